What follows belongs to an exercise in optimizing a design on an open flow for small area and few clock cycles per item; a production flow would make more cautious choices.
RTL that was checked went through simulation tests only; none was proved equivalent to the original.
Order is by start time. A run may have started before the one above it ended, and the first run may already hold edits.
Some runs may be left out. An edit can pass the tests and still lose a function that they never use.
The RTL of runs 2 to 4 was laid out without a check of its function.
Power is estimated from default activity; no workload was simulated.

File: config.mk
export PLATFORM = sky130hd
export DESIGN_NAME = sorted_top_n_score_table_unit
export DESIGN_NICKNAME = sorted_top_n_score_table_unit
export VERILOG_FILES = /design/flow/design.v
export SDC_FILE = /design/flow/constraint.sdc
export NUM_CORES = 4
export LEC_CHECK = 0
export CAP_MARGIN = 20
export CORE_MARGIN = 2
export CORE_UTILIZATION = 25
export PLACE_DENSITY = 0.35
export SLEW_MARGIN = 20
File: run.sh
#!/bin/bash
# synth_recipe.tcl (not shown) runs the flow's synth.tcl, then flattens the netlist and writes it again
# the make line also repeats each setting of config.mk as NAME=value (left out here)
make -C /OpenROAD-flow-scripts/flow DESIGN_CONFIG=/design/flow/config.mk WORK_HOME=/design/flow/orfs CLKGATE_MAP_FILE= SYNTH_SCRIPT=/design/flow/synth_recipe.tcl finish
File: design.v
package stst_pkg;
	localparam int TableDepthDef = 16;
	localparam int NameBytesDef  = 8;
	localparam int FuncW   = 2;
	localparam int ScoreW  = 31;
	localparam int NameW   = 64;
	localparam int RankW   = 5;
	localparam int StatusW = 3;
	localparam int CountW  = 5;
	localparam int InW  = 104;
	localparam int OutW = 104;
	localparam logic [FuncW-1:0] FUNC_INSERT = 2'd0;
	localparam logic [FuncW-1:0] FUNC_DELETE = 2'd1;
	localparam logic [FuncW-1:0] FUNC_READ   = 2'd2;
	localparam logic [StatusW-1:0] ST_DONE    = 3'd0;
	localparam logic [StatusW-1:0] ST_LOW     = 3'd1;
	localparam logic [StatusW-1:0] ST_BADRANK = 3'd2;
	localparam logic [StatusW-1:0] ST_EMPTY   = 3'd3;
	localparam logic [StatusW-1:0] ST_CANCEL  = 3'd4;
	typedef struct packed {
		logic [ScoreW-1:0] score;
		logic [NameW-1:0]  name;
	} entry_t;
	typedef struct packed {
		logic ins;
		logic del;
	} cmd_t;
endpackage
module stst_cell #(
	parameter int TABLE_DEPTH = stst_pkg::TableDepthDef,
	parameter int IDX         = 0
) (
	input  logic                                   clk,
	input  logic [1:0]                              cmd,
	input  logic [$clog2(TABLE_DEPTH+1)-1:0]       count,
	input  logic [stst_pkg::RankW-1:0]             rank,
	input  logic [stst_pkg::ScoreW+stst_pkg::NameW-1:0] new_ent,
	input  logic [stst_pkg::ScoreW+stst_pkg::NameW-1:0] prev_ent,
	input  logic                                   prev_ge,
	input  logic [stst_pkg::ScoreW+stst_pkg::NameW-1:0] next_ent,
	output logic [stst_pkg::ScoreW+stst_pkg::NameW-1:0] ent,
	output logic                                   ge,
	output logic [stst_pkg::ScoreW+stst_pkg::NameW-1:0] rd_ent
);
	localparam int CW = $clog2(TABLE_DEPTH + 1);
	localparam int RW = ((CW > stst_pkg::RankW) ? CW : stst_pkg::RankW) + 1;
	logic [stst_pkg::ScoreW+stst_pkg::NameW-1:0] ent_q;
	logic [stst_pkg::ScoreW-1:0] ent_score;
	logic [stst_pkg::ScoreW-1:0] new_score;
	logic           valid;
	logic           at_or_past;
	logic           hit;
	logic [RW-1:0]  my_idx;
	logic [RW-1:0]  my_pos;
	logic [RW-1:0]  cnt_w;
	logic [RW-1:0]  rank_w;
	assign my_idx = RW'(IDX);
	assign my_pos = RW'(IDX + 1);
	assign cnt_w  = RW'(count);
	assign rank_w = RW'(rank);
	assign valid      = my_idx < cnt_w;
	assign ge         = valid && (ent_score >= new_score);
	assign at_or_past = my_pos >= rank_w;
	assign hit        = my_pos == rank_w;
	assign ent_score = ent_q[stst_pkg::ScoreW+stst_pkg::NameW-1:stst_pkg::NameW];
	assign new_score = new_ent[stst_pkg::ScoreW+stst_pkg::NameW-1:stst_pkg::NameW];
	assign ent    = ent_q;
	assign rd_ent = hit ? ent_q : '0;
	always_ff @(posedge clk) begin
		if (cmd[1]) begin
			if (!ge) begin
				ent_q <= prev_ge ? new_ent : prev_ent;
			end
		end else if (cmd[0]) begin
			if (at_or_past) begin
				ent_q <= next_ent;
			end
		end
	end
endmodule
module sorted_top_n_score_table_unit #(
	parameter int TABLE_DEPTH = stst_pkg::TableDepthDef,
	parameter int NAME_BYTES  = stst_pkg::NameBytesDef
) (
	input  logic                       clk,
	input  logic                       arst_n,
	input  logic                       s_tvalid,
	output logic                       s_tready,
	input  logic [stst_pkg::InW-1:0]   s_tdata,
	output logic                       m_tvalid,
	input  logic                       m_tready,
	output logic [stst_pkg::OutW-1:0]  m_tdata
);
	localparam int CW = $clog2(TABLE_DEPTH + 1);
	localparam int RW = ((CW > stst_pkg::RankW) ? CW : stst_pkg::RankW) + 1;
	localparam int EW = stst_pkg::ScoreW + stst_pkg::NameW;
	logic [stst_pkg::FuncW-1:0]   func;
	logic [stst_pkg::ScoreW-1:0]  new_score;
	logic [stst_pkg::NameW-1:0]   new_name;
	logic [stst_pkg::RankW-1:0]   rank;
	logic [CW-1:0]      count_q;
	logic [CW-1:0]      count_nxt;
	logic               m_tvalid_q;
	logic [stst_pkg::OutW-1:0]    m_tdata_q;
	logic               accept;
	logic               empty;
	logic               full;
	logic               rank_ok;
	logic [RW-1:0]      rank_w;
	logic [RW-1:0]      cnt_w;
	logic [stst_pkg::StatusW-1:0] status;
	logic               is_read_ok;
	logic [1:0]         cmd;
	logic [EW-1:0]      new_ent;
	logic [EW-1:0]      rd_all;
	logic [EW-1:0]      rd_out;
	logic [stst_pkg::NameW-1:0]   packed_name;
	logic [TABLE_DEPTH*EW-1:0] ents;
	logic [TABLE_DEPTH*EW-1:0] rds;
	logic [TABLE_DEPTH-1:0]    ges;
	assign func      = s_tdata[1:0];
	assign new_score = s_tdata[32:2];
	assign new_name  = s_tdata[96:33];
	assign rank      = s_tdata[101:97];
	assign s_tready = !m_tvalid_q || m_tready;
	assign accept   = s_tvalid && s_tready;
	logic [7:0] name_alive;
	always_comb begin
		for (int b = 0; b < 8; b++) begin
			if (b == 0) begin
				name_alive[b] = (b < NAME_BYTES) && (new_name[8*b +: 8] != 8'd0);
			end else begin
				name_alive[b] = name_alive[b-1] && (b < NAME_BYTES) && (new_name[8*b +: 8] != 8'd0);
			end
			packed_name[8*b +: 8] = name_alive[b] ? new_name[8*b +: 8] : 8'd0;
		end
	end
	assign new_ent = {new_score, packed_name};
	assign empty   = count_q == '0;
	assign full    = count_q == CW'(TABLE_DEPTH);
	assign rank_w  = RW'(rank);
	assign cnt_w   = RW'(count_q);
	assign rank_ok = (rank != '0) && (rank_w <= cnt_w);
	always_comb begin
		status     = stst_pkg::ST_DONE;
		cmd        = '0;
		count_nxt  = count_q;
		is_read_ok = 1'b0;
		unique case (func)
			stst_pkg::FUNC_INSERT: begin
				if (full && ges[TABLE_DEPTH-1]) begin
					status = stst_pkg::ST_LOW;
				end else begin
					cmd[1] = accept;
					if (!full) begin
						count_nxt = count_q + 1'b1;
					end
				end
			end
			stst_pkg::FUNC_DELETE, stst_pkg::FUNC_READ: begin
				if (empty) begin
					status = stst_pkg::ST_EMPTY;
				end else if (rank == '0) begin
					status = stst_pkg::ST_CANCEL;
				end else if (!rank_ok) begin
					status = stst_pkg::ST_BADRANK;
				end else if (func == stst_pkg::FUNC_DELETE) begin
					cmd[0]   = accept;
					count_nxt = count_q - 1'b1;
				end else begin
					is_read_ok = 1'b1;
				end
			end
			default: begin
				status = stst_pkg::ST_BADRANK;
			end
		endcase
	end
	genvar gi;
	generate
		for (gi = 0; gi < TABLE_DEPTH; gi++) begin : g_cell
			logic [EW-1:0] prev_e;
			logic [EW-1:0] next_e;
			logic   prev_g;
			if (gi == 0) begin : g_first
				assign prev_e = new_ent;
				assign prev_g = 1'b1;
			end else begin : g_mid
				assign prev_e = ents[(gi-1)*EW +: EW];
				assign prev_g = ges[gi-1];
			end
			if (gi == TABLE_DEPTH - 1) begin : g_last
				assign next_e = ents[gi*EW +: EW];
			end else begin : g_inner
				assign next_e = ents[(gi+1)*EW +: EW];
			end
			stst_cell #(
				.TABLE_DEPTH(TABLE_DEPTH),
				.IDX        (gi)
			) u_cell (
				.clk     (clk),
				.cmd     (cmd),
				.count   (count_q),
				.rank    (rank),
				.new_ent (new_ent),
				.prev_ent(prev_e),
				.prev_ge (prev_g),
				.next_ent(next_e),
				.ent     (ents[gi*EW +: EW]),
				.ge      (ges[gi]),
				.rd_ent  (rds[gi*EW +: EW])
			);
		end
	endgenerate
	always_comb begin
		rd_all = '0;
		for (int i = 0; i < TABLE_DEPTH; i++) begin
			rd_all = rd_all | rds[i*EW +: EW];
		end
	end
	assign rd_out = is_read_ok ? rd_all : '0;
	always_ff @(posedge clk or negedge arst_n) begin
		if (!arst_n) begin
			count_q    <= '0;
			m_tvalid_q <= 1'b0;
		end else begin
			if (accept) begin
				count_q    <= count_nxt;
				m_tvalid_q <= 1'b1;
			end else if (m_tready) begin
				m_tvalid_q <= 1'b0;
			end
		end
	end
	always_ff @(posedge clk) begin
		if (accept) begin
			m_tdata_q <= {1'b0, rd_out[stst_pkg::NameW-1:0], rd_out[EW-1:stst_pkg::NameW], stst_pkg::CountW'(count_nxt), status};
		end
	end
	assign m_tvalid = m_tvalid_q;
	assign m_tdata  = m_tdata_q;
endmodule
File: constraint.sdc
create_clock -name core_clock -period 6.0 [get_ports {clk}]
set_input_delay 1.2000 -clock core_clock [delete_from_list [all_inputs] [get_ports {clk}]]
set_output_delay 1.2000 -clock core_clock [all_outputs]
set_load 0.01 [all_outputs]
==> flow_summary.json, run 1 <==
{
  "status": "timing/DRC/antenna clean",
  "grt_pass1_wl_mm": 844,
  "combPwrFrac_pct": 25.5,
  "syn_area_um2": 108000,
  "cts_tree": "built",
  "start_util_pct": 25.1,
  "num_rows": 241,
  "yosysSeqAreaShare_pct": 45.1,
  "grt_max_degree": 151,
  "die_y_um": 663,
  "place_area_um2": 123000,
  "drc_errors": 0,
  "worstSetupStartpointType": "input port",
  "slew_headroom_pct": 17.2,
  "clkPwrFrac_pct": 36.4,
  "synth_enable_flop_cells": 1623,
  "crit_cells": 12,
  "fp.dieArea_um2": 439000,
  "grt_pass1_vias": 96900,
  "detail_route.iter0.violations": 13300,
  "ys_async_sr_fraction_pct": 0.368,
  "path_delay_family": "buffers and inverters",
  "clock-skew-final_ns": 0.0440,
  "grt_use_total_pct": 27.1,
  "antenna_found_initial": 24,
  "critPathKind": "input port to flop",
  "reg2reg_slack_ns": 1.19,
  "path_buf_inv": 5,
  "cts_root_buf": "clkbuf_16",
  "postLayoutCellArea_um2": 129000,
  "crit_required_ns": 6.60,
  "io_pins": 214,
  "fin_nets": 11800,
  "period_minus_slack_ns": 5.05,
  "arrival_ns": 5.65,
  "port_buffers": 210,
  "crit_start": "s_tdata[32]",
  "grt-ovfl-total": 0,
  "slew_violations": 0,
  "drt-total-wl_mm": 622,
  "timing_hold_violations_final": 0,
  "r2r_cells": 14,
  "final_common_cell": "edfxtp_1",
  "clkSinkCount": 1629,
  "switchingPower_w": 0.0126,
  "crit_fanout": 29,
  "synth.distinct_cells": 74,
  "p_per_area_nw_per_um2": 278,
  "swShare_pct": 35.0,
  "finalSetupViolations": 0,
  "synth_nets": 11800,
  "holdWs_ns": 0.555,
  "syn_area_per_cell_um2": 9.70,
  "synthCells": 11200,
  "first_pass_iters": 7,
  "synthToLayoutAreaGrowth_pct": 19.1,
  "cp_slowest_cell": "clkdlybuf4s50_1",
  "wl_per_cell_um": 36.4,
  "r2r-start": "g_cell[15].u_cell.ent_q[64]$_DFFE_PP_",
  "holdBufCountCts": 0,
  "antenna_left": 0,
  "max_freq_mhz": 198,
  "drv_cap": 0,
  "rsz0062_at_grt": "false",
  "vias": 102000,
  "dp_hpwl_mm": 399,
  "fin_crit_sh_pct": 84.2,
  "yosys_warnings": 17,
  "ys_ff_latch": 1629,
  "reg2reg_to": "g_cell[6].u_cell.ent_q[56]$_DFFE_PP_",
  "crit_path_end_kind": "flop",
  "via_per_inst": 6.00,
  "p_int_w": 0.0234,
  "cts_resized": 0,
  "finalWeightedCongestion": 0.882,
  "post-cts-setup-buffers": 0,
  "layout_common_cells": "1623 x edfxtp_1, 1406 x nand2_1, 853 x mux2i_1",
  "synthFlopType": "edfxtp_1",
  "power_leakage_nw": 47.4,
  "drive_gt1_share_pct": 11.1,
  "clock_latency_ns": 0.97,
  "cpPeakStageDelay_ns": 0.78,
  "worst_pin_slew_ns": 1.23,
  "path_cells": "clkdlybuf4s50_1, inv_1, buf_4, ha_1, nand4_1, or2_4, or3_1, o221a_4, o21ai_0, a31oi_4, buf_12, buf_12",
  "crit_top_cell": "buf_12",
  "core_area_um2": 432000,
  "cts_made_buffers": 222,
  "cts.path.max_buffers": 4,
  "hold_path.class": "input port to async pin",
  "clk_pin_slew_ns": 0.06,
  "pwr-share-seq_pct": 38.1,
  "die_w_um": 663,
  "htree_levels": 4,
  "vdd_drop_max_uv": 231
}
cells by family after synthesis:
kind of cell / share of synthesized area, %
buf+inv: 4.70
mux: 9.44
flops: 45.1
simple gates: 13.1
other cells: 0.00346
compound gates: 21.9
fa+ha+maj: 5.85
worst reg2reg max path: cells and delay by family, from the launching register on:
family / cells / cell delay [ns]
adders and majority gates: 1 / 0.28
buffers and inverters: 5 / 1.10
AOI/OAI and AO/OA: 5 / 1.59
DFF: 1 / 0.70
and+or+nand+nor: 3 / 0.74
per-layer routing:
metal | track usage, % | wire length (um)
met1 | 36.9 | 266000
met2 | 43.2 | 280000
met3 | 4.23 | 49300
met4 | 10.0 | 26900
met5 | 0 | 18
sequential cells by signal, summed over array words and instances (netlist names):
name / flops
m_tdata: 103
m_tvalid_q: 1
g_cell.u_cell.ent_q: 1520
count_q: 5
synth_stat cells, types with 147 or more instances:
master	number	area [um^2]
edfxtp_1	1623	48700
nand2_1	1411	5300
mux2i_1	853	8540
a21oi_1	768	3840
nor2_1	754	2830
clkbuf_1	717	2690
o21ai_1	595	2980
ha_1	507	6340
nand3_1	506	2530
a31oi_1	410	2560
buf_2	302	1510
a221oi_1	293	2570
a22o_1	284	2490
nand4_1	204	1280
a22oi_1	198	1490
o21ai_0	190	951
mux2_2	151	1700
a21o_1	148	1110
o31ai_1	147	1100
stage by stage:
stage	std cells	setup WS, ns	utilization [%]	total power (W)	setup TNS (ns)
2_1_floorplan	11200	-0.412	-	0.0184	-66.53
3_3_place_gp	16700	0.0858	28.4	0.0229	0
3_5_place_dp	16700	0.0537	28.4	0.0230	0
4_1_cts	17100	1.05	29.9	0.0361	0
5_1_grt	17100	0.987	29.9	0.0370	0
6_report	17100	0.946	29.9	0.0360	0
power groups by stage:
| stage | Combinational (W) | Clock [W] | Sequential [W] |
|---|---|---|---|
| floorplan | 0.00469 | 0 | 0.0137 |
| global placement | 0.00896 | 0 | 0.0139 |
| detailed placement | 0.00902 | 0 | 0.0139 |
| CTS | 0.00905 | 0.0134 | 0.0137 |
| global route | 0.00956 | 0.0137 | 0.0137 |
| finish | 0.00917 | 0.0131 | 0.0137 |
final cells by class:
class	count	area (um^2)
antenna	10	25.0
clock inverter	99	744
timing repair buffer	920	10900
inverter	104	394
sequential	1629	48900
tap	5710	7140
multi-input combinational	8324	55300
fill	44400	302000
clock buffer	288	5880
worst max-delay path by stage:
stage / slack, ns / to
floorplan: -0.41 / g_cell[6].u_cell.ent_q[0]$_DFFE_PP_
global placement: 0.09 / g_cell[6].u_cell.ent_q[72]$_DFFE_PP_
detailed placement: 0.05 / g_cell[7].u_cell.ent_q[47]$_DFFE_PP_
CTS: 1.05 / g_cell[7].u_cell.ent_q[47]$_DFFE_PP_
global route: 0.99 / g_cell[1].u_cell.ent_q[49]$_DFFE_PP_
finish: 0.95 / g_cell[7].u_cell.ent_q[33]$_DFFE_PP_
Testbench counts, summed over its fixed seeds: cycles 4,808, items 4,800.
==> run 2: changes to the inputs <==
==> design.v (replaced) <==
package stst_pkg;
	localparam int TableDepthDef = 16;
	localparam int NameBytesDef  = 8;
	localparam int FuncW   = 2;
	localparam int ScoreW  = 31;
	localparam int NameW   = 64;
	localparam int RankW   = 5;
	localparam int StatusW = 3;
	localparam int CountW  = 5;
	localparam int InW  = 104;
	localparam int OutW = 104;
	localparam logic [FuncW-1:0] FUNC_INSERT = 2'd0;
	localparam logic [FuncW-1:0] FUNC_DELETE = 2'd1;
	localparam logic [FuncW-1:0] FUNC_READ   = 2'd2;
	localparam logic [StatusW-1:0] ST_DONE    = 3'd0;
	localparam logic [StatusW-1:0] ST_LOW     = 3'd1;
	localparam logic [StatusW-1:0] ST_BADRANK = 3'd2;
	localparam logic [StatusW-1:0] ST_EMPTY   = 3'd3;
	localparam logic [StatusW-1:0] ST_CANCEL  = 3'd4;
	typedef struct packed {
		logic [ScoreW-1:0] score;
		logic [NameW-1:0]  name;
	} entry_t;
	typedef struct packed {
		logic ins;
		logic del;
	} cmd_t;
endpackage
module stst_cell #(
	parameter int TABLE_DEPTH = stst_pkg::TableDepthDef
) (
	input  logic                                        clk,
	input  logic                                        arst_n,
	input  logic                                        ins,       
	input  logic                                        del,       
	input  logic                                        tsel,      
	input  logic [$clog2(TABLE_DEPTH)-1:0]              new_rank,
	input  logic [$clog2(TABLE_DEPTH)-1:0]              del_rank,  
	input  logic [stst_pkg::ScoreW+stst_pkg::NameW-1:0] new_ent,
	output logic [stst_pkg::ScoreW+stst_pkg::NameW-1:0] ent,
	output logic [$clog2(TABLE_DEPTH)-1:0]              rk,
	output logic                                        valid,
	output logic                                        ge,        
	output logic                                        hit        
);
	localparam int KW = $clog2(TABLE_DEPTH);
	localparam int SW = stst_pkg::ScoreW;
	localparam int NW = stst_pkg::NameW;
	logic [SW+NW-1:0] ent_q;
	logic [KW-1:0]    rk_q;
	logic             v_q;
	logic             below;
	function automatic logic score_ge(input logic [SW-1:0] a, input logic [SW-1:0] b);
		logic [31:0] g;
		logic [31:0] p;
		g = '0;
		p = '1;
		for (int i = 0; i < SW; i++) begin
			g[i] = a[i] & ~b[i];
			p[i] = a[i] | ~b[i];
		end
		for (int w = 1; w < 32; w = w * 2) begin
			for (int i = 0; i < 32; i = i + 2 * w) begin
				g[i] = g[i + w] | (p[i + w] & g[i]);
				p[i] = p[i + w] & p[i];
			end
		end
		score_ge = g[0] | p[0];
	endfunction
	assign ge    = v_q && score_ge(ent_q[SW+NW-1:NW], new_ent[SW+NW-1:NW]);
	assign hit   = v_q && (rk_q == del_rank);
	assign below = rk_q > del_rank;
	assign ent   = ent_q;
	assign rk    = rk_q;
	assign valid = v_q;
	always_ff @(posedge clk) begin
		if (ins && tsel) begin
			ent_q <= new_ent;
		end
	end
	always_ff @(posedge clk) begin
		if (ins) begin
			if (tsel) begin
				rk_q <= new_rank;
			end else if (!ge) begin
				rk_q <= rk_q + 1'b1;
			end
		end else if (del && below) begin
			rk_q <= rk_q - 1'b1;
		end
	end
	always_ff @(posedge clk or negedge arst_n) begin
		if (!arst_n) begin
			v_q <= 1'b0;
		end else if (ins && tsel) begin
			v_q <= 1'b1;
		end else if (del && hit) begin
			v_q <= 1'b0;
		end
	end
endmodule
module sorted_top_n_score_table_unit #(
	parameter int TABLE_DEPTH = stst_pkg::TableDepthDef,
	parameter int NAME_BYTES  = stst_pkg::NameBytesDef
) (
	input  logic                       clk,
	input  logic                       arst_n,
	input  logic                       s_tvalid,
	output logic                       s_tready,
	input  logic [stst_pkg::InW-1:0]   s_tdata,
	output logic                       m_tvalid,
	input  logic                       m_tready,
	output logic [stst_pkg::OutW-1:0]  m_tdata
);
	localparam int CW = $clog2(TABLE_DEPTH + 1);
	localparam int KW = $clog2(TABLE_DEPTH);
	localparam int SW = stst_pkg::ScoreW;
	localparam int NW = stst_pkg::NameW;
	localparam int EW = SW + NW;
	logic [stst_pkg::FuncW-1:0]   func;
	logic [SW-1:0]                new_score;
	logic [NW-1:0]                new_name;
	logic [stst_pkg::RankW-1:0]   rank;
	logic [NW-1:0]                packed_name;
	logic [EW-1:0]                new_ent;
	logic [CW-1:0]                count_q;
	logic [CW-1:0]                count_nxt;
	logic                         m_tvalid_q;
	logic [stst_pkg::StatusW-1:0] status_q;
	logic [KW-1:0]                rsel_q;
	logic                         rok_q;
	logic                         accept;
	logic                         empty;
	logic                         full;
	logic                         rank_ok;
	logic                         all_ge;
	logic                         ins_ok;
	logic                         del_ok;
	logic                         rd_ok;
	logic [stst_pkg::StatusW-1:0] status;
	logic [KW-1:0]                del_rank;
	logic [KW-1:0]                new_rank;
	logic [KW-1:0]                hit_idx;
	logic [TABLE_DEPTH*EW-1:0]    ents;
	logic [TABLE_DEPTH*KW-1:0]    rks;
	logic [TABLE_DEPTH-1:0]       vs;
	logic [TABLE_DEPTH-1:0]       ges;
	logic [TABLE_DEPTH-1:0]       hits;
	logic [TABLE_DEPTH-1:0]       free;
	logic [TABLE_DEPTH-1:0]       tsel;
	logic                         seen;
	logic [TABLE_DEPTH-1:0]       rsel_oh;
	logic [EW-1:0]                rd_all;
	assign func      = s_tdata[1:0];
	assign new_score = s_tdata[32:2];
	assign new_name  = s_tdata[96:33];
	assign rank      = s_tdata[101:97];
	assign s_tready = !m_tvalid_q || m_tready;
	assign accept   = s_tvalid && s_tready;
	logic [7:0] name_alive;
	always_comb begin
		for (int b = 0; b < 8; b++) begin
			if (b == 0) begin
				name_alive[b] = (b < NAME_BYTES) && (new_name[8*b +: 8] != 8'd0);
			end else begin
				name_alive[b] = name_alive[b-1] && (b < NAME_BYTES) && (new_name[8*b +: 8] != 8'd0);
			end
			packed_name[8*b +: 8] = name_alive[b] ? new_name[8*b +: 8] : 8'd0;
		end
	end
	assign new_ent = {new_score, packed_name};
	assign empty    = count_q == '0;
	assign full     = count_q[CW-1];
	assign rank_ok  = (rank != '0) && ({1'b0, rank} <= {{(stst_pkg::RankW+1-CW){1'b0}}, count_q});
	assign del_rank = KW'(rank - 1'b1);
	assign all_ge   = &ges;
	always_comb begin
		new_rank = '0;
		for (int i = 0; i < TABLE_DEPTH; i++) begin
			new_rank = new_rank + KW'(ges[i]);
		end
	end
	always_comb begin
		for (int i = 0; i < TABLE_DEPTH; i++) begin
			free[i] = !vs[i] || (rks[i*KW +: KW] == KW'(TABLE_DEPTH - 1));
		end
		seen = 1'b0;
		for (int i = 0; i < TABLE_DEPTH; i++) begin
			tsel[i] = free[i] && !seen;
			seen    = seen || free[i];
		end
	end
	always_comb begin
		hit_idx = '0;
		for (int i = 0; i < TABLE_DEPTH; i++) begin
			hit_idx = hit_idx | (hits[i] ? KW'(i) : KW'(0));
		end
	end
	always_comb begin
		status    = stst_pkg::ST_DONE;
		count_nxt = count_q;
		ins_ok    = 1'b0;
		del_ok    = 1'b0;
		rd_ok     = 1'b0;
		unique case (func)
			stst_pkg::FUNC_INSERT: begin
				if (full && all_ge) begin
					status = stst_pkg::ST_LOW;
				end else begin
					ins_ok = 1'b1;
					if (!full) begin
						count_nxt = count_q + 1'b1;
					end
				end
			end
			stst_pkg::FUNC_DELETE, stst_pkg::FUNC_READ: begin
				if (empty) begin
					status = stst_pkg::ST_EMPTY;
				end else if (rank == '0) begin
					status = stst_pkg::ST_CANCEL;
				end else if (!rank_ok) begin
					status = stst_pkg::ST_BADRANK;
				end else if (func == stst_pkg::FUNC_DELETE) begin
					del_ok    = 1'b1;
					count_nxt = count_q - 1'b1;
				end else begin
					rd_ok = 1'b1;
				end
			end
			default: begin
				status = stst_pkg::ST_BADRANK;
			end
		endcase
	end
	genvar gi;
	generate
		for (gi = 0; gi < TABLE_DEPTH; gi++) begin : g_cell
			stst_cell #(
				.TABLE_DEPTH(TABLE_DEPTH)
			) u_cell (
				.clk     (clk),
				.arst_n  (arst_n),
				.ins     (accept && ins_ok),
				.del     (accept && del_ok),
				.tsel    (tsel[gi]),
				.new_rank(new_rank),
				.del_rank(del_rank),
				.new_ent (new_ent),
				.ent     (ents[gi*EW +: EW]),
				.rk      (rks[gi*KW +: KW]),
				.valid   (vs[gi]),
				.ge      (ges[gi]),
				.hit     (hits[gi])
			);
		end
	endgenerate
	always_ff @(posedge clk or negedge arst_n) begin
		if (!arst_n) begin
			count_q    <= '0;
			m_tvalid_q <= 1'b0;
		end else begin
			if (accept) begin
				count_q    <= count_nxt;
				m_tvalid_q <= 1'b1;
			end else if (m_tready) begin
				m_tvalid_q <= 1'b0;
			end
		end
	end
	always_ff @(posedge clk) begin
		if (accept) begin
			status_q <= status;
			rsel_q   <= hit_idx;
			rok_q    <= rd_ok;
		end
	end
	always_comb begin
		rd_all = '0;
		for (int i = 0; i < TABLE_DEPTH; i++) begin
			rsel_oh[i] = rok_q && (rsel_q == KW'(i));
			rd_all = rd_all | (rsel_oh[i] ? ents[i*EW +: EW] : '0);
		end
	end
	assign m_tvalid = m_tvalid_q;
	assign m_tdata  = {1'b0, rd_all[NW-1:0], rd_all[EW-1:NW], stst_pkg::CountW'(count_q), status_q};
endmodule
--- a/config.mk
+++ b/config.mk
@@ -9,4 +9,4 @@
 export CORE_MARGIN = 2
-export CORE_UTILIZATION = 25
-export PLACE_DENSITY = 0.35
+export CORE_UTILIZATION = 55
+export PLACE_DENSITY = 0.65
 export SLEW_MARGIN = 20
==> run 2 against run 1 <==
Effect of this change: now fails the layout checks on setup timing; final cell count shrank 55%; via count decreased by 49%; utilization rose by 38 points; critical path type unchanged; sequential power fell by 7%; routed wire length shrank 59%; register-to-register slack worse by 1.8 ns; non-clock buffer count decreased by 5; worst hold slack improved by 0.0089 ns; flip-flop and latch count shrank 15; clock power down 24%; area after synthesis fell by 34%.
==> flow_summary.json, run 2 <==
{
  "status": "complete, but fails checks",
  "so.violations": "setup timing",
  "timing_hold_violations_final": 0,
  "cts_made_buffers": 164,
  "synthToLayoutAreaGrowth_pct": 22.8,
  "vdd_drop_max_uv": 371,
  "port_buffers": 210,
  "final_common_cell": "edfxtp_1",
  "drv_cap": 0,
  "p_per_area_nw_per_um2": 304,
  "dp_hpwl_mm": 168,
  "antenna_found_initial": 6,
  "cts.path.max_buffers": 3,
  "first_pass_iters": 9,
  "ys_ff_latch": 1614,
  "syn_area_um2": 71600,
  "worst_pin_slew_ns": 1.14,
  "die_y_um": 365,
  "fin_util_pct": 68.0,
  "crit_path_end_kind": "flop",
  "synthFlopType": "edfxtp_1",
  "arrival_ns": 7.29,
  "synth.distinct_cells": 92,
  "vias": 52600,
  "final_cells": 7688,
  "antenna_left": 0,
  "fin_nets": 6048,
  "hold_path.class": "flop to flop",
  "fp.dieArea_um2": 133000,
  "postLayoutCellArea_um2": 87900,
  "setup_slack_ns": -0.633,
  "holdBufCountCts": 0,
  "finalSetupViolations": 48,
  "place_inst": 7383,
  "clock-skew-final_ns": 0.0458,
  "worstSetupStartpointType": "input port",
  "min_from": "m_tvalid_q$_DFFE_PN0P_",
  "grt_pass1_wl_mm": 361,
  "drt-total-wl_mm": 254,
  "io_pins": 214,
  "clkSinkCount": 1614,
  "ys_async_sr_fraction_pct": 1.36,
  "fin_crit_sh_pct": 111,
  "drive_gt1_share_pct": 18.7,
  "core_area_um2": 129000,
  "largest_reg_flops": 1520,
  "clock_latency_ns": 0.82,
  "die_w_um": 365,
  "yosys-top-cells-count": "1592 x edfxtp_1, 243 x a22oi_1, 200 x clkbuf_1, 196 x inv_1, 187 x a221oi_1",
  "clk_pin_slew_ns": 0.06,
  "slew_headroom_pct": 24.0,
  "num_rows": 132,
  "period_minus_slack_ns": 6.63,
  "layout_common_cells": "1592 x edfxtp_1, 557 x buf_4, 243 x a22oi_1",
  "yosysMostFrequentCell": "edfxtp_1",
  "yosys_warnings": 2,
  "critPathKind": "input port to flop",
  "r2r-start": "g_cell[0].u_cell.ent_q[64]$_DFFE_PP_",
  "grt_pass1_vias": 50300,
  "syn_area_per_cell_um2": 14.3,
  "cts_tree": "built",
  "synth_nets": 5250,
  "synthCells": 5017,
  "synthTopCellsByArea": "edfxtp_1 67%, a22oi_1 2.5%, a221oi_1 2.3%, ha_1 2.0%, a22o_1 1.9%",
  "grt-ovfl-total": 0,
  "synth_enable_flop_cells": 1592,
  "start_util_pct": 55.3,
  "detail_route.iter0.violations": 8295,
  "slew_violations": 0,
  "synth_top_area_cell": "edfxtp_1",
  "cts_root_buf": "clkbuf_16",
  "wl_per_cell_um": 33.0,
  "crit_required_ns": 6.65,
  "grt_use_total_pct": 37.9,
  "crit_start": "s_tdata[24]",
  "finalWeightedCongestion": 1.03,
  "crit_fanout": 8,
  "reg2reg_slack_ns": -0.58,
  "cp_slowest_cell": "clkdlybuf4s50_1",
  "synth_top_area_share_pct": 66.8,
  "power_w": 0.0267,
  "yosysSeqAreaShare_pct": 67.6,
  "max_freq_mhz": 151,
  "top_register": "g_cell.u_cell.ent_q",
  "htree_levels": 4,
  "drc_errors": 0,
  "cpPeakStageDelay_ns": 0.61,
  "grt_max_degree": 83,
  "place_area_um2": 82100,
  "rsz0062_at_grt": "true",
  "power_leakage_nw": 30.0,
  "via_per_inst": 6.84
}
==> run 2: changes by cell type after synthesis, moves of 380 or more <==
cell      delta
nand2_1   -1251
mux2i_1    -746
a21oi_1    -612
o21ai_1    -592
nor2_1     -581
clkbuf_1   -517
ha_1       -392
nand3_1    -382
a31oi_1    -380
==> run 2: worst max-delay path: cells and delay by family <==
family / cells / cell delay (ns)
buffers and inverters: 9 / 1.83
adder cells (fa/ha/maj): 5 / 2.19
XOR/XNOR: 1 / 0.12
AO/OA/AOI/OAI: 7 / 1.26
AND/OR/NAND/NOR: 5 / 0.66
==> run 2: area by class of cell <==
type | instances | area [um^2]
clock buffer | 201 | 4320
timing repair buffer | 915 | 9210
tap | 1742 | 2180
sequential | 1614 | 48400
clock inverter | 95 | 918
antenna | 1 | 2.50
fill | 9100 | 41400
multi-input combinational | 2911 | 22100
inverter | 209 | 805
==> run 2: kinds of logic after synthesis <==
logic type | count (synthesis) | share of synthesized area, %
adder cells (fa/ha/maj) | 260 | 4.18
flip-flops | 1614 | 67.6
buffers and inverters | 492 | 2.72
AND/OR/NAND/NOR | 1102 | 8.35
multiplexers | 124 | 1.80
other | 1 | 0.00524
XOR/XNOR | 63 | 0.771
AO/OA/AOI/OAI | 1361 | 14.6
==> run 2: path summary, 6_finish.rpt <==
kind / endpoint / cells after the start
max: g_cell[3].u_cell.rk_q[3]$_DFFE_PP_ / 27
min: m_tvalid_q$_DFFE_PN0P_ / 2
max reg2reg: g_cell[3].u_cell.rk_q[3]$_DFFE_PP_ / 30
min reg2reg: m_tvalid_q$_DFFE_PN0P_ / 2
max in group asynchronous: g_cell[9].u_cell.v_q$_DFFE_PN0P_ / 2
min in group asynchronous: g_cell[13].u_cell.v_q$_DFFE_PN0P_ / 2
==> run 2: metrics by stage <==
stage | hold WS, ns | worst slack (ns) | TNS (ns)
finish | 0.564 | -0.633 | -25.26
floorplan | 0.488 | -0.800 | -149.62
CTS | 0.562 | -0.582 | -24.70
global route | 0.610 | -0.796 | -33.19
detailed placement | 0.547 | -1.97 | -496.01
global placement | 0.538 | -1.92 | -447.10
==> run 2: where the power goes <==
part	leakage (nW)	internal (W)	total (W)	switching (W)
Sequential	14.6	0.0126	0.0127	0.000160
Clock	2.53	0.00562	0.0100	0.00443
Combinational	12.8	0.00164	0.00397	0.00233
Total	30.0	0.0198	0.0267	0.00692
==> run 2: what timing repair did <==
action | 4_1_cts | 5_1_grt
endpoints found under the setup margin | 64 | 64
cloned | 2 | 0
pin swaps | 40 | 47
setup buffers | 5 | 2
resized for setup | 70 | 59
==> run 2: metal layers <==
| layer | GRT usage (%) | routed length [um] | vias up |
|---|---|---|---|
| met5 | 0 | 34 | - |
| met4 | 15.4 | 11400 | 6 |
| met3 | 7.32 | 29000 | 590 |
| met2 | 57.9 | 114000 | 3567 |
| met1 | 53.9 | 98900 | 26500 |
| li1 | - | - | 21900 |
==> run 3: changes to the inputs <==
--- a/design.v
+++ b/design.v
@@ -129,4 +129,3 @@
 	logic [stst_pkg::StatusW-1:0] status_q;
-	logic [KW-1:0]                rsel_q;
-	logic                         rok_q;
+	logic [TABLE_DEPTH-1:0]       rsel_q;
 	logic                         accept;
@@ -142,3 +141,2 @@
 	logic [KW-1:0]                new_rank;
-	logic [KW-1:0]                hit_idx;
 	logic [TABLE_DEPTH*EW-1:0]    ents;
@@ -151,3 +149,2 @@
 	logic                         seen;
-	logic [TABLE_DEPTH-1:0]       rsel_oh;
 	logic [EW-1:0]                rd_all;
@@ -176,7 +173,16 @@
 	assign all_ge   = &ges;
-	always_comb begin
-		new_rank = '0;
-		for (int i = 0; i < TABLE_DEPTH; i++) begin
-			new_rank = new_rank + KW'(ges[i]);
-		end
+	logic [1:0] pc1 [8];
+	logic [2:0] pc2 [4];
+	logic [3:0] pc3 [2];
+	always_comb begin
+		for (int j = 0; j < 8; j++) begin
+			pc1[j] = {1'b0, ges[2*j]} + {1'b0, ges[2*j+1]};
+		end
+		for (int j = 0; j < 4; j++) begin
+			pc2[j] = {1'b0, pc1[2*j]} + {1'b0, pc1[2*j+1]};
+		end
+		for (int j = 0; j < 2; j++) begin
+			pc3[j] = {1'b0, pc2[2*j]} + {1'b0, pc2[2*j+1]};
+		end
+		new_rank = pc3[0] + pc3[1];
 	end
@@ -190,8 +196,2 @@
 			seen    = seen || free[i];
-		end
-	end
-	always_comb begin
-		hit_idx = '0;
-		for (int i = 0; i < TABLE_DEPTH; i++) begin
-			hit_idx = hit_idx | (hits[i] ? KW'(i) : KW'(0));
 		end
@@ -272,4 +272,3 @@
 			status_q <= status;
-			rsel_q   <= hit_idx;
-			rok_q    <= rd_ok;
+			rsel_q   <= rd_ok ? hits : '0;
 		end
@@ -279,4 +278,3 @@
 		for (int i = 0; i < TABLE_DEPTH; i++) begin
-			rsel_oh[i] = rok_q && (rsel_q == KW'(i));
-			rd_all = rd_all | (rsel_oh[i] ? ents[i*EW +: EW] : '0);
+			rd_all = rd_all | (rsel_q[i] ? ents[i*EW +: EW] : '0);
 		end
==> run 3 against run 2 <==
Effect of this change: sequential power is essentially flat; largest cell class unchanged; clock power is essentially flat; still fails the layout checks on setup timing; register-to-register slack lost 0.21 ns; flip-flop and latch count grew 11; maximum frequency shrank 3.2%; non-clock buffer count shrank 20; critical path depth shrank 7; worst hold slack lost 0.019 ns; routed wire length shrank 3.5%; utilization shrank 0.18 points; largest power group unchanged; critical endpoint is now g_cell[2].u_cell.rk_q[1]$_DFFE_PP_; synthesized cell count shrank 2.5%; sequential share of layout area grew 1.2 points.
==> flow_summary.json, run 3 <==
{
  "r2r_cells": 24,
  "dp_hpwl_mm": 159,
  "wl_met3_mm": 27.7,
  "timing_hold_violations_final": 0,
  "cpPeakStageDelay_ns": 0.59,
  "setup_slack_ns": -0.851,
  "fp.dieArea_um2": 132000,
  "worstSetupEndpoint": "g_cell[2].u_cell.rk_q[1]$_DFFE_PP_",
  "clock-skew-final_ns": 0.0498,
  "cts_root_buf": "clkbuf_16",
  "so.violations": "setup timing",
  "place_inst": 7137,
  "finalSetupTns_ns": -31.67,
  "ys_ff_latch": 1625,
  "synth_top_area_share_pct": 67.7,
  "syn_area_per_cell_um2": 14.5,
  "top_register": "g_cell.u_cell.ent_q",
  "multiInputGateArea_um2": 20800,
  "finalSetupViolations": 54,
  "clkPwrFrac_pct": 39.2,
  "drv_cap": 0,
  "synthFlopType": "edfxtp_1",
  "worstSetupStartpointType": "input port",
  "pwr-share-seq_pct": 49.6,
  "fill_cells": 9014,
  "clk_pin_slew_ns": 0.06,
  "wl_met2_mm": 112,
  "via_per_inst": 6.90,
  "p_per_area_nw_per_um2": 298,
  "clkSinkCount": 1625,
  "cts_tree": "built",
  "crit_fanout": 6,
  "antenna_left": 0,
  "worst_pin_slew_ns": 1.23,
  "path_buf_inv": 6,
  "p_int_w": 0.0194,
  "post-place-ws_ns": -2.12,
  "grt_pass1_vias": 49700,
  "rsz0062_at_grt": "true",
  "max_freq_mhz": 146,
  "path_delay_family": "adder cells",
  "syn_area_um2": 71100,
  "cts_made_buffers": 168,
  "largest_reg_flops": 1520,
  "io_pins": 214,
  "power_leakage_nw": 30.1,
  "die_y_um": 363,
  "synth_nets": 5124,
  "fin_nets": 5891,
  "switchingPower_w": 0.00642,
  "fin_crit_sh_pct": 114,
  "drive_gt1_share_pct": 18.6,
  "arrival_ns": 7.39,
  "ys_async_sr_fraction_pct": 1.35,
  "hold_path.class": "flop to flop",
  "htree_levels": 4,
  "crit_start": "s_tdata[9]",
  "clock_latency_ns": 0.82,
  "critPathKind": "input port to flop",
  "vdd_drop_max_uv": 312,
  "layout_common_cells": "1603 x edfxtp_1, 553 x buf_4, 404 x a22o_1",
  "period_minus_slack_ns": 6.85,
  "synth_top_area_cell": "edfxtp_1",
  "postLayoutCellArea_um2": 86700,
  "first_pass_iters": 8,
  "r2r-start": "g_cell[0].u_cell.ent_q[64]$_DFFE_PP_",
  "drt-total-wl_mm": 245,
  "crit_top_cell": "fa_2",
  "swShare_pct": 24.9,
  "slew_violations": 0,
  "m1WireLength_mm": 93.2,
  "place_area_um2": 80800,
  "yosysMostFrequentCell": "edfxtp_1",
  "yosys_warnings": 5,
  "reg2reg_to": "g_cell[2].u_cell.rk_q[1]$_DFFE_PP_",
  "num_rows": 131,
  "yosys-top-cells-count": "1603 x edfxtp_1, 404 x a22o_1, 399 x a221oi_1, 238 x inv_1, 233 x clkbuf_1",
  "grt_max_degree": 96,
  "synth_enable_flop_cells": 1603,
  "yosysSeqAreaShare_pct": 68.5,
  "crit_path_end_kind": "flop",
  "drc_errors": 0,
  "synth.distinct_cells": 96,
  "wl_per_cell_um": 32.8,
  "power_w": 0.0258,
  "cp_slowest_cell": "fa_2",
  "path_cells": "clkdlybuf4s50_1, inv_1, o211a_1, a221oi_1, nor3b_1, o221ai_1, buf_4, a41oi_1, a31oi_2, fa_1, fa_2, fa_2, fa_2, ha_4, inv_2, fa_2, clkinvlp_4, buf_4, nor3_2, a211oi_1",
  "grt_use_total_pct": 36.8,
  "start_util_pct": 55.6,
  "antenna_found_initial": 5,
  "grt-ovfl-total": 0,
  "slew_headroom_pct": 17.9,
  "status": "complete, but fails checks",
  "cts.path.max_buffers": 3,
  "crit_required_ns": 6.54,
  "highest_layer": "met5",
  "finalWeightedCongestion": 1.04,
  "synthTopCellsByArea": "edfxtp_1 68%, a22o_1 5.0%, a221oi_1 4.9%, ha_1 2.0%, maj3_1 2.0%",
  "synthCells": 4892,
  "seqCellArea_um2": 48700,
  "port_buffers": 210,
  "combPwrFrac_pct": 11.2,
  "detail_route.iter0.violations": 7677,
  "core_area_um2": 128000,
  "die_w_um": 363,
  "vias": 51400,
  "final_common_cell": "edfxtp_1",
  "crit_cells": 20,
  "grt_pass1_wl_mm": 350,
  "synthToLayoutAreaGrowth_pct": 21.9,
  "final_cells": 7454,
  "reg2reg_slack_ns": -0.79
}
run 3: cell types whose count changed after synthesis, sizes merged, moves of 38 or more:
cell / previous run / this run
a221oi: 187 / 399
a222oi: 109 / 26
a22o: 158 / 404
a22oi: 243 / 32
inv: 201 / 240
mux2i: 107 / 11
nand2b: 138 / 92
nand3: 124 / 56
nand4: 74 / 123
nor2: 173 / 135
run 3: final cells by class:
| type | count | area share, % |
|---|---|---|
| clock buffers | 216 | 5.20 |
| inverters | 252 | 1.18 |
| flip-flops and latches | 1625 | 56.2 |
| repair buffers | 895 | 10.2 |
| clock inverters | 85 | 0.869 |
| diodes | 2 | 0.00577 |
| well taps | 1662 | 2.40 |
| multi-input cells | 2717 | 24.0 |
run 3: worst register-to-register path: cells and delay by family, from the launching register on:
family / cells / cell delay [ns]
AO/OA/AOI/OAI: 3 / 0.39
adder cells (fa/ha/maj): 14 / 4.77
buffers and inverters: 4 / 0.52
flip-flops: 1 / 0.40
AND/OR/NAND/NOR: 3 / 0.48
run 3: kinds of logic (layout without fill, tap and decap cells):
| group | count (synthesis) | count (layout) | synth area share (%) |
|---|---|---|---|
| adders and majority gates | 273 | 273 | 4.40 |
| buffers and inverters | 550 | 1448 | 3.00 |
| AOI/OAI and AO/OA | 1472 | 1472 | 16.4 |
| DFF | 1625 | 1625 | 68.5 |
| other | 1 | 3 | 0.00528 |
| muxes | 17 | 17 | 0.250 |
| and+or+nand+nor | 920 | 920 | 7.02 |
| xor gates and xnor gates | 34 | 34 | 0.419 |
run 3: worst min-delay path by stage:
stage | from | endpoint | slack [ns] | cells past startpoint
global placement | g_cell[4].u_cell.v_q$_DFFE_PN0P_ | g_cell[4].u_cell.v_q$_DFFE_PN0P_ | 0.52 | 2
CTS | g_cell[7].u_cell.v_q$_DFFE_PN0P_ | g_cell[7].u_cell.v_q$_DFFE_PN0P_ | 0.54 | 2
global route | g_cell[7].u_cell.v_q$_DFFE_PN0P_ | g_cell[7].u_cell.v_q$_DFFE_PN0P_ | 0.59 | 2
finish | g_cell[4].u_cell.v_q$_DFFE_PN0P_ | g_cell[4].u_cell.v_q$_DFFE_PN0P_ | 0.55 | 2
floorplan | g_cell[4].u_cell.v_q$_DFFE_PN0P_ | g_cell[4].u_cell.v_q$_DFFE_PN0P_ | 0.49 | 2
detailed placement | g_cell[4].u_cell.v_q$_DFFE_PN0P_ | g_cell[4].u_cell.v_q$_DFFE_PN0P_ | 0.53 | 2
run 3: per-stage QoR:
step | hold slack (ns) | util, %
global placement | 0.517 | 63.2
global route | 0.589 | 67.8
finish | 0.545 | 67.8
floorplan | 0.494 | -
CTS | 0.544 | 67.6
detailed placement | 0.526 | 63.2
run 3: timing repair:
action                                  in CTS  in global routing
setup buffers                                7                  7
endpoints found under the setup margin     593                 64
hold buffers                                 0                  0
resized for setup                           79                 47
pin swaps                                   31                 19
run 3: routing by layer:
| metal | vias up | global-route usage (%) |
|---|---|---|
| met5 | - | 0 |
| met1 | 25800 | 50.5 |
| met4 | 2 | 14.9 |
| met2 | 3440 | 57.7 |
| met3 | 598 | 7.77 |
| li1 | 21600 | - |
run 3: power groups by stage:
| stage | Combinational (W) | Clock [W] | Sequential, W |
|---|---|---|---|
| global route | 0.00302 | 0.0106 | 0.0128 |
| CTS | 0.00266 | 0.0102 | 0.0128 |
| detailed placement | 0.00247 | 0 | 0.0130 |
| global placement | 0.00243 | 0 | 0.0130 |
| floorplan | 0.00126 | 0 | 0.0130 |
| finish | 0.00289 | 0.0101 | 0.0128 |
==> run 4: changes to the inputs <==
--- a/config.mk
+++ b/config.mk
@@ -7,6 +7,7 @@
 export LEC_CHECK = 0
-export CAP_MARGIN = 20
+export CAP_MARGIN = 5
 export CORE_MARGIN = 2
 export CORE_UTILIZATION = 55
+export CTS_BUF_LIST = sky130_fd_sc_hd__clkbuf_4 sky130_fd_sc_hd__clkbuf_8
 export PLACE_DENSITY = 0.65
-export SLEW_MARGIN = 20
+export SLEW_MARGIN = 5
==> run 4 against run 3 <==
Effect of this change: the layout still fails its checks (setup timing); non-clock buffer count grew 1; area after synthesis is the same; first-iteration DRC count fell by 0.16%; combinational power hardly changed; worst setup slack better by 0.066 ns; clock-buffer cell count increased by 171; register-to-register slack improved by 0.02 ns; critical path depth increased by 5; sequential share of layout area rose by 0.061 points; routed wire length increased by 0.29%; largest cell class unchanged; global-route usage up 0.12 points; synthesized cell count did not move.
==> flow_summary.json, run 4 <==
{
  "status": "complete, but fails checks",
  "so.violations": "setup timing",
  "drv_cap": 0,
  "yosys_warnings": 5,
  "largest_reg_flops": 1520,
  "yosys-top-cells-count": "1603 x edfxtp_1, 404 x a22o_1, 399 x a221oi_1, 238 x inv_1, 233 x clkbuf_1",
  "fin_util_pct": 67.7,
  "synth_nets": 5124,
  "worstSetupStartpointType": "input port",
  "setup_slack_ns": -0.785,
  "layout_common_cells": "1603 x edfxtp_1, 555 x buf_4, 404 x a22o_1",
  "yosysSeqAreaShare_pct": 68.5,
  "num_rows": 131,
  "cts_made_buffers": 287,
  "reg2reg_slack_ns": -0.77,
  "synthFlopType": "edfxtp_1",
  "min_to": "g_cell[4].u_cell.v_q$_DFFE_PN0P_",
  "wl_per_cell_um": 32.2,
  "cp_slowest_cell": "fa_2",
  "clk_pin_slew_ns": 0.06,
  "crit_start": "s_tdata[2]",
  "finalSetupViolations": 53,
  "fp.dieArea_um2": 132000,
  "synth.distinct_cells": 96,
  "timing_hold_violations_final": 0,
  "seqCellArea_um2": 48700,
  "crit_required_ns": 6.71,
  "finalSetupTns_ns": -29.95,
  "clock_latency_ns": 1.00,
  "grt_use_total_pct": 36.9,
  "grt_pass1_wl_mm": 352,
  "io_pins": 214,
  "cts_tree": "built",
  "hold_path.class": "flop to flop",
  "period_minus_slack_ns": 6.79,
  "dp_hpwl_mm": 159,
  "cts_root_buf": "clkbuf_8",
  "min_from": "g_cell[4].u_cell.v_q$_DFFE_PN0P_",
  "syn_area_per_cell_um2": 14.5,
  "cpPeakStageDelay_ns": 0.57,
  "clock-skew-final_ns": 0.0708,
  "reg2reg_to": "g_cell[4].u_cell.rk_q[1]$_DFFE_PP_",
  "synth_enable_flop_cells": 1603,
  "path_delay_family": "adder cells",
  "crit_fanout": 6,
  "fin_nets": 6011,
  "die_y_um": 363,
  "crit_path_end_kind": "flop",
  "r2r_cells": 25,
  "postLayoutCellArea_um2": 86600,
  "htree_levels": 5,
  "path_buf_inv": 5,
  "holdWs_ns": 0.544,
  "clkSinkCount": 1625,
  "drive_gt1_share_pct": 21.1,
  "ys_ff_latch": 1625,
  "power_leakage_nw": 30.2,
  "grt-ovfl-total": 0,
  "via_per_inst": 6.83,
  "critPathKind": "input port to flop",
  "synth_top_area_share_pct": 67.7,
  "die_w_um": 363,
  "yosysMostFrequentCell": "edfxtp_1",
  "grt_max_degree": 96,
  "cts.path.max_buffers": 4,
  "drt-total-wl_mm": 246,
  "finalWeightedCongestion": 1.04,
  "port_buffers": 210,
  "p_per_area_nw_per_um2": 293,
  "worst_pin_slew_ns": 1.31,
  "slew_violations": 0,
  "grt_pass1_vias": 50600,
  "synthTopCellsByArea": "edfxtp_1 68%, a22o_1 5.0%, a221oi_1 4.9%, ha_1 2.0%, maj3_1 2.0%",
  "arrival_ns": 7.50,
  "slew_headroom_pct": 12.8,
  "crit_top_cell": "maj3_2",
  "place_area_um2": 80800,
  "core_area_um2": 128000,
  "fill_cells": 9101,
  "power_w": 0.0254,
  "top_register": "g_cell.u_cell.ent_q",
  "max_freq_mhz": 147,
  "syn_area_um2": 71100,
  "ys_async_sr_fraction_pct": 1.35,
  "first_pass_iters": 9,
  "detail_route.iter0.violations": 7665,
  "vdd_drop_max_uv": 249,
  "synthCells": 4892,
  "fin_crit_sh_pct": 113,
  "antenna_left": 0,
  "drc_errors": 0,
  "final_common_cell": "edfxtp_1",
  "start_util_pct": 55.6,
  "synthToLayoutAreaGrowth_pct": 21.8,
  "r2r-start": "g_cell[1].u_cell.ent_q[64]$_DFFE_PP_",
  "multiInputGateArea_um2": 20700,
  "rsz0062_at_grt": "true",
  "antenna_found_initial": 4,
  "vias": 52100,
  "synth_top_area_cell": "edfxtp_1",
  "hold_depth": 2
}
run 4: worst reg2reg max path, stage by stage, from the launching register on:
cell,delay (ns)
edfxtp_1,0.39
nand2b_4,0.15
maj3_2,0.30
maj3_2,0.30
maj3_2,0.31
maj3_2,0.31
maj3_2,0.30
a21oi_2,0.16
maj3_2,0.27
o211ai_1,0.12
a31oi_1,0.16
buf_4,0.16
nor2_1,0.07
inv_1,0.11
fa_1,0.44
inv_2,0.09
fa_2,0.44
fa_2,0.44
fa_2,0.57
ha_4,0.14
inv_2,0.04
fa_2,0.57
clkinvlp_4,0.21
buf_4,0.20
nor3_1,0.18
a211oi_1,0.06
run 4: final cells by class:
| class | count | share of cell area (%) |
|---|---|---|
| tap | 1662 | 2.40 |
| timing repair buffer | 896 | 10.2 |
| clock inverter | 86 | 0.556 |
| clock buffer | 387 | 5.47 |
| inverter | 252 | 1.17 |
| multi-input combinational | 2717 | 24.0 |
| sequential | 1625 | 56.2 |
| antenna | 6 | 0.0173 |
run 4: kinds of logic (layout without fill, tap and decap cells):
logic type / count (synthesis) / after routing / share of synthesized area (%)
AOI/OAI and AO/OA: 1472 / 1472 / 16.4
buffers and inverters: 550 / 1621 / 3.00
muxes: 17 / 17 / 0.250
DFF: 1625 / 1625 / 68.5
other: 1 / 7 / 0.00528
and+or+nand+nor: 920 / 920 / 7.02
xor gates and xnor gates: 34 / 34 / 0.419
adders and majority gates: 273 / 273 / 4.40
run 4: worst max-delay path by stage:
stage | endpoint | slack, ns | depth (start not counted)
after floorplan | g_cell[14].u_cell.rk_q[3]$_DFFE_PP_ | -1.16 | 18
after global placement | g_cell[7].u_cell.rk_q[3]$_DFFE_PP_ | -2.05 | 26
after detailed placement | g_cell[1].u_cell.rk_q[3]$_DFFE_PP_ | -2.12 | 26
after CTS | g_cell[4].u_cell.rk_q[1]$_DFFE_PP_ | -0.72 | 24
after global routing | g_cell[4].u_cell.rk_q[1]$_DFFE_PP_ | -0.94 | 24
final | g_cell[4].u_cell.rk_q[1]$_DFFE_PP_ | -0.79 | 25
run 4: repair_timing:
item | CTS | global route
pin swaps | 28 | 19
resized for setup | 56 | 52
hold buffers | 0 | 0
setup buffers | 8 | 11
endpoints found under the setup margin | 64 | 146
run 4: stage by stage:
step | setup WS, ns | cells
detailed placement | -2.12 | 7134
finish | -0.785 | 7631
global placement | -2.05 | 7134
floorplan | -1.16 | 4892
CTS | -0.722 | 7615
global route | -0.936 | 7630
run 4: power by group:
group,internal [W],switching [W]
combinational,0.00113,0.00173
clock,0.00525,0.00444
sequential,0.0127,0.000160
total,0.0190,0.00633
run 4: routing by layer:
layer	up-vias	GRT usage, %	wire (um)
met1	26000	50.4	93200
met5	-	0	11
met3	698	8.69	28800
li1	21900	-	-
met4	2	16.8	12400
met2	3626	56.7	111000
==> run 5: changes to the inputs <==
--- a/design.v
+++ b/design.v
@@ -173,16 +173,14 @@
 	assign all_ge   = &ges;
-	logic [1:0] pc1 [8];
-	logic [2:0] pc2 [4];
-	logic [3:0] pc3 [2];
-	always_comb begin
-		for (int j = 0; j < 8; j++) begin
-			pc1[j] = {1'b0, ges[2*j]} + {1'b0, ges[2*j+1]};
-		end
-		for (int j = 0; j < 4; j++) begin
-			pc2[j] = {1'b0, pc1[2*j]} + {1'b0, pc1[2*j+1]};
-		end
-		for (int j = 0; j < 2; j++) begin
-			pc3[j] = {1'b0, pc2[2*j]} + {1'b0, pc2[2*j+1]};
-		end
-		new_rank = pc3[0] + pc3[1];
+	logic [TABLE_DEPTH-1:0] ge_at;
+	always_comb begin
+		for (int m = 0; m < TABLE_DEPTH; m++) begin
+			ge_at[m] = 1'b0;
+			for (int i = 0; i < TABLE_DEPTH; i++) begin
+				ge_at[m] = ge_at[m] | (ges[i] && (rks[i*KW +: KW] == KW'(m)));
+			end
+		end
+		new_rank[3] = ge_at[7];
+		new_rank[2] = (ge_at[3] && !ge_at[7]) || ge_at[11];
+		new_rank[1] = (ge_at[1] && !ge_at[3]) || (ge_at[5] && !ge_at[7]) || (ge_at[9] && !ge_at[11]) || ge_at[13];
+		new_rank[0] = ^ges;
 	end
--- a/config.mk
+++ b/config.mk
@@ -7,7 +7,6 @@
 export LEC_CHECK = 0
-export CAP_MARGIN = 5
+export CAP_MARGIN = 20
 export CORE_MARGIN = 2
 export CORE_UTILIZATION = 55
-export CTS_BUF_LIST = sky130_fd_sc_hd__clkbuf_4 sky130_fd_sc_hd__clkbuf_8
 export PLACE_DENSITY = 0.65
-export SLEW_MARGIN = 5
+export SLEW_MARGIN = 20
==> run 5 against run 4 <==
Effect of this change: the run now finishes clean; via count grew 2.6%; sequential share of layout area increased by 0.25 points; first-iteration DRC count is 1.2% higher.
==> flow_summary.json, run 5 <==
{
  "status": "timing/DRC/antenna clean",
  "fin_crit_sh_pct": 98.2,
  "reg2reg_slack_ns": 0.81,
  "finalSetupTns_ns": 0,
  "final_common_cell": "edfxtp_1",
  "cpPeakStageDelay_ns": 0.79,
  "grt_max_degree": 96,
  "min_to": "m_tvalid_q$_DFFE_PN0P_",
  "period_minus_slack_ns": 5.89,
  "max_freq_mhz": 170,
  "path_cells": "clkdlybuf4s50_1, nor2b_1, a2111oi_0, a21oi_1, or4_1, o31ai_1, o21ai_1, inv_1, ha_1, nand4_1, nor3_1, buf_4, or2_4, buf_4, nor2_1, a22oi_1, nor2_1, a21oi_1, o21ai_0",
  "vdd_drop_max_uv": 305,
  "vias": 53500,
  "rsz0062_at_grt": "false",
  "crit_path_end_kind": "flop",
  "critPathKind": "input port to flop",
  "drc_errors": 0,
  "cp_slowest_cell": "o31ai_1",
  "drv_cap": 0,
  "crit_required_ns": 6.54,
  "power_leakage_nw": 29.3,
  "ys_ff_latch": 1625,
  "via_per_inst": 7.07,
  "path_delay_family": "compound AO/OA/AOI/OAI gates",
  "final_cells": 7569,
  "slew_headroom_pct": 12.0,
  "r2r_cells": 18,
  "cts_tree": "built",
  "drive_gt1_share_pct": 14.4,
  "synthTopCellsByArea": "edfxtp_1 66%, a22o_1 5.1%, a221oi_1 5.0%, ha_1 2.3%, nand2b_1 1.4%",
  "layout_common_cells": "1603 x edfxtp_1, 418 x a22o_1, 414 x a221oi_1",
  "synthToLayoutAreaGrowth_pct": 18.9,
  "arrival_ns": 6.43,
  "clock_latency_ns": 0.81,
  "htree_levels": 4,
  "crit_fanout": 16,
  "synthFlopType": "edfxtp_1",
  "hold_path.class": "flop to flop",
  "cts.path.max_buffers": 3,
  "finalWeightedCongestion": 1.02,
  "first_pass_iters": 7,
  "yosysMostFrequentCell": "edfxtp_1",
  "cts_resized": 0,
  "hold_depth": 2,
  "min_from": "m_tvalid_q$_DFFE_PN0P_",
  "place_inst": 7267,
  "p_per_area_nw_per_um2": 293,
  "synth.distinct_cells": 97,
  "yosysSeqAreaShare_pct": 67.2,
  "synth_enable_flop_cells": 1603,
  "synth_top_area_cell": "edfxtp_1",
  "worstSetupStartpointType": "input port",
  "post-cts-setup-buffers": 0,
  "antenna_left": 0,
  "fp.dieArea_um2": 135000,
  "syn_area_um2": 72500,
  "start_util_pct": 55.3,
  "r2r-start": "g_cell[3].u_cell.ent_q[79]$_DFFE_PP_",
  "yosys_warnings": 2,
  "core_area_um2": 131000,
  "detail_route.iter0.violations": 7758,
  "num_rows": 133,
  "grt_pass1_wl_mm": 360,
  "clock-skew-final_ns": 0.0338,
  "antenna_found_initial": 5,
  "wl_per_cell_um": 33.4,
  "io_pins": 214,
  "holdBufCountCts": 0,
  "cts_root_buf": "clkbuf_16",
  "path_buf_inv": 4,
  "worst_pin_slew_ns": 1.32,
  "timing_hold_violations_final": 0,
  "syn_area_per_cell_um2": 14.2,
  "finalSetupViolations": 0,
  "port_buffers": 210,
  "reg2reg_to": "g_cell[15].u_cell.rk_q[2]$_DFFE_PP_",
  "grt_pass1_vias": 50800,
  "fill_cells": 9650,
  "slew_violations": 0,
  "die_w_um": 367,
  "clkSinkCount": 1625,
  "cts_made_buffers": 166,
  "synthCells": 5121,
  "fin_nets": 5921,
  "drt-total-wl_mm": 253,
  "grt_use_total_pct": 36.9,
  "synth_nets": 5362,
  "grt-ovfl-total": 0,
  "die_y_um": 367,
  "yosys-top-cells-count": "1603 x edfxtp_1, 418 x a22o_1, 414 x a221oi_1, 234 x clkbuf_1, 197 x inv_1",
  "clk_pin_slew_ns": 0.06,
  "top_register": "g_cell.u_cell.ent_q",
  "ys_async_sr_fraction_pct": 1.35,
  "dp_hpwl_mm": 163,
  "largest_reg_flops": 1520,
  "synth_top_area_share_pct": 66.4
}
[run 5: changes by cell type in the layout (fill, tap and decap cells not counted), moves of 74 or more]
cell,previous run,this run
clkbuf_16,0,169
maj3_1,128,36
buf_4,555,377
nand2b_1,90,164
clkbuf_8,293,1
clkbuf_4,94,0
[run 5: where the power goes]
group	total (W)	internal, W	switching, W
clock	0.0100	0.00556	0.00446
sequential	0.0128	0.0126	0.000160
combinational	0.00240	0.000915	0.00149
[run 5: kinds of logic after synthesis]
family          count (synthesis)  share of synthesized area (%)
mux                            18                          0.249
simple gates                 1141                           8.88
other cells                     1                        0.00517
buf+inv                       538                           2.97
xor+xnor                       13                          0.157
fa+ha+maj                     179                           2.95
compound gates               1606                           17.6
flops                        1625                           67.2
[run 5: area by class of cell]
class / instances / area (um^2) / area share (%)
clock inverters: 90 / 776 / 0.900
clock buffers: 211 / 4400 / 5.10
repair buffers: 720 / 7590 / 8.81
diodes: 1 / 2.50 / 0.00290
well taps: 1755 / 2200 / 2.55
multi-input cells: 2958 / 21700 / 25.2
inverters: 209 / 842 / 0.977
flip-flops and latches: 1625 / 48700 / 56.5
[run 5: how the worst max path moves through the flow]
stage / start / endpoint / slack, ns / depth (start not counted)
floorplan: s_tdata[16] / g_cell[2].u_cell.rk_q[3]$_DFFE_PP_ / -0.23 / 17
global placement: s_tdata[17] / g_cell[0].u_cell.rk_q[3]$_DFFE_PP_ / -0.36 / 19
detailed placement: s_tdata[17] / g_cell[0].u_cell.rk_q[3]$_DFFE_PP_ / -0.39 / 19
CTS: s_tdata[17] / g_cell[0].u_cell.rk_q[3]$_DFFE_PP_ / 0.40 / 19
global route: s_tdata[17] / g_cell[0].u_cell.rk_q[3]$_DFFE_PP_ / 0.05 / 19
finish: s_tdata[17] / g_cell[15].u_cell.rk_q[2]$_DFFE_PP_ / 0.11 / 19
[run 5: per-stage QoR]
step           worst slack [ns]  total power, W  instance area [um^2]  utilization (%)  hold WS, ns
3_5_place_dp             -0.394          0.0154                 81000             61.8        0.527
3_3_place_gp             -0.356          0.0153                 81000             61.8        0.506
4_1_cts                   0.395          0.0252                 86200             65.7        0.542
5_1_grt                  0.0540          0.0258                 86200             65.7        0.599
2_1_floorplan            -0.233          0.0141                 72500                -        0.478
6_report                  0.109          0.0252                 86200             65.7        0.536
[run 5: per-layer routing]
metal | vias to the layer above | share of wire, % | track usage (%)
li1 | 22200 | - | -
met1 | 27100 | 39 | 51.9
met2 | 3522 | 45 | 56.7
met3 | 644 | 11 | 6.54
met4 | 6 | 4.8 | 16.1
met5 | - | 0.020 | 0
[run 5: worst reg2reg max path, delay by kind of cell (launching register included)]
| kind | cells | cell delay, ns |
|---|---|---|
| buffers and inverters | 3 | 0.53 |
| AOI/OAI and AO/OA | 7 | 2.44 |
| and+or+nand+nor | 7 | 1.35 |
| DFF | 1 | 0.43 |
| adders and majority gates | 1 | 0.16 |
Testbench counts for the RTL of run 5, summed over its fixed seeds: cycles 4,808, items 4,800.
==> run 6: changes to the inputs <==
--- a/config.mk
+++ b/config.mk
@@ -10,2 +10,4 @@
 export CORE_UTILIZATION = 55
+export CTS_CLUSTER_DIAMETER = 60
+export CTS_CLUSTER_SIZE = 24
 export PLACE_DENSITY = 0.65
==> run 6 against run 5 <==
Effect of this change: still clean; first-iteration DRC count down 0.18%; maximum frequency is 0.80% higher; largest power group unchanged; final cell count down 1.1%.
==> flow_summary.json, run 6 <==
{
  "cts_tree": "built",
  "crit_fanout": 16,
  "critPathKind": "input port to flop",
  "seqCellArea_um2": 48700,
  "timing_hold_violations_final": 0,
  "ys_ff_latch": 1625,
  "cts_resized": 0,
  "vdd_drop_max_uv": 258,
  "clkSinkCount": 1625,
  "crit_path_end_kind": "flop",
  "fin_nets": 5874,
  "synthFlopType": "edfxtp_1",
  "synth_top_area_share_pct": 66.4,
  "slew_violations": 0,
  "drc_errors": 0,
  "postLayoutCellArea_um2": 85200,
  "grt_pass1_wl_mm": 358,
  "yosys-top-cells-count": "1603 x edfxtp_1, 418 x a22o_1, 414 x a221oi_1, 234 x clkbuf_1, 197 x inv_1",
  "status": "timing/DRC/antenna clean",
  "largest_reg_flops": 1520,
  "synthTopCellsByArea": "edfxtp_1 66%, a22o_1 5.1%, a221oi_1 5.0%, ha_1 2.3%, nand2b_1 1.4%",
  "holdBufCountCts": 0,
  "dp_hpwl_mm": 163,
  "synth_nets": 5362,
  "fp.dieArea_um2": 135000,
  "antenna_found_initial": 7,
  "worstSetupStartpointType": "input port",
  "r2r_cells": 18,
  "htree_levels": 3,
  "hold_depth": 2,
  "cts_made_buffers": 118,
  "drt-total-wl_mm": 251,
  "power_w": 0.0238,
  "p_per_area_nw_per_um2": 280,
  "start_util_pct": 55.3,
  "clock_latency_ns": 0.78,
  "hold_path.class": "flop to flop",
  "num_rows": 133,
  "reg2reg_slack_ns": 0.84,
  "core_area_um2": 131000,
  "top_register": "g_cell.u_cell.ent_q",
  "yosysMostFrequentCell": "edfxtp_1",
  "cts_root_buf": "clkbuf_16",
  "synth_enable_flop_cells": 1603,
  "drv_cap": 0,
  "vias": 53200,
  "clk_pin_slew_ns": 0.08,
  "cts.path.max_buffers": 3,
  "synthToLayoutAreaGrowth_pct": 17.6,
  "finalSetupViolations": 0,
  "min_from": "m_tvalid_q$_DFFE_PN0P_",
  "wl_per_cell_um": 33.5,
  "period_minus_slack_ns": 5.84,
  "grt_pass1_vias": 50000,
  "fin_util_pct": 65.0,
  "multiInputGateArea_um2": 21700,
  "die_y_um": 367,
  "final_common_cell": "edfxtp_1",
  "syn_area_per_cell_um2": 14.2,
  "worst_pin_slew_ns": 1.19,
  "max_freq_mhz": 171,
  "io_pins": 214,
  "grt_max_degree": 96,
  "synth_top_area_cell": "edfxtp_1",
  "via_per_inst": 7.10,
  "finalWeightedCongestion": 1.02,
  "power_leakage_nw": 28.8,
  "first_pass_iters": 7,
  "clock-skew-final_ns": 0.0498,
  "rsz0062_at_grt": "false",
  "synth.distinct_cells": 97,
  "crit_required_ns": 6.48,
  "grt_use_total_pct": 36.6,
  "yosysSeqAreaShare_pct": 67.2,
  "place_area_um2": 81000,
  "fill_cells": 9697,
  "min_to": "m_tvalid_q$_DFFE_PN0P_",
  "yosys_warnings": 2,
  "antenna_left": 0,
  "reg2reg_to": "g_cell[15].u_cell.rk_q[2]$_DFFE_PP_",
  "slew_headroom_pct": 20.7,
  "ys_async_sr_fraction_pct": 1.35,
  "fin_crit_sh_pct": 97.4,
  "port_buffers": 210,
  "grt-ovfl-total": 0,
  "drive_gt1_share_pct": 14.2,
  "die_w_um": 367,
  "synthCells": 5121,
  "arrival_ns": 6.32,
  "layout_common_cells": "1603 x edfxtp_1, 418 x a22o_1, 414 x a221oi_1",
  "syn_area_um2": 72500,
  "finalSetupTns_ns": 0,
  "r2r-start": "g_cell[3].u_cell.ent_q[79]$_DFFE_PP_",
  "detail_route.iter0.violations": 7744,
  "post-cts-setup-buffers": 0
}
-- run 6: cell counts after synthesis --
Identical to the previous run, type by type.
-- run 6: worst max-delay path, stage by stage --
cell and delay [ns]:
clkdlybuf4s50_1 0.56, nor2b_1 0.22, a2111oi_0 0.70, a21oi_1 0.31, or4_1 0.47, o31ai_1 0.79
o21ai_1 0.19, inv_1 0.13, ha_1 0.16, nand4_1 0.11, nor3_1 0.21, buf_4 0.17
or2_4 0.31, buf_4 0.23, nor2_1 0.08, a22oi_1 0.16, nor2_1 0.06, a21oi_1 0.12
o21ai_0 0.11
-- run 6: power by group --
group | total [W] | switching [W] | leakage [nW] | internal (W)
sequential | 0.0128 | 0.000158 | 14.7 | 0.0126
combinational | 0.00240 | 0.00149 | 12.1 | 0.000915
clock | 0.00865 | 0.00454 | 2.00 | 0.00411
-- run 6: layout make-up --
class                      instances  share of cell area, %
antenna                            5                 0.0147
multi-input combinational       2958                   25.5
clock buffer                     124                   3.54
tap                             1755                   2.58
clock inverter                    90                   1.35
sequential                      1625                   57.1
inverter                         209                  0.988
timing repair buffer             721                   8.92
-- run 6: how the worst max path moves through the flow --
stage | startpoint | end | slack, ns
after global placement | s_tdata[17] | g_cell[0].u_cell.rk_q[3]$_DFFE_PP_ | -0.36
after CTS | s_tdata[17] | g_cell[0].u_cell.rk_q[3]$_DFFE_PP_ | 0.35
after floorplan | s_tdata[16] | g_cell[2].u_cell.rk_q[3]$_DFFE_PP_ | -0.23
after detailed placement | s_tdata[17] | g_cell[0].u_cell.rk_q[3]$_DFFE_PP_ | -0.39
final | s_tdata[17] | g_cell[15].u_cell.rk_q[2]$_DFFE_PP_ | 0.16
after global routing | s_tdata[17] | g_cell[15].u_cell.rk_q[2]$_DFFE_PP_ | 0.01
-- run 6: logic make-up (layout without fill, tap and decap cells) --
family | after synthesis | count (layout) | share of synthesized area (%)
xor gates and xnor gates | 13 | 13 | 0.157
buffers and inverters | 538 | 1144 | 2.97
and+or+nand+nor | 1141 | 1141 | 8.88
DFF | 1625 | 1625 | 67.2
other | 1 | 6 | 0.00517
adders and majority gates | 179 | 179 | 2.95
muxes | 18 | 18 | 0.249
AOI/OAI and AO/OA | 1606 | 1606 | 17.6
-- run 6: through the flow --
| step | setup WS [ns] | hold slack [ns] | std cells |
|---|---|---|---|
| floorplan | -0.233 | 0.478 | 5121 |
| global placement | -0.356 | 0.506 | 7266 |
| detailed placement | -0.394 | 0.527 | 7267 |
| CTS | 0.349 | 0.548 | 7481 |
| global route | 0.0122 | 0.602 | 7483 |
| finish | 0.155 | 0.541 | 7487 |
-- run 6: routing by layer --
metal  up-vias  GRT usage [%]  part of all wire (%)  wire (um)
met5         -              0                0.0096         24
met4         4           14.6                   4.6      11600
met3       604           5.93                    10      25200
met2      3340           56.9                    46     115000
met1     27100           51.8                    39      98900
li1      22100              -                     -          -
==> run 7: changes to the inputs <==
--- a/config.mk
+++ b/config.mk
@@ -10,4 +10,4 @@
 export CORE_UTILIZATION = 55
-export CTS_CLUSTER_DIAMETER = 60
-export CTS_CLUSTER_SIZE = 24
+export CTS_CLUSTER_DIAMETER = 50
+export CTS_CLUSTER_SIZE = 36
 export PLACE_DENSITY = 0.65
==> run 7 against run 6 <==
Effect of this change: clock power rose by 13%; still clean on timing, DRC and antenna; critical path depth unchanged; die area did not move; largest power group unchanged; clock skew up 0.0016 ns; final cell count increased by 0.67%; critical endpoint unchanged; area after synthesis stayed put.
==> flow_summary.json, run 7 <==
{
  "finalSetupViolations": 0,
  "grt_pass1_wl_mm": 359,
  "synthCells": 5121,
  "slew_headroom_pct": 11.9,
  "vdd_drop_max_uv": 266,
  "port_buffers": 210,
  "io_pins": 214,
  "wl_per_cell_um": 33.5,
  "crit_required_ns": 6.50,
  "synth.distinct_cells": 97,
  "grt_use_total_pct": 36.8,
  "reg2reg_slack_ns": 0.81,
  "slew_violations": 0,
  "synth_top_area_cell": "edfxtp_1",
  "rsz0062_at_grt": "false",
  "r2r_cells": 18,
  "ys_ff_latch": 1625,
  "drive_gt1_share_pct": 14.8,
  "yosysMostFrequentCell": "edfxtp_1",
  "period_minus_slack_ns": 5.90,
  "grt-ovfl-total": 0,
  "drt-total-wl_mm": 252,
  "setup_slack_ns": 0.0955,
  "worst_pin_slew_ns": 1.32,
  "cts.path.max_buffers": 3,
  "crit_path_end_kind": "flop",
  "start_util_pct": 55.3,
  "synth_top_area_share_pct": 66.4,
  "post-cts-setup-buffers": 0,
  "fin_nets": 5900,
  "dp_hpwl_mm": 163,
  "crit_fanout": 16,
  "ys_async_sr_fraction_pct": 1.35,
  "vias": 53300,
  "cts_root_buf": "clkbuf_16",
  "arrival_ns": 6.40,
  "synthFlopType": "edfxtp_1",
  "cts_resized": 0,
  "clkSinkCount": 1625,
  "drc_errors": 0,
  "fin_util_pct": 65.6,
  "grt_pass1_vias": 50600,
  "yosysSeqAreaShare_pct": 67.2,
  "yosys_warnings": 2,
  "syn_area_per_cell_um2": 14.2,
  "top_register": "g_cell.u_cell.ent_q",
  "power_leakage_nw": 29.2,
  "detail_route.iter0.violations": 7709,
  "hold_path.class": "flop to flop",
  "antenna_found_initial": 4,
  "clock_latency_ns": 0.80,
  "finalWeightedCongestion": 1.02,
  "layout_common_cells": "1603 x edfxtp_1, 418 x a22o_1, 414 x a221oi_1",
  "timing_hold_violations_final": 0,
  "syn_area_um2": 72500,
  "max_freq_mhz": 169,
  "first_pass_iters": 9,
  "synthTopCellsByArea": "edfxtp_1 66%, a22o_1 5.1%, a221oi_1 5.0%, ha_1 2.3%, nand2b_1 1.4%",
  "synth_enable_flop_cells": 1603,
  "cts_made_buffers": 145,
  "fin_crit_sh_pct": 98.4,
  "holdBufCountCts": 0,
  "synthToLayoutAreaGrowth_pct": 18.6,
  "final_common_cell": "edfxtp_1",
  "cts_tree": "built",
  "worstSetupStartpointType": "input port",
  "yosys-top-cells-count": "1603 x edfxtp_1, 418 x a22o_1, 414 x a221oi_1, 234 x clkbuf_1, 197 x inv_1",
  "fp.dieArea_um2": 135000,
  "post-place-ws_ns": -0.394,
  "power_w": 0.0249,
  "critPathKind": "input port to flop",
  "die_w_um": 367,
  "clk_pin_slew_ns": 0.07,
  "die_y_um": 367,
  "num_rows": 133,
  "synth_nets": 5362,
  "clock-skew-final_ns": 0.0513,
  "drv_cap": 0,
  "antenna_left": 0,
  "core_area_um2": 131000,
  "htree_levels": 4,
  "via_per_inst": 7.08,
  "p_per_area_nw_per_um2": 290,
  "largest_reg_flops": 1520,
  "hold_depth": 2,
  "status": "timing/DRC/antenna clean",
  "grt_max_degree": 96
}
==> run 7: cell counts after synthesis <==
Identical to the previous run, type by type.
==> run 7: layout make-up <==
class / instances / area [um^2]
flip-flops and latches: 1625 / 48700
fillers: 9642 / 45100
multi-input cells: 2958 / 21700
repair buffers: 720 / 7590
clock buffers: 161 / 3740
well taps: 1755 / 2200
clock inverters: 107 / 1220
inverters: 209 / 842
diodes: 2 / 5.00
==> run 7: cells by family (layout without fill, tap and decap cells) <==
| group | after synthesis | count (layout) | share of synthesized area (%) |
|---|---|---|---|
| other | 1 | 3 | 0.00517 |
| multiplexers | 18 | 18 | 0.249 |
| flip-flops | 1625 | 1625 | 67.2 |
| adder cells (fa/ha/maj) | 179 | 179 | 2.95 |
| AND/OR/NAND/NOR | 1141 | 1141 | 8.88 |
| buffers and inverters | 538 | 1197 | 2.97 |
| AO/OA/AOI/OAI | 1606 | 1606 | 17.6 |
| XOR/XNOR | 13 | 13 | 0.157 |
==> run 7: metrics by stage <==
stage               area [um^2]  hold WS, ns  instances  setup TNS [ns]
global placement          81000        0.506       7266         -207.55
finish                    86000        0.541       7537               0
detailed placement        81000        0.527       7267         -313.36
global route              86000        0.598       7535               0
floorplan                 72500        0.478       5121           -4.06
CTS                       86000        0.546       7535               0
==> run 7: report_power, final <==
group,leakage (nW),internal [W],total [W],switching [W]
Sequential,14.7,0.0126,0.0128,0.000161
Clock,2.39,0.00515,0.00976,0.00461
Combinational,12.1,0.000915,0.00241,0.00149
==> run 7: per-layer routing <==
layer	global-route usage (%)	routed length [um]
met5	0	29
met3	6.54	27700
met4	15.3	11700
met1	51.7	97900
met2	57.1	115000
==> run 7: worst paths after layout <==
path,startpoint,to
max reg2reg,g_cell[3].u_cell.ent_q[79]$_DFFE_PP_,g_cell[15].u_cell.rk_q[2]$_DFFE_PP_
max in group asynchronous,arst_n,g_cell[12].u_cell.v_q$_DFFE_PN0P_
min reg2reg,m_tvalid_q$_DFFE_PN0P_,m_tvalid_q$_DFFE_PN0P_
min,m_tvalid_q$_DFFE_PN0P_,m_tvalid_q$_DFFE_PN0P_
max,s_tdata[17],g_cell[15].u_cell.rk_q[2]$_DFFE_PP_
min in group asynchronous,arst_n,g_cell[11].u_cell.v_q$_DFFE_PN0P_
==> run 7: critical path, cell delays in order <==
cell and delay, ns:
clkdlybuf4s50_1 0.57, nor2b_1 0.22, a2111oi_0 0.75, a21oi_1 0.32, or4_1 0.48, o31ai_1 0.76, o21ai_1 0.19, inv_1 0.13
ha_1 0.16, nand4_1 0.11, nor3_1 0.21, buf_4 0.17, or2_4 0.32, buf_4 0.24, nor2_1 0.08, a22oi_1 0.18
nor2_1 0.07, a21oi_1 0.13, o21ai_0 0.11
==> run 8: changes to the inputs <==
--- a/design.v
+++ b/design.v
@@ -173,14 +173,15 @@
 	assign all_ge   = &ges;
-	logic [TABLE_DEPTH-1:0] ge_at;
-	always_comb begin
-		for (int m = 0; m < TABLE_DEPTH; m++) begin
-			ge_at[m] = 1'b0;
-			for (int i = 0; i < TABLE_DEPTH; i++) begin
-				ge_at[m] = ge_at[m] | (ges[i] && (rks[i*KW +: KW] == KW'(m)));
-			end
-		end
-		new_rank[3] = ge_at[7];
-		new_rank[2] = (ge_at[3] && !ge_at[7]) || ge_at[11];
-		new_rank[1] = (ge_at[1] && !ge_at[3]) || (ge_at[5] && !ge_at[7]) || (ge_at[9] && !ge_at[11]) || ge_at[13];
+	logic [TABLE_DEPTH-1:0] ge_r7;
+	logic [TABLE_DEPTH-1:0] ge_r1;
+	logic [TABLE_DEPTH-1:0] ge_r3;
+	always_comb begin
+		for (int i = 0; i < TABLE_DEPTH; i++) begin
+			ge_r1[i] = ges[i] && rks[i*KW];
+			ge_r3[i] = ges[i] && (rks[i*KW +: 2] == 2'b11);
+			ge_r7[i] = ges[i] && (rks[i*KW +: KW] == KW'(7));
+		end
 		new_rank[0] = ^ges;
+		new_rank[1] = ^ge_r1;
+		new_rank[2] = ^ge_r3;
+		new_rank[3] = |ge_r7;
 	end
==> flow/run.sh (new file) <==
#!/bin/bash
# The standard layout, except that the port buffers that global placement
# inserts (buffer_ports) are sky130_fd_sc_hd__buf_1 cells instead of the
# delay buffer buffer_ports picks by default. make's output goes to flow.log;
# each ORFS step keeps its own log under orfs/logs/.
set -euo pipefail
export BUFFER_PORTS_ARGS="-buffer_cell sky130_fd_sc_hd__buf_1"
bash standard.sh finish > flow.log 2>&1
==> standard.sh (new file) <==
#!/bin/bash
# synth_recipe.tcl (not shown) runs the flow's synth.tcl, then flattens the netlist and writes it again
# the make line also repeats each setting of config.mk as NAME=value (left out here)
make -C /OpenROAD-flow-scripts/flow DESIGN_CONFIG=/design/flow/config.mk WORK_HOME=/design/flow/orfs CLKGATE_MAP_FILE= SYNTH_SCRIPT=/design/flow/synth_recipe.tcl "${@:-finish}"
--- a/config.mk
+++ b/config.mk
@@ -10,4 +10,4 @@
 export CORE_UTILIZATION = 55
-export CTS_CLUSTER_DIAMETER = 50
-export CTS_CLUSTER_SIZE = 36
+export CTS_CLUSTER_DIAMETER = 70
+export CTS_CLUSTER_SIZE = 30
 export PLACE_DENSITY = 0.65
removed: run.sh
==> run 8 against run 7 <==
Effect of this change: still clean on timing, DRC and antenna; clock-buffer cell count decreased by 52; routed wire length decreased by 5.8%; non-clock buffer count decreased by 145; combinational power increased by 2%.
==> flow_summary.json, run 8 <==
{
  "status": "timing/DRC/antenna clean",
  "wl_per_cell_um": 33.0,
  "reg2reg_slack_ns": 0.62,
  "syn_area_per_cell_um2": 14.4,
  "vias": 50700,
  "htree_levels": 3,
  "worst_pin_slew_ns": 1.13,
  "finalSetupViolations": 0,
  "ys_ff_latch": 1625,
  "yosys_warnings": 2,
  "drv_cap": 0,
  "layout_common_cells": "1603 x edfxtp_1, 402 x a221oi_1, 396 x a22o_1",
  "path_delay_family": "simple AND/OR/NAND/NOR gates",
  "max_freq_mhz": 179,
  "r2r_cells": 17,
  "path_buf_inv": 4,
  "path_cells": "buf_1, or2b_1, nand4_1, or4_1, or4_1, a31oi_1, nor2_1, inv_1, ha_1, nand4_1, nor3_2, or2_4, buf_4, buf_4, a21oi_1, nor3_1, a221oi_1, o21a_1",
  "fin_nets": 5583,
  "slew_headroom_pct": 24.3,
  "start_util_pct": 55.3,
  "via_per_inst": 7.04,
  "grt_pass1_vias": 48300,
  "num_rows": 132,
  "drt-total-wl_mm": 238,
  "timing_hold_violations_final": 0,
  "detail_route.iter0.violations": 7142,
  "synth_enable_flop_cells": 1603,
  "crit_fanout": 11,
  "post-cts-setup-buffers": 0,
  "synth_top_area_cell": "edfxtp_1",
  "top_register": "g_cell.u_cell.ent_q",
  "synth.distinct_cells": 97,
  "rsz0062_at_grt": "false",
  "reg2reg_to": "g_cell[14].u_cell.rk_q[3]$_DFFE_PP_",
  "critPathKind": "input port to flop",
  "antenna_left": 0,
  "synthFlopType": "edfxtp_1",
  "finalWeightedCongestion": 0.956,
  "cts_resized": 0,
  "switchingPower_w": 0.00620,
  "crit_required_ns": 6.50,
  "dp_hpwl_mm": 148,
  "port_buffers": 210,
  "synth-adder-area-share_pct": 3.62,
  "cts_made_buffers": 103,
  "power_w": 0.0234,
  "io_pins": 214,
  "highest_layer": "met5",
  "clkPwrFrac_pct": 34.8,
  "synth_comb_area_leader": "compound AO/OA/AOI/OAI gates",
  "grt_use_total_pct": 35.4,
  "synthTopCellsByArea": "edfxtp_1 67%, a221oi_1 4.9%, a22o_1 4.8%, ha_1 2.0%, maj3_1 1.6%",
  "holdBufCountCts": 0,
  "p_int_w": 0.0172,
  "yosysMostFrequentCell": "edfxtp_1",
  "first_pass_iters": 8,
  "core_area_um2": 129000,
  "combPwrFrac_pct": 10.5,
  "multiInputGateArea_um2": 21300,
  "arrival_ns": 6.08,
  "fill_cells": 9836,
  "synth_nets": 5201,
  "clock-skew-final_ns": 0.0551,
  "cts.path.max_buffers": 3,
  "period_minus_slack_ns": 5.58,
  "final_common_cell": "edfxtp_1",
  "cpPeakStageDelay_ns": 0.72,
  "die_w_um": 365,
  "r2r-start": "g_cell[9].u_cell.ent_q[91]$_DFFE_PP_",
  "cp_slowest_cell": "a31oi_1",
  "die_y_um": 365,
  "min_to": "g_cell[15].u_cell.v_q$_DFFE_PN0P_",
  "synth_top_area_share_pct": 67.2,
  "largest_reg_flops": 1520,
  "synthToLayoutAreaGrowth_pct": 13.2,
  "wl_met2_mm": 107,
  "cts_tree": "built",
  "slew_violations": 0,
  "hold_path.class": "flop to flop",
  "yosysSeqAreaShare_pct": 67.9,
  "place_inst": 6994,
  "wl_met3_mm": 25.6,
  "fin_crit_sh_pct": 93.0,
  "p_per_area_nw_per_um2": 288,
  "drc_errors": 0,
  "vdd_drop_max_uv": 261,
  "m1WireLength_mm": 93.4,
  "synth_mux_area_share_pct": 0.251,
  "clk_pin_slew_ns": 0.09,
  "drive_gt1_share_pct": 12.0,
  "grt_pass1_wl_mm": 340,
  "seqCellArea_um2": 48700,
  "clkSinkCount": 1625,
  "fp.dieArea_um2": 133000,
  "min_from": "g_cell[15].u_cell.v_q$_DFFE_PN0P_",
  "crit_path_end_kind": "flop",
  "clock_latency_ns": 0.77,
  "crit_start": "s_tdata[28]",
  "power_leakage_nw": 26.8,
  "ys_async_sr_fraction_pct": 1.35,
  "cts_root_buf": "clkbuf_16",
  "yosys-top-cells-count": "1603 x edfxtp_1, 405 x a221oi_1, 396 x a22o_1, 202 x clkbuf_1, 196 x inv_1",
  "grt_max_degree": 96,
  "pwr-share-seq_pct": 54.7,
  "synth_compound_area_share_pct": 17.3,
  "finalSetupTns_ns": 0,
  "antenna_found_initial": 13,
  "synthXorXnorAreaFrac_pct": 0.560,
  "worstSetupStartpointType": "input port",
  "final_cells": 7193,
  "synthCells": 4976,
  "synth-simple-area-share_pct": 7.49,
  "swShare_pct": 26.5,
  "hold_depth": 2,
  "grt-ovfl-total": 0,
  "syn_area_um2": 71700
}
[run 8: changes by cell type in the layout (fill, tap and decap cells not counted), sizes merged, moves of 20 or more]
cell / change
nand2b: -37
clkdlybuf4s50: -210
o221ai: +21
nor2: +27
buf: +64
o2111ai: -20
o211ai: +22
clkbuf: -51
nor3: -30
clkinvlp: -23
nand2: +21
a22o: -22
maj3: +67
nand3: -28
[run 8: how the worst max path moves through the flow]
stage          slack (ns)  cells past startpoint                                   to
6_report             0.42                     18  g_cell[14].u_cell.rk_q[3]$_DFFE_PP_
5_1_grt              0.37                     18  g_cell[14].u_cell.rk_q[3]$_DFFE_PP_
4_1_cts              0.53                     18  g_cell[14].u_cell.rk_q[3]$_DFFE_PP_
3_5_place_dp        -0.25                     18  g_cell[14].u_cell.rk_q[3]$_DFFE_PP_
3_3_place_gp        -0.24                     16   g_cell[6].u_cell.rk_q[3]$_DFFE_PP_
2_1_floorplan       -1.02                     17  g_cell[11].u_cell.rk_q[0]$_DFFE_PP_
[run 8: final cells by class]
cell class,count,area share [%]
sequential,1625,60.0
multi-input combinational,2845,26.2
timing repair buffer,575,5.39
clock buffer,109,3.26
tap,1742,2.69
clock inverter,83,1.41
inverter,208,1.00
antenna,6,0.0185
[run 8: tightest hold or removal path, cell delays in order, from the launching register on]
cell and delay [ns]:
dfrtp_1 0.37, o21ai_0 0.08, o21ai_0 0.07
[run 8: through the flow]
| stage | hold slack [ns] | instance area [um^2] | worst slack, ns | utilization [%] |
|---|---|---|---|---|
| finish | 0.551 | 81100 | 0.421 | 62.6 |
| global route | 0.576 | 81100 | 0.372 | 62.6 |
| CTS | 0.544 | 81100 | 0.533 | 62.6 |
| detailed placement | 0.526 | 77300 | -0.249 | 59.7 |
| floorplan | 0.494 | 72000 | -1.02 | - |
| global placement | 0.504 | 77300 | -0.239 | 59.7 |
[run 8: power by group through the flow]
stage                     combinational [W]  clock [W]  sequential (W)
final                               0.00245    0.00814          0.0128
after global routing                0.00259    0.00857          0.0128
after CTS                           0.00240    0.00820          0.0128
after detailed placement            0.00239          0          0.0130
after global placement              0.00236          0          0.0130
after floorplan                     0.00129          0          0.0130
[run 8: routing by layer]
layer  vias to the layer above  track usage (%)
met5                         -                0
met4                         8             14.7
met3                       534             6.33
met2                      3358             54.4
met1                     25600             50.1
li1                      21200                -
[run 8: logic make-up (layout without fill, tap and decap cells)]
group                      after synthesis  in the layout
DFF                                   1625           1625
AOI/OAI and AO/OA                     1576           1576
and+or+nand+nor                        992            992
buffers and inverters                  506            975
adders and majority gates              230            230
xor gates and xnor gates                28             28
muxes                                   18             18
other                                    1              7
Testbench counts for the RTL of run 8, summed over its fixed seeds: cycles 4,808, items 4,800.
==> run 9: changes to the inputs <==
--- a/design.v
+++ b/design.v
@@ -34,2 +34,3 @@
 	input  logic                                        ins,       
+	input  logic                                        full,      
 	input  logic                                        del,       
@@ -52,2 +53,3 @@
 	logic             below;
+	logic             wr;
 	function automatic logic score_ge(input logic [SW-1:0] a, input logic [SW-1:0] b);
@@ -72,2 +74,3 @@
 	assign below = rk_q > del_rank;
+	assign wr    = ins && tsel && !(full && ge);
 	assign ent   = ent_q;
@@ -76,3 +79,3 @@
 	always_ff @(posedge clk) begin
-		if (ins && tsel) begin
+		if (wr) begin
 			ent_q <= new_ent;
@@ -82,3 +85,3 @@
 		if (ins) begin
-			if (tsel) begin
+			if (wr) begin
 				rk_q <= new_rank;
@@ -94,3 +97,3 @@
 			v_q <= 1'b0;
-		end else if (ins && tsel) begin
+		end else if (wr) begin
 			v_q <= 1'b1;
@@ -135,3 +138,2 @@
 	logic                         all_ge;
-	logic                         ins_ok;
 	logic                         del_ok;
@@ -200,3 +202,2 @@
 		count_nxt = count_q;
-		ins_ok    = 1'b0;
 		del_ok    = 1'b0;
@@ -208,3 +209,2 @@
 				end else begin
-					ins_ok = 1'b1;
 					if (!full) begin
@@ -241,3 +241,4 @@
 				.arst_n  (arst_n),
-				.ins     (accept && ins_ok),
+				.ins     (accept && func == stst_pkg::FUNC_INSERT),
+				.full    (full),
 				.del     (accept && del_ok),
--- a/config.mk
+++ b/config.mk
@@ -9,6 +9,6 @@
 export CORE_MARGIN = 2
-export CORE_UTILIZATION = 55
-export CTS_CLUSTER_DIAMETER = 70
+export CORE_UTILIZATION = 65
+export CTS_CLUSTER_DIAMETER = 90
 export CTS_CLUSTER_SIZE = 30
-export PLACE_DENSITY = 0.65
+export PLACE_DENSITY = 0.72
 export SLEW_MARGIN = 20
==> run 9 against run 8 <==
Effect of this change: critical path depth stayed put; area after synthesis hardly changed; total power is 11% lower; die area is 15% lower; maximum frequency is 0.58% higher; routed wire length is 2.8% lower; combinational power is 7% lower; global-route usage is 5.5 points higher; non-clock buffer count is 114 lower; sequential share of layout area is 2.6 points higher; clock power is 29% lower; critical path type unchanged; largest cell class unchanged.
==> flow_summary.json, run 9 <==
{
  "status": "timing/DRC/antenna clean",
  "layout_common_cells": "1603 x edfxtp_1, 406 x a22o_1, 398 x a221oi_1",
  "drt-total-wl_mm": 231,
  "via_per_inst": 7.55,
  "holdWs_ns": 0.552,
  "start_util_pct": 65.6,
  "syn_area_um2": 71600,
  "synth.distinct_cells": 101,
  "yosys_warnings": 2,
  "synthXorXnorAreaFrac_pct": 0.564,
  "swShare_pct": 24.8,
  "final_common_cell": "edfxtp_1",
  "place_area_um2": 75700,
  "crit_path_end_kind": "flop",
  "postLayoutCellArea_um2": 77800,
  "power_w": 0.0208,
  "period_minus_slack_ns": 5.55,
  "syn_area_per_cell_um2": 14.5,
  "worst_pin_slew_ns": 1.28,
  "grt-ovfl-total": 0,
  "crit_top_cell": "buf_4",
  "yosysMostFrequentCell": "edfxtp_1",
  "crit_fanout": 7,
  "finalSetupViolations": 0,
  "cts_root_buf": "clkbuf_16",
  "dp_hpwl_mm": 140,
  "synth_enable_flop_cells": 1603,
  "io_pins": 214,
  "post-cts-setup-buffers": 0,
  "synthFlopType": "edfxtp_1",
  "synth_compound_area_share_pct": 17.4,
  "fp.dieArea_um2": 113000,
  "antenna_left": 0,
  "holdBufCountCts": 0,
  "num_rows": 121,
  "largest_reg_flops": 1520,
  "path_cells": "buf_1, buf_4, nor2b_1, a2111oi_1, buf_4, nand4_1, nor3_1, buf_4, o31ai_1, a31oi_2, buf_4, nand2_1, xor2_1, xnor2_1, xnor3_1, xor3_1, buf_4, o21ai_0",
  "cts_made_buffers": 68,
  "cts.path.max_buffers": 3,
  "core_area_um2": 109000,
  "grt_pass1_wl_mm": 331,
  "port_buffers": 210,
  "synth-simple-area-share_pct": 7.18,
  "fin_crit_sh_pct": 92.4,
  "synthTopCellsByArea": "edfxtp_1 67%, a22o_1 5.0%, a221oi_1 4.9%, ha_1 2.0%, maj3_1 1.7%",
  "switchingPower_w": 0.00517,
  "timing_hold_violations_final": 0,
  "max_freq_mhz": 180,
  "antenna_found_initial": 12,
  "power_leakage_nw": 25.5,
  "wl_per_cell_um": 34.7,
  "drc_errors": 0,
  "clock-skew-final_ns": 0.0408,
  "grt_pass1_vias": 48300,
  "synthCells": 4925,
  "vdd_drop_max_uv": 327,
  "cp_slowest_cell": "a2111oi_1",
  "synth_mux_area_share_pct": 0.112,
  "yosysSeqAreaShare_pct": 68.0,
  "hold_path.class": "flop to flop",
  "clock_latency_ns": 0.72,
  "drive_gt1_share_pct": 9.02,
  "grt_use_total_pct": 40.8,
  "clkPwrFrac_pct": 27.8,
  "grt_max_degree": 96,
  "ys_async_sr_fraction_pct": 1.35,
  "critPathKind": "input port to flop",
  "slew_headroom_pct": 14.6,
  "first_pass_iters": 6,
  "rsz0062_at_grt": "false",
  "cts_resized": 0,
  "ys_ff_latch": 1625,
  "synth_top_area_share_pct": 67.2,
  "synthToLayoutAreaGrowth_pct": 8.54,
  "clk_pin_slew_ns": 0.11,
  "clkSinkCount": 1625,
  "slew_violations": 0,
  "drv_cap": 0,
  "fin_nets": 5381,
  "vias": 50200,
  "p_per_area_nw_per_um2": 268,
  "detail_route.iter0.violations": 8233,
  "p_int_w": 0.0156,
  "worstSetupStartpointType": "input port",
  "arrival_ns": 6.09,
  "finalWeightedCongestion": 1.01,
  "cts_tree": "built",
  "die_w_um": 336,
  "yosys-top-cells-count": "1603 x edfxtp_1, 406 x a22o_1, 399 x a221oi_1, 212 x clkbuf_1, 198 x inv_1",
  "synth-adder-area-share_pct": 3.94,
  "htree_levels": 3,
  "pwr-share-seq_pct": 61.3,
  "crit_required_ns": 6.55,
  "synth_comb_area_leader": "compound AO/OA/AOI/OAI gates",
  "synth_top_area_cell": "edfxtp_1",
  "top_register": "g_cell.u_cell.ent_q",
  "die_y_um": 336,
  "cpPeakStageDelay_ns": 0.91,
  "synth_nets": 5150,
  "combPwrFrac_pct": 10.9
}
-- run 9: stage by stage --
stage | worst slack (ns) | TNS, ns | utilization (%) | std cells
after global placement | -0.0928 | -0.936 | 69.3 | 6559
after floorplan | -0.233 | -1.14 | - | 4925
after CTS | 0.621 | 0 | 71.2 | 6654
after detailed placement | -0.0687 | -0.617 | 69.3 | 6562
after global routing | 0.373 | 0 | 71.2 | 6656
final | 0.453 | 0 | 71.2 | 6658
-- run 9: power by group through the flow --
stage	logic, W	clock network, W	registers [W]
floorplan	0.00120	0	0.0130
global placement	0.00216	0	0.0130
detailed placement	0.00219	0	0.0130
CTS	0.00220	0.00580	0.0127
global route	0.00239	0.00612	0.0128
finish	0.00227	0.00580	0.0127
-- run 9: final cells by class --
class                           count  area [um^2]
Antenna cell                        4         10.0
Timing Repair Buffer              461         3180
Inverter                          216          891
Sequential cell                  1625        48700
Clock inverter                     20          308
Multi-Input combinational cell   2784        21100
Clock buffer                       72         1740
Fill cell                        7222        31400
Tap cell                         1476         1850
-- run 9: path summary, 6_finish.rpt --
check / start / cells past startpoint / end / slack, ns
hold / removal: g_cell[4].u_cell.v_q$_DFFE_PN0P_ / 2 / g_cell[4].u_cell.v_q$_DFFE_PN0P_ / 0.55
max in group asynchronous: arst_n / 1 / g_cell[14].u_cell.v_q$_DFFE_PN0P_ / 4.88
hold reg to reg: g_cell[4].u_cell.v_q$_DFFE_PN0P_ / 2 / g_cell[4].u_cell.v_q$_DFFE_PN0P_ / 0.55
setup reg to reg: g_cell[8].u_cell.ent_q[64]$_DFFE_PP_ / 17 / count_q[2]$_DFFE_PN0P_ / 0.98
setup / recovery: s_tdata[25] / 18 / g_cell[4].u_cell.rk_q[1]$_DFFE_PP_ / 0.45
min in group asynchronous: arst_n / 1 / g_cell[12].u_cell.v_q$_DFFE_PN0P_ / 0.57
-- run 9: routing by layer --
| layer | part of all wire, % | vias up | GRT usage (%) |
|---|---|---|---|
| met3 | 12 | 736 | 7.68 |
| li1 | - | 20600 | - |
| met4 | 5.4 | 10 | 18.8 |
| met1 | 37 | 25100 | 57.0 |
| met5 | 0.027 | - | 0 |
| met2 | 46 | 3801 | 63.1 |
-- run 9: critical path: cells and delay by family --
kind | cells | cell delay [ns]
AOI/OAI and AO/OA | 4 | 1.55
buffers and inverters | 6 | 1.31
xor gates and xnor gates | 4 | 1.27
and+or+nand+nor | 4 | 0.73
-- run 9: kinds of logic after synthesis --
family | Yosys count
compound gates | 1554
buf+inv | 516
flops | 1625
other cells | 1
mux | 8
simple gates | 942
fa+ha+maj | 251
xor+xnor | 28
Testbench counts for the RTL of run 9, summed over its fixed seeds: cycles 4,808, items 4,800.
==> run 10: changes to the inputs <==
==> flow/run.sh (replaced) <==
#!/bin/bash
# The standard layout (standard.sh), with two changes:
#  - synthesis is the standard flow's own script, but its abc step maps the logic with
#    flow/abc.script (Yosys's default ABC mapping script) instead of ORFS's
#    speed script (see flow/synth.tcl);
#  - the port buffers that global placement inserts (buffer_ports) are
#    sky130_fd_sc_hd__buf_1 cells instead of the delay buffer it picks.
# make's output goes to flow.log; each ORFS step keeps its own log under
# orfs/logs/.
set -euo pipefail
here=$(pwd)
export BUFFER_PORTS_ARGS="-buffer_cell sky130_fd_sc_hd__buf_1"
export STST_ABC_SCRIPT="$here/flow/abc.script"
STST_ORIG_SYNTH=$(grep -o 'SYNTH_SCRIPT=[^ ]*' standard.sh | head -1 | cut -d= -f2-)
export STST_ORIG_SYNTH
sed "s#SYNTH_SCRIPT=[^ ]*#SYNTH_SCRIPT=$here/flow/synth.tcl#" standard.sh > flow_standard.sh
bash flow_standard.sh finish > flow.log 2>&1
==> flow/abc.script (new file) <==
strash
&get -n
&fraig -x
&put
dc2
strash
&get -n
&dch -f
&nf
&put
==> flow/synth.tcl (new file) <==
# Synthesis for this flow: the synthesis script standard.sh names
# (STST_ORIG_SYNTH), run unchanged, except that its abc call maps the logic
# with the ABC script STST_ABC_SCRIPT instead of ORFS's speed script.
# Registers are mapped before abc runs, so they are the standard synthesis's.
proc abc {args} {
  set i [lsearch -exact $args -script]
  if {$i >= 0} {
    lset args [expr {$i + 1}] $::env(STST_ABC_SCRIPT)
  }
  yosys abc {*}$args
}
source $::env(STST_ORIG_SYNTH)
--- a/config.mk
+++ b/config.mk
@@ -10,3 +10,3 @@
 export CORE_UTILIZATION = 65
-export CTS_CLUSTER_DIAMETER = 90
+export CTS_CLUSTER_DIAMETER = 80
 export CTS_CLUSTER_SIZE = 30
==> run 10 against run 9 <==
Effect of this change: still clean; total power fell by 0.84%; final area fell by 3.1%; critical path depth rose by 1; area after synthesis fell by 5.3%; worst hold slack got worse by 0.018 ns; sequential power barely moved; utilization rose by 1.5 points; combinational power fell by 6%; global-route usage fell by 2.0 points; routed wire length fell by 9.2%; synthesized cell count fell by 11%; critical path type unchanged.
==> flow_summary.json, run 10 <==
{
  "ys_async_sr_fraction_pct": 1.35,
  "vias": 47800,
  "final_common_cell": "edfxtp_1",
  "setup_slack_ns": 0.382,
  "fin_util_pct": 72.8,
  "via_per_inst": 7.57,
  "grt-ovfl-total": 0,
  "grt_pass1_wl_mm": 304,
  "cts_root_buf": "clkbuf_16",
  "wl_per_cell_um": 33.2,
  "finalSetupViolations": 0,
  "synthFlopType": "edfxtp_1",
  "synth.distinct_cells": 61,
  "hold_path.class": "input port to async pin",
  "synth_nets": 4631,
  "grt_pass1_vias": 45700,
  "holdBufCountCts": 0,
  "grt_use_total_pct": 38.8,
  "htree_levels": 3,
  "p_per_area_nw_per_um2": 274,
  "first_pass_iters": 10,
  "ys_ff_latch": 1625,
  "fp.dieArea_um2": 107000,
  "fin_nets": 5146,
  "dp_hpwl_mm": 126,
  "largest_reg_flops": 1520,
  "synthTopCellsByArea": "edfxtp_1 71%, a222oi_1 5.9%, a22oi_1 2.3%, ha_1 2.2%, nand2_1 1.6%",
  "finalWeightedCongestion": 0.962,
  "syn_area_per_cell_um2": 15.4,
  "clkSinkCount": 1625,
  "synth_enable_flop_cells": 1603,
  "crit_path_end_kind": "flop",
  "synth_top_area_share_pct": 70.9,
  "start_util_pct": 65.6,
  "worst_pin_slew_ns": 1.13,
  "vdd_drop_max_uv": 327,
  "cts_resized": 0,
  "fin_crit_sh_pct": 93.6,
  "critPathKind": "input port to flop",
  "cts.path.max_buffers": 3,
  "antenna_left": 0,
  "port_buffers": 210,
  "final_cells": 6323,
  "die_w_um": 327,
  "crit_start": "s_tdata[2]",
  "die_y_um": 327,
  "place_inst": 6230,
  "arrival_ns": 6.05,
  "max_freq_mhz": 178,
  "yosys-top-cells-count": "1603 x edfxtp_1, 397 x a222oi_1, 296 x nand2_1, 204 x a22oi_1, 198 x clkinv_1",
  "slew_headroom_pct": 24.5,
  "drv_cap": 0,
  "drive_gt1_share_pct": 7.69,
  "synthToLayoutAreaGrowth_pct": 11.0,
  "yosysSeqAreaShare_pct": 71.8,
  "status": "timing/DRC/antenna clean",
  "clock_latency_ns": 0.70,
  "cts_tree": "built",
  "worstSetupStartpointType": "input port",
  "fill_cells": 6692,
  "power_leakage_nw": 23.9,
  "num_rows": 118,
  "synthCells": 4406,
  "io_pins": 214,
  "seqCellArea_um2": 48700,
  "crit_fanout": 5,
  "clk_pin_slew_ns": 0.12,
  "layout_common_cells": "1603 x edfxtp_1, 397 x a222oi_1, 295 x nand2_1",
  "drt-total-wl_mm": 210,
  "yosysMostFrequentCell": "edfxtp_1",
  "post-place-ws_ns": -0.137,
  "slew_violations": 0,
  "detail_route.iter0.violations": 9735,
  "yosys_warnings": 2,
  "grt_max_degree": 96,
  "cts_made_buffers": 69,
  "antenna_found_initial": 6,
  "crit_required_ns": 6.43,
  "top_register": "g_cell.u_cell.ent_q",
  "timing_hold_violations_final": 0,
  "drc_errors": 0,
  "r2r-start": "g_cell[2].u_cell.ent_q[65]$_DFFE_PP_",
  "multiInputGateArea_um2": 18500,
  "syn_area_um2": 67900,
  "holdWs_ns": 0.534,
  "core_area_um2": 103000,
  "post-cts-setup-buffers": 0,
  "synth_top_area_cell": "edfxtp_1",
  "rsz0062_at_grt": "false",
  "period_minus_slack_ns": 5.62,
  "clock-skew-final_ns": 0.0336
}
==> run 10: worst paths after layout <==
check	slack [ns]	end	cells after the start
max in group asynchronous	5.13	g_cell[11].u_cell.v_q$_DFFE_PN0P_	2
worst min-delay path	0.53	g_cell[0].u_cell.v_q$_DFFE_PN0P_	2
worst min register to register	0.56	g_cell[15].u_cell.v_q$_DFFE_PN0P_	2
worst max-delay path	0.38	g_cell[1].u_cell.rk_q[1]$_DFFE_PP_	19
worst max register to register	0.84	g_cell[1].u_cell.rk_q[1]$_DFFE_PP_	17
min in group core_clock	0.56	g_cell[15].u_cell.v_q$_DFFE_PN0P_	2
==> run 10: power by group <==
part	total [W]	internal [W]	leakage, nW	switching, W
Combinational	0.00213	0.000701	8.16	0.00143
Sequential	0.0128	0.0126	14.7	0.000132
Clock	0.00575	0.00229	0.987	0.00346
Total	0.0206	0.0156	23.9	0.00502
==> run 10: final cells by class <==
cell class	count	area share (%)
multi-input cells	2573	24.6
clock buffers	70	2.33
diodes	2	0.00665
flip-flops and latches	1625	64.6
well taps	1380	2.29
repair buffers	454	4.67
clock inverters	21	0.366
inverters	198	1.10
==> run 10: per-layer routing <==
layer | share of wire [%] | track usage [%] | wire, um | vias to the layer above
met2 | 46 | 59.9 | 96600 | 3842
met3 | 14 | 8.01 | 29200 | 541
met4 | 4.1 | 14.4 | 8550 | 8
met5 | 0.024 | 0 | 51 | -
met1 | 36 | 55.4 | 75200 | 23500
li1 | - | - | - | 19900
==> run 10: stage by stage <==
stage               setup TNS (ns)  cell area [um^2]  total power (W)
finish                           0             75300           0.0206
global route                     0             75300           0.0211
CTS                              0             75300           0.0206
detailed placement           -7.42             73300           0.0151
global placement             -3.16             73300           0.0150
floorplan                   -95.50             68000           0.0140
==> run 10: critical path, cell delays in order <==
cell      delay, ns
buf_1          0.22
buf_4          0.17
nor2b_1        0.14
o221ai_1       0.12
a22oi_1        0.37
o21ai_0        0.24
a221o_1        0.40
a211oi_1       0.42
o21bai_1       0.19
a21oi_1        0.45
buf_4          0.20
a221oi_1       0.07
o31a_1         0.42
nand2_1        0.11
xnor3_1        0.25
xnor3_1        0.39
xor2_1         0.18
buf_4          0.18
a221o_1        0.32
==> run 10: cells by family (layout without fill, tap and decap cells) <==
kind of cell | Yosys count | after routing | share of synthesized area [%]
other | 1 | 3 | 0.00553
buffers and inverters | 208 | 743 | 1.16
muxes | 10 | 10 | 0.148
AOI/OAI and AO/OA | 1468 | 1468 | 16.7
and+or+nand+nor | 899 | 899 | 6.83
xor gates and xnor gates | 73 | 73 | 1.19
adders and majority gates | 122 | 122 | 2.23
DFF | 1625 | 1625 | 71.8
==> run 11: changes to the inputs <==
--- a/config.mk
+++ b/config.mk
@@ -7,3 +7,3 @@
 export LEC_CHECK = 0
-export CAP_MARGIN = 20
+export CAP_MARGIN = 5
 export CORE_MARGIN = 2
@@ -13,2 +13,2 @@
 export PLACE_DENSITY = 0.72
-export SLEW_MARGIN = 20
+export SLEW_MARGIN = 5
==> run 11 against run 10 <==
Effect of this change: total power about the same; critical endpoint is now g_cell[8].u_cell.rk_q[2]$_DFFE_PP_; still clean; clock power about the same; critical path type unchanged; sequential share of layout area barely moved; clock skew grew 0.015 ns; flip-flop and latch count did not move; utilization is essentially flat; global-route usage increased by 0.18 points; sequential power about the same; critical path depth rose by 2.
==> flow_summary.json, run 11 <==
{
  "cts_tree": "built",
  "critPathKind": "input port to flop",
  "synth_top_area_share_pct": 70.9,
  "layout_common_cells": "1603 x edfxtp_1, 397 x a222oi_1, 295 x nand2_1",
  "path_buf_inv": 5,
  "synth.distinct_cells": 61,
  "die_w_um": 327,
  "period_minus_slack_ns": 5.66,
  "crit_start": "s_tdata[2]",
  "status": "timing/DRC/antenna clean",
  "ys_ff_latch": 1625,
  "htree_levels": 3,
  "yosys-top-cells-count": "1603 x edfxtp_1, 397 x a222oi_1, 296 x nand2_1, 204 x a22oi_1, 198 x clkinv_1",
  "reg2reg_to": "g_cell[8].u_cell.rk_q[2]$_DFFE_PP_",
  "synthToLayoutAreaGrowth_pct": 11.0,
  "rsz0062_at_grt": "false",
  "fill_cells": 6703,
  "cp_slowest_cell": "a21oi_1",
  "yosys_warnings": 2,
  "synth_comb_area_leader": "compound AO/OA/AOI/OAI gates",
  "drv_cap": 0,
  "cts.path.max_buffers": 3,
  "fp.dieArea_um2": 107000,
  "crit_path_end_kind": "flop",
  "core_area_um2": 103000,
  "synthTopCellsByArea": "edfxtp_1 71%, a222oi_1 5.9%, a22oi_1 2.3%, ha_1 2.2%, nand2_1 1.6%",
  "antenna_left": 0,
  "vdd_drop_max_uv": 347,
  "clkSinkCount": 1625,
  "fin_util_pct": 72.8,
  "hold_path.class": "input port to async pin",
  "clock_latency_ns": 0.71,
  "clk_pin_slew_ns": 0.12,
  "fin_crit_sh_pct": 94.3,
  "reg2reg_slack_ns": 0.80,
  "r2r-start": "g_cell[2].u_cell.ent_q[65]$_DFFE_PP_",
  "synth_compound_area_share_pct": 16.7,
  "vias": 48100,
  "cts_made_buffers": 70,
  "synth_nets": 4631,
  "finalWeightedCongestion": 0.962,
  "slew_violations": 0,
  "cpPeakStageDelay_ns": 0.49,
  "grt_pass1_wl_mm": 305,
  "cts_resized": 0,
  "crit_top_cell": "buf_4",
  "antenna_found_initial": 7,
  "grt-ovfl-total": 0,
  "ys_async_sr_fraction_pct": 1.35,
  "synthCells": 4406,
  "worstSetupEndpoint": "g_cell[8].u_cell.rk_q[2]$_DFFE_PP_",
  "synth_enable_flop_cells": 1603,
  "slew_headroom_pct": 27.0,
  "r2r_cells": 19,
  "detail_route.iter0.violations": 9628,
  "yosysSeqAreaShare_pct": 71.8,
  "crit_required_ns": 6.43,
  "drive_gt1_share_pct": 7.72,
  "syn_area_um2": 67900,
  "multiInputGateArea_um2": 18500,
  "num_rows": 118,
  "first_pass_iters": 14,
  "crit_cells": 21,
  "grt_max_degree": 96,
  "fin_nets": 5147,
  "seqCellArea_um2": 48700,
  "synth_mux_area_share_pct": 0.148,
  "clock-skew-final_ns": 0.0488,
  "power_leakage_nw": 23.9,
  "timing_hold_violations_final": 0,
  "drt-total-wl_mm": 210,
  "path_cells": "buf_1, buf_4, nor2b_1, o221ai_1, a22oi_1, o21ai_0, a221o_1, a211oi_1, o21bai_1, a21oi_1, buf_4, a221oi_1, o31a_1, buf_4, nand2_1, xnor3_1, xnor3_1, xnor3_1, buf_4, o21ai_0, nand2_1",
  "largest_reg_flops": 1520,
  "port_buffers": 210,
  "place_area_um2": 73300,
  "grt_pass1_vias": 45700,
  "yosysMostFrequentCell": "edfxtp_1",
  "synthFlopType": "edfxtp_1",
  "finalSetupViolations": 0,
  "via_per_inst": 7.59,
  "crit_fanout": 8,
  "cts_root_buf": "clkbuf_16",
  "synth-simple-area-share_pct": 6.83,
  "dp_hpwl_mm": 126,
  "final_common_cell": "edfxtp_1",
  "synthXorXnorAreaFrac_pct": 1.19,
  "synth_top_area_cell": "edfxtp_1",
  "path_delay_family": "compound AO/OA/AOI/OAI gates",
  "start_util_pct": 65.6,
  "p_per_area_nw_per_um2": 274,
  "wl_per_cell_um": 33.2,
  "worstSetupStartpointType": "input port",
  "syn_area_per_cell_um2": 15.4,
  "drc_errors": 0,
  "grt_use_total_pct": 39.0,
  "worst_pin_slew_ns": 1.09,
  "arrival_ns": 6.09,
  "io_pins": 214,
  "synth-adder-area-share_pct": 2.23,
  "die_y_um": 327,
  "top_register": "g_cell.u_cell.ent_q",
  "max_freq_mhz": 177,
  "holdBufCountCts": 0,
  "post-cts-setup-buffers": 0,
  "postLayoutCellArea_um2": 75300
}
-- run 11: logic make-up (layout without fill, tap and decap cells) --
kind of cell	after synthesis	in the layout
AOI/OAI and AO/OA	1468	1468
xor gates and xnor gates	73	73
adders and majority gates	122	122
buffers and inverters	208	748
DFF	1625	1625
muxes	10	10
other	1	5
and+or+nand+nor	899	899
-- run 11: metrics by stage --
step | setup slack (ns) | hold slack [ns] | total power, W | std cells | TNS [ns]
after floorplan | -1.14 | 0.502 | 0.0140 | 4406 | -95.50
after global placement | -0.0894 | 0.520 | 0.0150 | 6229 | -3.16
after detailed placement | -0.141 | 0.532 | 0.0151 | 6229 | -7.44
after CTS | 0.549 | 0.507 | 0.0206 | 6325 | 0
after global routing | 0.146 | 0.528 | 0.0211 | 6328 | 0
final | 0.340 | 0.529 | 0.0206 | 6330 | 0
-- run 11: per-layer routing --
metal	vias to the layer above	share of wire (%)	GRT usage, %
met5	-	0.025	0
met4	8	4.4	15.8
met3	551	14	8.26
met2	3856	46	59.6
met1	23700	36	55.5
li1	20000	-	-
-- run 11: worst min-delay path by stage --
stage	start	endpoint
floorplan	g_cell[10].u_cell.v_q$_DFFE_PN0P_	g_cell[10].u_cell.v_q$_DFFE_PN0P_
global placement	m_tvalid_q$_DFFE_PN0P_	m_tvalid_q$_DFFE_PN0P_
detailed placement	g_cell[15].u_cell.v_q$_DFFE_PN0P_	g_cell[15].u_cell.v_q$_DFFE_PN0P_
CTS	arst_n	g_cell[7].u_cell.v_q$_DFFE_PN0P_
global route	arst_n	g_cell[7].u_cell.v_q$_DFFE_PN0P_
finish	arst_n	g_cell[1].u_cell.v_q$_DFFE_PN0P_
-- run 11: final cells by class --
type	instances	share of cell area, %
diodes	4	0.0133
clock buffers	73	2.34
clock inverters	23	0.372
inverters	198	1.10
multi-input cells	2573	24.6
flip-flops and latches	1625	64.6
well taps	1380	2.29
repair buffers	454	4.68
-- run 11: worst reg2reg max path, stage by stage (launching register included) --
cell,delay [ns]
edfxtp_1,0.44
nor2b_1,0.13
o221ai_1,0.14
a22oi_1,0.31
o21ai_0,0.22
a221o_1,0.40
a211oi_1,0.45
o21bai_1,0.21
a21oi_1,0.49
buf_4,0.20
a221oi_1,0.07
o31a_1,0.44
buf_4,0.20
nand2_1,0.08
xnor3_1,0.24
xnor3_1,0.23
xnor3_1,0.24
buf_4,0.21
o21ai_0,0.19
nand2_1,0.07
-- run 11: power breakdown --
part | switching, W | leakage (nW) | internal [W] | total, W
logic | 0.00143 | 8.16 | 0.000701 | 0.00213
registers | 0.000133 | 14.7 | 0.0126 | 0.0128
clock network | 0.00352 | 0.992 | 0.00223 | 0.00575
==> run 12: changes to the inputs <==
--- a/design.v
+++ b/design.v
@@ -83,12 +83,17 @@
 	end
+	logic [KW-1:0] rk_step;
+	logic          carry;
+	logic          up;
+	logic          dn;
+	assign up = ins && !ge;
+	assign dn = del && below;
+	always_comb begin
+		carry = up || dn;
+		for (int k = 0; k < KW; k++) begin
+			rk_step[k] = rk_q[k] ^ carry;
+			carry      = carry & (rk_q[k] ~^ ins);
+		end
+	end
 	always_ff @(posedge clk) begin
-		if (ins) begin
-			if (wr) begin
-				rk_q <= new_rank;
-			end else if (!ge) begin
-				rk_q <= rk_q + 1'b1;
-			end
-		end else if (del && below) begin
-			rk_q <= rk_q - 1'b1;
-		end
+		rk_q <= wr ? new_rank : rk_step;
 	end
@@ -132,3 +137,6 @@
 	logic [stst_pkg::StatusW-1:0] status_q;
-	logic [TABLE_DEPTH-1:0]       rsel_q;
+	logic [KW-1:0]                rsel_q;
+	logic                         rok_q;
+	logic [KW-1:0]                hit_idx;
+	logic [TABLE_DEPTH-1:0]       rsel_oh;
 	logic                         accept;
@@ -200,2 +208,8 @@
 	always_comb begin
+		hit_idx = '0;
+		for (int i = 0; i < TABLE_DEPTH; i++) begin
+			hit_idx = hit_idx | (hits[i] ? KW'(i) : KW'(0));
+		end
+	end
+	always_comb begin
 		status    = stst_pkg::ST_DONE;
@@ -272,3 +286,4 @@
 			status_q <= status;
-			rsel_q   <= rd_ok ? hits : '0;
+			rsel_q   <= hit_idx;
+			rok_q    <= rd_ok;
 		end
@@ -278,3 +293,4 @@
 		for (int i = 0; i < TABLE_DEPTH; i++) begin
-			rd_all = rd_all | (rsel_q[i] ? ents[i*EW +: EW] : '0);
+			rsel_oh[i] = rok_q && (rsel_q == KW'(i));
+			rd_all = rd_all | (rsel_oh[i] ? ents[i*EW +: EW] : '0);
 		end
==> flow/abc.script (replaced) <==
strash
&get -n
&fraig -x
&put
dc2
strash
&get -n
&dch -f
&nf
&put
strash
&get -n
&dch -f
&nf
&put
--- a/config.mk
+++ b/config.mk
@@ -7,3 +7,3 @@
 export LEC_CHECK = 0
-export CAP_MARGIN = 5
+export CAP_MARGIN = 20
 export CORE_MARGIN = 2
@@ -13,2 +13,2 @@
 export PLACE_DENSITY = 0.72
-export SLEW_MARGIN = 5
+export SLEW_MARGIN = 20
==> run 12 against run 11 <==
Effect of this change: still clean; register-to-register slack improved by 0.15 ns; combinational power is 59% higher; flip-flop and latch count fell by 11; largest cell class unchanged; largest power group unchanged.
==> flow_summary.json, run 12 <==
{
  "swShare_pct": 26.9,
  "core_area_um2": 102000,
  "largest_reg_flops": 1520,
  "start_util_pct": 65.5,
  "cts_resized": 0,
  "crit_path_end_kind": "flop",
  "final_cells": 6271,
  "grt_use_total_pct": 38.9,
  "syn_area_per_cell_um2": 15.4,
  "synthCells": 4324,
  "vdd_drop_max_uv": 326,
  "via_per_inst": 7.52,
  "yosysMostFrequentCell": "edfxtp_1",
  "fin_nets": 5071,
  "grt_pass1_wl_mm": 296,
  "drt-total-wl_mm": 205,
  "cpPeakStageDelay_ns": 0.50,
  "detail_route.iter0.violations": 9101,
  "grt_max_degree": 96,
  "cts_made_buffers": 69,
  "top_register": "g_cell.u_cell.ent_q",
  "p_int_w": 0.0163,
  "synth_top_area_share_pct": 68.9,
  "final_common_cell": "edfxtp_1",
  "synthTopCellsByArea": "edfxtp_1 69%, a222oi_1 5.9%, a22oi_1 2.4%, dfxtp_1 1.9%, nand2_1 1.6%",
  "clkSinkCount": 1614,
  "cts_tree": "built",
  "port_buffers": 210,
  "cts.path.max_buffers": 3,
  "max_freq_mhz": 179,
  "io_pins": 214,
  "grt-ovfl-total": 0,
  "synth.distinct_cells": 71,
  "crit_fanout": 11,
  "ys_async_sr_fraction_pct": 1.36,
  "crit_required_ns": 6.59,
  "clk_pin_slew_ns": 0.11,
  "holdWs_ns": 0.530,
  "slew_violations": 0,
  "p_per_area_nw_per_um2": 299,
  "cts_root_buf": "clkbuf_16",
  "ys_ff_latch": 1614,
  "finalWeightedCongestion": 0.955,
  "path_cells": "buf_1, clkinv_1, maj3_1, a221oi_1, o21ai_0, a222oi_1, o21a_1, o21ai_0, a21o_1, a31oi_1, buf_4, o31ai_1, and2_0, nand2_1, xnor3_1, xnor3_1, xnor3_1, buf_4, o21ai_0",
  "vias": 47200,
  "clkPwrFrac_pct": 25.6,
  "num_rows": 117,
  "finalSetupViolations": 0,
  "die_w_um": 324,
  "fin_crit_sh_pct": 93.1,
  "rsz0062_at_grt": "false",
  "antenna_left": 0,
  "synth_top_area_cell": "edfxtp_1",
  "power_leakage_nw": 23.9,
  "yosys_warnings": 2,
  "slew_headroom_pct": 20.9,
  "first_pass_iters": 10,
  "switchingPower_w": 0.00601,
  "synth_nets": 4516,
  "place_inst": 6176,
  "status": "timing/DRC/antenna clean",
  "arrival_ns": 6.18,
  "reg2reg_slack_ns": 0.95,
  "period_minus_slack_ns": 5.58,
  "worstSetupStartpointType": "input port",
  "htree_levels": 3,
  "drive_gt1_share_pct": 8.86,
  "fp.dieArea_um2": 105000,
  "hold_path.class": "input port to async pin",
  "timing_hold_violations_final": 0,
  "critPathKind": "input port to flop",
  "r2r_cells": 18,
  "wl_per_cell_um": 32.7,
  "die_y_um": 324,
  "fill_cells": 6612,
  "dp_hpwl_mm": 125,
  "cp_slowest_cell": "maj3_1",
  "yosys-top-cells-count": "1528 x edfxtp_1, 394 x a222oi_1, 288 x nand2_1, 212 x a22oi_1, 141 x clkinv_1",
  "layout_common_cells": "1528 x edfxtp_1, 394 x a222oi_1, 287 x nand2_1",
  "pwr-share-seq_pct": 59.2,
  "synthToLayoutAreaGrowth_pct": 12.0,
  "clock-skew-final_ns": 0.0504,
  "drv_cap": 0,
  "synth_enable_flop_cells": 1528,
  "clock_latency_ns": 0.72,
  "combPwrFrac_pct": 15.1,
  "yosysSeqAreaShare_pct": 71.6,
  "grt_pass1_vias": 44400,
  "post-cts-setup-buffers": 0,
  "syn_area_um2": 66600,
  "synthFlopType": "edfxtp_1",
  "holdBufCountCts": 0,
  "antenna_found_initial": 5,
  "worst_pin_slew_ns": 1.18,
  "drc_errors": 0
}
==> run 12: layer usage <==
metal	vias up	wire length (um)	track usage [%]
li1	19700	-	-
met1	23300	75600	56.0
met2	3719	93400	59.8
met3	514	28200	7.69
met4	8	7980	14.1
met5	-	47	0
==> run 12: path summary, 6_finish.rpt <==
kind	startpoint	endpoint
max in group asynchronous	arst_n	g_cell[3].u_cell.v_q$_DFFE_PN0P_
max	s_tdata[3]	g_cell[6].u_cell.rk_q[1]$_DFF_P_
min reg2reg	g_cell[5].u_cell.v_q$_DFFE_PN0P_	g_cell[5].u_cell.v_q$_DFFE_PN0P_
min	arst_n	g_cell[2].u_cell.v_q$_DFFE_PN0P_
max reg2reg	g_cell[7].u_cell.ent_q[64]$_DFFE_PP_	g_cell[6].u_cell.rk_q[1]$_DFF_P_
min in group core_clock	g_cell[5].u_cell.v_q$_DFFE_PN0P_	g_cell[5].u_cell.v_q$_DFFE_PN0P_
==> run 12: cells by family (layout without fill, tap and decap cells) <==
group	after synthesis	count (layout)	synth area share, %
flip-flops	1614	1614	71.6
AO/OA/AOI/OAI	1374	1374	16.4
XOR/XNOR	122	122	1.79
adder cells (fa/ha/maj)	88	88	1.64
AND/OR/NAND/NOR	943	943	7.17
multiplexers	31	31	0.466
other	1	3	0.00563
buffers and inverters	151	728	0.862
==> run 12: cell type report <==
type | count | area [um^2] | area share [%]
multi-input cells | 2559 | 18600 | 25.0
repair buffers | 494 | 3840 | 5.14
clock buffers | 71 | 1730 | 2.32
inverters | 141 | 647 | 0.867
flip-flops and latches | 1614 | 47700 | 64.0
diodes | 2 | 5.00 | 0.00671
clock inverters | 22 | 330 | 0.443
well taps | 1368 | 1710 | 2.29
==> run 12: critical path: cells and delay by family <==
| kind | cells | cell delay (ns) |
|---|---|---|
| adders and majority gates | 1 | 0.50 |
| buffers and inverters | 4 | 0.92 |
| AOI/OAI and AO/OA | 9 | 1.96 |
| and+or+nand+nor | 2 | 0.40 |
| xor gates and xnor gates | 3 | 1.20 |
==> run 12: power by group through the flow <==
| stage | Clock, W | Combinational, W | Sequential (W) |
|---|---|---|---|
| floorplan | 0 | 0.00202 | 0.0133 |
| global placement | 0 | 0.00322 | 0.0134 |
| detailed placement | 0 | 0.00330 | 0.0135 |
| CTS | 0.00575 | 0.00332 | 0.0132 |
| global route | 0.00610 | 0.00368 | 0.0133 |
| finish | 0.00573 | 0.00338 | 0.0132 |
==> run 12: metrics by stage <==
step                utilization (%)  power [W]  setup WS [ns]  cell area [um^2]  TNS, ns
finish                         73.3     0.0223          0.416             74600        0
global route                   73.3     0.0231          0.190             74600        0
CTS                            73.3     0.0223          0.503             74600        0
detailed placement             71.3     0.0168         -0.145             72500    -1.67
global placement               71.3     0.0167        -0.0777             72500   -0.693
floorplan                         -     0.0153         -0.744             66900  -201.92
Testbench counts for the RTL of run 12, summed over its fixed seeds: cycles 4,808, items 4,800.
==> run 13: changes to the inputs <==
==> flow/abc.script (replaced) <==
strash
&get -n
&fraig -x
&put
dc2
strash
&get -n
&dch -f
&nf
&put
==> run 13 against run 12 <==
Effect of this change: area after synthesis rose by 0.51%; die area grew 0.50%; clock-buffer cell count is 1 lower; combinational power is 6.5% higher; maximum frequency grew 4.0%; clock power about the same; clock skew shrank 0.0095 ns; global-route usage fell by 0.31 points.
==> flow_summary.json, run 13 <==
{
  "status": "timing/DRC/antenna clean",
  "largest_reg_flops": 1520,
  "worstSetupEndpoint": "g_cell[14].u_cell.rk_q[1]$_DFF_P_",
  "top_register": "g_cell.u_cell.ent_q",
  "synth_top_area_cell": "edfxtp_1",
  "syn_area_um2": 66900,
  "post-cts-setup-buffers": 0,
  "yosysMostFrequentCell": "edfxtp_1",
  "antenna_found_initial": 12,
  "m1WireLength_mm": 75.3,
  "p_per_area_nw_per_um2": 303,
  "clock_latency_ns": 0.70,
  "start_util_pct": 65.6,
  "swShare_pct": 27.6,
  "synthFlopType": "edfxtp_1",
  "grt_max_degree": 96,
  "max_freq_mhz": 186,
  "period_minus_slack_ns": 5.37,
  "synthToLayoutAreaGrowth_pct": 11.2,
  "grt_pass1_wl_mm": 299,
  "fp.dieArea_um2": 106000,
  "wl_met2_mm": 92.8,
  "io_pins": 214,
  "drive_gt1_share_pct": 7.86,
  "switchingPower_w": 0.00622,
  "die_w_um": 325,
  "num_rows": 117,
  "crit_path_end_kind": "flop",
  "ys_async_sr_fraction_pct": 1.36,
  "yosysSeqAreaShare_pct": 71.3,
  "final_cells": 6299,
  "fill_cells": 6626,
  "finalSetupTns_ns": 0,
  "htree_levels": 3,
  "detail_route.iter0.violations": 9332,
  "syn_area_per_cell_um2": 15.2,
  "cts_made_buffers": 69,
  "via_per_inst": 7.52,
  "p_int_w": 0.0163,
  "worst_pin_slew_ns": 1.09,
  "ys_ff_latch": 1614,
  "yosys_warnings": 2,
  "holdBufCountCts": 0,
  "core_area_um2": 102000,
  "place_inst": 6204,
  "place_area_um2": 72400,
  "worstSetupStartpointType": "input port",
  "hold_path.class": "input port to async pin",
  "clk_pin_slew_ns": 0.12,
  "highest_layer": "met5",
  "slew_violations": 0,
  "fin_nets": 5099,
  "grt_use_total_pct": 38.6,
  "layout_common_cells": "1528 x edfxtp_1, 359 x a222oi_1, 330 x nand2_1",
  "reg2reg_to": "g_cell[2].u_cell.rk_q[2]$_DFF_P_",
  "slew_headroom_pct": 27.0,
  "r2r-start": "g_cell[5].u_cell.ent_q[65]$_DFFE_PP_",
  "fin_crit_sh_pct": 89.5,
  "wl_per_cell_um": 32.9,
  "drv_cap": 0,
  "critPathKind": "input port to flop",
  "wl_met3_mm": 29.4,
  "reg2reg_slack_ns": 1.16,
  "crit_start": "s_tdata[3]",
  "cts_root_buf": "clkbuf_16",
  "postLayoutCellArea_um2": 74400,
  "dp_hpwl_mm": 126,
  "clkSinkCount": 1614,
  "cts.path.max_buffers": 3,
  "antenna_left": 0,
  "clkPwrFrac_pct": 25.3,
  "cts_tree": "built",
  "yosys-top-cells-count": "1528 x edfxtp_1, 359 x a222oi_1, 330 x nand2_1, 213 x a22oi_1, 152 x clkinv_1",
  "drt-total-wl_mm": 207,
  "power_w": 0.0225,
  "crit_fanout": 22,
  "clock-skew-final_ns": 0.0409,
  "grt_pass1_vias": 44500,
  "pwr-share-seq_pct": 58.7,
  "r2r_cells": 16,
  "synth_enable_flop_cells": 1528,
  "holdWs_ns": 0.531,
  "finalSetupViolations": 0,
  "cts_resized": 0,
  "finalWeightedCongestion": 0.970,
  "drc_errors": 0,
  "synthCells": 4405,
  "timing_hold_violations_final": 0,
  "die_y_um": 325,
  "final_common_cell": "edfxtp_1",
  "synth_top_area_share_pct": 68.5,
  "synth_nets": 4597,
  "vias": 47300,
  "synth.distinct_cells": 69,
  "combPwrFrac_pct": 16.0,
  "synthTopCellsByArea": "edfxtp_1 69%, a222oi_1 5.4%, a22oi_1 2.4%, dfxtp_1 1.9%, nand2_1 1.9%",
  "rsz0062_at_grt": "false",
  "port_buffers": 210,
  "first_pass_iters": 10,
  "power_leakage_nw": 23.7,
  "arrival_ns": 5.97,
  "grt-ovfl-total": 0,
  "vdd_drop_max_uv": 328,
  "crit_required_ns": 6.60
}
run 13: changes by cell type in the layout (fill, tap and decap cells not counted), sizes merged, moves of 18 or more:
cell and delta:
nand4 -21, a21boi +23, nand2 +42, buf -53, o21bai +20, a222oi -35
a22o +18
run 13: worst min path at each step:
stage	slack (ns)	to	startpoint
floorplan	0.49	g_cell[0].u_cell.v_q$_DFFE_PN0P_	g_cell[0].u_cell.v_q$_DFFE_PN0P_
global placement	0.53	m_tvalid_q$_DFFE_PN0P_	m_tvalid_q$_DFFE_PN0P_
detailed placement	0.54	m_tvalid_q$_DFFE_PN0P_	m_tvalid_q$_DFFE_PN0P_
CTS	0.51	g_cell[7].u_cell.v_q$_DFFE_PN0P_	arst_n
global route	0.53	g_cell[4].u_cell.v_q$_DFFE_PN0P_	arst_n
finish	0.53	g_cell[7].u_cell.v_q$_DFFE_PN0P_	arst_n
run 13: layer usage:
layer | up-vias | track usage (%)
li1 | 19700 | -
met1 | 23200 | 55.2
met2 | 3784 | 58.2
met3 | 602 | 8.39
met4 | 14 | 16.0
met5 | - | 0
run 13: per-stage QoR:
stage               utilization, %  setup WS [ns]
floorplan                        -          -1.13
global placement              70.9         0.0304
detailed placement            71.0         0.0130
CTS                           72.9          0.692
global route                  73.0          0.255
finish                        73.0          0.630
run 13: logic make-up after synthesis:
logic type,count (synthesis),share of synthesized area [%]
xor gates and xnor gates,121,1.75
muxes,31,0.464
and+or+nand+nor,998,7.52
other,1,0.00560
AOI/OAI and AO/OA,1392,16.5
buffers and inverters,162,0.920
adders and majority gates,86,1.60
DFF,1614,71.3
run 13: critical path, stage by stage:
cell and delay (ns):
buf_1 0.20, buf_4 0.28, buf_4 0.19, nor2b_1 0.13
o221ai_1 0.16, a22oi_1 0.12, o21ai_0 0.24, a222oi_1 0.15
o21ai_1 0.26, o211ai_1 0.21, a221o_1 0.41, a221oi_1 0.73
o21a_1 0.33, nand2_1 0.10, xnor2_1 0.21, xnor2_1 0.17
xnor3_1 0.45, buf_4 0.22, o21ai_0 0.19
run 13: cell type report:
| type | instances | area, um^2 | share of cell area, % |
|---|---|---|---|
| well taps | 1368 | 1710 | 2.30 |
| clock inverters | 20 | 294 | 0.395 |
| clock buffers | 70 | 1730 | 2.32 |
| repair buffers | 441 | 3380 | 4.54 |
| inverters | 152 | 659 | 0.886 |
| diodes | 5 | 12.5 | 0.0168 |
| multi-input cells | 2629 | 18900 | 25.4 |
| flip-flops and latches | 1614 | 47700 | 64.1 |
run 13: power by group through the flow:
stage | sequential [W] | clock [W] | combinational (W)
3_5_place_dp | 0.0135 | 0 | 0.00352
6_report | 0.0132 | 0.00571 | 0.00360
5_1_grt | 0.0133 | 0.00605 | 0.00389
2_1_floorplan | 0.0133 | 0 | 0.00214
4_1_cts | 0.0132 | 0.00571 | 0.00354
3_3_place_gp | 0.0134 | 0 | 0.00343
==> run 14: changes to the inputs <==
--- a/config.mk
+++ b/config.mk
@@ -10,3 +10,3 @@
 export CORE_UTILIZATION = 65
-export CTS_CLUSTER_DIAMETER = 80
+export CTS_CLUSTER_DIAMETER = 70
 export CTS_CLUSTER_SIZE = 30
==> run 14 against run 13 <==
Effect of this change: clock power grew about 20%; via count grew 0.81%; maximum frequency shrank 0.35%; largest power group unchanged.
==> flow_summary.json, run 14 <==
{
  "highest_layer": "met5",
  "max_freq_mhz": 186,
  "detail_route.iter0.violations": 9820,
  "dp_hpwl_mm": 126,
  "slew_violations": 0,
  "post-cts-setup-buffers": 0,
  "synthTopCellsByArea": "edfxtp_1 69%, a222oi_1 5.4%, a22oi_1 2.4%, dfxtp_1 1.9%, nand2_1 1.9%",
  "cts_tree": "built",
  "cts_made_buffers": 84,
  "m1WireLength_mm": 76.6,
  "largest_reg_flops": 1520,
  "critPathKind": "input port to flop",
  "die_y_um": 325,
  "cpPeakStageDelay_ns": 0.44,
  "crit_top_cell": "buf_4",
  "clk_pin_slew_ns": 0.08,
  "synthCells": 4405,
  "synth_top_area_cell": "edfxtp_1",
  "num_rows": 117,
  "synthToLayoutAreaGrowth_pct": 12.5,
  "synth_nets": 4597,
  "worstSetupStartpointType": "input port",
  "finalWeightedCongestion": 0.970,
  "start_util_pct": 65.6,
  "wl_per_cell_um": 32.8,
  "hold_path.class": "input port to async pin",
  "layout_common_cells": "1528 x edfxtp_1, 359 x a222oi_1, 330 x nand2_1",
  "io_pins": 214,
  "antenna_left": 0,
  "rsz0062_at_grt": "false",
  "holdBufCountCts": 0,
  "wl_met3_mm": 28.5,
  "cp_slowest_cell": "o311a_1",
  "ys_ff_latch": 1614,
  "status": "timing/DRC/antenna clean",
  "postLayoutCellArea_um2": 75300,
  "yosys_warnings": 2,
  "cts.path.max_buffers": 3,
  "crit_path_end_kind": "flop",
  "synth_enable_flop_cells": 1528,
  "holdWs_ns": 0.546,
  "yosysMostFrequentCell": "edfxtp_1",
  "period_minus_slack_ns": 5.39,
  "vias": 47700,
  "via_per_inst": 7.51,
  "timing_hold_violations_final": 0,
  "grt_max_degree": 96,
  "drive_gt1_share_pct": 8.72,
  "antenna_found_initial": 9,
  "clock-skew-final_ns": 0.0557,
  "final_cells": 6353,
  "drc_errors": 0,
  "yosysSeqAreaShare_pct": 71.3,
  "clkSinkCount": 1614,
  "fin_crit_sh_pct": 89.8,
  "ys_async_sr_fraction_pct": 1.36,
  "worst_pin_slew_ns": 1.10,
  "fp.dieArea_um2": 106000,
  "top_register": "g_cell.u_cell.ent_q",
  "finalSetupTns_ns": 0,
  "cts_resized": 0,
  "core_area_um2": 102000,
  "synth.distinct_cells": 69,
  "cts_root_buf": "clkbuf_16",
  "grt-ovfl-total": 0,
  "grt_pass1_vias": 44800,
  "fin_nets": 5114,
  "arrival_ns": 5.95,
  "place_area_um2": 72400,
  "place_inst": 6204,
  "clock_latency_ns": 0.72,
  "first_pass_iters": 10,
  "slew_headroom_pct": 26.4,
  "crit_fanout": 22,
  "final_common_cell": "edfxtp_1",
  "path_cells": "buf_1, buf_4, buf_4, nor2b_1, o311a_1, o21bai_1, a31oi_1, o21bai_1, a31oi_1, o21ai_0, buf_4, a2111oi_0, o311a_1, o21a_1, ha_1, nand4_1, nor3_1, a21oi_1, nand2_1, a221oi_1, nand2_1, a221oi_1, a21oi_1",
  "syn_area_um2": 66900,
  "crit_required_ns": 6.56,
  "drv_cap": 0,
  "synthFlopType": "edfxtp_1",
  "fill_cells": 6546,
  "synth_top_area_share_pct": 68.5,
  "grt_use_total_pct": 38.7,
  "grt_pass1_wl_mm": 300,
  "port_buffers": 210,
  "p_per_area_nw_per_um2": 314,
  "drt-total-wl_mm": 208,
  "die_w_um": 325,
  "htree_levels": 3,
  "yosys-top-cells-count": "1528 x edfxtp_1, 359 x a222oi_1, 330 x nand2_1, 213 x a22oi_1, 152 x clkinv_1",
  "syn_area_per_cell_um2": 15.2,
  "finalSetupViolations": 0,
  "wl_met2_mm": 93.8,
  "power_leakage_nw": 24.1,
  "vdd_drop_max_uv": 375
}
-- run 14: final timing paths --
path                       depth (start not counted)                                 start                           endpoint  slack, ns
max                                               23                            s_tdata[3]             count_q[2]$_DFFE_PN0P_       0.61
min                                                2                                arst_n  g_cell[11].u_cell.v_q$_DFFE_PN0P_       0.55
max reg2reg                                       16  g_cell[5].u_cell.ent_q[65]$_DFFE_PP_   g_cell[2].u_cell.rk_q[2]$_DFF_P_       1.11
min reg2reg                                        2                m_tvalid_q$_DFFE_PN0P_             m_tvalid_q$_DFFE_PN0P_       0.55
max in group asynchronous                          2                                arst_n   g_cell[1].u_cell.v_q$_DFFE_PN0P_       5.12
min in group core_clock                            2                m_tvalid_q$_DFFE_PN0P_             m_tvalid_q$_DFFE_PN0P_       0.55
-- run 14: metal layers --
layer | vias up | global-route usage [%]
li1 | 19800 | -
met1 | 23500 | 55.7
met2 | 3837 | 58.2
met3 | 547 | 7.96
met4 | 6 | 16.6
met5 | - | 0
-- run 14: metrics by stage --
step                util (%)  worst slack [ns]  total power [W]
floorplan                  -             -1.13           0.0155
global placement        70.9            0.0304           0.0169
detailed placement      71.0            0.0130           0.0170
CTS                     73.8             0.712           0.0236
global route            73.8             0.282           0.0244
finish                  73.8             0.611           0.0237
-- run 14: final cells by class --
cell class	instances	area (um^2)	share of cell area, %
flip-flops and latches	1614	47700	63.4
multi-input cells	2629	18900	25.2
repair buffers	441	3380	4.48
clock buffers	89	2160	2.87
well taps	1368	1710	2.27
clock inverters	52	718	0.954
inverters	152	659	0.876
diodes	8	20.0	0.0266
-- run 14: logic make-up (layout without fill, tap and decap cells) --
logic type / after synthesis / in the layout / share of synthesized area [%]
buffers and inverters: 162 / 734 / 0.920
DFF: 1614 / 1614 / 71.3
xor gates and xnor gates: 121 / 121 / 1.75
AOI/OAI and AO/OA: 1392 / 1392 / 16.5
and+or+nand+nor: 998 / 998 / 7.52
adders and majority gates: 86 / 86 / 1.60
muxes: 31 / 31 / 0.464
other: 1 / 9 / 0.00560
-- run 14: worst max-delay path, delay by kind of cell --
kind,cells,cell delay [ns]
AOI/OAI and AO/OA,13,2.88
adders and majority gates,1,0.20
buffers and inverters,4,1.08
and+or+nand+nor,5,0.59
-- run 14: where the power goes --
group / internal [W] / total [W] / switching [W]
combinational: 0.00135 / 0.00361 / 0.00226
sequential: 0.0127 / 0.0132 / 0.000499
clock: 0.00301 / 0.00684 / 0.00383
total: 0.0171 / 0.0237 / 0.00660
==> run 15: changes to the inputs <==
--- a/config.mk
+++ b/config.mk
@@ -9,6 +9,6 @@
 export CORE_MARGIN = 2
-export CORE_UTILIZATION = 65
+export CORE_UTILIZATION = 70
 export CTS_CLUSTER_DIAMETER = 70
 export CTS_CLUSTER_SIZE = 30
-export PLACE_DENSITY = 0.72
+export PLACE_DENSITY = 0.8
 export SLEW_MARGIN = 20
==> run 15 against run 14 <==
Effect of this change: clock-buffer cell count decreased by 5; worst hold slack worse by 0.0085 ns; maximum frequency decreased by 0.78%; final cell count is 1.8% lower; register-to-register slack better by 0.14 ns; routed wire length rose by 0.51%; sequential share of layout area grew 0.50 points; total power is 3.2% lower; highest routed layer unchanged.
==> flow_summary.json, run 15 <==
{
  "pwr-share-seq_pct": 57.7,
  "arrival_ns": 4.23,
  "die_y_um": 313,
  "dp_hpwl_mm": 127,
  "swShare_pct": 27.5,
  "post-cts-setup-buffers": 0,
  "status": "timing/DRC/antenna clean",
  "die_w_um": 313,
  "synthCells": 4405,
  "port_buffers": 210,
  "timing_hold_violations_final": 0,
  "critPathKind": "flop to output pin",
  "yosys_warnings": 2,
  "final_common_cell": "edfxtp_1",
  "max_freq_mhz": 184,
  "hold_path.class": "input port to async pin",
  "combPwrFrac_pct": 15.9,
  "holdWs_ns": 0.538,
  "core_area_um2": 94900,
  "drive_gt1_share_pct": 8.52,
  "start_util_pct": 70.6,
  "crit_path_end_kind": "output pin",
  "synth_top_area_share_pct": 68.5,
  "power_leakage_nw": 23.9,
  "path_cells": "nand2b_1, nor2_4, buf_4, a222oi_1, and3_1, nand4_1, buf_1",
  "htree_levels": 3,
  "first_pass_iters": 11,
  "cts.path.max_buffers": 3,
  "fp.dieArea_um2": 98100,
  "cts_tree": "built",
  "grt-ovfl-total": 0,
  "cp_slowest_cell": "nor2_4",
  "crit_start": "rsel_q[2]$_DFFE_PP_",
  "vias": 48500,
  "period_minus_slack_ns": 5.43,
  "drv_cap": 0,
  "antenna_left": 0,
  "final_cells": 6236,
  "switchingPower_w": 0.00630,
  "wl_per_cell_um": 33.5,
  "cpPeakStageDelay_ns": 1.02,
  "ys_async_sr_fraction_pct": 1.36,
  "r2r-start": "g_cell[5].u_cell.ent_q[65]$_DFFE_PP_",
  "vdd_drop_max_uv": 317,
  "place_inst": 6117,
  "synthTopCellsByArea": "edfxtp_1 69%, a222oi_1 5.4%, a22oi_1 2.4%, dfxtp_1 1.9%, nand2_1 1.9%",
  "clkPwrFrac_pct": 26.4,
  "crit_fanout": 25,
  "via_per_inst": 7.78,
  "synthToLayoutAreaGrowth_pct": 11.6,
  "yosysMostFrequentCell": "edfxtp_1",
  "synthFlopType": "edfxtp_1",
  "worst_pin_slew_ns": 1.22,
  "cts_resized": 0,
  "largest_reg_flops": 1520,
  "syn_area_per_cell_um2": 15.2,
  "grt_pass1_wl_mm": 303,
  "layout_common_cells": "1528 x edfxtp_1, 359 x a222oi_1, 330 x nand2_1",
  "drt-total-wl_mm": 209,
  "synth_nets": 4597,
  "fin_nets": 5122,
  "grt_pass1_vias": 46200,
  "drc_errors": 0,
  "ys_ff_latch": 1614,
  "crit_required_ns": 4.80,
  "num_rows": 113,
  "finalSetupViolations": 0,
  "slew_violations": 0,
  "path_buf_inv": 2,
  "grt_max_degree": 96,
  "rsz0062_at_grt": "false",
  "yosys-top-cells-count": "1528 x edfxtp_1, 359 x a222oi_1, 330 x nand2_1, 213 x a22oi_1, 152 x clkinv_1",
  "place_area_um2": 72300,
  "clock-skew-final_ns": 0.0491,
  "io_pins": 214,
  "slew_headroom_pct": 18.7,
  "p_per_area_nw_per_um2": 307,
  "cts_made_buffers": 75,
  "grt_use_total_pct": 42.3,
  "postLayoutCellArea_um2": 74700,
  "syn_area_um2": 66900,
  "holdBufCountCts": 0,
  "clock_latency_ns": 0.71,
  "cts_root_buf": "clkbuf_16",
  "synth_enable_flop_cells": 1528,
  "finalWeightedCongestion": 0.993,
  "detail_route.iter0.violations": 11100,
  "top_register": "g_cell.u_cell.ent_q",
  "p_int_w": 0.0166,
  "clk_pin_slew_ns": 0.09,
  "path_delay_family": "simple AND/OR/NAND/NOR gates",
  "fin_crit_sh_pct": 90.5,
  "clkSinkCount": 1614,
  "worstSetupStartpointType": "flop",
  "antenna_found_initial": 4,
  "yosysSeqAreaShare_pct": 71.3,
  "synth_top_area_cell": "edfxtp_1",
  "synth.distinct_cells": 69
}
==> run 15: worst paths after layout <==
path	cells past startpoint	slack [ns]	end
max	7	0.57	m_tdata[31]
min	2	0.54	g_cell[5].u_cell.v_q$_DFFE_PN0P_
max reg2reg	16	1.25	g_cell[8].u_cell.rk_q[2]$_DFF_P_
min reg2reg	2	0.56	m_tvalid_q$_DFFE_PN0P_
max in group asynchronous	2	5.16	g_cell[14].u_cell.v_q$_DFFE_PN0P_
min in group core_clock	2	0.56	m_tvalid_q$_DFFE_PN0P_
==> run 15: final cells by class <==
type                            count  area, um^2
Clock buffer                       84        1990
Inverter                          152         659
Fill cell                        5477       20200
Timing Repair Buffer              458        3480
Sequential cell                  1614       47700
Antenna cell                        4        10.0
Clock inverter                     30         339
Multi-Input combinational cell   2629       18900
Tap cell                         1265        1580
==> run 15: through the flow <==
stage / setup WS (ns) / power [W] / utilization [%] / setup TNS, ns
2_1_floorplan: -1.13 / 0.0155 / - / -303.67
4_1_cts: 0.709 / 0.0228 / 78.7 / 0
5_1_grt: 0.542 / 0.0235 / 78.7 / 0
3_5_place_dp: 0.277 / 0.0170 / 76.3 / 0
3_3_place_gp: 0.275 / 0.0169 / 76.3 / 0
6_report: 0.569 / 0.0229 / 78.8 / 0
==> run 15: power groups by stage <==
| stage | clock network [W] | registers [W] | logic (W) |
|---|---|---|---|
| 3_3_place_gp | 0 | 0.0134 | 0.00341 |
| 3_5_place_dp | 0 | 0.0135 | 0.00352 |
| 2_1_floorplan | 0 | 0.0133 | 0.00214 |
| 6_report | 0.00604 | 0.0132 | 0.00363 |
| 4_1_cts | 0.00602 | 0.0132 | 0.00354 |
| 5_1_grt | 0.00635 | 0.0133 | 0.00391 |
==> run 15: layer usage <==
layer  vias to the layer above  wire length (um)  GRT usage [%]
li1                      19800                 -              -
met1                     23200             70400           59.6
met2                      4700             93800           63.9
met3                       766             33800           10.1
met4                         6             11100           18.7
met5                         -                43              0
==> run 15: cell families (layout without fill, tap and decap cells) <==
kind of cell	Yosys count	after routing	synth area share (%)
multiplexers	31	31	0.464
flip-flops	1614	1614	71.3
XOR/XNOR	121	121	1.75
other	1	5	0.00560
buffers and inverters	162	724	0.920
AO/OA/AOI/OAI	1392	1392	16.5
AND/OR/NAND/NOR	998	998	7.52
adder cells (fa/ha/maj)	86	86	1.60
==> run 16: changes to the inputs <==
--- a/config.mk
+++ b/config.mk
@@ -10,3 +10,3 @@
 export CORE_UTILIZATION = 70
-export CTS_CLUSTER_DIAMETER = 70
+export CTS_CLUSTER_DIAMETER = 80
 export CTS_CLUSTER_SIZE = 30
==> run 16 against run 15 <==
Effect of this change: critical endpoint unchanged; final area shrank 0.52%; worst setup slack lost 0.020 ns; routed wire length shrank 0.24%; critical path type unchanged; largest cell class unchanged; highest routed layer unchanged; flip-flop and latch count is the same; clock-buffer cell count shrank 14; area after synthesis is the same; combinational power is essentially flat.
==> flow_summary.json, run 16 <==
{
  "yosysMostFrequentCell": "edfxtp_1",
  "port_buffers": 210,
  "first_pass_iters": 13,
  "largest_reg_flops": 1520,
  "fin_crit_sh_pct": 90.9,
  "io_pins": 214,
  "rsz0062_at_grt": "false",
  "grt_max_degree": 96,
  "dp_hpwl_mm": 127,
  "path_delay_family": "simple AND/OR/NAND/NOR gates",
  "cts_resized": 0,
  "die_w_um": 313,
  "synth.distinct_cells": 69,
  "path_buf_inv": 2,
  "finalWeightedCongestion": 0.993,
  "final_cells": 6208,
  "cts_tree": "built",
  "crit_required_ns": 4.80,
  "synthFlopType": "edfxtp_1",
  "grt_util_met2_pct": 63.1,
  "grt_use_met1_pct": 59.2,
  "start_util_pct": 70.6,
  "holdBufCountCts": 0,
  "final_common_cell": "edfxtp_1",
  "fin_util_pct": 78.3,
  "post-cts-setup-buffers": 0,
  "num_rows": 113,
  "path_cells": "nand2b_1, nor2_4, buf_4, a222oi_1, and3_1, nand4_1, buf_1",
  "synthToLayoutAreaGrowth_pct": 11.0,
  "period_minus_slack_ns": 5.45,
  "clock-skew-final_ns": 0.0417,
  "wl_per_cell_um": 33.6,
  "detail_route.iter0.violations": 10900,
  "grt_busiest_layer": "met2",
  "slew_violations": 0,
  "yosys-top-cells-count": "1528 x edfxtp_1, 359 x a222oi_1, 330 x nand2_1, 213 x a22oi_1, 152 x clkinv_1",
  "syn_area_per_cell_um2": 15.2,
  "synth_nets": 4597,
  "grt_use_met3_pct": 10.7,
  "hold_path.class": "input port to async pin",
  "syn_area_um2": 66900,
  "grt_pass1_vias": 46200,
  "status": "timing/DRC/antenna clean",
  "via_per_inst": 7.76,
  "place_inst": 6117,
  "yosys_warnings": 2,
  "core_area_um2": 94900,
  "critPathKind": "flop to output pin",
  "cts.path.max_buffers": 3,
  "worstSetupStartpointType": "flop",
  "synth_top_area_share_pct": 68.5,
  "layout_common_cells": "1528 x edfxtp_1, 359 x a222oi_1, 330 x nand2_1",
  "cts_root_buf": "clkbuf_16",
  "power_leakage_nw": 23.7,
  "vdd_drop_max_uv": 332,
  "synthCells": 4405,
  "clock_latency_ns": 0.72,
  "crit_path_end_kind": "output pin",
  "synthTopCellsByArea": "edfxtp_1 69%, a222oi_1 5.4%, a22oi_1 2.4%, dfxtp_1 1.9%, nand2_1 1.9%",
  "htree_levels": 3,
  "clk_pin_slew_ns": 0.12,
  "drv_cap": 0,
  "finalSetupViolations": 0,
  "synth_enable_flop_cells": 1528,
  "grt_use_total_pct": 42.2,
  "fin_nets": 5113,
  "top_register": "g_cell.u_cell.ent_q",
  "crit_fanout": 25,
  "ys_async_sr_fraction_pct": 1.36,
  "vias": 48200,
  "drive_gt1_share_pct": 8.08,
  "max_freq_mhz": 183,
  "finalSetupTns_ns": 0,
  "p_per_area_nw_per_um2": 302,
  "drc_errors": 0,
  "antenna_left": 0,
  "ys_ff_latch": 1614,
  "grt-ovfl-total": 0,
  "synth_top_area_cell": "edfxtp_1",
  "grt_pass1_wl_mm": 302,
  "drt-total-wl_mm": 209,
  "cp_slowest_cell": "nor2_4",
  "arrival_ns": 4.25,
  "clkSinkCount": 1614,
  "cpPeakStageDelay_ns": 1.03,
  "slew_headroom_pct": 17.2,
  "timing_hold_violations_final": 0,
  "antenna_found_initial": 8,
  "fp.dieArea_um2": 98100,
  "worst_pin_slew_ns": 1.24,
  "yosysSeqAreaShare_pct": 71.3,
  "cts_made_buffers": 67,
  "die_y_um": 313
}
## run 16: worst paths after layout
path | start | endpoint | slack, ns | cells past startpoint
hold reg to reg | m_tvalid_q$_DFFE_PN0P_ | m_tvalid_q$_DFFE_PN0P_ | 0.56 | 2
setup reg to reg | g_cell[15].u_cell.ent_q[65]$_DFFE_PP_ | count_q[2]$_DFFE_PN0P_ | 1.23 | 20
max in group asynchronous | arst_n | m_tvalid_q$_DFFE_PN0P_ | 5.17 | 2
min in group core_clock | m_tvalid_q$_DFFE_PN0P_ | m_tvalid_q$_DFFE_PN0P_ | 0.56 | 2
setup / recovery | rsel_q[2]$_DFFE_PP_ | m_tdata[31] | 0.55 | 7
hold / removal | arst_n | g_cell[5].u_cell.v_q$_DFFE_PN0P_ | 0.50 | 2
## run 16: routing by layer
layer	routed length, um	vias to the layer above	share of wire [%]
li1	-	19700	-
met3	33600	723	16
met2	93900	4545	45
met5	69	-	0.033
met4	10500	10	5.0
met1	70600	23200	34
## run 16: kinds of logic (layout without fill, tap and decap cells)
logic type	count (synthesis)	in the layout	synth area share, %
flops	1614	1614	71.3
simple gates	998	998	7.52
compound gates	1392	1392	16.5
mux	31	31	0.464
buf+inv	162	697	0.920
xor+xnor	121	121	1.75
fa+ha+maj	86	86	1.60
other cells	1	4	0.00560
## run 16: worst register-to-register path: stages (launching register included)
cell and delay (ns):
edfxtp_1 0.47, nor2b_1 0.18, o311ai_0 0.39, a21oi_1 0.14, o21bai_1 0.20, a31oi_1 0.12, maj3_1 0.39, o21ai_0 0.27
a221oi_1 0.14, o21ai_0 0.37, a21oi_1 0.23, o21a_1 0.27, ha_1 0.21, nand4_1 0.13, nor3_1 0.07, a21oi_1 0.16
nand2_1 0.07, a221oi_1 0.28, nand2_1 0.22, a221oi_1 0.28, a21oi_1 0.06
## run 16: layout make-up
type / count / area, um^2
Fill cell: 5523 / 20500
Multi-Input combinational cell: 2629 / 18900
Tap cell: 1265 / 1580
Clock buffer: 70 / 1710
Clock inverter: 18 / 265
Antenna cell: 3 / 7.51
Sequential cell: 1614 / 47700
Inverter: 152 / 659
Timing Repair Buffer: 457 / 3460
## run 16: power breakdown
group | switching, W | internal [W] | total [W] | leakage [nW]
Clock | 0.00343 | 0.00216 | 0.00559 | 0.959
Combinational | 0.00229 | 0.00135 | 0.00364 | 8.24
Sequential | 0.000507 | 0.0127 | 0.0132 | 14.5
## run 16: stage by stage
| stage | hold WS [ns] | instance area (um^2) | setup WS (ns) | total power (W) |
|---|---|---|---|---|
| floorplan | 0.487 | 67200 | -1.13 | 0.0155 |
| global placement | 0.532 | 72300 | 0.275 | 0.0169 |
| detailed placement | 0.542 | 72300 | 0.277 | 0.0170 |
| CTS | 0.498 | 74300 | 0.668 | 0.0223 |
| global route | 0.511 | 74300 | 0.559 | 0.0231 |
| finish | 0.504 | 74300 | 0.549 | 0.0225 |

## separate check: timing with driven ports
The flow's constraints put no driver on any port. The routed layouts listed below were extracted and timed again, unchanged, in two steps.
Step 1 sets driving cells, clkbuf_16 on the clock port and buf_2 on the other inputs (assumed; they add their load-dependent delay and slew).
Step 2 also shifts input and output timing later by t, the mid clock arrival at the registers, as if the neighbouring blocks saw the same clock.
Slacks: ideal ports / drivers / drivers and shift; pairs: ideal ports / drivers.
run | t, ns | slack for setup (ns) | worst data-port slew with drivers (ns)
run 1 | 1.062 | 0.946 / 1.030 / -0.031 | 0.08
run 2 | 0.881 | -0.633 / -0.590 / -1.471 | 0.13
run 3 | 0.879 | -0.851 / -0.803 / -1.682 | 0.16
run 4 | 1.043 | -0.785 / -0.773 / -1.783 | 0.15
run 5 | 0.877 | 0.109 / 0.160 / -0.717 | 0.15
run 6 | 0.838 | 0.155 / 0.206 / -0.632 | 0.15
run 7 | 0.861 | 0.095 / 0.146 / -0.715 | 0.18
run 8 | 0.822 | 0.421 / 0.403 / -0.418 | 0.15
run 9 | 0.780 | 0.453 / 0.503 / -0.277 | 0.19
run 10 | 0.763 | 0.382 / 0.437 / -0.326 | 0.10
run 11 | 0.768 | 0.340 / 0.398 / -0.370 | 0.10
run 12 | 0.766 | 0.416 / 0.467 / -0.299 | 0.15
run 13 | 0.756 | 0.630 / 0.682 / -0.074 | 0.15
run 14 | 0.773 | 0.611 / 0.667 / -0.106 | 0.15
run 15 | 0.766 | 0.569 / 0.491 / 0.164 | 0.11
run 16 | 0.770 | 0.549 / 0.473 / 0.077 | 0.12
With both steps, setup timing fails in 11 of these runs, where it was met with ideal ports. The setup slack of run 4, which loses most, moves by +0.012 ns with the drivers and by -0.998 ns with both steps.
